This design comes from an exercise in tuning for small area and a short achievable clock period on the open sky130 flow, not from production work. Where RTL was checked, it was by simulation tests only, not by an equivalence proof against the original. Runs are listed by start time; runs that overlapped did not see each other's results, and the first one shown may already differ from the original design. Not every run is shown, and edits may drop behaviour that the tests do not exercise. Function not checked in runs 2, 10, 17 and 18: the RTL went through the layout flow alone. Power is estimated from default activity; no workload was simulated.

==> flow/design.v <==
module branch_predictor #(
  parameter  int IDX_BITS = 5,
  localparam int TAG_BITS = 30 - IDX_BITS
) (
  input  logic        clk,
  input  logic        reset,
  input  logic [31:0] if_pc,
  output logic        pred_taken,
  output logic [31:0] pred_next_pc,
  input  logic        ex_valid,
  input  logic        ex_is_branch,
  input  logic        ex_is_jump,
  input  logic [31:0] ex_pc,
  input  logic [31:0] ex_target,
  input  logic        ex_taken
);
  localparam int ENTRIES = 1 << IDX_BITS;
  logic                valid_r   [ENTRIES];
  logic [TAG_BITS-1:0] tag_r     [ENTRIES];
  logic [31:0]         target_r  [ENTRIES];
  logic                is_jump_r [ENTRIES];
  logic [1:0]          ctr_r     [ENTRIES];
  logic [IDX_BITS-1:0] if_idx_s;
  logic [TAG_BITS-1:0] if_tag_s;
  logic [IDX_BITS-1:0] ex_idx_s;
  logic [TAG_BITS-1:0] ex_tag_s;
  logic [IDX_BITS-1:0] pht_rd_idx_s;
  logic [IDX_BITS-1:0] pht_wr_idx_s;
  logic                if_hit_s;
  logic                ex_hit_s;
  logic                upd_s;
  logic                taken_s;
  logic                wr_s;
  logic [1:0]          ctr_nxt_s;
  logic                unused_s;
  assign if_idx_s = if_pc[IDX_BITS+1:2];
  assign if_tag_s = if_pc[31:IDX_BITS+2];
  assign ex_idx_s = ex_pc[IDX_BITS+1:2];
  assign ex_tag_s = ex_pc[31:IDX_BITS+2];
  assign unused_s = ^{if_pc[1:0], ex_pc[1:0]};
  assign pht_rd_idx_s = if_idx_s;
  assign pht_wr_idx_s = ex_idx_s;
  always_comb begin
    if_hit_s   = valid_r[if_idx_s] && (tag_r[if_idx_s] == if_tag_s);
    pred_taken = if_hit_s && (is_jump_r[if_idx_s] || ctr_r[pht_rd_idx_s][1]);
    if (pred_taken) begin
      pred_next_pc = target_r[if_idx_s];
    end else begin
      pred_next_pc = if_pc + 32'd4;
    end
  end
  always_comb begin
    upd_s    = ex_valid && (ex_is_branch || ex_is_jump);
    taken_s  = ex_is_jump || ex_taken;
    ex_hit_s = valid_r[ex_idx_s] && (tag_r[ex_idx_s] == ex_tag_s);
    wr_s     = upd_s && (ex_hit_s || taken_s);
    if (ex_is_jump) begin
      ctr_nxt_s = 2'b11;
    end else if (!ex_hit_s) begin
      ctr_nxt_s = 2'b10;
    end else if (taken_s) begin
      ctr_nxt_s = (ctr_r[pht_wr_idx_s] == 2'b11) ? 2'b11 : ctr_r[pht_wr_idx_s] + 2'b01;
    end else begin
      ctr_nxt_s = (ctr_r[pht_wr_idx_s] == 2'b00) ? 2'b00 : ctr_r[pht_wr_idx_s] - 2'b01;
    end
  end
  always_ff @(posedge clk) begin
    if (reset) begin
      for (int i = 0; i < ENTRIES; i++) begin
        valid_r[i] <= 1'b0;
        ctr_r[i]   <= 2'b01;
      end
    end else if (wr_s) begin
      valid_r[ex_idx_s]   <= 1'b1;
      tag_r[ex_idx_s]     <= ex_tag_s;
      target_r[ex_idx_s]  <= ex_target;
      is_jump_r[ex_idx_s] <= ex_is_jump;
      ctr_r[pht_wr_idx_s] <= ctr_nxt_s;
    end else begin
      valid_r[ex_idx_s] <= valid_r[ex_idx_s];
    end
  end
endmodule
==> flow/run.sh <==
#!/bin/bash
# synth_recipe.tcl (not shown) runs the flow's synth.tcl, then flattens the netlist and writes it again
# the make line also repeats each setting of config.mk as NAME=value (left out here)
make -C /OpenROAD-flow-scripts/flow DESIGN_CONFIG=/design/flow/config.mk WORK_HOME=/design/flow/orfs CLKGATE_MAP_FILE= SYNTH_SCRIPT=/design/flow/synth_recipe.tcl finish
==> flow/config.mk <==
export PLATFORM = sky130hd
export DESIGN_NAME = branch_predictor
export DESIGN_NICKNAME = branch_predictor
export VERILOG_FILES = /design/flow/design.v
export SDC_FILE = /design/flow/constraint.sdc
export NUM_CORES = 4
export LEC_CHECK = 0
export CAP_MARGIN = 20
export CORE_MARGIN = 2
export CORE_UTILIZATION = 40
export SETUP_SLACK_MARGIN = 0.3
export SLEW_MARGIN = 20
==> flow/constraint.sdc <==
create_clock -name core_clock -period 7.0 [get_ports {clk}]
set_input_delay 1.4000 -clock core_clock [delete_from_list [all_inputs] [get_ports {clk}]]
set_output_delay 1.4000 -clock core_clock [all_outputs]
set_load 0.01 [all_outputs]
==> impl_metrics.env, run 1 <==
export IMPL_crit_fanout=15
export IMPL_syn_nets=4461
export IMPL_r2r_end="tag_r[8][4]$_DFFE_PP_"
export IMPL_start_util=0.403
export IMPL_netlist_top_cell_by_area="edfxtp_1"
export IMPL_power_density_nw_per_um2=253
export IMPL_setup_ws_ns=0.206
export IMPL_synth_cell_types=61
export IMPL_setup_viol=0
export IMPL_ys_flop_type="edfxtp_1"
export IMPL_required_ns=5.60
export IMPL_power_mw=25.4
export IMPL_synth_edf_count=1952
export IMPL_cts_max_path_buffers=3
export IMPL_io_buffers=132
export IMPL_start_kind="input port"
export IMPL_antenna_found_initial=21
export IMPL_worst_setup_path_end_kind="primary output"
export IMPL_grt_overflow_total=0
export IMPL_max_freq_mhz=147
export IMPL_leakagePower_nw=33.3
export IMPL_vias_per_cell=6.21
export IMPL_dpl_hpwl_mm=171
export IMPL_yosysMostFrequentCell="edfxtp_1"
export IMPL_io_pins=135
export IMPL_gp_congestion=0.986
export IMPL_ys_ff_latch=1952
export IMPL_post_route_period_util=0.971
export IMPL_track_usage=0.251
export IMPL_htree_levels=4
export IMPL_utilization=0.485
export IMPL_root_buffer="clkbuf_16"
export IMPL_arrival_ns=5.39
export IMPL_die_x_microns=461
export IMPL_drc=0
export IMPL_hold_buffers=0
export IMPL_maxCapViolCount=0
export IMPL_tightest_slew_ns=1.11
export IMPL_wl_per_cell_microns=34.5
export IMPL_grt_pass1_wl_mm=374
export IMPL_rrSetupSlack_ns=2.56
export IMPL_hold_violations=0
export IMPL_num_rows=167
export IMPL_slew_viol_final=0
export IMPL_period_minus_slack_ns=6.79
export IMPL_ant_nets=0
export IMPL_rsz0062_at_grt="yes"
export IMPL_syn_cell_area_sq_um=83500
export IMPL_critical_path_class="input port to primary output"
export IMPL_synth_common_cells="edfxtp_1, mux2i_1, mux4_2"
export IMPL_status="finished clean"
export IMPL_drive_gt1_frac=0.285
export IMPL_routed_wl_mm=271
export IMPL_area_delta_synth_final_pct=20.4
export IMPL_grt_pass1_vias=48216
export IMPL_whs_path_depth=1
export IMPL_clk_latency_ns=0.87
export IMPL_rr_worst_depth=13
export IMPL_nNetsFinal=5001
export IMPL_async_reset_ff_frac=0
export IMPL_hold_ws_ns=1.08
export IMPL_avgSynthCellArea_sq_um=19.2
export IMPL_cts_sinks=1952
export IMPL_dr_pass1_iters=6
export IMPL_vias=48736
export IMPL_hp_start="ex_target[8]"
export IMPL_dp_worst_setup_slack_ns=-0.278
export IMPL_synth_top_cell_area_share=0.702
export IMPL_core_area_sq_um=207000
export IMPL_grt_max_degree=77
export IMPL_ys_top_cells_by_area="edfxtp_1, mux4_2, mux2i_1, o22ai_1, buf_2"
export IMPL_cts_buffers=202
export IMPL_cts_tree="done"
export IMPL_slew_headroom=0.260
export IMPL_drtIter0Drc=6533
export IMPL_hold_class="input port to flop"
export IMPL_syn_inst=4358
export IMPL_ys_seq_area_frac=0.702
export IMPL_ys_warn_count=1
export IMPL_final_setup_tns_ns=0
export IMPL_min_to="target_r[6][8]$_DFFE_PP_"
export IMPL_timing_rr_start="tag_r[11][19]$_DFFE_PP_"
export IMPL_vdd_drop_max_uv=273
export IMPL_clkTransAtPathRegs_ns=0.06
export IMPL_dieArea_sq_um=212000
export IMPL_die_h_microns=461
export IMPL_skew_ns=0.0749
[layout by cell type, fill, tap and decap left out, drive strengths merged, types with 54 or more instances in the layout]
cell	n
o22ai	221
nor4	54
nand2	76
clkdlybuf4s50	98
buf	550
clkinv	82
edfxtp	1952
mux2i	561
mux4	497
nor2	71
a22oi	62
a21oi	66
clkbuf	270
[metal layers]
layer / wire length, microns / part of all wire / global-route usage
met5: 120 / 0.00044 / 0
met4: 13000 / 0.048 / 0.102
met3: 22700 / 0.084 / 0.0499
met1: 106000 / 0.39 / 0.335
met2: 129000 / 0.48 / 0.402
[cell type report]
| class | instances | area (sq um) |
|---|---|---|
| clock buffers | 264 | 5460 |
| fillers | 17222 | 107000 |
| repair buffers | 659 | 8080 |
| clock inverters | 105 | 962 |
| flip-flops and latches | 1952 | 58600 |
| diodes | 2 | 5.00 |
| well taps | 2788 | 3490 |
| multi-input cells | 2080 | 23900 |
| inverters | 3 | 20.0 |
[cells by family (layout without fill, tap and decap cells)]
kind of cell             Yosys count  count (layout)  share of synthesized area
XOR/XNOR                          59              59                    0.00619
buffers and inverters            326            1031                     0.0174
multiplexers                    1071            1071                      0.203
other                              0               2                          0
AO/OA/AOI/OAI                    569             569                     0.0457
flip-flops                      1952            1952                      0.702
adder cells (fa/ha/maj)            2               2                   0.000270
AND/OR/NAND/NOR                  379             379                     0.0253
[report_power, final]
| part | leakage [nW] | internal, mW | switching [mW] | total (mW) |
|---|---|---|---|---|
| Clock | 3.10 | 5.99 | 4.56 | 10.6 |
| Combinational | 12.5 | 0.772 | 1.11 | 1.88 |
| Sequential | 17.6 | 12.9 | 0.0298 | 13.0 |
| Total | 33.3 | 19.7 | 5.70 | 25.4 |
[how the worst max path moves through the flow]
stage                   from                     end  slack [ns]  depth (start not counted)
floorplan           ex_pc[3]  is_jump_r[5]$_DFFE_PP_       -0.40                         13
global placement    if_pc[2]         pred_next_pc[8]       -0.28                         14
detailed placement  if_pc[2]         pred_next_pc[8]       -0.28                         14
CTS                 if_pc[3]         pred_next_pc[7]        0.30                         13
global route        if_pc[2]        pred_next_pc[18]        0.16                         15
finish              if_pc[2]         pred_next_pc[5]        0.21                         15
[flip-flops by register name (all words and copies together), names as in the netlist]
| signal | cells |
|---|---|
| valid_r | 32 |
| target_r | 1024 |
| ctr_r | 64 |
| is_jump_r | 32 |
| tag_r | 800 |
[metrics by stage]
| stage | std cells | cell area, sq um |
|---|---|---|
| global route | 7852 | 101000 |
| floorplan | 4358 | 83500 |
| CTS | 7829 | 100000 |
| global placement | 7458 | 93600 |
| detailed placement | 7458 | 93600 |
| finish | 7853 | 101000 |
[what timing repair did]
item	CTS	global route
hold endpoints to repair	0	0
gates cloned	2	7
endpoints found under the setup margin	33	31
gates resized for setup	17	33
setup buffers	0	14
[critical path: stages]
cell             delay (ns)
buf_16                 0.16
buf_6                  0.20
nand3b_1               0.23
buf_12                 0.18
o22ai_1                0.09
a211oi_1               0.43
a22oi_2                0.24
xnor2_1                0.35
nand4_1                0.16
nor4_2                 0.32
nand4_1                0.26
buf_4                  0.25
buf_6                  0.18
mux2i_2                0.26
clkdlybuf4s50_1        0.60
==> run 2: changes to the inputs <==
==> flow/design.v (replaced) <==
module bp_nand4 (input logic a, b, c, d, output logic y);
  assign y = ~(a & b & c & d);
endmodule
module bp_nand3 (input logic a, b, c, output logic y);
  assign y = ~(a & b & c);
endmodule
module bp_nand2 (input logic a, b, output logic y);
  assign y = ~(a & b);
endmodule
module bp_nor3 (input logic a, b, c, output logic y);
  assign y = ~(a | b | c);
endmodule
module bp_nor2 (input logic a, b, output logic y);
  assign y = ~(a | b);
endmodule
module bp_inv (input logic a, output logic y);
  assign y = ~a;
endmodule
module bp_xnor2 (input logic a, b, output logic y);
  assign y = ~(a ^ b);
endmodule
module bp_mux2i (input logic s, a0, a1, output logic y);
  assign y = ~(s ? a1 : a0);
endmodule
module bp_dec (
  input  logic [4:0]  idx,
  output logic [31:0] sel
);
  always_comb
    for (int k = 0; k < 32; k++) sel[k] = (idx == k[4:0]);
endmodule
module bp_rd8 (
  input  logic [7:0] sel,
  input  logic [7:0] d,
  output logic       y
);
  assign y = |(sel & d);
endmodule
module bp_rdbit (
  input  logic [31:0] sel,
  input  logic [31:0] d,
  output logic        y
);
  logic [3:0] g;
  logic [1:0] h_n;
  for (genvar i = 0; i < 4; i++) begin : g_rd
    bp_rd8 u_rd (.sel(sel[8*i +: 8]), .d(d[8*i +: 8]), .y(g[i]));
  end
  bp_nor2  u_nr0 (.a(g[0]), .b(g[1]), .y(h_n[0]));
  bp_nor2  u_nr1 (.a(g[2]), .b(g[3]), .y(h_n[1]));
  bp_nand2 u_nd  (.a(h_n[0]), .b(h_n[1]), .y(y));
endmodule
module bp_match_n (
  input  logic [24:0] tag,
  input  logic [24:0] pc_tag,
  input  logic        valid,
  input  logic        ctr1,
  input  logic        sel,
  output logic        m_n
);
  logic [26:0] eq;
  logic [8:0]  l1_n;
  logic [2:0]  l2;
  for (genvar b = 0; b < 25; b++) begin : g_eq
    bp_xnor2 u_eq (.a(tag[b]), .b(pc_tag[b]), .y(eq[b]));
  end
  assign eq[25] = valid;
  assign eq[26] = ctr1;
  for (genvar i = 0; i < 9; i++) begin : g_l1
    bp_nand3 u_nd (.a(eq[3*i]), .b(eq[3*i+1]), .c(eq[3*i+2]), .y(l1_n[i]));
  end
  for (genvar i = 0; i < 3; i++) begin : g_l2
    bp_nor3 u_nr (.a(l1_n[3*i]), .b(l1_n[3*i+1]), .c(l1_n[3*i+2]), .y(l2[i]));
  end
  bp_nand4 u_m (.a(l2[0]), .b(l2[1]), .c(l2[2]), .d(sel), .y(m_n));
endmodule
module bp_rd #(
  parameter int W = 1
) (
  input  logic [31:0]     sel,
  input  logic [32*W-1:0] d,
  output logic [W-1:0]    q
);
  always_comb begin
    q = '0;
    for (int k = 0; k < 32; k++) q = q | (d[k*W +: W] & {W{sel[k]}});
  end
endmodule
module bp_inc_n (
  input  logic [31:0] pc,
  output logic [31:0] y_n
);
  assign y_n = ~{pc[31:2] + 30'd1, pc[1:0]};
endmodule
module branch_predictor (
  input  logic        clk,
  input  logic        reset,
  input  logic [31:0] if_pc,
  output logic        pred_taken,
  output logic [31:0] pred_next_pc,
  input  logic        ex_valid,
  input  logic        ex_is_branch,
  input  logic        ex_is_jump,
  input  logic [31:0] ex_pc,
  input  logic [31:0] ex_target,
  input  logic        ex_taken
);
  logic [31:0] valid_r;
  logic [24:0] tag_r    [32];
  logic [31:0] target_r [32];
  logic [1:0]  ctr_r    [32];
  logic [31:0] sel_a_s, sel_b_s, m_n_s;
  logic [31:0] col_tgt_s [32];
  logic [31:0] tgt_rd_s, tgt_rd_n_s, inc_n_s;
  logic [7:0]  or8_s;
  logic [3:0]  or16_n_s;
  logic [1:0]  or32_s;
  logic [3:0]  pt_n_s;
  always_comb
    for (int k = 0; k < 32; k++)
      for (int b = 0; b < 32; b++) col_tgt_s[b][k] = target_r[k][b];
  bp_dec u_dec_a (.idx(if_pc[6:2]), .sel(sel_a_s));
  bp_dec u_dec_b (.idx(if_pc[6:2]), .sel(sel_b_s));
  for (genvar k = 0; k < 32; k++) begin : g_ent
    bp_match_n u_m (.tag(tag_r[k]), .pc_tag(if_pc[31:7]), .valid(valid_r[k]),
                    .ctr1(ctr_r[k][1]), .sel(sel_a_s[k]), .m_n(m_n_s[k]));
  end
  for (genvar i = 0; i < 8; i++) begin : g_or8
    bp_nand4 u_nd (.a(m_n_s[4*i]), .b(m_n_s[4*i+1]), .c(m_n_s[4*i+2]), .d(m_n_s[4*i+3]),
                   .y(or8_s[i]));
  end
  for (genvar i = 0; i < 4; i++) begin : g_or16
    bp_nor2 u_nr (.a(or8_s[2*i]), .b(or8_s[2*i+1]), .y(or16_n_s[i]));
  end
  for (genvar i = 0; i < 2; i++) begin : g_or32
    bp_nand2 u_nd (.a(or16_n_s[2*i]), .b(or16_n_s[2*i+1]), .y(or32_s[i]));
  end
  for (genvar i = 0; i < 4; i++) begin : g_pt
    bp_nor2 u_nr (.a(or32_s[0]), .b(or32_s[1]), .y(pt_n_s[i]));
  end
  bp_inv u_pto (.a(pt_n_s[0]), .y(pred_taken));
  bp_inc_n u_inc (.pc(if_pc), .y_n(inc_n_s));
  for (genvar b = 0; b < 32; b++) begin : g_tgt
    bp_rdbit  u_rd  (.sel(sel_b_s), .d(col_tgt_s[b]), .y(tgt_rd_s[b]));
    bp_inv    u_iv  (.a(tgt_rd_s[b]), .y(tgt_rd_n_s[b]));
    bp_mux2i  u_out (.s(pt_n_s[b / 8]), .a0(tgt_rd_n_s[b]), .a1(inc_n_s[b]),
                     .y(pred_next_pc[b]));
  end
  logic [32*28-1:0] ex_tbl_s;
  logic [31:0] ex_sel_s, tag_we_s, tgt_we_s;
  logic [27:0] ex_rd_s;
  logic [1:0]  ctr_nxt_s;
  logic        ex_hit_s, upd_s, taken_s;
  always_comb
    for (int k = 0; k < 32; k++) ex_tbl_s[k*28 +: 28] = {ctr_r[k], valid_r[k], tag_r[k]};
  bp_dec u_dec_ex (.idx(ex_pc[6:2]), .sel(ex_sel_s));
  bp_rd #(.W(28)) u_ex_rd (.sel(ex_sel_s), .d(ex_tbl_s), .q(ex_rd_s));
  always_comb begin
    upd_s    = ex_valid && (ex_is_branch || ex_is_jump);
    taken_s  = ex_is_jump || ex_taken;
    ex_hit_s = ex_rd_s[25] && (ex_rd_s[24:0] == ex_pc[31:7]);
    if (ex_is_jump)
      ctr_nxt_s = 2'b11;
    else if (!ex_hit_s)
      ctr_nxt_s = 2'b10;
    else if (taken_s)
      ctr_nxt_s = (ex_rd_s[27:26] == 2'b11) ? 2'b11 : ex_rd_s[27:26] + 2'b01;
    else
      ctr_nxt_s = (ex_rd_s[27:26] == 2'b00) ? 2'b00 : ex_rd_s[27:26] - 2'b01;
    tag_we_s = ex_sel_s & {32{upd_s && taken_s}};
    tgt_we_s = ex_sel_s & {32{upd_s && (taken_s || ex_hit_s)}};
  end
  always_ff @(posedge clk) begin
    if (reset)
      valid_r <= '0;
    else
      valid_r <= valid_r | tag_we_s;
  end
  always_ff @(posedge clk) begin
    for (int k = 0; k < 32; k++) begin
      if (tag_we_s[k])
        tag_r[k] <= ex_pc[31:7];
      if (tgt_we_s[k]) begin
        target_r[k] <= ex_target;
        ctr_r[k]    <= ctr_nxt_s;
      end
    end
  end
endmodule
--- a/flow/config.mk
+++ b/flow/config.mk
@@ -9,4 +9,6 @@
 export CORE_MARGIN = 2
-export CORE_UTILIZATION = 40
-export SETUP_SLACK_MARGIN = 0.3
+export CORE_UTILIZATION = 65
+export SETUP_SLACK_MARGIN = 1.5
 export SLEW_MARGIN = 20
+export SYNTH_HIERARCHICAL = 1
+export SYNTH_MINIMUM_KEEP_SIZE = 0
==> impl_metrics.env, run 2 <==
export IMPL_synth_edf_count=1888
export IMPL_gp_congestion=1.01
export IMPL_synth_cell_types=40
export IMPL_skew_ns=0.0251
export IMPL_core_area_sq_um=122000
export IMPL_nNetsFinal=5738
export IMPL_grt_max_degree=35
export IMPL_drc=0
export IMPL_final_setup_tns_ns=0
export IMPL_cts_max_path_buffers=3
export IMPL_placed_cell_area_sq_um=86200
export IMPL_syn_nets=5145
export IMPL_slew_headroom=0.157
export IMPL_post_route_period_util=0.793
export IMPL_drive_gt1_frac=0.165
export IMPL_syn_inst=5042
export IMPL_arrival_ns=4.15
export IMPL_vdd_drop_max_uv=268
export IMPL_clock_power_share=0.410
export IMPL_wl_per_cell_microns=34.0
export IMPL_worst_setup_path_end_kind="primary output"
export IMPL_yosysMostFrequentCell="edfxtp_1"
export IMPL_tightest_slew_ns=1.26
export IMPL_rsz0062_at_grt="yes"
export IMPL_root_buffer="clkbuf_16"
export IMPL_ys_ff_latch=1920
export IMPL_maxCapViolCount=0
export IMPL_antenna_found_initial=12
export IMPL_power_frac_comb=0.064
export IMPL_seq_power_share=0.527
export IMPL_critical_path_class="input port to primary output"
export IMPL_syn_cell_area_sq_um=79900
export IMPL_leakagePower_nw=29.6
export IMPL_num_rows=128
export IMPL_grt_pass1_vias=50297
export IMPL_hold_class="flop to flop"
export IMPL_routed_wl_mm=252
export IMPL_power_density_nw_per_um2=256
export IMPL_grt_overflow_total=0
export IMPL_intPower_mw=18.9
export IMPL_cts_sinks=1920
export IMPL_dr_pass1_iters=6
export IMPL_most_common_layout_cells="edfxtp_1, a22oi_1, xnor2_1"
export IMPL_slew_viol_final=0
export IMPL_setup_viol=0
export IMPL_final_common_cell="edfxtp_1"
export IMPL_clkTransAtPathRegs_ns=0.06
export IMPL_place_inst=6983
export IMPL_die_x_microns=355
export IMPL_netlist_top_cell_by_area="edfxtp_1"
export IMPL_largest_reg_flops=1024
export IMPL_ant_nets=0
export IMPL_ys_top_cells_by_area="edfxtp_1, xnor2_1, a22oi_1, nand4_1, nand3_1"
export IMPL_synth_common_cells="edfxtp_1, a22oi_1, xnor2_1"
export IMPL_synth_top_cell_area_share=0.710
export IMPL_clk_latency_ns=0.84
export IMPL_die_h_microns=355
export IMPL_crit_fanout=10
export IMPL_start_util=0.656
export IMPL_avgSynthCellArea_sq_um=15.8
export IMPL_grt_pass1_wl_mm=354
export IMPL_dieArea_sq_um=126000
export IMPL_async_reset_ff_frac=0
export IMPL_hold_violations=0
export IMPL_dpl_hpwl_mm=160
export IMPL_area_delta_synth_final_pct=18.3
export IMPL_start_kind="input port"
export IMPL_ys_seq_area_frac=0.718
export IMPL_ys_warn_count=17
export IMPL_vias_per_cell=6.92
export IMPL_ys_flop_type="edfxtp_1"
export IMPL_final_area_sq_um=94500
export IMPL_rrSetupSlack_ns=2.88
export IMPL_cts_buffers=187
export IMPL_required_ns=5.60
export IMPL_cts_tree="done"
export IMPL_io_pins=135
export IMPL_swShare=0.221
export IMPL_drtIter0Drc=7610
export IMPL_htree_levels=4
export IMPL_max_freq_mhz=180
export IMPL_track_usage=0.400
export IMPL_period_minus_slack_ns=5.55
export IMPL_fin_cells=7425
export IMPL_io_buffers=132
export IMPL_vias=51394
export IMPL_status="finished clean"
export IMPL_switchingPower_mw=5.36
-- run 2: changes by cell type after synthesis, moves of 267 or more --
cell     change
xnor2_1    +801
mux2i_1    -529
nand4_1    +267
nand3_1    +287
mux4_2     -497
a22oi_1    +898
-- run 2: per-stage QoR --
step	utilization	power (mW)	hold WS [ns]	setup WS, ns
floorplan	-	13.6	0.463	1.89
global placement	0.708	14.3	0.476	0.238
detailed placement	0.708	14.4	0.490	0.230
CTS	0.773	24.2	0.502	1.40
global route	0.776	24.7	0.518	1.40
finish	0.776	24.2	0.504	1.45
-- run 2: Yosys stat by module (local to each module, per instance), a selection --
| module | cells | flops+latches | cell area [sq um] | copies in the design |
|---|---|---|---|---|
| bp_nor3 | 1 | 0 | 10.0 | 96 |
| bp_dec | 47 | 0 | 221 | 3 |
| bp_inc_n | 80 | 0 | 576 | 1 |
| bp_nand2 | 1 | 0 | 3.75 | 34 |
| bp_nor2 | 1 | 0 | 3.75 | 72 |
| bp_rd8 | 5 | 0 | 36.3 | 128 |
| bp_inv | 1 | 0 | 3.75 | 33 |
| bp_nand3 | 1 | 0 | 5.00 | 288 |
| bp_mux2i | 1 | 0 | 10.0 | 32 |
| bp_nand4 | 1 | 0 | 6.26 | 40 |
-- run 2: power groups by stage --
stage                     Combinational (mW)  Sequential (mW)  Clock (mW)
final                                   1.54             12.8        9.92
after global routing                    1.59             12.8        10.4
after CTS                               1.49             12.8        9.95
after detailed placement                1.37             13.0           0
after global placement                  1.35             13.0           0
after floorplan                        0.588             13.0           0
-- run 2: cells by family after synthesis --
kind of cell | synth area share
buf+inv | 0.0127
flops | 0.718
simple gates | 0.0813
compound gates | 0.0905
xor+xnor | 0.0935
fa+ha+maj | 0.000407
mux | 0.00401
-- run 2: final timing paths --
check | start | cells past startpoint | end
max | if_pc[3] | 14 | pred_next_pc[18]
min reg2reg | valid_r[19]$_SDFF_PP0_ | 2 | valid_r[19]$_SDFF_PP0_
max reg2reg | tag_r[12][7]$_DFFE_PP_ | 10 | target_r[23][13]$_DFFE_PP_
min | valid_r[19]$_SDFF_PP0_ | 2 | valid_r[19]$_SDFF_PP0_
-- run 2: layer usage --
| metal | up-vias | GRT usage | part of all wire |
|---|---|---|---|
| met5 | - | 0 | 0.000099 |
| met4 | 6 | 0.257 | 0.074 |
| met3 | 758 | 0.0840 | 0.11 |
| met2 | 3607 | 0.624 | 0.46 |
| met1 | 25594 | 0.515 | 0.35 |
| li1 | 21429 | - | - |
-- run 2: layout make-up --
| cell class | instances | area [sq um] |
|---|---|---|
| inverter | 38 | 143 |
| fill | 6975 | 27300 |
| clock buffer | 230 | 4890 |
| tap | 1625 | 2030 |
| multi-input combinational | 2968 | 22700 |
| antenna | 7 | 17.5 |
| sequential | 1920 | 57300 |
| timing repair buffer | 520 | 6310 |
| clock inverter | 117 | 1160 |
-- run 2: repair_timing --
item                                    in CTS  in global routing
setup buffers                               49                 14
hold buffers                                 0                  0
gates resized for setup                    230                 41
gates cloned                                23                  2
endpoints found under the setup margin    1141               1011
hold endpoints to repair                     0                  0
pin swaps                                   48                 17
-- run 2: worst max-delay path, cell delays in order --
cell and delay (ns):
buf_2 0.18, bufbuf_16 0.32, or3b_4 0.46, nor2_4 0.19, buf_4 0.17, bufbuf_16 0.29
a22oi_1 0.10, nand4_1 0.15, nor2_2 0.08, nand2_1 0.10, inv_1 0.05, mux2i_1 0.15
buf_4 0.19, dlygate4sd2_1 0.28
==> run 3: changes to the inputs <==
--- a/flow/design.v
+++ b/flow/design.v
@@ -28,4 +28,18 @@
 );
-  always_comb
-    for (int k = 0; k < 32; k++) sel[k] = (idx == k[4:0]);
+  logic [4:0] idx_n;
+  logic [3:0] lo_n;
+  logic [7:0] hi_n;
+  for (genvar i = 0; i < 5; i++) begin : g_inv
+    bp_inv u_iv (.a(idx[i]), .y(idx_n[i]));
+  end
+  for (genvar i = 0; i < 4; i++) begin : g_lo
+    bp_nand2 u_nd (.a(i[0] ? idx[0] : idx_n[0]), .b(i[1] ? idx[1] : idx_n[1]), .y(lo_n[i]));
+  end
+  for (genvar i = 0; i < 8; i++) begin : g_hi
+    bp_nand3 u_nd (.a(i[0] ? idx[2] : idx_n[2]), .b(i[1] ? idx[3] : idx_n[3]),
+                   .c(i[2] ? idx[4] : idx_n[4]), .y(hi_n[i]));
+  end
+  for (genvar k = 0; k < 32; k++) begin : g_sel
+    bp_nor2 u_nr (.a(lo_n[k % 4]), .b(hi_n[k / 4]), .y(sel[k]));
+  end
 endmodule
@@ -75,14 +89,2 @@
   bp_nand4 u_m (.a(l2[0]), .b(l2[1]), .c(l2[2]), .d(sel), .y(m_n));
-endmodule
-module bp_rd #(
-  parameter int W = 1
-) (
-  input  logic [31:0]     sel,
-  input  logic [32*W-1:0] d,
-  output logic [W-1:0]    q
-);
-  always_comb begin
-    q = '0;
-    for (int k = 0; k < 32; k++) q = q | (d[k*W +: W] & {W{sel[k]}});
-  end
 endmodule
@@ -107,3 +109,3 @@
 );
-  logic [31:0] valid_r;
+  logic        valid_r  [32];
   logic [24:0] tag_r    [32];
@@ -148,11 +150,36 @@
   end
-  logic [32*28-1:0] ex_tbl_s;
-  logic [31:0] ex_sel_s, tag_we_s, tgt_we_s;
-  logic [27:0] ex_rd_s;
-  logic [1:0]  ctr_nxt_s;
-  logic        ex_hit_s, upd_s, taken_s;
+  logic [31:0] ex_sel_s;
+  logic [31:0] col_tag_s [25];
+  logic [31:0] col_val_s, col_c0_s, col_c1_s;
+  logic [24:0] ex_tag_rd_s;
+  logic [26:0] ex_eq_s;
+  logic [8:0]  ex_l1_n_s;
+  logic [2:0]  ex_l2_s;
+  logic [1:0]  ex_ctr_s, ctr_nxt_s;
+  logic        ex_hit_n_s, ex_hit_s, upd_s, taken_s;
   always_comb
-    for (int k = 0; k < 32; k++) ex_tbl_s[k*28 +: 28] = {ctr_r[k], valid_r[k], tag_r[k]};
+    for (int k = 0; k < 32; k++) begin
+      for (int b = 0; b < 25; b++) col_tag_s[b][k] = tag_r[k][b];
+      col_val_s[k] = valid_r[k];
+      col_c0_s[k]  = ctr_r[k][0];
+      col_c1_s[k]  = ctr_r[k][1];
+    end
   bp_dec u_dec_ex (.idx(ex_pc[6:2]), .sel(ex_sel_s));
-  bp_rd #(.W(28)) u_ex_rd (.sel(ex_sel_s), .d(ex_tbl_s), .q(ex_rd_s));
+  for (genvar b = 0; b < 25; b++) begin : g_ex_tag
+    bp_rdbit u_rd (.sel(ex_sel_s), .d(col_tag_s[b]), .y(ex_tag_rd_s[b]));
+    bp_xnor2 u_eq (.a(ex_tag_rd_s[b]), .b(ex_pc[7+b]), .y(ex_eq_s[b]));
+  end
+  bp_rdbit u_rd_val (.sel(ex_sel_s), .d(col_val_s), .y(ex_eq_s[25]));
+  assign ex_eq_s[26] = 1'b1;
+  bp_rdbit u_rd_c0 (.sel(ex_sel_s), .d(col_c0_s), .y(ex_ctr_s[0]));
+  bp_rdbit u_rd_c1 (.sel(ex_sel_s), .d(col_c1_s), .y(ex_ctr_s[1]));
+  for (genvar i = 0; i < 8; i++) begin : g_ex_l1
+    bp_nand3 u_nd (.a(ex_eq_s[3*i]), .b(ex_eq_s[3*i+1]), .c(ex_eq_s[3*i+2]), .y(ex_l1_n_s[i]));
+  end
+  bp_nand2 u_ex_l1_8 (.a(ex_eq_s[24]), .b(ex_eq_s[25]), .y(ex_l1_n_s[8]));
+  for (genvar i = 0; i < 3; i++) begin : g_ex_l2
+    bp_nor3 u_nr (.a(ex_l1_n_s[3*i]), .b(ex_l1_n_s[3*i+1]), .c(ex_l1_n_s[3*i+2]), .y(ex_l2_s[i]));
+  end
+  bp_nand3 u_ex_hit (.a(ex_l2_s[0]), .b(ex_l2_s[1]), .c(ex_l2_s[2]), .y(ex_hit_n_s));
+  assign ex_hit_s = ~ex_hit_n_s;
   always_comb begin
@@ -160,3 +187,2 @@
     taken_s  = ex_is_jump || ex_taken;
-    ex_hit_s = ex_rd_s[25] && (ex_rd_s[24:0] == ex_pc[31:7]);
     if (ex_is_jump)
@@ -166,22 +192,21 @@
     else if (taken_s)
-      ctr_nxt_s = (ex_rd_s[27:26] == 2'b11) ? 2'b11 : ex_rd_s[27:26] + 2'b01;
+      ctr_nxt_s = (ex_ctr_s == 2'b11) ? 2'b11 : ex_ctr_s + 2'b01;
     else
-      ctr_nxt_s = (ex_rd_s[27:26] == 2'b00) ? 2'b00 : ex_rd_s[27:26] - 2'b01;
-    tag_we_s = ex_sel_s & {32{upd_s && taken_s}};
-    tgt_we_s = ex_sel_s & {32{upd_s && (taken_s || ex_hit_s)}};
+      ctr_nxt_s = (ex_ctr_s == 2'b00) ? 2'b00 : ex_ctr_s - 2'b01;
   end
   always_ff @(posedge clk) begin
-    if (reset)
-      valid_r <= '0;
-    else
-      valid_r <= valid_r | tag_we_s;
+    if (reset) begin
+      for (int i = 0; i < 32; i++) valid_r[i] <= 1'b0;
+    end else if (upd_s && taken_s) begin
+      valid_r[ex_pc[6:2]] <= 1'b1;
+    end
   end
   always_ff @(posedge clk) begin
-    for (int k = 0; k < 32; k++) begin
-      if (tag_we_s[k])
-        tag_r[k] <= ex_pc[31:7];
-      if (tgt_we_s[k]) begin
-        target_r[k] <= ex_target;
-        ctr_r[k]    <= ctr_nxt_s;
-      end
+    if (upd_s && taken_s)
+      tag_r[ex_pc[6:2]] <= ex_pc[31:7];
+  end
+  always_ff @(posedge clk) begin
+    if (upd_s && (taken_s || ex_hit_s)) begin
+      target_r[ex_pc[6:2]] <= ex_target;
+      ctr_r[ex_pc[6:2]]    <= ctr_nxt_s;
     end
==> impl_metrics.env, run 3 <==
export IMPL_status="finished clean"
export IMPL_worst_setup_path_end_kind="primary output"
export IMPL_hold_buffers=0
export IMPL_arrival_ns=4.11
export IMPL_maxCapViolCount=0
export IMPL_synth_top_cell_area_share=0.713
export IMPL_hold_class="flop to flop"
export IMPL_grt_overflow_total=0
export IMPL_period_minus_slack_ns=5.51
export IMPL_crit_chain="buf_4 -> buf_12 -> clkinvlp_4 -> nand3_2 -> nor2_4 -> buf_4 -> buf_4 -> a22oi_1 -> nand4_1 -> nor2_1 -> nand2_1 -> inv_1 -> mux2i_1 -> clkdlybuf4s50_1"
export IMPL_ys_flop_type="edfxtp_1"
export IMPL_power_density_nw_per_um2=258
export IMPL_core_area_sq_um=122000
export IMPL_ys_top_cells_by_area="edfxtp_1, xnor2_1, a22oi_1, nand4_1, nand3_1"
export IMPL_grt_pass1_wl_mm=331
export IMPL_cp_num_buf_inv=7
export IMPL_cts_tree="done"
export IMPL_path_delay_family="buffers and inverters"
export IMPL_drive_gt1_frac=0.169
export IMPL_syn_inst=5081
export IMPL_syn_cell_area_sq_um=79500
export IMPL_routed_wl_mm=232
export IMPL_ys_ff_latch=1920
export IMPL_num_rows=128
export IMPL_post_route_period_util=0.787
export IMPL_track_usage=0.370
export IMPL_die_h_microns=354
export IMPL_area_delta_synth_final_pct=18.2
export IMPL_wl_per_cell_microns=30.9
export IMPL_startpoint="if_pc[4]"
export IMPL_start_util=0.654
export IMPL_r2r_end="target_r[31][8]$_DFFE_PP_"
export IMPL_netlist_top_cell_by_area="edfxtp_1"
export IMPL_grt_max_degree=41
export IMPL_clkTransAtPathRegs_ns=0.06
export IMPL_cp_common_cell="buf_4"
export IMPL_vdd_drop_max_uv=281
export IMPL_antenna_found_initial=15
export IMPL_tightest_slew_ns=0.873
export IMPL_largest_reg_flops=1024
export IMPL_vias=50996
export IMPL_dieArea_sq_um=125000
export IMPL_rsz0062_at_grt="yes"
export IMPL_ys_seq_area_frac=0.721
export IMPL_hold_violations=0
export IMPL_slew_viol_final=0
export IMPL_rr_worst_depth=13
export IMPL_timing_rr_start="tag_r[10][16]$_DFFE_PP_"
export IMPL_drc=0
export IMPL_async_reset_ff_frac=0
export IMPL_setup_viol=0
export IMPL_hold_ws_ns=0.486
export IMPL_leakagePower_nw=28.9
export IMPL_crit_fanout=12
export IMPL_final_common_cell="edfxtp_1"
export IMPL_io_pins=135
export IMPL_clk_latency_ns=0.83
export IMPL_syn_nets=5184
export IMPL_drtIter0Drc=7554
export IMPL_ys_warn_count=11
export IMPL_die_x_microns=354
export IMPL_synth_common_cells="edfxtp_1, a22oi_1, xnor2_1"
export IMPL_critical_path_class="input port to primary output"
export IMPL_vias_per_cell=6.78
export IMPL_io_buffers=132
export IMPL_most_common_layout_cells="edfxtp_1, a22oi_1, xnor2_1"
export IMPL_power_mw=24.3
export IMPL_synth_edf_count=1888
export IMPL_gp_congestion=0.948
export IMPL_cp_depth=14
export IMPL_slowest_stage="clkdlybuf4s50_1"
export IMPL_slew_headroom=0.417
export IMPL_rrSetupSlack_ns=3.16
export IMPL_avgSynthCellArea_sq_um=15.6
export IMPL_required_ns=5.60
export IMPL_skew_ns=0.0308
export IMPL_crit_end="pred_next_pc[7]"
export IMPL_grt_pass1_vias=48637
export IMPL_max_freq_mhz=182
export IMPL_htree_levels=4
export IMPL_final_setup_tns_ns=0
export IMPL_cts_sinks=1920
export IMPL_dr_pass1_iters=8
export IMPL_dpl_hpwl_mm=149
export IMPL_yosysMostFrequentCell="edfxtp_1"
export IMPL_nNetsFinal=5838
export IMPL_root_buffer="clkbuf_16"
export IMPL_cts_buffers=187
export IMPL_start_kind="input port"
export IMPL_synth_cell_types=45
export IMPL_ant_nets=0
export IMPL_cts_max_path_buffers=3
export IMPL_cp_slowest_stage_delay_ns=0.52
run 3: how the worst min path moves through the flow:
stage	startpoint	to	slack, ns	cells past startpoint
after floorplan	valid_r[12]$_DFF_P_	valid_r[12]$_DFF_P_	0.45	2
after global placement	valid_r[20]$_DFF_P_	valid_r[20]$_DFF_P_	0.46	2
after detailed placement	valid_r[8]$_DFF_P_	valid_r[8]$_DFF_P_	0.47	2
after CTS	valid_r[8]$_DFF_P_	valid_r[8]$_DFF_P_	0.48	2
after global routing	valid_r[20]$_DFF_P_	valid_r[20]$_DFF_P_	0.49	2
final	valid_r[14]$_DFF_P_	valid_r[14]$_DFF_P_	0.49	2
run 3: power breakdown:
group | switching, mW | internal, mW | leakage [nW]
clock network | 4.25 | 5.70 | 2.96
logic | 1.04 | 0.520 | 8.65
registers | 0.0402 | 12.7 | 17.3
run 3: Yosys stat by module, one instance, submodules excluded, a selection:
| module | cell area, sq um | times used |
|---|---|---|
| branch_predictor | 58500 | 1 |
| bp_nand3 | 5.00 | 321 |
| bp_nand4 | 6.26 | 40 |
| bp_mux2i | 10.0 | 32 |
| bp_xnor2 | 8.76 | 825 |
| bp_nor2 | 3.75 | 224 |
| bp_nor3 | 10.0 | 99 |
| bp_inv | 3.75 | 48 |
| bp_nand2 | 3.75 | 75 |
| bp_inc_n | 594 | 1 |
| bp_rd8 | 36.3 | 240 |
run 3: repair_timing:
item | 4_1_cts | 5_1_grt
cloned | 6 | 3
pin swaps | 22 | 14
setup endpoints to repair | 450 | 1109
resized for setup | 203 | 69
setup buffers | 34 | 14
run 3: worst min-delay path: stages, from the launching register on:
cell and delay, ns:
dfxtp_1 0.32, inv_1 0.05, o22ai_1 0.06
run 3: layout make-up:
class                           instances  area (sq um)
Clock inverter                        115          1160
Clock buffer                          226          4870
Multi-Input combinational cell       3055         23000
Sequential cell                      1920         57300
Fill cell                            7105         27600
Tap cell                             1625          2030
Timing Repair Buffer                  485          5220
Inverter                               86           334
Antenna cell                            5          12.5
run 3: layer usage:
metal / share of wire / vias to the layer above / track usage
li1: - / 21776 / -
met2: 0.43 / 3284 / 0.516
met4: 0.026 / 20 / 0.105
met1: 0.40 / 25544 / 0.560
met5: 0.00059 / - / 0
met3: 0.15 / 372 / 0.123
run 3: through the flow:
stage,cell area (sq um),worst slack [ns],instances,utilization
2_1_floorplan,79800,1.16,5081,-
3_3_place_gp,86400,0.411,7113,0.711
3_5_place_dp,86400,0.353,7114,0.711
4_1_cts,93600,1.50,7495,0.770
5_1_grt,93900,1.44,7512,0.773
6_report,93900,1.49,7517,0.773
run 3: kinds of logic (layout without fill, tap and decap cells):
group | after synthesis | count (layout) | share of synthesized area
flops | 1920 | 1920 | 0.721
simple gates | 1171 | 1172 | 0.0810
compound gates | 995 | 995 | 0.0936
xor+xnor | 853 | 853 | 0.0940
buf+inv | 107 | 912 | 0.00557
mux | 32 | 32 | 0.00403
fa+ha+maj | 3 | 3 | 0.000409
other cells | 0 | 5 | 0
==> run 4: changes to the inputs <==
--- a/flow/config.mk
+++ b/flow/config.mk
@@ -10,3 +10,3 @@
 export CORE_UTILIZATION = 65
-export SETUP_SLACK_MARGIN = 1.5
+export SETUP_SLACK_MARGIN = 2.2
 export SLEW_MARGIN = 20
==> impl_metrics.env, run 4 <==
export IMPL_antenna_found_initial=8
export IMPL_crit_chain="buf_6 -> buf_12 -> clkinvlp_4 -> buf_6 -> nand3_4 -> nor2_4 -> buf_12 -> buf_4 -> a22oi_1 -> nand4_1 -> nor2_4 -> nand2_2 -> inv_1 -> mux2i_4 -> buf_6"
export IMPL_skew_ns=0.0375
export IMPL_clk_latency_ns=0.85
export IMPL_wl_per_cell_microns=33.2
export IMPL_power_frac_comb=0.074
export IMPL_arrival_ns=3.80
export IMPL_synth_compound_area_frac=0.0936
export IMPL_max_freq_mhz=192
export IMPL_synth_edf_count=1888
export IMPL_track_usage=0.397
export IMPL_clock_power_share=0.407
export IMPL_synth_top_cell_area_share=0.713
export IMPL_netlist_top_cell_by_area="edfxtp_1"
export IMPL_die_x_microns=354
export IMPL_setup_ws_ns=1.80
export IMPL_hold_buffers=0
export IMPL_avgSynthCellArea_sq_um=15.6
export IMPL_yosys_area_share_xor_xnor=0.0940
export IMPL_synthMuxAreaShare=0.00403
export IMPL_utilization=0.805
export IMPL_worst_setup_path_end_kind="primary output"
export IMPL_yosysMostFrequentCell="edfxtp_1"
export IMPL_vdd_drop_max_uv=290
export IMPL_cts_max_path_buffers=3
export IMPL_power_mw=24.6
export IMPL_ys_seq_area_frac=0.721
export IMPL_status="finished clean"
export IMPL_slowest_stage="nor2_4"
export IMPL_start_kind="input port"
export IMPL_vias=53739
export IMPL_hold_class="flop to flop"
export IMPL_grt_pass1_wl_mm=352
export IMPL_rr_worst_depth=14
export IMPL_final_setup_tns_ns=0
export IMPL_grt_pass1_vias=50839
export IMPL_slew_viol_final=0
export IMPL_num_rows=128
export IMPL_gp_congestion=0.937
export IMPL_drc=0
export IMPL_clkTransAtPathRegs_ns=0.06
export IMPL_synthAdderAreaFrac=0.000409
export IMPL_post_route_period_util=0.743
export IMPL_slew_headroom=0.195
export IMPL_root_buffer="clkbuf_16"
export IMPL_async_reset_ff_frac=0
export IMPL_ys_flop_type="edfxtp_1"
export IMPL_syn_inst=5081
export IMPL_leakagePower_nw=30.4
export IMPL_core_area_sq_um=122000
export IMPL_dr_pass1_iters=8
export IMPL_tightest_slew_ns=1.21
export IMPL_dp_worst_setup_slack_ns=0.196
export IMPL_required_ns=5.60
export IMPL_ant_nets=0
export IMPL_die_h_microns=354
export IMPL_setup_viol=0
export IMPL_most_common_layout_cells="edfxtp_1, a22oi_1, xnor2_1"
export IMPL_grt_max_degree=41
export IMPL_drtIter0Drc=8839
export IMPL_period_minus_slack_ns=5.20
export IMPL_syn_cell_area_sq_um=79500
export IMPL_vias_per_cell=6.98
export IMPL_cp_slowest_stage_delay_ns=0.28
export IMPL_critical_path_class="input port to primary output"
export IMPL_cp_common_cell="buf_6"
export IMPL_hold_violations=0
export IMPL_synth_comb_area_leader="XOR/XNOR gates"
export IMPL_synth_cell_types=45
export IMPL_io_pins=135
export IMPL_maxCapViolCount=0
export IMPL_start_util=0.654
export IMPL_nNetsFinal=6013
export IMPL_ys_warn_count=11
export IMPL_hold_ws_ns=0.484
export IMPL_power_density_nw_per_um2=251
export IMPL_seq_power_share=0.520
export IMPL_grt_overflow_total=0
export IMPL_routed_wl_mm=255
export IMPL_cts_sinks=1920
export IMPL_ys_top_cells_by_area="edfxtp_1, xnor2_1, a22oi_1, nand4_1, nand3_1"
export IMPL_dpl_hpwl_mm=150
export IMPL_swShare=0.227
export IMPL_ys_ff_latch=1920
export IMPL_whs_path_depth=2
export IMPL_synth_common_cells="edfxtp_1, a22oi_1, xnor2_1"
export IMPL_cts_buffers=187
export IMPL_htree_levels=4
export IMPL_switchingPower_mw=5.57
export IMPL_cts_tree="done"
export IMPL_syn_nets=5184
export IMPL_dieArea_sq_um=125000
export IMPL_io_buffers=132
export IMPL_drive_gt1_frac=0.219
export IMPL_yosys_area_share_simple=0.0810
export IMPL_area_delta_synth_final_pct=23.1
export IMPL_intPower_mw=19.0
export IMPL_crit_fanout=9
export IMPL_rsz0062_at_grt="yes"
export IMPL_final_common_cell="edfxtp_1"
export IMPL_largest_reg_flops=1024
## run 4: cell count changes in the layout (fill, tap and decap cells not counted), moves of 18 or more
| cell | change |
|---|---|
| nor2_4 | +70 |
| buf_4 | +57 |
| buf_12 | +53 |
| buf_16 | +32 |
| a22oi_1 | -30 |
| a22oi_2 | +30 |
| nor2_1 | -28 |
| xnor2_1 | -28 |
| xnor2_2 | +28 |
| buf_2 | +25 |
| dlymetal6s2s_1 | -22 |
| nand3_1 | -18 |
## run 4: area by class of cell
type | count | area (sq um)
antenna | 1 | 2.50
clock buffer | 236 | 4900
clock inverter | 113 | 1160
fill | 6451 | 23700
inverter | 86 | 355
multi-input combinational | 3081 | 24300
sequential | 1920 | 57300
tap | 1625 | 2030
timing repair buffer | 634 | 7740
## run 4: repair_timing
item / CTS / global route
endpoints found under the setup margin: 1185 / 1134
resized for setup: 512 / 169
pin swaps: 151 / 112
setup buffers: 106 / 49
gates cloned: 56 / 20
## run 4: power groups by stage
stage	Combinational [mW]	Clock [mW]	Sequential, mW
after CTS	1.66	10.0	12.8
after floorplan	0.634	0	13.0
after global placement	1.41	0	13.0
final	1.81	9.98	12.8
after global routing	1.87	10.5	12.8
after detailed placement	1.44	0	13.0
## run 4: final timing paths
path,endpoint,slack (ns),startpoint
setup / recovery,pred_next_pc[8],1.80,if_pc[6]
hold / removal,valid_r[12]$_DFF_P_,0.48,valid_r[12]$_DFF_P_
setup reg to reg,target_r[3][10]$_DFFE_PP_,3.30,tag_r[0][9]$_DFFE_PP_
hold reg to reg,valid_r[12]$_DFF_P_,0.48,valid_r[12]$_DFF_P_
## run 4: per-stage QoR
stage               instance area, sq um  cells
global placement                   86900   7115
finish                             97800   7696
floorplan                          80300   5081
CTS                                96300   7626
detailed placement                 86800   7115
global route                       97800   7696
## run 4: worst max-delay path, delay by kind of cell
| kind | cells | cell delay (ns) |
|---|---|---|
| AND/OR/NAND/NOR | 5 | 0.84 |
| buffers and inverters | 8 | 1.22 |
| multiplexers | 1 | 0.09 |
| AO/OA/AOI/OAI | 1 | 0.21 |
## run 4: logic make-up after synthesis
family / count (synthesis)
fa+ha+maj: 3
mux: 32
compound gates: 995
xor+xnor: 853
flops: 1920
buf+inv: 107
simple gates: 1171
## run 4: per-module statistics from Yosys, one instance, submodules excluded, a selection
module,times used,flip-flops and latches,area (sq um),cells inside
bp_nand3,321,0,5.00,1
bp_xnor2,825,0,8.76,1
bp_nand4,40,0,6.26,1
bp_nor3,99,0,10.0,1
bp_nand2,75,0,3.75,1
bp_inv,48,0,3.75,1
## run 4: layer usage
layer  global-route usage  vias up  part of all wire  routed length [microns]
li1                     -    22195                 -                        -
met1                0.587    26682              0.37                    93600
met2                0.558     4289              0.43                   110000
met3                0.132      569              0.17                    42300
met4                0.137        4             0.037                     9340
met5                    0        -           0.00012                       31
==> run 5: changes to the inputs <==
--- a/flow/config.mk
+++ b/flow/config.mk
@@ -10,3 +10,6 @@
 export CORE_UTILIZATION = 65
-export SETUP_SLACK_MARGIN = 2.2
+export CTS_BUF_LIST = sky130_fd_sc_hd__clkbuf_8 sky130_fd_sc_hd__clkbuf_16
+export CTS_CLUSTER_DIAMETER = 60
+export CTS_CLUSTER_SIZE = 28
+export SETUP_SLACK_MARGIN = 2.5
 export SLEW_MARGIN = 20
@@ -14 +17,2 @@
 export SYNTH_MINIMUM_KEEP_SIZE = 0
+export TNS_END_PERCENT = 5
==> impl_metrics.env, run 5 <==
export IMPL_status="finished clean"
export IMPL_tightest_slew_ns=1.16
export IMPL_arrival_ns=3.69
export IMPL_track_usage=0.400
export IMPL_drive_gt1_frac=0.269
export IMPL_grt_overflow_total=0
export IMPL_required_ns=5.60
export IMPL_critical_path_class="input port to primary output"
export IMPL_nNetsFinal=6043
export IMPL_async_reset_ff_frac=0
export IMPL_fill_cells=6184
export IMPL_cts_max_path_buffers=3
export IMPL_place_inst=7133
export IMPL_ys_flop_type="edfxtp_1"
export IMPL_setup_viol=0
export IMPL_avgSynthCellArea_sq_um=15.6
export IMPL_io_pins=135
export IMPL_final_setup_tns_ns=0
export IMPL_syn_inst=5081
export IMPL_final_common_cell="edfxtp_1"
export IMPL_grt_pass1_wl_mm=357
export IMPL_largest_reg_flops=1024
export IMPL_die_h_microns=354
export IMPL_vias_per_cell=7.04
export IMPL_synth_common_cells="edfxtp_1, a22oi_1, xnor2_1"
export IMPL_wl_per_cell_microns=33.3
export IMPL_maxCapViolCount=0
export IMPL_utilization=0.819
export IMPL_clk_latency_ns=0.78
export IMPL_setup_ws_ns=1.91
export IMPL_yosysMostFrequentCell="edfxtp_1"
export IMPL_core_area_sq_um=122000
export IMPL_drc=0
export IMPL_ys_warn_count=11
export IMPL_dp_worst_setup_slack_ns=0.272
export IMPL_ys_top_cells_by_area="edfxtp_1, xnor2_1, a22oi_1, nand4_1, nand3_1"
export IMPL_vias=53992
export IMPL_antenna_found_initial=10
export IMPL_area_delta_synth_final_pct=25.2
export IMPL_rsz0062_at_grt="yes"
export IMPL_slew_viol_final=0
export IMPL_power_mw=23.1
export IMPL_dpl_hpwl_mm=153
export IMPL_dieArea_sq_um=125000
export IMPL_routed_wl_mm=256
export IMPL_num_rows=128
export IMPL_cts_buffers=132
export IMPL_grt_max_degree=41
export IMPL_drtIter0Drc=9119
export IMPL_leakagePower_nw=31.2
export IMPL_clkTransAtPathRegs_ns=0.08
export IMPL_vdd_drop_max_uv=288
export IMPL_skew_ns=0.0383
export IMPL_grt_busiest_layer="met1"
export IMPL_grt_pass1_vias=51222
export IMPL_synth_edf_count=1888
export IMPL_fin_cells=7673
export IMPL_grt_util_met1=0.607
export IMPL_grt_util_met2=0.568
export IMPL_synth_cell_types=45
export IMPL_most_common_layout_cells="edfxtp_1, a22oi_1, xnor2_1"
export IMPL_root_buffer="clkbuf_16"
export IMPL_gp_congestion=0.945
export IMPL_power_density_nw_per_um2=232
export IMPL_worst_setup_path_end_kind="primary output"
export IMPL_hold_buffers=0
export IMPL_htree_levels=4
export IMPL_die_x_microns=354
export IMPL_use_met3=0.115
export IMPL_crit_fanout=32
export IMPL_ant_nets=0
export IMPL_synth_top_cell_area_share=0.713
export IMPL_syn_nets=5184
export IMPL_cts_tree="done"
export IMPL_netlist_top_cell_by_area="edfxtp_1"
export IMPL_max_freq_mhz=196
export IMPL_io_buffers=132
export IMPL_start_kind="input port"
export IMPL_syn_cell_area_sq_um=79500
export IMPL_hold_violations=0
export IMPL_hold_class="flop to flop"
export IMPL_ys_ff_latch=1920
export IMPL_period_minus_slack_ns=5.09
export IMPL_slew_headroom=0.223
export IMPL_dr_pass1_iters=6
export IMPL_ys_seq_area_frac=0.721
export IMPL_cts_sinks=1920
export IMPL_start_util=0.654
export IMPL_post_route_period_util=0.727
==> run 5: cell count changes in the layout (fill, tap and decap cells not counted), moves of 42 or more <==
cell / change
a22oi_1: -69
a22oi_2: +69
clkbuf_1: -46
clkbuf_16: -57
clkinv_1: -42
xnor2_1: -88
xnor2_2: +75
==> run 5: path summary, 6_finish.rpt <==
kind	slack, ns	end	cells after the start	from
worst max register to register	3.33	target_r[22][1]$_DFFE_PP_	13	tag_r[24][16]$_DFFE_PP_
worst max-delay path	1.91	pred_next_pc[20]	14	if_pc[6]
worst min-delay path	0.48	valid_r[9]$_DFF_P_	2	valid_r[9]$_DFF_P_
worst min register to register	0.48	valid_r[9]$_DFF_P_	2	valid_r[9]$_DFF_P_
==> run 5: per-module statistics from Yosys, one instance, submodules excluded, excerpt <==
module            flip-flops and latches  copies in the design
bp_nor2                                0                   224
bp_nand3                               0                   321
bp_inc_n                               0                     1
branch_predictor                    1920                     1
bp_nand4                               0                    40
bp_mux2i                               0                    32
bp_inv                                 0                    48
bp_nor3                                0                    99
bp_rd8                                 0                   240
==> run 5: layout make-up <==
type                    instances  area, sq um  area share
flip-flops and latches       1920        57300       0.576
multi-input cells            3066        25800       0.260
repair buffers                734         9250      0.0930
clock buffers                 139         3480      0.0350
well taps                    1625         2030      0.0204
clock inverters               100         1210      0.0122
inverters                      86          359     0.00361
diodes                          3         7.51   0.0000754
==> run 5: cell families (layout without fill, tap and decap cells) <==
group | Yosys count | in the layout | synth area share
DFF | 1920 | 1920 | 0.721
buffers and inverters | 107 | 1059 | 0.00557
and+or+nand+nor | 1171 | 1183 | 0.0810
xor gates and xnor gates | 853 | 853 | 0.0940
muxes | 32 | 32 | 0.00403
AOI/OAI and AO/OA | 995 | 995 | 0.0936
adders and majority gates | 3 | 3 | 0.000409
other | 0 | 3 | 0
==> run 5: metrics by stage <==
| step | hold WS [ns] | cell area, sq um |
|---|---|---|
| final | 0.481 | 99500 |
| after floorplan | 0.453 | 80300 |
| after global placement | 0.465 | 86700 |
| after CTS | 0.481 | 97600 |
| after detailed placement | 0.470 | 86700 |
| after global routing | 0.503 | 99500 |
==> run 5: repair_timing <==
| item | in CTS | in global routing |
|---|---|---|
| gates resized for setup | 892 | 217 |
| gates cloned | 53 | 10 |
| pin swaps | 266 | 198 |
| endpoints found under the setup margin | 1185 | 1129 |
| setup buffers | 153 | 82 |
==> run 5: report_power, final <==
| part | total, mW | internal [mW] | leakage [nW] | switching, mW |
|---|---|---|---|---|
| combinational | 1.93 | 0.740 | 11.6 | 1.19 |
| sequential | 12.7 | 12.7 | 17.3 | 0.0456 |
| clock | 8.42 | 4.12 | 2.29 | 4.30 |
==> run 5: critical path, cell delays in order <==
cell and delay, ns:
buf_12 0.11, buf_12 0.13, clkinvlp_4 0.16, buf_4 0.18, nand3_4 0.14, nor2_4 0.06, buf_12 0.16, a22oi_1 0.22
nand4_1 0.18, nor2_4 0.30, nand2_2 0.14, inv_2 0.11, mux2i_4 0.11, buf_2 0.17
==> run 5: routing by layer <==
layer	vias to the layer above	part of all wire
met1	26978	0.37
met4	12	0.035
met3	560	0.16
met5	-	0.00031
li1	22205	-
met2	4237	0.43
==> run 6: changes to the inputs <==
--- a/flow/config.mk
+++ b/flow/config.mk
@@ -13,3 +13,3 @@
 export CTS_CLUSTER_SIZE = 28
-export SETUP_SLACK_MARGIN = 2.5
+export SETUP_SLACK_MARGIN = 2.2
 export SLEW_MARGIN = 20
@@ -17,2 +17 @@
 export SYNTH_MINIMUM_KEEP_SIZE = 0
-export TNS_END_PERCENT = 5
==> impl_metrics.env, run 6 <==
export IMPL_rrSetupSlack_ns=3.36
export IMPL_clkTransAtPathRegs_ns=0.08
export IMPL_post_route_period_util=0.730
export IMPL_seq_power_share=0.557
export IMPL_critical_path_class="input port to primary output"
export IMPL_root_buffer="clkbuf_16"
export IMPL_power_density_nw_per_um2=239
export IMPL_synth_cell_types=45
export IMPL_syn_inst=5081
export IMPL_die_h_microns=354
export IMPL_skew_ns=0.0422
export IMPL_synth_top_cell_area_share=0.713
export IMPL_area_delta_synth_final_pct=20.7
export IMPL_dr_pass1_iters=8
export IMPL_max_freq_mhz=196
export IMPL_dieArea_sq_um=125000
export IMPL_power_mw=22.9
export IMPL_cts_tree="done"
export IMPL_syn_cell_area_sq_um=79500
export IMPL_whs_path_depth=2
export IMPL_maxCapViolCount=0
export IMPL_cts_max_path_buffers=3
export IMPL_vdd_drop_max_uv=299
export IMPL_final_area_sq_um=95900
export IMPL_avgSynthCellArea_sq_um=15.6
export IMPL_num_rows=128
export IMPL_arrival_ns=3.71
export IMPL_start_util=0.654
export IMPL_antenna_found_initial=6
export IMPL_ys_seq_area_frac=0.721
export IMPL_routed_wl_mm=249
export IMPL_gp_congestion=0.937
export IMPL_io_pins=135
export IMPL_grt_pass1_wl_mm=346
export IMPL_crit_chain="buf_12 -> buf_12 -> buf_4 -> xnor2_1 -> nand3_1 -> nor3_2 -> nand4_1 -> nand4_1 -> nor2_2 -> nand2_4 -> nor2_4 -> buf_8 -> buf_12 -> mux2i_2 -> buf_2"
export IMPL_rr_worst_depth=13
export IMPL_async_reset_ff_frac=0
export IMPL_multiInputGateArea_sq_um=24200
export IMPL_largest_reg_flops=1024
export IMPL_period_minus_slack_ns=5.11
export IMPL_htree_levels=4
export IMPL_ys_top_cells_by_area="edfxtp_1, xnor2_1, a22oi_1, nand4_1, nand3_1"
export IMPL_status="finished clean"
export IMPL_synth_common_cells="edfxtp_1, a22oi_1, xnor2_1"
export IMPL_netlist_top_cell_by_area="edfxtp_1"
export IMPL_io_buffers=132
export IMPL_vias_per_cell=6.96
export IMPL_timing_rr_start="tag_r[24][10]$_DFFE_PP_"
export IMPL_cts_buffers=130
export IMPL_cp_slowest_stage_delay_ns=0.23
export IMPL_ys_warn_count=11
export IMPL_cp_num_buf_inv=6
export IMPL_r2r_end="target_r[27][3]$_DFFE_PP_"
export IMPL_start_kind="input port"
export IMPL_die_x_microns=354
export IMPL_ys_flop_type="edfxtp_1"
export IMPL_ys_ff_latch=1920
export IMPL_final_common_cell="edfxtp_1"
export IMPL_grt_max_degree=41
export IMPL_clock_power_share=0.365
export IMPL_slowest_stage="nor3_2"
export IMPL_synth_edf_count=1888
export IMPL_drive_gt1_frac=0.213
export IMPL_power_frac_comb=0.078
export IMPL_cts_sinks=1920
export IMPL_hold_violations=0
export IMPL_leakagePower_nw=29.5
export IMPL_min_to="valid_r[20]$_DFF_P_"
export IMPL_ant_nets=0
export IMPL_hold_class="flop to flop"
export IMPL_most_common_layout_cells="edfxtp_1, a22oi_1, xnor2_1"
export IMPL_slew_headroom=0.201
export IMPL_required_ns=5.60
export IMPL_drtIter0Drc=8315
export IMPL_clk_latency_ns=0.81
export IMPL_register_area_sq_um=57300
export IMPL_slew_viol_final=0
export IMPL_rsz0062_at_grt="yes"
export IMPL_path_delay_family="simple AND/OR/NAND/NOR gates"
export IMPL_tightest_slew_ns=1.20
export IMPL_swShare=0.237
export IMPL_final_setup_tns_ns=0
export IMPL_vias=52576
export IMPL_worst_setup_path_end_kind="primary output"
export IMPL_wl_per_cell_microns=32.9
export IMPL_placed_cell_area_sq_um=86800
export IMPL_track_usage=0.390
export IMPL_grt_overflow_total=0
export IMPL_cp_common_cell="buf_12"
export IMPL_dpl_hpwl_mm=150
export IMPL_hp_start="valid_r[20]$_DFF_P_"
export IMPL_syn_nets=5184
export IMPL_setup_viol=0
export IMPL_yosysMostFrequentCell="edfxtp_1"
export IMPL_grt_pass1_vias=50200
export IMPL_drc=0
export IMPL_core_area_sq_um=122000
export IMPL_intPower_mw=17.5
export IMPL_nNetsFinal=5926
export IMPL_crit_fanout=5
export IMPL_switchingPower_mw=5.43
export IMPL_fill_cells=6773
[run 6: cell count changes in the layout (fill, tap and decap cells not counted), sizes merged, moves of 5 or more]
cell | previous run | this run
buf | 681 | 547
nor2 | 271 | 287
bufbuf | 10 | 1
clkbuf | 146 | 155
clkdlybuf4s15 | 0 | 6
clkinvlp | 16 | 11
[run 6: cells by family after synthesis]
| group | synth area share |
|---|---|
| flip-flops | 0.721 |
| multiplexers | 0.00403 |
| buffers and inverters | 0.00557 |
| adder cells (fa/ha/maj) | 0.000409 |
| AO/OA/AOI/OAI | 0.0936 |
| XOR/XNOR | 0.0940 |
| AND/OR/NAND/NOR | 0.0810 |
[run 6: worst max-delay path by stage]
stage          startpoint  slack (ns)  cells after the start                    endpoint
5_1_grt         if_pc[18]        1.86                     16            pred_next_pc[21]
6_report        if_pc[25]        1.89                     15            pred_next_pc[21]
3_5_place_dp     ex_pc[6]        0.20                     17  target_r[30][10]$_DFFE_PP_
4_1_cts         if_pc[18]        1.99                     16            pred_next_pc[19]
2_1_floorplan    ex_pc[4]        2.05                     15      ctr_r[22][0]$_DFFE_PP_
3_3_place_gp     ex_pc[6]        0.28                     17  target_r[30][10]$_DFFE_PP_
[run 6: power groups by stage]
stage / sequential, mW / clock (mW) / combinational (mW)
2_1_floorplan: 13.0 / 0 / 0.634
3_3_place_gp: 13.0 / 0 / 1.41
3_5_place_dp: 13.0 / 0 / 1.44
4_1_cts: 12.7 / 8.39 / 1.65
5_1_grt: 12.7 / 8.79 / 1.85
6_report: 12.7 / 8.36 / 1.79
[run 6: per-module statistics from Yosys (local to each module, per instance), excerpt]
module,flip-flops and latches,copies in the design,cells
bp_nor3,0,99,1
bp_nor2,0,224,1
bp_inc_n,0,1,85
bp_mux2i,0,32,1
bp_inv,0,48,1
branch_predictor,1920,1,2132
bp_nand4,0,40,1
bp_xnor2,0,825,1
bp_nand2,0,75,1
bp_nand3,0,321,1
bp_rd8,0,240,5
[run 6: worst min-delay path, stage by stage, from the launching register on]
cell     delay [ns]
dfxtp_1        0.33
inv_1          0.05
o22ai_1        0.06
[run 6: area by class of cell]
class,instances,share of cell area
inverter,86,0.00370
multi-input combinational,3081,0.253
sequential,1920,0.598
tap,1625,0.0212
antenna,1,0.0000261
clock buffer,141,0.0368
clock inverter,97,0.0119
timing repair buffer,604,0.0760
[run 6: what timing repair did]
| item | CTS | global route |
|---|---|---|
| gates cloned | 49 | 15 |
| pin swaps | 145 | 80 |
| setup buffers | 94 | 43 |
| hold buffers | 0 | 0 |
| setup endpoints to repair | 1185 | 1117 |
| gates resized for setup | 531 | 124 |
[run 6: per-stage QoR]
stage / instances / worst slack, ns / util / hold WS, ns
floorplan: 5081 / 2.05 / - / 0.453
global placement: 7115 / 0.280 / 0.715 / 0.463
detailed placement: 7115 / 0.196 / 0.714 / 0.471
CTS: 7496 / 1.99 / 0.780 / 0.485
global route: 7555 / 1.86 / 0.789 / 0.506
finish: 7555 / 1.89 / 0.789 / 0.485
[run 6: per-layer routing]
metal | global-route usage | vias up | share of wire
met5 | 0 | - | 0.000036
met4 | 0.131 | 2 | 0.036
met3 | 0.126 | 500 | 0.16
met2 | 0.551 | 3868 | 0.43
met1 | 0.577 | 26239 | 0.37
li1 | - | 21967 | -
==> run 7: changes to the inputs <==
--- a/flow/design.v
+++ b/flow/design.v
@@ -21,4 +21,4 @@
 endmodule
-module bp_mux2i (input logic s, a0, a1, output logic y);
-  assign y = ~(s ? a1 : a0);
+module bp_a32oi (input logic a1, a2, a3, b1, b2, output logic y);
+  assign y = ~((a1 & a2 & a3) | (b1 & b2));
 endmodule
@@ -52,2 +52,14 @@
 endmodule
+module bp_rdbit2_n (
+  input  logic [31:0] sel,
+  input  logic [31:0] d,
+  output logic [1:0]  y_n
+);
+  logic [3:0] g;
+  for (genvar i = 0; i < 4; i++) begin : g_rd
+    bp_rd8 u_rd (.sel(sel[8*i +: 8]), .d(d[8*i +: 8]), .y(g[i]));
+  end
+  bp_nor2 u_nr0 (.a(g[0]), .b(g[1]), .y(y_n[0]));
+  bp_nor2 u_nr1 (.a(g[2]), .b(g[3]), .y(y_n[1]));
+endmodule
 module bp_rdbit (
@@ -57,10 +69,5 @@
 );
-  logic [3:0] g;
   logic [1:0] h_n;
-  for (genvar i = 0; i < 4; i++) begin : g_rd
-    bp_rd8 u_rd (.sel(sel[8*i +: 8]), .d(d[8*i +: 8]), .y(g[i]));
-  end
-  bp_nor2  u_nr0 (.a(g[0]), .b(g[1]), .y(h_n[0]));
-  bp_nor2  u_nr1 (.a(g[2]), .b(g[3]), .y(h_n[1]));
-  bp_nand2 u_nd  (.a(h_n[0]), .b(h_n[1]), .y(y));
+  bp_rdbit2_n u_rd (.sel(sel), .d(d), .y_n(h_n));
+  bp_nand2    u_nd (.a(h_n[0]), .b(h_n[1]), .y(y));
 endmodule
@@ -115,3 +122,4 @@
   logic [31:0] col_tgt_s [32];
-  logic [31:0] tgt_rd_s, tgt_rd_n_s, inc_n_s;
+  logic [1:0]  tgt_h_n_s [32];
+  logic [31:0] inc_n_s;
   logic [7:0]  or8_s;
@@ -119,3 +127,3 @@
   logic [1:0]  or32_s;
-  logic [3:0]  pt_n_s;
+  logic [3:0]  pt_n_s, pt_s;
   always_comb
@@ -140,11 +148,12 @@
   for (genvar i = 0; i < 4; i++) begin : g_pt
-    bp_nor2 u_nr (.a(or32_s[0]), .b(or32_s[1]), .y(pt_n_s[i]));
-  end
-  bp_inv u_pto (.a(pt_n_s[0]), .y(pred_taken));
+    bp_nor2  u_nr (.a(or32_s[0]), .b(or32_s[1]), .y(pt_n_s[i]));
+    bp_nand4 u_nd (.a(or16_n_s[0]), .b(or16_n_s[1]), .c(or16_n_s[2]), .d(or16_n_s[3]),
+                   .y(pt_s[i]));
+  end
+  assign pred_taken = pt_s[0];
   bp_inc_n u_inc (.pc(if_pc), .y_n(inc_n_s));
   for (genvar b = 0; b < 32; b++) begin : g_tgt
-    bp_rdbit  u_rd  (.sel(sel_b_s), .d(col_tgt_s[b]), .y(tgt_rd_s[b]));
-    bp_inv    u_iv  (.a(tgt_rd_s[b]), .y(tgt_rd_n_s[b]));
-    bp_mux2i  u_out (.s(pt_n_s[b / 8]), .a0(tgt_rd_n_s[b]), .a1(inc_n_s[b]),
-                     .y(pred_next_pc[b]));
+    bp_rdbit2_n u_rd  (.sel(sel_b_s), .d(col_tgt_s[b]), .y_n(tgt_h_n_s[b]));
+    bp_a32oi    u_out (.a1(pt_s[b / 8]), .a2(tgt_h_n_s[b][0]), .a3(tgt_h_n_s[b][1]),
+                       .b1(pt_n_s[b / 8]), .b2(inc_n_s[b]), .y(pred_next_pc[b]));
   end
==> impl_metrics.env, run 7 <==
export IMPL_status="finished clean"
export IMPL_clk_latency_ns=0.81
export IMPL_skew_ns=0.0264
export IMPL_synth_top_cell_area_share=0.716
export IMPL_dpl_hpwl_mm=143
export IMPL_crit_chain="buf_2 -> inv_1 -> nand3_1 -> nor2_1 -> nand4_1 -> nand4_1 -> nor2_4 -> nand4_1 -> buf_6 -> buf_8 -> a32oi_4 -> buf_2"
export IMPL_start_kind="input port"
export IMPL_vias_per_cell=7.05
export IMPL_io_pins=135
export IMPL_grt_overflow_total=0
export IMPL_slew_headroom=0.282
export IMPL_cts_tree="done"
export IMPL_hold_class="flop to flop"
export IMPL_synth_edf_count=1888
export IMPL_area_delta_synth_final_pct=20.3
export IMPL_cts_max_path_buffers=3
export IMPL_arrival_ns=3.76
export IMPL_ys_flop_type="edfxtp_1"
export IMPL_post_route_period_util=0.737
export IMPL_cts_buffers=130
export IMPL_crit_fanout=5
export IMPL_gp_congestion=0.966
export IMPL_track_usage=0.395
export IMPL_synth_cell_types=44
export IMPL_dieArea_sq_um=125000
export IMPL_slowest_stage="nor2_4"
export IMPL_power_mw=22.8
export IMPL_power_density_nw_per_um2=240
export IMPL_core_area_sq_um=121000
export IMPL_slew_viol_final=0
export IMPL_wl_per_cell_microns=34.0
export IMPL_timing_rr_start="tag_r[28][16]$_DFFE_PP_"
export IMPL_critical_path_class="input port to primary output"
export IMPL_final_setup_tns_ns=0
export IMPL_avgSynthCellArea_sq_um=15.8
export IMPL_most_common_layout_cells="edfxtp_1, a22oi_1, xnor2_1"
export IMPL_startpoint="if_pc[4]"
export IMPL_grt_max_degree=41
export IMPL_setup_viol=0
export IMPL_fill_cells=6918
export IMPL_htree_levels=4
export IMPL_required_ns=5.60
export IMPL_dr_pass1_iters=6
export IMPL_syn_cell_area_sq_um=79100
export IMPL_vias=52418
export IMPL_cp_common_cell="nand4_1"
export IMPL_yosysMostFrequentCell="edfxtp_1"
export IMPL_syn_nets=5115
export IMPL_drive_gt1_frac=0.203
export IMPL_rsz0062_at_grt="yes"
export IMPL_clkTransAtPathRegs_ns=0.08
export IMPL_utilization=0.785
export IMPL_final_common_cell="edfxtp_1"
export IMPL_synth_common_cells="edfxtp_1, a22oi_1, xnor2_1"
export IMPL_grt_pass1_wl_mm=348
export IMPL_vdd_drop_max_uv=262
export IMPL_ys_ff_latch=1920
export IMPL_drtIter0Drc=8764
export IMPL_routed_wl_mm=253
export IMPL_async_reset_ff_frac=0
export IMPL_leakagePower_nw=28.7
export IMPL_ys_warn_count=12
export IMPL_antenna_found_initial=8
export IMPL_nNetsFinal=5798
export IMPL_tightest_slew_ns=1.07
export IMPL_die_h_microns=353
export IMPL_syn_inst=5012
export IMPL_ys_seq_area_frac=0.724
export IMPL_period_minus_slack_ns=5.16
export IMPL_die_x_microns=353
export IMPL_ys_top_cells_by_area="edfxtp_1, xnor2_1, a22oi_1, nand4_1, nand3_1"
export IMPL_io_buffers=132
export IMPL_maxCapViolCount=0
export IMPL_cp_slowest_stage_delay_ns=0.29
export IMPL_netlist_top_cell_by_area="edfxtp_1"
export IMPL_start_util=0.653
export IMPL_drc=0
export IMPL_num_rows=128
export IMPL_hold_violations=0
export IMPL_cts_sinks=1920
export IMPL_ant_nets=0
export IMPL_hp_start="valid_r[22]$_DFF_P_"
export IMPL_grt_pass1_vias=49618
export IMPL_max_freq_mhz=194
export IMPL_worst_setup_path_end_kind="primary output"
export IMPL_largest_reg_flops=1024
export IMPL_root_buffer="clkbuf_16"
==> run 7: cell types whose count changed in the layout (fill, tap and decap cells not counted), moves of 13 or more <==
cell     previous run  this run
mux2i_4            13         0
a22oi_1           933       950
nand2_1            86        54
buf_6              38        53
mux2i_1            14         0
a22oi_2            27        10
inv_1              71        52
buf_4             282       217
a32oi_2             0        14
==> run 7: power breakdown <==
part / internal, mW / switching [mW] / leakage (nW) / total (mW)
clock: 4.10 / 4.22 / 2.27 / 8.32
combinational: 0.618 / 1.16 / 9.13 / 1.78
sequential: 12.7 / 0.0408 / 17.3 / 12.7
total: 17.4 / 5.42 / 28.7 / 22.8
==> run 7: logic make-up after synthesis <==
family	count (synthesis)	synth area share
buf+inv	74	0.00375
xor+xnor	853	0.0944
flops	1920	0.724
fa+ha+maj	3	0.000411
simple gates	1135	0.0796
compound gates	1027	0.0974
==> run 7: per-stage QoR <==
step	cells	setup WS, ns	cell area [sq um]	hold WS [ns]
floorplan	5012	2.04	80000	0.453
global placement	6989	0.490	86200	0.465
detailed placement	6990	0.429	86200	0.470
CTS	7372	1.95	94100	0.481
global route	7428	1.89	95200	0.500
finish	7430	1.84	95200	0.485
==> run 7: metal layers <==
metal	global-route usage	up-vias	routed length [microns]
li1	-	21743	-
met5	0	-	52
met4	0.137	10	9060
met1	0.583	26178	94400
met2	0.558	3966	107000
met3	0.127	521	42400
==> run 7: worst paths after layout <==
check | to | slack [ns] | depth (start not counted)
setup reg to reg | target_r[13][15]$_DFFE_PP_ | 3.27 | 16
hold reg to reg | valid_r[22]$_DFF_P_ | 0.48 | 2
hold / removal | valid_r[22]$_DFF_P_ | 0.48 | 2
setup / recovery | pred_next_pc[11] | 1.84 | 12
==> run 7: area by class of cell <==
| cell class | count | area (sq um) | share of cell area |
|---|---|---|---|
| Antenna cell | 4 | 10.0 | 0.000105 |
| Clock inverter | 98 | 1130 | 0.0119 |
| Clock buffer | 140 | 3490 | 0.0367 |
| Inverter | 53 | 225 | 0.00237 |
| Multi-Input combinational cell | 3050 | 24200 | 0.254 |
| Timing Repair Buffer | 540 | 6830 | 0.0717 |
| Tap cell | 1625 | 2030 | 0.0214 |
| Sequential cell | 1920 | 57300 | 0.602 |
==> run 7: worst max-delay path: cells and delay by family <==
kind / cells / cell delay [ns]
compound gates: 1 / 0.29
simple gates: 6 / 1.12
buf+inv: 5 / 0.92
==> run 7: timing repair <==
action | CTS | global route
hold endpoints to repair | 0 | 0
gates cloned | 57 | 27
setup buffers | 87 | 26
hold buffers | 0 | 0
setup endpoints to repair | 1153 | 1082
pin swaps | 121 | 76
resized for setup | 528 | 115
==> run 7: Yosys stat by module, one instance, submodules excluded, a selection <==
module | flip-flops and latches | area, sq um | copies in the design | cells inside
bp_nand3 | 0 | 5.00 | 321 | 1
bp_inv | 0 | 3.75 | 15 | 1
bp_inc_n | 0 | 594 | 1 | 85
bp_nand4 | 0 | 6.26 | 44 | 1
bp_a32oi | 0 | 8.76 | 32 | 1
bp_nor3 | 0 | 10.0 | 99 | 1
==> run 8: changes to the inputs <==
--- a/flow/config.mk
+++ b/flow/config.mk
@@ -9,3 +9,3 @@
 export CORE_MARGIN = 2
-export CORE_UTILIZATION = 65
+export CORE_UTILIZATION = 58
 export CTS_BUF_LIST = sky130_fd_sc_hd__clkbuf_8 sky130_fd_sc_hd__clkbuf_16
==> impl_metrics.env, run 8 <==
export IMPL_fin_cells=7636
export IMPL_root_buffer="clkbuf_16"
export IMPL_placed_cell_area_sq_um=86600
export IMPL_dr_wl_met3_mm=21.9
export IMPL_post_route_period_util=0.739
export IMPL_yosysMostFrequentCell="edfxtp_1"
export IMPL_setup_viol=0
export IMPL_routed_wl_mm=254
export IMPL_start_kind="input port"
export IMPL_synth_cell_types=44
export IMPL_rrSetupSlack_ns=3.24
export IMPL_vias=51413
export IMPL_dpl_hpwl_mm=150
export IMPL_cts_tree="done"
export IMPL_grt_max_degree=41
export IMPL_syn_cell_area_sq_um=79100
export IMPL_io_pins=135
export IMPL_largest_reg_flops=1024
export IMPL_max_freq_mhz=193
export IMPL_cts_max_path_buffers=3
export IMPL_vdd_drop_max_uv=249
export IMPL_maxCapViolCount=0
export IMPL_cp_slowest_stage_delay_ns=0.29
export IMPL_dieArea_sq_um=139000
export IMPL_crit_fanout=8
export IMPL_status="finished clean"
export IMPL_grt_pass1_wl_mm=348
export IMPL_ys_top_cells_by_area="edfxtp_1, xnor2_1, a22oi_1, nand4_1, nand3_1"
export IMPL_ys_ff_latch=1920
export IMPL_most_common_layout_cells="edfxtp_1, a22oi_1, xnor2_1"
export IMPL_grt_overflow_total=0
export IMPL_nNetsFinal=5853
export IMPL_period_minus_slack_ns=5.18
export IMPL_path_delay_family="simple AND/OR/NAND/NOR gates"
export IMPL_leakagePower_nw=29.4
export IMPL_slowest_stage="nor3_4"
export IMPL_place_inst=7178
export IMPL_die_h_microns=373
export IMPL_gp_congestion=0.918
export IMPL_crit_chain="buf_16 -> buf_16 -> xnor2_1 -> nand3_1 -> nor3_4 -> nand4_1 -> nand4_1 -> nor2_4 -> buf_12 -> nand2_8 -> nor2_4 -> buf_4 -> a32oi_4 -> buf_6 -> buf_6"
export IMPL_io_buffers=132
export IMPL_final_setup_tns_ns=0
export IMPL_track_usage=0.348
export IMPL_dr_pass1_iters=6
export IMPL_power_frac_comb=0.075
export IMPL_seq_power_share=0.555
export IMPL_skew_ns=0.0379
export IMPL_syn_nets=5115
export IMPL_swShare=0.236
export IMPL_synth_top_cell_area_share=0.716
export IMPL_required_ns=5.60
export IMPL_start_util=0.584
export IMPL_area_delta_synth_final_pct=22.1
export IMPL_power_mw=23.0
export IMPL_hold_buffers=0
export IMPL_power_density_nw_per_um2=238
export IMPL_async_reset_ff_frac=0
export IMPL_synth_common_cells="edfxtp_1, a22oi_1, xnor2_1"
export IMPL_rsz0062_at_grt="yes"
export IMPL_cts_buffers=137
export IMPL_num_rows=135
export IMPL_syn_inst=5012
export IMPL_switchingPower_mw=5.43
export IMPL_critical_path_class="input port to primary output"
export IMPL_slew_headroom=0.364
export IMPL_maxUsedRoutingLayer="met5"
export IMPL_wl_met1_mm=93.7
export IMPL_worst_setup_path_end_kind="primary output"
export IMPL_wl_per_cell_microns=33.2
export IMPL_drtIter0Drc=6609
export IMPL_ant_nets=0
export IMPL_vias_per_cell=6.73
export IMPL_ys_seq_area_frac=0.724
export IMPL_grt_pass1_vias=50184
export IMPL_final_area_sq_um=96600
export IMPL_core_area_sq_um=135000
export IMPL_intPower_mw=17.5
export IMPL_cts_sinks=1920
export IMPL_netlist_top_cell_by_area="edfxtp_1"
export IMPL_drc=0
export IMPL_synth_edf_count=1888
export IMPL_clkTransAtPathRegs_ns=0.07
export IMPL_utilization=0.713
export IMPL_slew_viol_final=0
export IMPL_final_common_cell="edfxtp_1"
export IMPL_ys_warn_count=12
export IMPL_clock_power_share=0.370
export IMPL_hold_class="flop to flop"
export IMPL_cp_num_buf_inv=6
export IMPL_ys_flop_type="edfxtp_1"
export IMPL_num_antenna_cells=0
export IMPL_die_x_microns=373
export IMPL_avgSynthCellArea_sq_um=15.8
export IMPL_tightest_slew_ns=0.946
export IMPL_hold_violations=0
export IMPL_antenna_found_initial=10
export IMPL_wl_met2_mm=124
export IMPL_htree_levels=4
export IMPL_clk_latency_ns=0.81
export IMPL_arrival_ns=3.78
export IMPL_drive_gt1_frac=0.218
run 8: cell count changes in the layout (fill, tap and decap cells not counted), moves of 7 or more:
cell,delta
buf_2,-9
buf_4,+39
buf_6,+12
clkbuf_16,+11
clkdlybuf4s50_1,+10
nand3_1,-14
nand3_2,+14
nor2_4,-7
nor3_2,-11
nor3_4,+12
xnor2_1,-34
xnor2_2,+35
run 8: kinds of logic after synthesis:
family,after synthesis,share of synthesized area
flops,1920,0.724
simple gates,1135,0.0796
compound gates,1027,0.0974
xor+xnor,853,0.0944
buf+inv,74,0.00375
fa+ha+maj,3,0.000411
run 8: tightest hold or removal path: stages (launching register included):
cell and delay (ns):
dfxtp_1 0.32, inv_1 0.05, o22ai_1 0.06
run 8: per-module statistics from Yosys (local to each module, per instance), a selection:
module	copies in the design	cell area [sq um]	flip-flops and latches	cells inside
bp_rd8	240	36.3	0	5
branch_predictor	1	58400	1920	2124
bp_inv	15	3.75	0	1
bp_xnor2	825	8.76	0	1
bp_nor2	224	3.75	0	1
bp_nand4	44	6.26	0	1
bp_nand3	321	5.00	0	1
bp_a32oi	32	8.76	0	1
bp_inc_n	1	594	0	85
bp_nand2	43	3.75	0	1
bp_nor3	99	10.0	0	1
run 8: final timing paths:
| path | to | startpoint | cells after the start |
|---|---|---|---|
| max | pred_next_pc[18] | if_pc[19] | 15 |
| min | valid_r[20]$_DFF_P_ | valid_r[20]$_DFF_P_ | 2 |
| max reg2reg | target_r[15][1]$_DFFE_PP_ | tag_r[26][11]$_DFFE_PP_ | 16 |
| min reg2reg | valid_r[20]$_DFF_P_ | valid_r[20]$_DFF_P_ | 2 |
run 8: power groups by stage:
stage	Clock (mW)	Combinational [mW]	Sequential, mW
6_report	8.50	1.72	12.7
5_1_grt	8.96	1.77	12.8
4_1_cts	8.56	1.65	12.7
3_5_place_dp	0	1.41	13.0
3_3_place_gp	0	1.39	13.0
2_1_floorplan	0	0.613	13.0
run 8: layout make-up:
class | instances | area, sq um
clock inverters | 101 | 1160
multi-input cells | 3040 | 24600
inverters | 53 | 228
fillers | 8788 | 38900
flip-flops and latches | 1920 | 57300
clock buffers | 143 | 3580
well taps | 1781 | 2230
repair buffers | 598 | 7520
run 8: timing repair:
action / 4_1_cts / 5_1_grt
setup endpoints to repair: 1185 / 1110
cloned: 41 / 30
setup buffers: 103 / 40
gates resized for setup: 624 / 141
pin swaps: 155 / 85
run 8: routing by layer:
layer / global-route usage / vias up
met5: 0 / -
met4: 0.177 / 14
met3: 0.0612 / 586
met2: 0.582 / 2742
met1: 0.440 / 26230
li1: - / 21841
run 8: stage by stage:
step | hold WS, ns | setup WS [ns]
floorplan | 0.453 | 2.04
global placement | 0.462 | 0.409
global route | 0.496 | 1.84
CTS | 0.483 | 1.99
detailed placement | 0.473 | 0.368
finish | 0.484 | 1.82
==> run 9: changes to the inputs <==
--- a/flow/config.mk
+++ b/flow/config.mk
@@ -9,6 +9,6 @@
 export CORE_MARGIN = 2
-export CORE_UTILIZATION = 58
-export CTS_BUF_LIST = sky130_fd_sc_hd__clkbuf_8 sky130_fd_sc_hd__clkbuf_16
-export CTS_CLUSTER_DIAMETER = 60
-export CTS_CLUSTER_SIZE = 28
+export CORE_UTILIZATION = 65
+export CTS_BUF_LIST = sky130_fd_sc_hd__clkbuf_8
+export CTS_CLUSTER_DIAMETER = 45
+export CTS_CLUSTER_SIZE = 18
 export SETUP_SLACK_MARGIN = 2.2
==> impl_metrics.env, run 9 <==
export IMPL_hold_violations=0
export IMPL_cp_common_cell="nand4_1"
export IMPL_root_buffer="clkbuf_8"
export IMPL_hold_buffers=0
export IMPL_cts_max_path_buffers=3
export IMPL_cp_slowest_stage_delay_ns=0.31
export IMPL_routed_wl_mm=251
export IMPL_ys_flop_type="edfxtp_1"
export IMPL_gp_congestion=0.966
export IMPL_track_usage=0.397
export IMPL_netlist_top_cell_by_area="edfxtp_1"
export IMPL_rsz0062_at_grt="yes"
export IMPL_ys_warn_count=12
export IMPL_yosys_area_share_xor_xnor=0.0944
export IMPL_final_setup_tns_ns=0
export IMPL_grt_overflow_total=0
export IMPL_most_common_layout_cells="edfxtp_1, a22oi_1, xnor2_1"
export IMPL_num_rows=128
export IMPL_nNetsFinal=5830
export IMPL_cts_tree="done"
export IMPL_ys_ff_latch=1920
export IMPL_die_x_microns=353
export IMPL_async_reset_ff_frac=0
export IMPL_rr_worst_depth=15
export IMPL_io_buffers=132
export IMPL_grt_pass1_wl_mm=349
export IMPL_vias_per_cell=6.94
export IMPL_antenna_found_initial=9
export IMPL_fill_cells=7087
export IMPL_io_pins=135
export IMPL_placed_cell_area_sq_um=86200
export IMPL_dr_pass1_iters=6
export IMPL_largest_reg_flops=1024
export IMPL_cts_buffers=173
export IMPL_final_common_cell="edfxtp_1"
export IMPL_syn_nets=5115
export IMPL_critical_path_class="input port to primary output"
export IMPL_power_density_nw_per_um2=230
export IMPL_clkTransAtPathRegs_ns=0.09
export IMPL_leakagePower_nw=28.3
export IMPL_die_h_microns=353
export IMPL_period_minus_slack_ns=5.14
export IMPL_setup_ws_ns=1.86
export IMPL_start_kind="input port"
export IMPL_yosysMostFrequentCell="edfxtp_1"
export IMPL_drive_gt1_frac=0.209
export IMPL_area_delta_synth_final_pct=18.8
export IMPL_start_util=0.653
export IMPL_slew_headroom=0.375
export IMPL_grt_max_degree=41
export IMPL_syn_cell_area_sq_um=79100
export IMPL_synthMuxAreaShare=0
export IMPL_grt_pass1_vias=49579
export IMPL_skew_ns=0.0468
export IMPL_hold_class="flop to flop"
export IMPL_arrival_ns=3.74
export IMPL_whs_path_depth=2
export IMPL_required_ns=5.60
export IMPL_crit_fanout=5
export IMPL_tightest_slew_ns=0.936
export IMPL_max_freq_mhz=195
export IMPL_maxCapViolCount=0
export IMPL_drtIter0Drc=8451
export IMPL_ys_top_cells_by_area="edfxtp_1, xnor2_1, a22oi_1, nand4_1, nand3_1"
export IMPL_clk_latency_ns=0.96
export IMPL_yosys_area_share_simple=0.0796
export IMPL_worst_setup_path_end_kind="primary output"
export IMPL_synth_cell_types=44
export IMPL_dp_worst_setup_slack_ns=0.429
export IMPL_htree_levels=4
export IMPL_synth_top_cell_area_share=0.716
export IMPL_ant_nets=0
export IMPL_dieArea_sq_um=125000
export IMPL_avgSynthCellArea_sq_um=15.8
export IMPL_status="finished clean"
export IMPL_ys_seq_area_frac=0.724
export IMPL_synth_comb_area_leader="compound AO/OA/AOI/OAI gates"
export IMPL_final_area_sq_um=94000
export IMPL_slowest_stage="nor2_4"
export IMPL_drc=0
export IMPL_post_route_period_util=0.734
export IMPL_core_area_sq_um=121000
export IMPL_vdd_drop_max_uv=232
export IMPL_synth_compound_area_frac=0.0974
export IMPL_slew_viol_final=0
export IMPL_wl_per_cell_microns=33.5
export IMPL_dpl_hpwl_mm=143
export IMPL_synthAdderAreaFrac=0.000411
export IMPL_setup_viol=0
export IMPL_vias=51992
export IMPL_syn_inst=5012
export IMPL_synth_common_cells="edfxtp_1, a22oi_1, xnor2_1"
export IMPL_cts_sinks=1920
export IMPL_crit_chain="buf_2 -> inv_1 -> nand3_2 -> nor2_1 -> nand4_1 -> nand4_1 -> nor2_4 -> nand4_1 -> buf_6 -> buf_12 -> a32oi_4 -> buf_2"
export IMPL_synth_edf_count=1888
[run 9: path summary, 6_finish.rpt]
| kind | start | endpoint | slack, ns |
|---|---|---|---|
| max | if_pc[4] | pred_next_pc[11] | 1.86 |
| min | valid_r[22]$_DFF_P_ | valid_r[22]$_DFF_P_ | 0.49 |
| max reg2reg | tag_r[2][19]$_DFFE_PP_ | target_r[20][24]$_DFFE_PP_ | 3.13 |
| min reg2reg | valid_r[22]$_DFF_P_ | valid_r[22]$_DFF_P_ | 0.49 |
[run 9: worst max-delay path: cells and delay by family]
family | cells | cell delay, ns
buffers and inverters | 5 | 0.96
and+or+nand+nor | 6 | 1.05
AOI/OAI and AO/OA | 1 | 0.30
[run 9: logic make-up after synthesis]
kind of cell | count (synthesis)
DFF | 1920
AOI/OAI and AO/OA | 1027
xor gates and xnor gates | 853
buffers and inverters | 74
adders and majority gates | 3
and+or+nand+nor | 1135
[run 9: repair_timing]
action / CTS / global route
resized for setup: 502 / 110
gates cloned: 63 / 10
setup buffers: 79 / 33
endpoints found under the setup margin: 1153 / 1001
pin swaps: 139 / 54
[run 9: layout make-up]
cell class,instances,area [sq um],share of cell area
sequential,1920,57300,0.610
clock inverter,135,1340,0.0143
tap,1625,2030,0.0216
timing repair buffer,533,6630,0.0705
antenna,5,12.5,0.000133
inverter,53,225,0.00240
clock buffer,178,2450,0.0261
multi-input combinational,3046,24000,0.255
[run 9: stage by stage]
stage / total power [mW] / std cells / utilization / hold WS [ns]
4_1_cts: 21.5 / 7445 / 0.769 / 0.485
3_5_place_dp: 14.4 / 6990 / 0.711 / 0.470
5_1_grt: 22.1 / 7493 / 0.776 / 0.506
2_1_floorplan: 13.6 / 5012 / - / 0.453
3_3_place_gp: 14.4 / 6989 / 0.711 / 0.465
6_report: 21.6 / 7495 / 0.776 / 0.486
[run 9: routing by layer]
metal	share of wire	global-route usage	vias up
met3	0.17	0.127	535
li1	-	-	21801
met1	0.37	0.594	25757
met4	0.037	0.139	8
met5	0.00018	0	-
met2	0.42	0.555	3891
[run 9: power by group]
group	internal, mW	total [mW]	leakage [nW]	switching, mW
Clock	3.09	7.13	1.90	4.04
Combinational	0.610	1.76	9.07	1.15
Sequential	12.7	12.7	17.3	0.0405
Total	16.4	21.6	28.3	5.23
[run 9: per-module statistics from Yosys, one instance, submodules excluded, excerpt]
module / copies in the design / area, sq um / flops+latches / cells inside
branch_predictor: 1 / 58400 / 1920 / 2124
bp_inc_n: 1 / 594 / 0 / 85
bp_rd8: 240 / 36.3 / 0 / 5
bp_nor3: 99 / 10.0 / 0 / 1
bp_a32oi: 32 / 8.76 / 0 / 1
bp_xnor2: 825 / 8.76 / 0 / 1
bp_nand4: 44 / 6.26 / 0 / 1
bp_nand3: 321 / 5.00 / 0 / 1
bp_inv: 15 / 3.75 / 0 / 1
bp_nand2: 43 / 3.75 / 0 / 1
bp_nor2: 224 / 3.75 / 0 / 1
==> run 10: changes to the inputs <==
--- a/flow/design.v
+++ b/flow/design.v
@@ -20,2 +20,11 @@
   assign y = ~(a ^ b);
+endmodule
+module bp_a22oi (input logic a1, a2, b1, b2, output logic y);
+  assign y = ~((a1 & a2) | (b1 & b2));
+endmodule
+module bp_a222oi (input logic a1, a2, b1, b2, c1, c2, output logic y);
+  assign y = ~((a1 & a2) | (b1 & b2) | (c1 & c2));
+endmodule
+module bp_xor2 (input logic a, b, output logic y);
+  assign y = a ^ b;
 endmodule
@@ -72,2 +81,19 @@
   bp_nand2    u_nd (.a(h_n[0]), .b(h_n[1]), .y(y));
+endmodule
+module bp_rdbit_c_n (
+  input  logic [31:0] sel,
+  input  logic [31:0] d,
+  output logic        y_n
+);
+  logic [10:0] t_n;
+  logic [2:0]  g;
+  for (genvar i = 0; i < 10; i++) begin : g_ao
+    bp_a222oi u_ao (.a1(sel[3*i]), .a2(d[3*i]), .b1(sel[3*i+1]), .b2(d[3*i+1]),
+                    .c1(sel[3*i+2]), .c2(d[3*i+2]), .y(t_n[i]));
+  end
+  bp_a22oi u_ao10 (.a1(sel[30]), .a2(d[30]), .b1(sel[31]), .b2(d[31]), .y(t_n[10]));
+  bp_nand4 u_nd0 (.a(t_n[0]), .b(t_n[1]), .c(t_n[2]), .d(t_n[3]), .y(g[0]));
+  bp_nand4 u_nd1 (.a(t_n[4]), .b(t_n[5]), .c(t_n[6]), .d(t_n[7]), .y(g[1]));
+  bp_nand3 u_nd2 (.a(t_n[8]), .b(t_n[9]), .c(t_n[10]), .y(g[2]));
+  bp_nor3  u_nr  (.a(g[0]), .b(g[1]), .c(g[2]), .y(y_n));
 endmodule
@@ -162,3 +188,2 @@
   logic [31:0] col_val_s, col_c0_s, col_c1_s;
-  logic [24:0] ex_tag_rd_s;
   logic [26:0] ex_eq_s;
@@ -176,10 +201,15 @@
   bp_dec u_dec_ex (.idx(ex_pc[6:2]), .sel(ex_sel_s));
+  logic [24:0] ex_tag_rd_n_s;
+  logic        ex_val_rd_n_s;
+  logic [1:0]  ex_ctr_rd_n_s;
   for (genvar b = 0; b < 25; b++) begin : g_ex_tag
-    bp_rdbit u_rd (.sel(ex_sel_s), .d(col_tag_s[b]), .y(ex_tag_rd_s[b]));
-    bp_xnor2 u_eq (.a(ex_tag_rd_s[b]), .b(ex_pc[7+b]), .y(ex_eq_s[b]));
-  end
-  bp_rdbit u_rd_val (.sel(ex_sel_s), .d(col_val_s), .y(ex_eq_s[25]));
+    bp_rdbit_c_n u_rd (.sel(ex_sel_s), .d(col_tag_s[b]), .y_n(ex_tag_rd_n_s[b]));
+    bp_xor2      u_eq (.a(ex_tag_rd_n_s[b]), .b(ex_pc[7+b]), .y(ex_eq_s[b]));
+  end
+  bp_rdbit_c_n u_rd_val (.sel(ex_sel_s), .d(col_val_s), .y_n(ex_val_rd_n_s));
+  bp_inv       u_iv_val (.a(ex_val_rd_n_s), .y(ex_eq_s[25]));
   assign ex_eq_s[26] = 1'b1;
-  bp_rdbit u_rd_c0 (.sel(ex_sel_s), .d(col_c0_s), .y(ex_ctr_s[0]));
-  bp_rdbit u_rd_c1 (.sel(ex_sel_s), .d(col_c1_s), .y(ex_ctr_s[1]));
+  bp_rdbit_c_n u_rd_c0 (.sel(ex_sel_s), .d(col_c0_s), .y_n(ex_ctr_rd_n_s[0]));
+  bp_rdbit_c_n u_rd_c1 (.sel(ex_sel_s), .d(col_c1_s), .y_n(ex_ctr_rd_n_s[1]));
+  assign ex_ctr_s = ~ex_ctr_rd_n_s;
   for (genvar i = 0; i < 8; i++) begin : g_ex_l1
==> impl_metrics.env, run 10 <==
export IMPL_status="finished clean"
export IMPL_netlist_top_cell_by_area="edfxtp_1"
export IMPL_arrival_ns=3.91
export IMPL_largest_reg_flops=1024
export IMPL_core_area_sq_um=120000
export IMPL_ys_warn_count=12
export IMPL_io_pins=135
export IMPL_drtIter0Drc=10096
export IMPL_hold_class="flop to flop"
export IMPL_power_frac_comb=0.077
export IMPL_die_h_microns=352
export IMPL_syn_inst=4781
export IMPL_swShare=0.244
export IMPL_power_density_nw_per_um2=233
export IMPL_hold_ws_ns=0.489
export IMPL_avgSynthCellArea_sq_um=16.5
export IMPL_cts_sinks=1920
export IMPL_dr_pass1_iters=7
export IMPL_fill_cells=6888
export IMPL_rsz0062_at_grt="yes"
export IMPL_start_kind="input port"
export IMPL_skew_ns=0.0784
export IMPL_vias_per_cell=7.16
export IMPL_nNetsFinal=5602
export IMPL_ys_seq_area_frac=0.728
export IMPL_dpl_hpwl_mm=147
export IMPL_cp_slowest_stage_delay_ns=0.24
export IMPL_setup_viol=0
export IMPL_cp_num_buf_inv=7
export IMPL_rr_worst_depth=15
export IMPL_syn_nets=4884
export IMPL_die_x_microns=352
export IMPL_ys_ff_latch=1920
export IMPL_ant_nets=0
export IMPL_grt_overflow_total=0
export IMPL_period_minus_slack_ns=5.31
export IMPL_dp_worst_setup_slack_ns=0.135
export IMPL_cp_depth=16
export IMPL_track_usage=0.390
export IMPL_max_freq_mhz=188
export IMPL_ys_top_cells_by_area="edfxtp_1, xnor2_1, a22oi_1, a222oi_1, nand3_1"
export IMPL_crit_chain="buf_12 -> buf_16 -> buf_16 -> xnor2_1 -> nand3_1 -> nor3_2 -> nand4_1 -> nand4_1 -> nor2_2 -> buf_6 -> nand2_4 -> nor2_4 -> buf_6 -> a32oi_1 -> buf_4 -> buf_6"
export IMPL_critical_path_class="input port to primary output"
export IMPL_cp_common_cell="buf_6"
export IMPL_start_util=0.656
export IMPL_synth_top_cell_area_share=0.720
export IMPL_required_ns=5.60
export IMPL_synth_cell_types=50
export IMPL_vias=51975
export IMPL_cts_tree="done"
export IMPL_vdd_drop_max_uv=253
export IMPL_post_route_period_util=0.758
export IMPL_leakagePower_nw=28.3
export IMPL_whs_path_depth=2
export IMPL_setup_ws_ns=1.69
export IMPL_final_common_cell="edfxtp_1"
export IMPL_gp_congestion=0.953
export IMPL_path_delay_family="buffers and inverters"
export IMPL_maxCapViolCount=0
export IMPL_crit_fanout=7
export IMPL_final_setup_tns_ns=0
export IMPL_clock_power_share=0.339
export IMPL_htree_levels=4
export IMPL_async_reset_ff_frac=0
export IMPL_area_delta_synth_final_pct=18.7
export IMPL_yosysMostFrequentCell="edfxtp_1"
export IMPL_grt_pass1_vias=48964
export IMPL_intPower_mw=16.5
export IMPL_drc=0
export IMPL_worst_setup_path_end_kind="primary output"
export IMPL_dieArea_sq_um=124000
export IMPL_seq_power_share=0.584
export IMPL_cts_max_path_buffers=3
export IMPL_routed_wl_mm=249
export IMPL_grt_max_degree=41
export IMPL_clkTransAtPathRegs_ns=0.09
export IMPL_tightest_slew_ns=1.11
export IMPL_grt_pass1_wl_mm=344
export IMPL_slew_headroom=0.256
export IMPL_antenna_found_initial=6
export IMPL_io_buffers=132
export IMPL_synth_common_cells="edfxtp_1, xnor2_1, a22oi_1"
export IMPL_most_common_layout_cells="edfxtp_1, xnor2_1, a22oi_1"
export IMPL_drive_gt1_frac=0.225
export IMPL_cts_buffers=174
export IMPL_syn_cell_area_sq_um=78800
export IMPL_hold_violations=0
export IMPL_slew_viol_final=0
export IMPL_num_rows=127
export IMPL_ys_flop_type="edfxtp_1"
export IMPL_wl_per_cell_microns=34.4
export IMPL_root_buffer="clkbuf_8"
export IMPL_switchingPower_mw=5.32
export IMPL_slowest_stage="nand4_1"
export IMPL_hold_buffers=0
export IMPL_synth_edf_count=1888
export IMPL_clk_latency_ns=0.97
-- run 10: cell count changes in the layout (fill, tap and decap cells not counted), moves of 28 or more --
cell,delta
nor2_1,-29
nand3_1,+33
xor2_1,+28
a222oi_1,+280
nand4_1,-57
buf_4,+37
nor2_2,-31
a22oi_1,-445
nor3_2,+33
nand2_1,-38
-- run 10: kinds of logic after synthesis --
logic type,synth area share
flops,0.728
simple gates,0.0772
compound gates,0.0955
xor+xnor,0.0949
buf+inv,0.00434
fa+ha+maj,0.000159
-- run 10: timing repair --
item / 4_1_cts / 5_1_grt
endpoints found under the setup margin: 1153 / 1097
setup buffers: 72 / 35
resized for setup: 470 / 81
pin swaps: 97 / 74
gates cloned: 24 / 13
-- run 10: final timing paths --
| check | from | endpoint | slack, ns |
|---|---|---|---|
| setup / recovery | if_pc[26] | pred_next_pc[31] | 1.69 |
| hold / removal | valid_r[13]$_DFF_P_ | valid_r[13]$_DFF_P_ | 0.49 |
| setup reg to reg | tag_r[21][21]$_DFFE_PP_ | target_r[29][24]$_DFFE_PP_ | 2.90 |
| hold reg to reg | valid_r[13]$_DFF_P_ | valid_r[13]$_DFF_P_ | 0.49 |
-- run 10: worst register-to-register path, delay by kind of cell (launching register included) --
| kind | cells | cell delay (ns) |
|---|---|---|
| AO/OA/AOI/OAI | 2 | 0.63 |
| XOR/XNOR | 1 | 0.19 |
| buffers and inverters | 5 | 0.77 |
| flip-flops | 1 | 0.41 |
| AND/OR/NAND/NOR | 7 | 1.82 |
-- run 10: modules after synthesis, one instance, submodules excluded, excerpt --
module / area, sq um / copies in the design
bp_a22oi: 12.5 / 28
bp_a32oi: 8.76 / 32
bp_inv: 3.75 / 16
bp_nand2: 3.75 / 15
bp_nand3: 5.00 / 349
bp_nor2: 3.75 / 168
bp_nor3: 10.0 / 127
bp_xor2: 8.76 / 25
branch_predictor: 58500 / 1
-- run 10: stage by stage --
step                power [mW]  utilization  area [sq um]  cells
CTS                       21.7        0.771         92600   7206
detailed placement        14.4        0.716         86000   6791
floorplan                 13.6            -         79600   4781
global placement          14.4        0.716         86000   6791
finish                    21.8        0.778         93500   7260
global route              22.3        0.778         93500   7257
-- run 10: final cells by class --
cell class	instances	area, sq um	area share
Clock inverter	132	1410	0.0151
Multi-Input combinational cell	2787	23300	0.250
Tap cell	1612	2020	0.0216
Antenna cell	6	15.0	0.000161
Clock buffer	187	2570	0.0275
Inverter	54	218	0.00233
Sequential cell	1920	57300	0.613
Timing Repair Buffer	562	6560	0.0702
-- run 10: power groups by stage --
stage	sequential (mW)	clock [mW]	combinational (mW)
finish	12.7	7.39	1.67
global placement	13.0	0	1.36
detailed placement	13.0	0	1.39
CTS	12.7	7.42	1.56
floorplan	13.0	0	0.620
global route	12.8	7.83	1.72
-- run 10: layer usage --
metal  up-vias  wire length [microns]  track usage
met3       490                  44100        0.144
met5         -                     50            0
met2      4084                 105000        0.536
li1      21336                      -            -
met4         4                   8140        0.127
met1     26061                  92200        0.580
==> run 11: changes to the inputs <==
==> flow/design.v: back to that of run 7 <==
--- a/flow/config.mk
+++ b/flow/config.mk
@@ -13,2 +13,3 @@
 export CTS_CLUSTER_SIZE = 18
+export GPL_ROUTABILITY_DRIVEN = 0
 export SETUP_SLACK_MARGIN = 2.2
==> impl_metrics.env, run 11 <==
export IMPL_status="finished clean"
export IMPL_avgSynthCellArea_sq_um=15.8
export IMPL_final_area_sq_um=95300
export IMPL_r2r_end="target_r[13][30]$_DFFE_PP_"
export IMPL_start_util=0.653
export IMPL_slew_headroom=0.231
export IMPL_synth_common_cells="edfxtp_1, a22oi_1, xnor2_1"
export IMPL_start_kind="input port"
export IMPL_cp_common_cell="nand4_1"
export IMPL_synth_cell_types=44
export IMPL_drc=0
export IMPL_post_route_period_util=0.739
export IMPL_ys_flop_type="edfxtp_1"
export IMPL_ys_warn_count=12
export IMPL_core_area_sq_um=121000
export IMPL_switchingPower_mw=5.23
export IMPL_yosysMostFrequentCell="edfxtp_1"
export IMPL_power_frac_comb=0.086
export IMPL_antenna_found_initial=14
export IMPL_cp_depth=12
export IMPL_netlist_top_cell_by_area="edfxtp_1"
export IMPL_htree_levels=4
export IMPL_final_common_cell="edfxtp_1"
export IMPL_placed_cell_area_sq_um=86100
export IMPL_die_x_microns=353
export IMPL_dr_pass1_iters=7
export IMPL_vias=53147
export IMPL_required_ns=5.60
export IMPL_seq_power_share=0.582
export IMPL_fin_cells=7520
export IMPL_die_h_microns=353
export IMPL_wl_per_cell_microns=34.6
export IMPL_crit_chain="buf_2 -> inv_1 -> nand3_1 -> nor2_1 -> nand4_1 -> nand4_1 -> nor2_4 -> nand4_1 -> buf_6 -> a32oi_2 -> buf_4 -> buf_6"
export IMPL_syn_inst=5012
export IMPL_routed_wl_mm=260
export IMPL_path_delay_family="simple AND/OR/NAND/NOR gates"
export IMPL_power_density_nw_per_um2=230
export IMPL_fill_cells=6887
export IMPL_cp_slowest_stage_delay_ns=0.31
export IMPL_clkTransAtPathRegs_ns=0.10
export IMPL_syn_cell_area_sq_um=79100
export IMPL_place_inst=6994
export IMPL_crit_fanout=8
export IMPL_grt_pass1_wl_mm=360
export IMPL_worst_setup_path_end_kind="primary output"
export IMPL_cts_tree="done"
export IMPL_tightest_slew_ns=1.15
export IMPL_slowest_stage="nor2_4"
export IMPL_drtIter0Drc=8735
export IMPL_track_usage=0.411
export IMPL_vdd_drop_max_uv=273
export IMPL_root_buffer="clkbuf_8"
export IMPL_hp_start="valid_r[20]$_DFF_P_"
export IMPL_grt_pass1_vias=50140
export IMPL_cts_max_path_buffers=3
export IMPL_intPower_mw=16.7
export IMPL_final_setup_tns_ns=0
export IMPL_most_common_layout_cells="edfxtp_1, a22oi_1, xnor2_1"
export IMPL_crit_end="pred_next_pc[31]"
export IMPL_ys_seq_area_frac=0.724
export IMPL_slew_viol_final=0
export IMPL_area_delta_synth_final_pct=20.5
export IMPL_cts_buffers=169
export IMPL_arrival_ns=3.77
export IMPL_vias_per_cell=7.07
export IMPL_grt_max_degree=41
export IMPL_async_reset_ff_frac=0
export IMPL_io_pins=135
export IMPL_period_minus_slack_ns=5.17
export IMPL_hold_class="flop to flop"
export IMPL_startpoint="if_pc[4]"
export IMPL_clock_power_share=0.333
export IMPL_maxCapViolCount=0
export IMPL_ys_ff_latch=1920
export IMPL_cp_num_buf_inv=5
export IMPL_ant_nets=0
export IMPL_drive_gt1_frac=0.226
export IMPL_num_rows=128
export IMPL_dpl_hpwl_mm=145
export IMPL_io_buffers=132
export IMPL_setup_viol=0
export IMPL_synth_edf_count=1888
export IMPL_critical_path_class="input port to primary output"
export IMPL_rsz0062_at_grt="yes"
export IMPL_timing_rr_start="tag_r[2][17]$_DFFE_PP_"
export IMPL_skew_ns=0.0413
export IMPL_grt_overflow_total=0
export IMPL_ys_top_cells_by_area="edfxtp_1, xnor2_1, a22oi_1, nand4_1, nand3_1"
export IMPL_nNetsFinal=5858
export IMPL_synth_top_cell_area_share=0.716
export IMPL_rrSetupSlack_ns=3.22
export IMPL_leakagePower_nw=29.1
export IMPL_hold_violations=0
export IMPL_max_freq_mhz=193
export IMPL_swShare=0.239
export IMPL_dieArea_sq_um=125000
export IMPL_rr_worst_depth=15
export IMPL_cts_sinks=1920
export IMPL_largest_reg_flops=1024
export IMPL_clk_latency_ns=0.95
export IMPL_syn_nets=5115
run 11: worst min-delay path by stage:
stage / end / cells past startpoint / slack, ns
after CTS: valid_r[15]$_DFF_P_ / 2 / 0.48
after global routing: valid_r[11]$_DFF_P_ / 2 / 0.50
after global placement: valid_r[23]$_DFF_P_ / 2 / 0.46
after floorplan: valid_r[12]$_DFF_P_ / 2 / 0.45
after detailed placement: valid_r[22]$_DFF_P_ / 2 / 0.47
final: valid_r[20]$_DFF_P_ / 2 / 0.49
run 11: kinds of logic after synthesis:
group                    after synthesis  share of synthesized area
XOR/XNOR                             853                     0.0944
buffers and inverters                 74                    0.00375
AO/OA/AOI/OAI                       1027                     0.0974
adder cells (fa/ha/maj)                3                   0.000411
flip-flops                          1920                      0.724
AND/OR/NAND/NOR                     1135                     0.0796
run 11: layout make-up:
type / count / area [sq um] / share of cell area
clock inverter: 125 / 1410 / 0.0147
timing repair buffer: 564 / 7280 / 0.0763
inverter: 53 / 225 / 0.00236
tap: 1625 / 2030 / 0.0213
sequential: 1920 / 57300 / 0.601
antenna: 8 / 20.0 / 0.000210
clock buffer: 178 / 2450 / 0.0257
multi-input combinational: 3047 / 24600 / 0.258
run 11: per-module statistics from Yosys (local to each module, per instance), a selection:
| module | cells | times used |
|---|---|---|
| branch_predictor | 2124 | 1 |
| bp_inc_n | 85 | 1 |
| bp_rd8 | 5 | 240 |
| bp_nor3 | 1 | 99 |
| bp_a32oi | 1 | 32 |
| bp_xnor2 | 1 | 825 |
| bp_nand4 | 1 | 44 |
| bp_nand3 | 1 | 321 |
| bp_inv | 1 | 15 |
| bp_nand2 | 1 | 43 |
| bp_nor2 | 1 | 224 |
run 11: worst reg2reg max path, cell delays in order (launching register included):
cell and delay [ns]:
edfxtp_1 0.41, a22oi_1 0.21, nand4_1 0.29, nor2_4 0.28, nand2_1 0.14, xnor2_2 0.20
nand3_2 0.21, nor3_4 0.32, nand3_2 0.17, nand2b_1 0.16, a21oi_4 0.13, buf_8 0.20
nor4b_4 0.25, buf_4 0.20, buf_4 0.13, buf_12 0.16
run 11: routing by layer:
metal | GRT usage | wire (microns) | share of wire
met5 | 0 | 425 | 0.0016
met1 | 0.613 | 95200 | 0.37
met2 | 0.563 | 108000 | 0.42
met4 | 0.148 | 10400 | 0.040
met3 | 0.148 | 45600 | 0.18
run 11: repair_timing:
item,CTS,global route
setup buffers,88,31
gates resized for setup,649,76
hold buffers,0,0
cloned,88,8
setup endpoints to repair,1157,1122
pin swaps,211,65
run 11: metrics by stage:
step | power [mW] | setup WS (ns) | utilization | hold WS (ns)
after detailed placement | 14.4 | 0.361 | 0.710 | 0.471
after CTS | 21.8 | 1.95 | 0.781 | 0.482
after global placement | 14.4 | 0.432 | 0.710 | 0.464
final | 21.9 | 1.83 | 0.786 | 0.488
after floorplan | 13.6 | 2.04 | - | 0.453
after global routing | 22.4 | 1.86 | 0.786 | 0.501
run 11: power groups by stage:
stage	logic, mW	clock network [mW]	registers (mW)
floorplan	0.613	0	13.0
global placement	1.36	0	13.0
detailed placement	1.39	0	13.0
CTS	1.74	7.30	12.7
global route	1.92	7.71	12.8
finish	1.88	7.29	12.7
==> run 12: changes to the inputs <==
--- a/flow/config.mk
+++ b/flow/config.mk
@@ -9,3 +9,3 @@
 export CORE_MARGIN = 2
-export CORE_UTILIZATION = 65
+export CORE_UTILIZATION = 68
 export CTS_BUF_LIST = sky130_fd_sc_hd__clkbuf_8
@@ -13,3 +13,2 @@
 export CTS_CLUSTER_SIZE = 18
-export GPL_ROUTABILITY_DRIVEN = 0
 export SETUP_SLACK_MARGIN = 2.2
==> impl_metrics.env, run 12 <==
export IMPL_syn_nets=5115
export IMPL_final_setup_tns_ns=0
export IMPL_dr_pass1_iters=9
export IMPL_cts_sinks=1920
export IMPL_cts_tree="done"
export IMPL_vias_per_cell=7.24
export IMPL_skew_ns=0.0426
export IMPL_start_util=0.684
export IMPL_grt_overflow_total=0
export IMPL_cts_buffers=175
export IMPL_synthAdderAreaFrac=0.000411
export IMPL_netlist_top_cell_by_area="edfxtp_1"
export IMPL_arrival_ns=3.85
export IMPL_status="finished clean"
export IMPL_critical_path_class="input port to primary output"
export IMPL_yosysMostFrequentCell="edfxtp_1"
export IMPL_dpl_hpwl_mm=145
export IMPL_power_density_nw_per_um2=230
export IMPL_rrSetupSlack_ns=3.16
export IMPL_die_x_microns=345
export IMPL_rr_worst_depth=14
export IMPL_synth_top_cell_area_share=0.716
export IMPL_syn_cell_area_sq_um=79100
export IMPL_hold_violations=0
export IMPL_synth_common_cells="edfxtp_1, a22oi_1, xnor2_1"
export IMPL_max_freq_mhz=191
export IMPL_clk_latency_ns=0.97
export IMPL_yosys_area_share_simple=0.0796
export IMPL_ys_warn_count=12
export IMPL_die_h_microns=345
export IMPL_r2r_end="target_r[14][6]$_DFFE_PP_"
export IMPL_grt_pass1_wl_mm=361
export IMPL_io_buffers=132
export IMPL_drc=0
export IMPL_dieArea_sq_um=119000
export IMPL_syn_inst=5012
export IMPL_place_inst=6905
export IMPL_root_buffer="clkbuf_8"
export IMPL_worst_setup_path_end_kind="primary output"
export IMPL_largest_reg_flops=1024
export IMPL_num_rows=125
export IMPL_ys_ff_latch=1920
export IMPL_rsz0062_at_grt="yes"
export IMPL_htree_levels=4
export IMPL_yosys_area_share_xor_xnor=0.0944
export IMPL_track_usage=0.429
export IMPL_ant_nets=0
export IMPL_maxCapViolCount=0
export IMPL_fin_cells=7450
export IMPL_whs_path_depth=2
export IMPL_slew_viol_final=0
export IMPL_ys_flop_type="edfxtp_1"
export IMPL_io_pins=135
export IMPL_cts_max_path_buffers=3
export IMPL_avgSynthCellArea_sq_um=15.8
export IMPL_grt_max_degree=41
export IMPL_period_minus_slack_ns=5.25
export IMPL_final_common_cell="edfxtp_1"
export IMPL_antenna_found_initial=9
export IMPL_ys_seq_area_frac=0.724
export IMPL_required_ns=5.60
export IMPL_synth_edf_count=1888
export IMPL_utilization=0.820
export IMPL_vdd_drop_max_uv=270
export IMPL_hold_buffers=0
export IMPL_clkTransAtPathRegs_ns=0.08
export IMPL_ys_top_cells_by_area="edfxtp_1, xnor2_1, a22oi_1, nand4_1, nand3_1"
export IMPL_area_delta_synth_final_pct=19.9
export IMPL_synth_cell_types=44
export IMPL_vias=53902
export IMPL_routed_wl_mm=258
export IMPL_synth_comb_area_leader="compound AO/OA/AOI/OAI gates"
export IMPL_start_kind="input port"
export IMPL_async_reset_ff_frac=0
export IMPL_fill_cells=5852
export IMPL_wl_per_cell_microns=34.7
export IMPL_synth_compound_area_frac=0.0974
export IMPL_multiInputGateArea_sq_um=24300
export IMPL_leakagePower_nw=28.9
export IMPL_synthMuxAreaShare=0
export IMPL_timing_rr_start="tag_r[0][9]$_DFFE_PP_"
export IMPL_crit_fanout=16
export IMPL_hp_start="valid_r[22]$_DFF_P_"
export IMPL_hold_class="flop to flop"
export IMPL_core_area_sq_um=116000
export IMPL_tightest_slew_ns=1.25
export IMPL_post_route_period_util=0.750
export IMPL_slew_headroom=0.166
export IMPL_drtIter0Drc=9179
export IMPL_min_to="valid_r[22]$_DFF_P_"
export IMPL_drive_gt1_frac=0.221
export IMPL_gp_congestion=0.930
export IMPL_register_area_sq_um=57300
export IMPL_nNetsFinal=5881
export IMPL_grt_pass1_vias=51789
export IMPL_most_common_layout_cells="edfxtp_1, a22oi_1, xnor2_1"
export IMPL_setup_viol=0
run 12: cell type report:
cell class	count	share of cell area
clock buffer	180	0.0261
timing repair buffer	589	0.0775
inverter	53	0.00241
antenna	5	0.000132
clock inverter	140	0.0141
multi-input combinational	3039	0.256
tap	1524	0.0201
sequential	1920	0.604
run 12: worst max-delay path by stage:
stage | cells after the start | startpoint | endpoint
after floorplan | 15 | ex_pc[4] | ctr_r[27][0]$_DFFE_PP_
after global placement | 17 | ex_pc[5] | target_r[7][3]$_DFFE_PP_
after detailed placement | 17 | ex_pc[5] | target_r[7][3]$_DFFE_PP_
after CTS | 16 | if_pc[20] | pred_next_pc[30]
after global routing | 15 | if_pc[20] | pred_next_pc[31]
final | 14 | if_pc[31] | pred_next_pc[30]
run 12: report_power, final:
group          switching, mW  internal [mW]  total, mW
Clock                   4.17           3.03       7.20
Sequential            0.0424           12.7       12.7
Combinational           1.20          0.641       1.84
run 12: timing repair:
item | CTS | global route
cloned | 77 | 2
pin swaps | 171 | 54
endpoints found under the setup margin | 1185 | 1071
gates resized for setup | 599 | 84
setup buffers | 115 | 26
run 12: Yosys stat by module (local to each module, per instance), a selection:
module            cell area, sq um  cells inside  copies in the design  flip-flops and latches
bp_nand3                      5.00             1                   321                       0
bp_a32oi                      8.76             1                    32                       0
bp_inc_n                       594            85                     1                       0
bp_xnor2                      8.76             1                   825                       0
bp_inv                        3.75             1                    15                       0
branch_predictor             58400          2124                     1                    1920
bp_nor2                       3.75             1                   224                       0
bp_nand4                      6.26             1                    44                       0
bp_rd8                        36.3             5                   240                       0
bp_nor3                       10.0             1                    99                       0
bp_nand2                      3.75             1                    43                       0
run 12: logic make-up after synthesis:
family                     Yosys count
and+or+nand+nor                   1135
DFF                               1920
AOI/OAI and AO/OA                 1027
buffers and inverters               74
xor gates and xnor gates           853
adders and majority gates            3
run 12: worst max-delay path, stage by stage:
cell and delay [ns]:
buf_8 0.16, buf_16 0.22, xnor2_1 0.14, nand3_1 0.17, nor3_2 0.33, nand4_1 0.21
nand4_1 0.17, nor2_2 0.07, buf_6 0.16, nand4_1 0.20, buf_6 0.17, a32oi_2 0.12
buf_4 0.19, buf_6 0.12
run 12: per-stage QoR:
step / power [mW] / worst slack, ns / hold slack (ns) / cell area [sq um]
6_report: 21.8 / 1.75 / 0.483 / 94900
3_5_place_dp: 14.4 / 0.136 / 0.470 / 86000
2_1_floorplan: 13.6 / 2.04 / 0.453 / 80000
3_3_place_gp: 14.3 / 0.215 / 0.462 / 85900
5_1_grt: 22.2 / 1.80 / 0.502 / 94900
4_1_cts: 21.6 / 1.98 / 0.482 / 94400
run 12: metal layers:
metal / part of all wire / GRT usage
met1: 0.35 / 0.619
met5: 0.00090 / 0
met3: 0.19 / 0.170
met2: 0.42 / 0.595
met4: 0.041 / 0.161
==> run 13: changes to the inputs <==
--- a/flow/config.mk
+++ b/flow/config.mk
@@ -9,3 +9,3 @@
 export CORE_MARGIN = 2
-export CORE_UTILIZATION = 68
+export CORE_UTILIZATION = 65
 export CTS_BUF_LIST = sky130_fd_sc_hd__clkbuf_8
@@ -17 +17,2 @@
 export SYNTH_MINIMUM_KEEP_SIZE = 0
+export TNS_END_PERCENT = 0
==> impl_metrics.env, run 13 <==
export IMPL_status="finished clean"
export IMPL_syn_cell_area_sq_um=79100
export IMPL_slew_headroom=0.209
export IMPL_hold_violations=0
export IMPL_r2r_end="target_r[27][16]$_DFFE_PP_"
export IMPL_routed_wl_mm=251
export IMPL_drtIter0Drc=8356
export IMPL_die_x_microns=353
export IMPL_whs_path_depth=2
export IMPL_clock_power_share=0.344
export IMPL_dpl_hpwl_mm=149
export IMPL_seq_power_share=0.577
export IMPL_intPower_mw=16.7
export IMPL_grt_overflow_total=0
export IMPL_grt_pass1_wl_mm=342
export IMPL_required_ns=5.60
export IMPL_synth_cell_types=44
export IMPL_die_h_microns=353
export IMPL_cts_sinks=1920
export IMPL_period_minus_slack_ns=5.18
export IMPL_ys_seq_area_frac=0.724
export IMPL_start_kind="input port"
export IMPL_grt_pass1_vias=49540
export IMPL_synth_common_cells="edfxtp_1, a22oi_1, xnor2_1"
export IMPL_dieArea_sq_um=125000
export IMPL_ys_flop_type="edfxtp_1"
export IMPL_track_usage=0.386
export IMPL_dp_worst_setup_slack_ns=0.452
export IMPL_htree_levels=4
export IMPL_most_common_layout_cells="edfxtp_1, a22oi_1, xnor2_1"
export IMPL_power_frac_comb=0.079
export IMPL_rrSetupSlack_ns=3.04
export IMPL_hp_start="valid_r[15]$_DFF_P_"
export IMPL_crit_fanout=25
export IMPL_place_inst=7034
export IMPL_max_freq_mhz=193
export IMPL_min_to="valid_r[15]$_DFF_P_"
export IMPL_nNetsFinal=5836
export IMPL_grt_max_degree=41
export IMPL_avgSynthCellArea_sq_um=15.8
export IMPL_wl_per_cell_microns=33.4
export IMPL_ys_warn_count=12
export IMPL_ant_nets=0
export IMPL_critical_path_class="input port to primary output"
export IMPL_synth_edf_count=1888
export IMPL_cts_max_path_buffers=3
export IMPL_netlist_top_cell_by_area="edfxtp_1"
export IMPL_multiInputGateArea_sq_um=23900
export IMPL_final_common_cell="edfxtp_1"
export IMPL_synth_top_cell_area_share=0.716
export IMPL_largest_reg_flops=1024
export IMPL_syn_inst=5012
export IMPL_gp_congestion=0.925
export IMPL_leakagePower_nw=28.6
export IMPL_ys_top_cells_by_area="edfxtp_1, xnor2_1, a22oi_1, nand4_1, nand3_1"
export IMPL_core_area_sq_um=121000
export IMPL_skew_ns=0.0382
export IMPL_arrival_ns=3.78
export IMPL_start_util=0.653
export IMPL_vdd_drop_max_uv=301
export IMPL_swShare=0.243
export IMPL_area_delta_synth_final_pct=19.0
export IMPL_antenna_found_initial=14
export IMPL_tightest_slew_ns=1.18
export IMPL_hold_buffers=0
export IMPL_register_area_sq_um=57300
export IMPL_root_buffer="clkbuf_8"
export IMPL_drive_gt1_frac=0.211
export IMPL_setup_ws_ns=1.82
export IMPL_vias_per_cell=6.97
export IMPL_hold_class="flop to flop"
export IMPL_post_route_period_util=0.740
export IMPL_slew_viol_final=0
export IMPL_clk_latency_ns=0.97
export IMPL_async_reset_ff_frac=0
export IMPL_io_pins=135
export IMPL_fill_cells=7060
export IMPL_power_density_nw_per_um2=235
export IMPL_timing_rr_start="tag_r[27][16]$_DFFE_PP_"
export IMPL_yosysMostFrequentCell="edfxtp_1"
export IMPL_rr_worst_depth=14
export IMPL_drc=0
export IMPL_dr_pass1_iters=8
export IMPL_switchingPower_mw=5.38
export IMPL_final_setup_tns_ns=0
export IMPL_cts_tree="done"
export IMPL_cts_buffers=178
export IMPL_ys_ff_latch=1920
export IMPL_vias=52315
export IMPL_setup_viol=0
export IMPL_clkTransAtPathRegs_ns=0.09
export IMPL_num_rows=128
export IMPL_syn_nets=5115
export IMPL_rsz0062_at_grt="yes"
export IMPL_maxCapViolCount=0
export IMPL_fin_cells=7511
export IMPL_worst_setup_path_end_kind="primary output"
export IMPL_io_buffers=132
-- run 13: cell counts after synthesis --
Identical to the previous run, type by type.
-- run 13: per-stage QoR --
step           hold WS (ns)  power [mW]  cell area (sq um)   util
2_1_floorplan         0.453        13.6              80000      -
3_3_place_gp          0.464        14.4              86200  0.711
3_5_place_dp          0.470        14.4              86200  0.711
4_1_cts               0.485        22.0              93100  0.768
5_1_grt               0.503        22.6              94200  0.777
6_report              0.489        22.1              94200  0.777
-- run 13: worst max-delay path by stage --
stage                          from                         end
after floorplan            ex_pc[4]      ctr_r[27][0]$_DFFE_PP_
after global placement     ex_pc[4]    target_r[7][0]$_DFFE_PP_
after detailed placement   ex_pc[4]  target_r[29][25]$_DFFE_PP_
after CTS                 if_pc[23]            pred_next_pc[15]
after global routing       if_pc[2]            pred_next_pc[14]
final                      if_pc[2]            pred_next_pc[14]
-- run 13: kinds of logic (layout without fill, tap and decap cells) --
family                     Yosys count  count (layout)  share of synthesized area
AOI/OAI and AO/OA                 1027            1027                     0.0974
and+or+nand+nor                   1135            1141                     0.0796
xor gates and xnor gates           853             853                     0.0944
DFF                               1920            1920                      0.724
buffers and inverters               74             937                    0.00375
adders and majority gates            3               3                   0.000411
other                                0               5                          0
-- run 13: cell type report --
| cell class | instances | area share |
|---|---|---|
| inverter | 53 | 0.00243 |
| timing repair buffer | 556 | 0.0690 |
| tap | 1625 | 0.0216 |
| multi-input combinational | 3024 | 0.254 |
| sequential | 1920 | 0.609 |
| antenna | 5 | 0.000133 |
| clock inverter | 146 | 0.0174 |
| clock buffer | 182 | 0.0266 |
-- run 13: timing repair --
item                       in CTS  in global routing
pin swaps                     112                 67
resized for setup             422                133
setup endpoints to repair    1185               1185
gates cloned                   31                 23
setup buffers                  68                 22
-- run 13: routing by layer --
layer | GRT usage | routed length (microns)
met1 | 0.576 | 94500
met2 | 0.548 | 106000
met3 | 0.126 | 42100
met4 | 0.117 | 8010
met5 | 0 | 230
-- run 13: power groups by stage --
stage                     Combinational, mW  Clock [mW]  Sequential (mW)
after floorplan                       0.613           0             13.0
after global placement                 1.37           0             13.0
after detailed placement               1.39           0             13.0
after CTS                              1.58        7.63             12.7
after global routing                   1.80        8.03             12.8
final                                  1.75        7.61             12.7
-- run 13: per-module statistics from Yosys (local to each module, per instance), excerpt --
module / copies in the design / cells inside
branch_predictor: 1 / 2124
bp_inc_n: 1 / 85
bp_rd8: 240 / 5
bp_nor3: 99 / 1
bp_a32oi: 32 / 1
bp_xnor2: 825 / 1
bp_nand4: 44 / 1
bp_nand3: 321 / 1
bp_inv: 15 / 1
bp_nand2: 43 / 1
bp_nor2: 224 / 1
-- run 13: worst max-delay path, stage by stage --
cell and delay, ns:
buf_4 0.23, inv_1 0.12, nand2_1 0.15, buf_4 0.21, nor2_4 0.04, buf_4 0.26
a22oi_1 0.21, nand4_1 0.17, nor2_1 0.46, a32oi_2 0.19, buf_4 0.20, buf_6 0.12
==> run 14: changes to the inputs <==
--- a/flow/config.mk
+++ b/flow/config.mk
@@ -13,3 +13,3 @@
 export CTS_CLUSTER_SIZE = 18
-export SETUP_SLACK_MARGIN = 2.2
+export SETUP_SLACK_MARGIN = 2.4
 export SLEW_MARGIN = 20
@@ -17,2 +17,2 @@
 export SYNTH_MINIMUM_KEEP_SIZE = 0
-export TNS_END_PERCENT = 0
+export TNS_END_PERCENT = 5
==> impl_metrics.env, run 14 <==
export IMPL_ys_warn_count=12
export IMPL_drtIter0Drc=8206
export IMPL_clkTransAtPathRegs_ns=0.09
export IMPL_core_area_sq_um=121000
export IMPL_hold_buffers=0
export IMPL_fin_cells=7540
export IMPL_grt_pass1_wl_mm=343
export IMPL_hold_violations=0
export IMPL_synth_cell_types=44
export IMPL_synth_compound_area_frac=0.0974
export IMPL_wl_per_cell_microns=33.6
export IMPL_switchingPower_mw=5.42
export IMPL_utilization=0.781
export IMPL_synth_edf_count=1888
export IMPL_io_buffers=132
export IMPL_crit_fanout=14
export IMPL_slew_viol_final=0
export IMPL_timing_rr_start="tag_r[27][16]$_DFFE_PP_"
export IMPL_vias=52718
export IMPL_skew_ns=0.0449
export IMPL_dr_pass1_iters=6
export IMPL_max_freq_mhz=192
export IMPL_track_usage=0.388
export IMPL_rrSetupSlack_ns=3.28
export IMPL_root_buffer="clkbuf_8"
export IMPL_most_common_layout_cells="edfxtp_1, a22oi_1, xnor2_1"
export IMPL_ys_flop_type="edfxtp_1"
export IMPL_ys_ff_latch=1920
export IMPL_seq_power_share=0.575
export IMPL_start_kind="input port"
export IMPL_power_frac_comb=0.081
export IMPL_synth_common_cells="edfxtp_1, a22oi_1, xnor2_1"
export IMPL_start_util=0.653
export IMPL_die_x_microns=353
export IMPL_slew_headroom=0.210
export IMPL_nNetsFinal=5865
export IMPL_synth_top_cell_area_share=0.716
export IMPL_clock_power_share=0.344
export IMPL_required_ns=5.60
export IMPL_vias_per_cell=6.99
export IMPL_leakagePower_nw=28.8
export IMPL_cts_buffers=178
export IMPL_area_delta_synth_final_pct=19.7
export IMPL_hp_start="valid_r[15]$_DFF_P_"
export IMPL_dieArea_sq_um=125000
export IMPL_gp_congestion=0.925
export IMPL_largest_reg_flops=1024
export IMPL_yosys_area_share_xor_xnor=0.0944
export IMPL_ys_seq_area_frac=0.724
export IMPL_hold_ws_ns=0.488
export IMPL_tightest_slew_ns=1.18
export IMPL_maxCapViolCount=0
export IMPL_grt_overflow_total=0
export IMPL_intPower_mw=16.7
export IMPL_syn_nets=5115
export IMPL_arrival_ns=3.81
export IMPL_io_pins=135
export IMPL_grt_pass1_vias=49658
export IMPL_netlist_top_cell_by_area="edfxtp_1"
export IMPL_syn_inst=5012
export IMPL_routed_wl_mm=254
export IMPL_period_minus_slack_ns=5.21
export IMPL_avgSynthCellArea_sq_um=15.8
export IMPL_setup_viol=0
export IMPL_yosys_area_share_simple=0.0796
export IMPL_syn_cell_area_sq_um=79100
export IMPL_async_reset_ff_frac=0
export IMPL_cts_max_path_buffers=3
export IMPL_swShare=0.244
export IMPL_dpl_hpwl_mm=149
export IMPL_post_route_period_util=0.745
export IMPL_synthMuxAreaShare=0
export IMPL_startpoint="if_pc[9]"
export IMPL_grt_max_degree=41
export IMPL_critical_path_class="input port to primary output"
export IMPL_rr_worst_depth=14
export IMPL_num_rows=128
export IMPL_whs_path_depth=2
export IMPL_final_setup_tns_ns=0
export IMPL_hold_class="flop to flop"
export IMPL_cts_tree="done"
export IMPL_htree_levels=4
export IMPL_worst_setup_path_end_kind="primary output"
export IMPL_ant_nets=0
export IMPL_final_common_cell="edfxtp_1"
export IMPL_status="finished clean"
export IMPL_drc=0
export IMPL_drive_gt1_frac=0.218
export IMPL_place_inst=7034
export IMPL_die_h_microns=353
export IMPL_ys_top_cells_by_area="edfxtp_1, xnor2_1, a22oi_1, nand4_1, nand3_1"
export IMPL_yosysMostFrequentCell="edfxtp_1"
export IMPL_cts_sinks=1920
export IMPL_power_density_nw_per_um2=234
export IMPL_power_mw=22.2
export IMPL_vdd_drop_max_uv=302
export IMPL_synthAdderAreaFrac=0.000411
export IMPL_clk_latency_ns=0.97
export IMPL_antenna_found_initial=12
export IMPL_rsz0062_at_grt="yes"
export IMPL_synth_comb_area_leader="compound AO/OA/AOI/OAI gates"
export IMPL_fill_cells=6974
[run 14: cell counts after synthesis]
Identical to the previous run, type by type.
[run 14: final cells by class]
type	instances	area [sq um]	area share
clock buffer	182	2500	0.0265
timing repair buffer	579	6860	0.0725
sequential	1920	57300	0.605
inverter	53	229	0.00242
multi-input combinational	3030	24100	0.254
tap	1625	2030	0.0215
antenna	5	12.5	0.000132
clock inverter	146	1640	0.0173
[run 14: Yosys stat by module, one instance, submodules excluded, excerpt]
module / area [sq um] / cells / flip-flops and latches
bp_inc_n: 594 / 85 / 0
bp_nand2: 3.75 / 1 / 0
bp_inv: 3.75 / 1 / 0
bp_a32oi: 8.76 / 1 / 0
bp_nand4: 6.26 / 1 / 0
bp_rd8: 36.3 / 5 / 0
bp_nand3: 5.00 / 1 / 0
bp_xnor2: 8.76 / 1 / 0
branch_predictor: 58400 / 2124 / 1920
bp_nor2: 3.75 / 1 / 0
bp_nor3: 10.0 / 1 / 0
[run 14: routing by layer]
layer	share of wire	routed length, microns	vias to the layer above	GRT usage
met4	0.032	7990	10	0.116
met5	0.00028	71	-	0
met3	0.17	43900	497	0.130
li1	-	-	21848	-
met2	0.42	108000	4029	0.551
met1	0.37	93900	26334	0.575
[run 14: power groups by stage]
stage               clock network [mW]  logic [mW]  registers [mW]
global route                      8.03        1.84            12.8
CTS                               7.63        1.60            12.7
finish                            7.62        1.79            12.7
floorplan                            0       0.613            13.0
detailed placement                   0        1.39            13.0
global placement                     0        1.37            13.0
[run 14: per-stage QoR]
stage               worst slack [ns]  area, sq um
finish                          1.79        94700
detailed placement             0.452        86200
floorplan                       2.04        80000
global placement               0.514        86200
CTS                             1.95        93400
global route                    1.83        94700
[run 14: repair_timing]
item / 4_1_cts / 5_1_grt
setup buffers: 82 / 26
pin swaps: 125 / 56
resized for setup: 505 / 121
gates cloned: 32 / 33
setup endpoints to repair: 1185 / 1181
[run 14: kinds of logic after synthesis]
| kind of cell | Yosys count |
|---|---|
| buf+inv | 74 |
| compound gates | 1027 |
| simple gates | 1135 |
| xor+xnor | 853 |
| flops | 1920 |
| fa+ha+maj | 3 |
[run 14: worst paths after layout]
path / to
worst max register to register: target_r[7][31]$_DFFE_PP_
worst min-delay path: valid_r[15]$_DFF_P_
worst min register to register: valid_r[15]$_DFF_P_
worst max-delay path: pred_next_pc[15]
[run 14: worst max-delay path, cell delays in order]
cell	delay, ns
buf_4	0.24
clkbuf_16	0.27
buf_4	0.19
nand3_1	0.13
nor3_1	0.60
nand4_1	0.19
xor2_1	0.40
a32oi_4	0.10
buf_6	0.16
buf_6	0.12
==> run 15: changes to the inputs <==
--- a/flow/config.mk
+++ b/flow/config.mk
@@ -13,3 +13,3 @@
 export CTS_CLUSTER_SIZE = 18
-export SETUP_SLACK_MARGIN = 2.4
+export SETUP_SLACK_MARGIN = 2.2
 export SLEW_MARGIN = 20
@@ -17,2 +17,2 @@
 export SYNTH_MINIMUM_KEEP_SIZE = 0
-export TNS_END_PERCENT = 5
+export TNS_END_PERCENT = 20
==> impl_metrics.env, run 15 <==
export IMPL_nNetsFinal=5820
export IMPL_ys_seq_area_frac=0.724
export IMPL_r2r_end="target_r[23][17]$_DFFE_PP_"
export IMPL_whs_path_depth=2
export IMPL_rr_worst_depth=14
export IMPL_placed_cell_area_sq_um=86200
export IMPL_synth_edf_count=1888
export IMPL_synth_cell_types=44
export IMPL_leakagePower_nw=28.2
export IMPL_crit_fanout=8
export IMPL_drc=0
export IMPL_area_delta_synth_final_pct=18.6
export IMPL_status="finished clean"
export IMPL_htree_levels=4
export IMPL_io_pins=135
export IMPL_grt_overflow_total=0
export IMPL_max_freq_mhz=195
export IMPL_place_inst=6990
export IMPL_slew_headroom=0.369
export IMPL_grt_pass1_vias=49579
export IMPL_hold_ws_ns=0.487
export IMPL_avgSynthCellArea_sq_um=15.8
export IMPL_synth_comb_area_leader="compound AO/OA/AOI/OAI gates"
export IMPL_yosys_area_share_xor_xnor=0.0944
export IMPL_grt_max_degree=41
export IMPL_synth_top_cell_area_share=0.716
export IMPL_rsz0062_at_grt="yes"
export IMPL_routed_wl_mm=250
export IMPL_netlist_top_cell_by_area="edfxtp_1"
export IMPL_root_buffer="clkbuf_8"
export IMPL_ys_top_cells_by_area="edfxtp_1, xnor2_1, a22oi_1, nand4_1, nand3_1"
export IMPL_vdd_drop_max_uv=230
export IMPL_synthMuxAreaShare=0
export IMPL_die_x_microns=353
export IMPL_final_common_cell="edfxtp_1"
export IMPL_rrSetupSlack_ns=3.20
export IMPL_start_kind="input port"
export IMPL_die_h_microns=353
export IMPL_utilization=0.774
export IMPL_dieArea_sq_um=125000
export IMPL_dr_pass1_iters=6
export IMPL_tightest_slew_ns=0.945
export IMPL_track_usage=0.397
export IMPL_setup_ws_ns=1.87
export IMPL_synth_compound_area_frac=0.0974
export IMPL_ys_warn_count=12
export IMPL_async_reset_ff_frac=0
export IMPL_power_density_nw_per_um2=230
export IMPL_cts_tree="done"
export IMPL_clk_latency_ns=0.96
export IMPL_most_common_layout_cells="edfxtp_1, a22oi_1, xnor2_1"
export IMPL_vias_per_cell=6.96
export IMPL_synthAdderAreaFrac=0.000411
export IMPL_final_area_sq_um=93900
export IMPL_largest_reg_flops=1024
export IMPL_cts_max_path_buffers=3
export IMPL_power_mw=21.6
export IMPL_maxCapViolCount=0
export IMPL_critical_path_class="input port to primary output"
export IMPL_hold_violations=0
export IMPL_drive_gt1_frac=0.207
export IMPL_antenna_found_initial=9
export IMPL_syn_cell_area_sq_um=79100
export IMPL_gp_congestion=0.966
export IMPL_start_util=0.653
export IMPL_num_rows=128
export IMPL_hp_start="valid_r[12]$_DFF_P_"
export IMPL_hold_class="flop to flop"
export IMPL_grt_pass1_wl_mm=349
export IMPL_post_route_period_util=0.733
export IMPL_setup_viol=0
export IMPL_drtIter0Drc=8364
export IMPL_wl_per_cell_microns=33.4
export IMPL_period_minus_slack_ns=5.13
export IMPL_min_to="valid_r[12]$_DFF_P_"
export IMPL_core_area_sq_um=121000
export IMPL_worst_setup_path_end_kind="primary output"
export IMPL_yosys_area_share_simple=0.0796
export IMPL_vias=52070
export IMPL_dp_worst_setup_slack_ns=0.429
export IMPL_timing_rr_start="tag_r[3][15]$_DFFE_PP_"
export IMPL_cts_sinks=1920
export IMPL_syn_nets=5115
export IMPL_arrival_ns=3.73
export IMPL_required_ns=5.60
export IMPL_io_buffers=132
export IMPL_syn_inst=5012
export IMPL_ys_flop_type="edfxtp_1"
export IMPL_skew_ns=0.0462
export IMPL_ys_ff_latch=1920
export IMPL_clkTransAtPathRegs_ns=0.10
export IMPL_slew_viol_final=0
export IMPL_synth_common_cells="edfxtp_1, a22oi_1, xnor2_1"
export IMPL_ant_nets=0
export IMPL_yosysMostFrequentCell="edfxtp_1"
export IMPL_cts_buffers=173
export IMPL_fin_cells=7485
export IMPL_dpl_hpwl_mm=143
export IMPL_final_setup_tns_ns=0
## run 15: cell count changes in the layout (fill, tap and decap cells not counted), sizes merged, moves of 4 or more
cell	before	now
buf	514	478
inv	96	92
nor2	273	289
bufinv	21	15
clkbuf	209	187
## run 15: final cells by class
class,count,area (sq um)
Clock inverter,135,1340
Clock buffer,178,2450
Multi-Input combinational cell,3046,24000
Inverter,53,225
Antenna cell,5,12.5
Sequential cell,1920,57300
Timing Repair Buffer,523,6500
Fill cell,7102,27400
Tap cell,1625,2030
## run 15: repair_timing
| action | CTS | global route |
|---|---|---|
| gates resized for setup | 502 | 99 |
| hold buffers | 0 | 0 |
| setup buffers | 79 | 28 |
| endpoints found under the setup margin | 1153 | 1001 |
| gates cloned | 63 | 5 |
| pin swaps | 139 | 52 |
## run 15: metal layers
layer  vias to the layer above  share of wire  global-route usage
met4                        10          0.035               0.139
li1                      21792              -                   -
met2                      3847           0.42               0.555
met1                     25894           0.38               0.594
met5                         -        0.00027                   0
met3                       527           0.17               0.127
## run 15: worst max-delay path: stages
cell	delay [ns]
buf_12	0.13
bufbuf_16	0.28
xnor2_2	0.16
nand3_2	0.14
nor3_4	0.26
nand4_1	0.21
nand4_1	0.16
nor2_2	0.06
buf_6	0.15
nand2_4	0.09
nor2_2	0.05
buf_6	0.15
a32oi_2	0.19
buf_4	0.18
buf_6	0.10
## run 15: cells by family after synthesis
kind of cell / count (synthesis)
compound gates: 1027
xor+xnor: 853
fa+ha+maj: 3
buf+inv: 74
flops: 1920
simple gates: 1135
## run 15: power by group
part           total, mW  switching, mW  leakage (nW)  internal (mW)
Combinational       1.75           1.14          8.99          0.607
Clock               7.13           4.04          1.90           3.09
Sequential          12.7         0.0405          17.3           12.7
## run 15: worst max path at each step
| stage | from | endpoint | slack [ns] | cells past startpoint |
|---|---|---|---|---|
| finish | if_pc[22] | pred_next_pc[27] | 1.87 | 15 |
| global route | if_pc[16] | pred_next_pc[27] | 1.87 | 15 |
| CTS | if_pc[22] | pred_next_pc[15] | 1.96 | 17 |
| detailed placement | ex_pc[2] | target_r[27][26]$_DFFE_PP_ | 0.43 | 17 |
| global placement | ex_pc[3] | target_r[27][25]$_DFFE_PP_ | 0.49 | 17 |
| floorplan | ex_pc[4] | ctr_r[27][0]$_DFFE_PP_ | 2.04 | 15 |
## run 15: per-module statistics from Yosys (local to each module, per instance), excerpt
module            area (sq um)  times used  flops+latches  cells
bp_nand2                  3.75          43              0      1
bp_rd8                    36.3         240              0      5
bp_inc_n                   594           1              0     85
bp_nand3                  5.00         321              0      1
bp_nand4                  6.26          44              0      1
bp_a32oi                  8.76          32              0      1
bp_nor2                   3.75         224              0      1
bp_inv                    3.75          15              0      1
bp_xnor2                  8.76         825              0      1
branch_predictor         58400           1           1920   2124
bp_nor3                   10.0          99              0      1
==> run 16: changes to the inputs <==
--- a/flow/config.mk
+++ b/flow/config.mk
@@ -7,3 +7,3 @@
 export LEC_CHECK = 0
-export CAP_MARGIN = 20
+export CAP_MARGIN = 5
 export CORE_MARGIN = 2
@@ -14,3 +14,3 @@
 export SETUP_SLACK_MARGIN = 2.2
-export SLEW_MARGIN = 20
+export SLEW_MARGIN = 5
 export SYNTH_HIERARCHICAL = 1
==> impl_metrics.env, run 16 <==
export IMPL_dr_pass1_iters=6
export IMPL_seq_power_share=0.581
export IMPL_synth_top_cell_area_share=0.716
export IMPL_multiInputGateArea_sq_um=24400
export IMPL_cp_slowest_stage_delay_ns=0.29
export IMPL_syn_cell_area_sq_um=79100
export IMPL_period_minus_slack_ns=5.15
export IMPL_start_util=0.653
export IMPL_vdd_drop_max_uv=242
export IMPL_tightest_slew_ns=1.36
export IMPL_leakagePower_nw=28.4
export IMPL_syn_nets=5115
export IMPL_antenna_found_initial=8
export IMPL_dieArea_sq_um=125000
export IMPL_slew_headroom=0.0886
export IMPL_skew_ns=0.0468
export IMPL_rsz0062_at_grt="yes"
export IMPL_cp_common_cell="nand4_1"
export IMPL_register_area_sq_um=57300
export IMPL_slowest_stage="clkinvlp_4"
export IMPL_grt_pass1_wl_mm=340
export IMPL_crit_fanout=8
export IMPL_core_area_sq_um=121000
export IMPL_area_delta_synth_final_pct=19.3
export IMPL_maxCapViolCount=0
export IMPL_slew_viol_final=0
export IMPL_swShare=0.238
export IMPL_utilization=0.779
export IMPL_worst_setup_path_end_kind="primary output"
export IMPL_cts_tree="done"
export IMPL_io_buffers=132
export IMPL_cts_max_path_buffers=3
export IMPL_grt_pass1_vias=49272
export IMPL_ys_flop_type="edfxtp_1"
export IMPL_avgSynthCellArea_sq_um=15.8
export IMPL_start_kind="input port"
export IMPL_vias=52273
export IMPL_clkTransAtPathRegs_ns=0.10
export IMPL_max_freq_mhz=194
export IMPL_htree_levels=4
export IMPL_arrival_ns=3.75
export IMPL_cts_sinks=1920
export IMPL_largest_reg_flops=1024
export IMPL_syn_inst=5012
export IMPL_ys_ff_latch=1920
export IMPL_hold_violations=0
export IMPL_ys_top_cells_by_area="edfxtp_1, xnor2_1, a22oi_1, nand4_1, nand3_1"
export IMPL_grt_overflow_total=0
export IMPL_synth_common_cells="edfxtp_1, a22oi_1, xnor2_1"
export IMPL_async_reset_ff_frac=0
export IMPL_power_density_nw_per_um2=232
export IMPL_track_usage=0.383
export IMPL_crit_chain="buf_4 -> clkinvlp_4 -> nand3_4 -> nor2_1 -> nand4_1 -> nand4_1 -> nor2_2 -> buf_6 -> nand4_1 -> buf_6 -> a32oi_4 -> buf_2"
export IMPL_clock_power_share=0.338
export IMPL_final_setup_tns_ns=0
export IMPL_intPower_mw=16.7
export IMPL_grt_max_degree=41
export IMPL_yosysMostFrequentCell="edfxtp_1"
export IMPL_clk_latency_ns=0.96
export IMPL_post_route_period_util=0.736
export IMPL_routed_wl_mm=251
export IMPL_vias_per_cell=6.98
export IMPL_nNetsFinal=5820
export IMPL_final_common_cell="edfxtp_1"
export IMPL_cts_buffers=170
export IMPL_path_delay_family="buffers and inverters"
export IMPL_fill_cells=7014
export IMPL_power_frac_comb=0.081
export IMPL_ys_seq_area_frac=0.724
export IMPL_dpl_hpwl_mm=143
export IMPL_ant_nets=0
export IMPL_ys_warn_count=12
export IMPL_drc=0
export IMPL_synth_cell_types=44
export IMPL_hold_class="flop to flop"
export IMPL_drtIter0Drc=8500
export IMPL_wl_per_cell_microns=33.5
export IMPL_die_x_microns=353
export IMPL_setup_viol=0
export IMPL_critical_path_class="input port to primary output"
export IMPL_io_pins=135
export IMPL_num_rows=128
export IMPL_most_common_layout_cells="edfxtp_1, a22oi_1, xnor2_1"
export IMPL_switchingPower_mw=5.22
export IMPL_required_ns=5.60
export IMPL_drive_gt1_frac=0.209
export IMPL_synth_edf_count=1888
export IMPL_gp_congestion=0.966
export IMPL_die_h_microns=353
export IMPL_hold_buffers=0
export IMPL_root_buffer="clkbuf_8"
export IMPL_cp_num_buf_inv=5
export IMPL_status="finished clean"
export IMPL_netlist_top_cell_by_area="edfxtp_1"
run 16: cell families (layout without fill, tap and decap cells):
logic type | count (synthesis) | in the layout | share of synthesized area
AOI/OAI and AO/OA | 1027 | 1027 | 0.0974
xor gates and xnor gates | 853 | 853 | 0.0944
adders and majority gates | 3 | 3 | 0.000411
buffers and inverters | 74 | 885 | 0.00375
DFF | 1920 | 1920 | 0.724
other | 0 | 3 | 0
and+or+nand+nor | 1135 | 1169 | 0.0796
run 16: worst register-to-register path: stages (launching register included):
cell,delay (ns)
edfxtp_1,0.49
a22oi_1,0.27
nand4_1,0.24
nor2_2,0.29
nand2_1,0.12
xnor2_1,0.18
nand3_1,0.19
nor3_4,0.29
nand3_2,0.17
nand2b_1,0.15
a21oi_4,0.13
buf_12,0.23
and4b_4,0.47
buf_12,0.22
run 16: power by group through the flow:
stage          logic [mW]  registers, mW  clock network, mW
6_report             1.77           12.7               7.41
5_1_grt              1.82           12.8               7.83
4_1_cts              1.56           12.7               7.42
3_5_place_dp         1.39           13.0                  0
3_3_place_gp         1.37           13.0                  0
2_1_floorplan       0.613           13.0                  0
run 16: cell type report:
cell class                      instances  share of cell area
Clock buffer                          179              0.0261
Clock inverter                        133              0.0158
Multi-Input combinational cell       3052               0.258
Inverter                               53             0.00243
Timing Repair Buffer                  520              0.0686
Antenna cell                            3           0.0000795
Tap cell                             1625              0.0215
Sequential cell                      1920               0.607
run 16: layer usage:
layer,GRT usage,part of all wire,vias up
met5,0,0.00022,-
met4,0.127,0.036,8
met3,0.105,0.16,504
met2,0.547,0.42,3904
met1,0.577,0.38,26082
li1,-,-,21775
run 16: what timing repair did:
| item | in CTS | in global routing |
|---|---|---|
| endpoints found under the setup margin | 1153 | 953 |
| endpoints found under the hold margin | 0 | 0 |
| pin swaps | 116 | 81 |
| resized for setup | 469 | 157 |
| setup buffers | 74 | 26 |
| gates cloned | 43 | 35 |
run 16: worst paths after layout:
kind / startpoint / end / slack, ns / depth (start not counted)
worst max register to register: tag_r[3][16]$_DFFE_PP_ / target_r[25][24]$_DFFE_PP_ / 3.24 / 13
worst max-delay path: if_pc[6] / pred_next_pc[11] / 1.85 / 12
worst min-delay path: valid_r[20]$_DFF_P_ / valid_r[20]$_DFF_P_ / 0.49 / 2
worst min register to register: valid_r[20]$_DFF_P_ / valid_r[20]$_DFF_P_ / 0.49 / 2
run 16: modules after synthesis, one instance, submodules excluded, excerpt:
module    cell area, sq um  cells inside  copies in the design  flip-flops and latches
bp_a32oi              8.76             1                    32                       0
bp_nand3              5.00             1                   321                       0
bp_nand2              3.75             1                    43                       0
bp_rd8                36.3             5                   240                       0
bp_nand4              6.26             1                    44                       0
bp_inv                3.75             1                    15                       0
run 16: metrics by stage:
stage                     instance area [sq um]  hold WS, ns  total power [mW]  worst slack (ns)  cells
after floorplan                           80000        0.453              13.6              2.04   5012
after global placement                    86200        0.465              14.4             0.490   6989
after detailed placement                  86200        0.469              14.4             0.424   6989
after CTS                                 92700        0.485              21.7              1.93   7418
after global routing                      94400        0.509              22.4              1.82   7484
final                                     94400        0.487              21.9              1.85   7485
==> run 17: changes to the inputs <==
--- a/flow/design.v
+++ b/flow/design.v
@@ -20,2 +20,5 @@
   assign y = ~(a ^ b);
+endmodule
+module bp_mux2i (input logic s, a0, a1, output logic y);
+  assign y = ~(s ? a1 : a0);
 endmodule
@@ -76,2 +79,3 @@
   input  logic [24:0] pc_tag,
+  input  logic [24:0] pc_tag_n,
   input  logic        valid,
@@ -85,3 +89,3 @@
   for (genvar b = 0; b < 25; b++) begin : g_eq
-    bp_xnor2 u_eq (.a(tag[b]), .b(pc_tag[b]), .y(eq[b]));
+    bp_mux2i u_eq (.s(tag[b]), .a0(pc_tag[b]), .a1(pc_tag_n[b]), .y(eq[b]));
   end
@@ -121,2 +125,3 @@
   logic [31:0] sel_a_s, sel_b_s, m_n_s;
+  logic [24:0] pc_tag_n_s;
   logic [31:0] col_tgt_s [32];
@@ -133,4 +138,8 @@
   bp_dec u_dec_b (.idx(if_pc[6:2]), .sel(sel_b_s));
+  for (genvar b = 0; b < 25; b++) begin : g_pcn
+    bp_inv u_iv (.a(if_pc[7+b]), .y(pc_tag_n_s[b]));
+  end
   for (genvar k = 0; k < 32; k++) begin : g_ent
-    bp_match_n u_m (.tag(tag_r[k]), .pc_tag(if_pc[31:7]), .valid(valid_r[k]),
+    bp_match_n u_m (.tag(tag_r[k]), .pc_tag(if_pc[31:7]), .pc_tag_n(pc_tag_n_s),
+                    .valid(valid_r[k]),
                     .ctr1(ctr_r[k][1]), .sel(sel_a_s[k]), .m_n(m_n_s[k]));
--- a/flow/config.mk
+++ b/flow/config.mk
@@ -7,3 +7,3 @@
 export LEC_CHECK = 0
-export CAP_MARGIN = 5
+export CAP_MARGIN = 20
 export CORE_MARGIN = 2
@@ -14,3 +14,3 @@
 export SETUP_SLACK_MARGIN = 2.2
-export SLEW_MARGIN = 5
+export SLEW_MARGIN = 20
 export SYNTH_HIERARCHICAL = 1
==> impl_metrics.env, run 17 <==
export IMPL_vdd_drop_max_uv=246
export IMPL_period_minus_slack_ns=5.49
export IMPL_ys_flop_type="edfxtp_1"
export IMPL_dp_worst_setup_slack_ns=0.245
export IMPL_avgSynthCellArea_sq_um=15.9
export IMPL_arrival_ns=4.09
export IMPL_yosysMostFrequentCell="edfxtp_1"
export IMPL_synth_edf_count=1888
export IMPL_largest_reg_flops=1024
export IMPL_crit_end="pred_next_pc[14]"
export IMPL_synthAdderAreaFrac=0.000405
export IMPL_hold_class="flop to flop"
export IMPL_synth_top_cell_area_share=0.706
export IMPL_die_h_microns=356
export IMPL_root_buffer="clkbuf_8"
export IMPL_critical_path_class="input port to primary output"
export IMPL_num_rows=128
export IMPL_slew_viol_final=0
export IMPL_track_usage=0.428
export IMPL_most_common_layout_cells="edfxtp_1, a22oi_1, mux2i_1"
export IMPL_ys_warn_count=12
export IMPL_start_kind="input port"
export IMPL_tightest_slew_ns=1.19
export IMPL_max_freq_mhz=182
export IMPL_clkTransAtPathRegs_ns=0.09
export IMPL_dpl_hpwl_mm=161
export IMPL_syn_nets=5148
export IMPL_drtIter0Drc=8534
export IMPL_nNetsFinal=5900
export IMPL_synth_compound_area_frac=0.0961
export IMPL_cts_tree="done"
export IMPL_status="finished clean"
export IMPL_htree_levels=4
export IMPL_skew_ns=0.0580
export IMPL_setup_ws_ns=1.51
export IMPL_dr_pass1_iters=6
export IMPL_vias=55020
export IMPL_dieArea_sq_um=126000
export IMPL_hold_violations=0
export IMPL_ys_seq_area_frac=0.714
export IMPL_synthMuxAreaShare=0.0997
export IMPL_fill_cells=7005
export IMPL_crit_fanout=8
export IMPL_ys_ff_latch=1920
export IMPL_cts_buffers=176
export IMPL_synth_cell_types=46
export IMPL_io_pins=135
export IMPL_grt_pass1_wl_mm=381
export IMPL_grt_overflow_total=0
export IMPL_syn_inst=5045
export IMPL_setup_viol=0
export IMPL_antenna_found_initial=10
export IMPL_grt_max_degree=41
export IMPL_synth_common_cells="edfxtp_1, a22oi_1, mux2i_1"
export IMPL_async_reset_ff_frac=0
export IMPL_final_setup_tns_ns=0
export IMPL_slew_headroom=0.207
export IMPL_leakagePower_nw=31.6
export IMPL_clk_latency_ns=1.00
export IMPL_synth_comb_area_leader="multiplexers"
export IMPL_gp_congestion=1.01
export IMPL_worst_setup_path_end_kind="primary output"
export IMPL_area_delta_synth_final_pct=18.9
export IMPL_start_util=0.657
export IMPL_core_area_sq_um=122000
export IMPL_place_inst=7051
export IMPL_vias_per_cell=7.27
export IMPL_final_common_cell="edfxtp_1"
export IMPL_cts_max_path_buffers=3
export IMPL_grt_pass1_vias=53721
export IMPL_yosys_area_share_xor_xnor=0.00578
export IMPL_rsz0062_at_grt="yes"
export IMPL_fin_cells=7566
export IMPL_die_x_microns=356
export IMPL_cts_sinks=1920
export IMPL_required_ns=5.60
export IMPL_drc=0
export IMPL_syn_cell_area_sq_um=80300
export IMPL_timing_rr_start="tag_r[5][17]$_DFFE_PP_"
export IMPL_routed_wl_mm=271
export IMPL_yosys_area_share_simple=0.0789
export IMPL_netlist_top_cell_by_area="edfxtp_1"
export IMPL_wl_per_cell_microns=35.8
export IMPL_ys_top_cells_by_area="edfxtp_1, mux2i_1, a22oi_1, nand4_1, nand3_1"
export IMPL_io_buffers=132
export IMPL_drive_gt1_frac=0.218
export IMPL_post_route_period_util=0.785
export IMPL_r2r_end="target_r[13][18]$_DFFE_PP_"
export IMPL_startpoint="if_pc[11]"
export IMPL_ant_nets=0
export IMPL_rr_worst_depth=13
export IMPL_power_density_nw_per_um2=229
export IMPL_maxCapViolCount=0
export IMPL_rrSetupSlack_ns=3.38
## run 17: layer usage
metal | track usage | wire length [microns] | vias up
li1 | - | - | 22756
met1 | 0.547 | 92100 | 27419
met2 | 0.658 | 124000 | 4045
met3 | 0.111 | 33700 | 790
met4 | 0.274 | 20600 | 10
met5 | 0 | 46 | -
## run 17: stage by stage
step                      instance area [sq um]  hold slack, ns  total power, mW  utilization
after floorplan                           81100           0.453             13.6            -
after global placement                    87700           0.464             14.3        0.717
after detailed placement                  87700           0.469             14.4        0.717
after CTS                                 95000           0.482             21.8        0.778
after global routing                      95500           0.509             22.3        0.781
final                                     95500           0.483             21.8        0.781
## run 17: cell type report
class / instances / area, sq um / area share
diodes: 3 / 7.51 / 0.0000786
well taps: 1625 / 2030 / 0.0213
multi-input cells: 3051 / 25500 / 0.267
clock inverters: 138 / 1490 / 0.0156
repair inverters: 7 / 52.6 / 0.000551
clock buffers: 181 / 2490 / 0.0261
flip-flops and latches: 1920 / 57300 / 0.601
repair buffers: 563 / 6180 / 0.0647
inverters: 78 / 390 / 0.00409
## run 17: how the worst min path moves through the flow
stage	from	to	depth (start not counted)
floorplan	valid_r[12]$_DFF_P_	valid_r[12]$_DFF_P_	2
global placement	valid_r[10]$_DFF_P_	valid_r[10]$_DFF_P_	2
detailed placement	valid_r[27]$_DFF_P_	valid_r[27]$_DFF_P_	2
CTS	valid_r[27]$_DFF_P_	valid_r[27]$_DFF_P_	2
global route	valid_r[24]$_DFF_P_	valid_r[24]$_DFF_P_	2
finish	valid_r[27]$_DFF_P_	valid_r[27]$_DFF_P_	2
## run 17: modules after synthesis (local to each module, per instance), a selection
module            copies in the design  area, sq um  cells inside
branch_predictor                     1        58500          2132
bp_rd8                             240         36.3             5
bp_inv                              40         3.75             1
bp_mux2i                           800         10.0             1
bp_nand4                            44         6.26             1
bp_inc_n                             1          594            85
bp_nor2                            224         3.75             1
bp_nand2                            43         3.75             1
bp_nor3                             99         10.0             1
bp_nand3                           321         5.00             1
bp_a32oi                            32         8.76             1
bp_xnor2                            25         8.76             1
## run 17: cell families (layout without fill, tap and decap cells)
logic type	count (synthesis)	after routing
buffers and inverters	99	967
multiplexers	800	800
XOR/XNOR	53	53
AND/OR/NAND/NOR	1143	1168
adder cells (fa/ha/maj)	3	3
other	0	3
AO/OA/AOI/OAI	1027	1027
flip-flops	1920	1920
## run 17: where the power goes
part	total (mW)	internal, mW	switching (mW)
Combinational	1.60	0.490	1.11
Sequential	12.7	12.7	0.0418
Clock	7.49	3.24	4.25
Total	21.8	16.4	5.40
## run 17: critical path, cell delays in order
cell	delay, ns
buf_12	0.08
clkinvlp_4	0.21
clkbuf_16	0.24
mux2i_2	0.17
nand3_2	0.15
nor3_4	0.48
nand4_1	0.14
nand4_1	0.13
nor2_1	0.05
buf_4	0.19
nand2_8	0.12
nor2_4	0.06
buf_12	0.15
a32oi_2	0.18
buf_4	0.19
buf_6	0.11
## run 17: what timing repair did
action	4_1_cts	5_1_grt
pin swaps	127	39
gates cloned	40	1
setup endpoints to repair	1166	1104
setup buffers	131	15
hold buffers	0	0
gates resized for setup	592	68
==> run 18: changes to the inputs <==
--- a/flow/design.v
+++ b/flow/design.v
@@ -20,2 +20,11 @@
   assign y = ~(a ^ b);
+endmodule
+module bp_a22oi (input logic a1, a2, b1, b2, output logic y);
+  assign y = ~((a1 & a2) | (b1 & b2));
+endmodule
+module bp_a222oi (input logic a1, a2, b1, b2, c1, c2, output logic y);
+  assign y = ~((a1 & a2) | (b1 & b2) | (c1 & c2));
+endmodule
+module bp_xor2 (input logic a, b, output logic y);
+  assign y = a ^ b;
 endmodule
@@ -75,2 +84,19 @@
   bp_nand2    u_nd (.a(h_n[0]), .b(h_n[1]), .y(y));
+endmodule
+module bp_rdbit_c_n (
+  input  logic [31:0] sel,
+  input  logic [31:0] d,
+  output logic        y_n
+);
+  logic [10:0] t_n;
+  logic [2:0]  g;
+  for (genvar i = 0; i < 10; i++) begin : g_ao
+    bp_a222oi u_ao (.a1(sel[3*i]), .a2(d[3*i]), .b1(sel[3*i+1]), .b2(d[3*i+1]),
+                    .c1(sel[3*i+2]), .c2(d[3*i+2]), .y(t_n[i]));
+  end
+  bp_a22oi u_ao10 (.a1(sel[30]), .a2(d[30]), .b1(sel[31]), .b2(d[31]), .y(t_n[10]));
+  bp_nand4 u_nd0 (.a(t_n[0]), .b(t_n[1]), .c(t_n[2]), .d(t_n[3]), .y(g[0]));
+  bp_nand4 u_nd1 (.a(t_n[4]), .b(t_n[5]), .c(t_n[6]), .d(t_n[7]), .y(g[1]));
+  bp_nand3 u_nd2 (.a(t_n[8]), .b(t_n[9]), .c(t_n[10]), .y(g[2]));
+  bp_nor3  u_nr  (.a(g[0]), .b(g[1]), .c(g[2]), .y(y_n));
 endmodule
@@ -171,3 +197,2 @@
   logic [31:0] col_val_s, col_c0_s, col_c1_s;
-  logic [24:0] ex_tag_rd_s;
   logic [26:0] ex_eq_s;
@@ -185,10 +210,15 @@
   bp_dec u_dec_ex (.idx(ex_pc[6:2]), .sel(ex_sel_s));
+  logic [24:0] ex_tag_rd_n_s;
+  logic        ex_val_rd_n_s;
+  logic [1:0]  ex_ctr_rd_n_s;
   for (genvar b = 0; b < 25; b++) begin : g_ex_tag
-    bp_rdbit u_rd (.sel(ex_sel_s), .d(col_tag_s[b]), .y(ex_tag_rd_s[b]));
-    bp_xnor2 u_eq (.a(ex_tag_rd_s[b]), .b(ex_pc[7+b]), .y(ex_eq_s[b]));
-  end
-  bp_rdbit u_rd_val (.sel(ex_sel_s), .d(col_val_s), .y(ex_eq_s[25]));
+    bp_rdbit_c_n u_rd (.sel(ex_sel_s), .d(col_tag_s[b]), .y_n(ex_tag_rd_n_s[b]));
+    bp_xor2      u_eq (.a(ex_tag_rd_n_s[b]), .b(ex_pc[7+b]), .y(ex_eq_s[b]));
+  end
+  bp_rdbit_c_n u_rd_val (.sel(ex_sel_s), .d(col_val_s), .y_n(ex_val_rd_n_s));
+  bp_inv       u_iv_val (.a(ex_val_rd_n_s), .y(ex_eq_s[25]));
   assign ex_eq_s[26] = 1'b1;
-  bp_rdbit u_rd_c0 (.sel(ex_sel_s), .d(col_c0_s), .y(ex_ctr_s[0]));
-  bp_rdbit u_rd_c1 (.sel(ex_sel_s), .d(col_c1_s), .y(ex_ctr_s[1]));
+  bp_rdbit_c_n u_rd_c0 (.sel(ex_sel_s), .d(col_c0_s), .y_n(ex_ctr_rd_n_s[0]));
+  bp_rdbit_c_n u_rd_c1 (.sel(ex_sel_s), .d(col_c1_s), .y_n(ex_ctr_rd_n_s[1]));
+  assign ex_ctr_s = ~ex_ctr_rd_n_s;
   for (genvar i = 0; i < 8; i++) begin : g_ex_l1
==> impl_metrics.env, run 18 <==
export IMPL_status="finished clean"
export IMPL_gp_congestion=0.968
export IMPL_slowest_stage="nor3_4"
export IMPL_area_delta_synth_final_pct=18.6
export IMPL_grt_util_met1=0.538
export IMPL_drc=0
export IMPL_hold_class="flop to flop"
export IMPL_crit_fanout=12
export IMPL_netlist_top_cell_by_area="edfxtp_1"
export IMPL_setup_ws_ns=1.54
export IMPL_rsz0062_at_grt="yes"
export IMPL_die_x_microns=354
export IMPL_ys_flop_type="edfxtp_1"
export IMPL_post_route_period_util=0.780
export IMPL_arrival_ns=4.06
export IMPL_final_common_cell="edfxtp_1"
export IMPL_final_setup_tns_ns=0
export IMPL_critical_path_class="input port to primary output"
export IMPL_grt_pass1_wl_mm=364
export IMPL_syn_cell_area_sq_um=79800
export IMPL_ys_top_cells_by_area="edfxtp_1, mux2i_1, a22oi_1, a222oi_1, nand3_1"
export IMPL_use_met3=0.0912
export IMPL_cts_tree="done"
export IMPL_io_pins=135
export IMPL_clk_latency_ns=0.97
export IMPL_slew_viol_final=0
export IMPL_cp_slowest_stage_delay_ns=0.46
export IMPL_maxCapViolCount=0
export IMPL_grt_busiest_layer="met2"
export IMPL_start_util=0.655
export IMPL_power_mw=21.5
export IMPL_dieArea_sq_um=126000
export IMPL_required_ns=5.60
export IMPL_core_area_sq_um=122000
export IMPL_ant_nets=0
export IMPL_final_area_sq_um=94700
export IMPL_nNetsFinal=5622
export IMPL_hold_buffers=0
export IMPL_routed_wl_mm=261
export IMPL_clkTransAtPathRegs_ns=0.09
export IMPL_most_common_layout_cells="edfxtp_1, mux2i_1, a22oi_1"
export IMPL_syn_nets=4922
export IMPL_placed_cell_area_sq_um=87500
export IMPL_largest_reg_flops=1024
export IMPL_avgSynthCellArea_sq_um=16.6
export IMPL_synth_top_cell_area_share=0.710
export IMPL_leakagePower_nw=31.4
export IMPL_yosysMostFrequentCell="edfxtp_1"
export IMPL_grt_overflow_total=0
export IMPL_crit_chain="buf_4 -> clkinvlp_4 -> buf_12 -> buf_4 -> mux2i_1 -> nand3_2 -> nor3_4 -> nand4_1 -> nand4_1 -> nor2_4 -> buf_12 -> nand4_1 -> buf_6 -> a32oi_1 -> buf_4 -> buf_2"
export IMPL_setup_viol=0
export IMPL_max_freq_mhz=183
export IMPL_ys_ff_latch=1920
export IMPL_cts_sinks=1920
export IMPL_track_usage=0.406
export IMPL_ys_warn_count=12
export IMPL_syn_inst=4819
export IMPL_tightest_slew_ns=1.20
export IMPL_root_buffer="clkbuf_8"
export IMPL_wl_per_cell_microns=35.8
export IMPL_period_minus_slack_ns=5.46
export IMPL_io_buffers=132
export IMPL_rrSetupSlack_ns=3.07
export IMPL_grt_max_degree=41
export IMPL_num_rows=128
export IMPL_antenna_found_initial=10
export IMPL_skew_ns=0.0544
export IMPL_drtIter0Drc=9427
export IMPL_cts_max_path_buffers=3
export IMPL_ys_seq_area_frac=0.718
export IMPL_htree_levels=4
export IMPL_synth_common_cells="edfxtp_1, mux2i_1, a22oi_1"
export IMPL_worst_setup_path_end_kind="primary output"
export IMPL_drive_gt1_frac=0.229
export IMPL_grt_pass1_vias=52086
export IMPL_slew_headroom=0.201
export IMPL_synth_cell_types=45
export IMPL_hold_violations=0
export IMPL_start_kind="input port"
export IMPL_vias=53821
export IMPL_power_density_nw_per_um2=227
export IMPL_dpl_hpwl_mm=160
export IMPL_cts_buffers=174
export IMPL_async_reset_ff_frac=0
export IMPL_dr_pass1_iters=9
export IMPL_synth_edf_count=1888
export IMPL_vias_per_cell=7.39
export IMPL_vdd_drop_max_uv=269
export IMPL_die_h_microns=354
export IMPL_dp_worst_setup_slack_ns=0.0199
export IMPL_grt_util_met2=0.617
-- run 18: cell count changes after synthesis, sizes merged, moves of 28 or more --
cell / previous run / this run
a222oi: 0 / 280
a22oi: 960 / 540
nand2: 72 / 41
nand3: 338 / 366
nand4: 297 / 241
nor2: 260 / 205
-- run 18: area by class of cell --
| cell class | instances | area, sq um |
|---|---|---|
| diodes | 3 | 7.51 |
| clock buffers | 182 | 2500 |
| clock inverters | 131 | 1300 |
| fillers | 6963 | 27200 |
| inverters | 77 | 363 |
| multi-input cells | 2803 | 24800 |
| flip-flops and latches | 1920 | 57300 |
| well taps | 1625 | 2030 |
| repair buffers | 543 | 6350 |
-- run 18: kinds of logic after synthesis --
family | count (synthesis) | share of synthesized area
AOI/OAI and AO/OA | 889 | 0.0941
xor gates and xnor gates | 53 | 0.00582
adders and majority gates | 1 | 0.000157
buffers and inverters | 99 | 0.00508
DFF | 1920 | 0.718
muxes | 800 | 0.100
and+or+nand+nor | 1057 | 0.0761
-- run 18: power breakdown --
| group | switching (mW) | internal (mW) |
|---|---|---|
| combinational | 1.07 | 0.511 |
| sequential | 0.0427 | 12.7 |
| clock | 4.15 | 3.05 |
-- run 18: modules after synthesis (local to each module, per instance), excerpt --
module            cells inside  flip-flops and latches  copies in the design  area (sq um)
bp_inv                       1                       0                    41          3.75
bp_inc_n                    85                       0                     1           594
bp_xor2                      1                       0                    25          8.76
bp_a32oi                     1                       0                    32          8.76
bp_nor2                      1                       0                   168          3.75
bp_nand4                     1                       0                   100          6.26
bp_rd8                       5                       0                   128          36.3
branch_predictor          2129                    1920                     1         58400
bp_nand2                     1                       0                    15          3.75
bp_mux2i                     1                       0                   800          10.0
bp_nor3                      1                       0                   127          10.0
bp_a222oi                    1                       0                   280          10.0
-- run 18: routing by layer --
layer / part of all wire / vias to the layer above
met5: 0.00061 / -
met4: 0.074 / 12
met3: 0.12 / 762
met2: 0.46 / 4097
met1: 0.35 / 26788
li1: - / 22162
-- run 18: what timing repair did --
action                                   CTS  global route
setup buffers                             46            45
resized for setup                        519           144
gates cloned                               8            12
pin swaps                                114            84
endpoints found under the setup margin  1153          1153
-- run 18: per-stage QoR --
stage	utilization	cells	hold slack, ns
after floorplan	-	4819	0.453
after global placement	0.718	6844	0.465
after detailed placement	0.718	6846	0.470
after CTS	0.767	7213	0.480
after global routing	0.777	7283	0.497
final	0.777	7284	0.490
-- run 18: worst paths after layout --
kind,startpoint,end,cells after the start
setup reg to reg,tag_r[12][12]$_DFFE_PP_,target_r[0][24]$_DFFE_PP_,13
setup / recovery,if_pc[13],pred_next_pc[19],16
hold / removal,valid_r[15]$_DFF_P_,valid_r[15]$_DFF_P_,2
hold reg to reg,valid_r[15]$_DFF_P_,valid_r[15]$_DFF_P_,2
-- run 18: critical path, delay by kind of cell --
kind	cells	cell delay, ns
AOI/OAI and AO/OA	1	0.12
buffers and inverters	8	1.16
muxes	1	0.19
and+or+nand+nor	6	1.16
==> run 19: changes to the inputs <==
==> flow/design.v: back to that of run 7 <==
==> flow/flow/run.sh (new file) <==
#!/bin/bash
# The standard layout, with the input and output port buffers inserted as buf_4
# instead of the default port buffer cell. All output goes to standard_flow.log here,
# and ORFS keeps each step's own log under orfs/logs/.
set -euo pipefail
here="$(pwd)"
bash standard.sh "BUFFER_PORTS_ARGS=-buffer_cell sky130_fd_sc_hd__buf_4" finish > "$here/standard_flow.log" 2>&1
==> flow/standard.sh (new file) <==
#!/bin/bash
# synth_recipe.tcl (not shown) runs the flow's synth.tcl, then flattens the netlist and writes it again
# the make line also repeats each setting of config.mk as NAME=value (left out here)
make -C /OpenROAD-flow-scripts/flow DESIGN_CONFIG=/design/flow/config.mk WORK_HOME=/design/flow/orfs CLKGATE_MAP_FILE= SYNTH_SCRIPT=/design/flow/synth_recipe.tcl "${@:-finish}"
removed: flow/run.sh
==> impl_metrics.env, run 19 <==
export IMPL_status="finished clean"
export IMPL_rr_worst_depth=13
export IMPL_track_usage=0.388
export IMPL_maxCapViolCount=0
export IMPL_setup_viol=0
export IMPL_placed_cell_area_sq_um=84900
export IMPL_crit_fanout=11
export IMPL_critical_path_class="input port to primary output"
export IMPL_start_kind="input port"
export IMPL_dpl_hpwl_mm=146
export IMPL_cts_sinks=1920
export IMPL_dieArea_sq_um=125000
export IMPL_required_ns=5.60
export IMPL_skew_ns=0.0531
export IMPL_power_density_nw_per_um2=231
export IMPL_leakagePower_nw=28.6
export IMPL_synth_edf_count=1888
export IMPL_seq_power_share=0.584
export IMPL_period_minus_slack_ns=5.03
export IMPL_grt_pass1_vias=49668
export IMPL_vias_per_cell=7.01
export IMPL_cts_tree="done"
export IMPL_final_common_cell="edfxtp_1"
export IMPL_worst_setup_path_end_kind="primary output"
export IMPL_die_h_microns=353
export IMPL_ys_top_cells_by_area="edfxtp_1, xnor2_1, a22oi_1, nand4_1, nand3_1"
export IMPL_htree_levels=4
export IMPL_nNetsFinal=5720
export IMPL_netlist_top_cell_by_area="edfxtp_1"
export IMPL_slowest_stage="nor2_4"
export IMPL_clkTransAtPathRegs_ns=0.09
export IMPL_rrSetupSlack_ns=3.29
export IMPL_r2r_end="target_r[27][15]$_DFFE_PP_"
export IMPL_arrival_ns=3.63
export IMPL_fin_cells=7390
export IMPL_ys_seq_area_frac=0.724
export IMPL_cts_max_path_buffers=3
export IMPL_yosysMostFrequentCell="edfxtp_1"
export IMPL_avgSynthCellArea_sq_um=15.8
export IMPL_whs_path_depth=2
export IMPL_num_rows=128
export IMPL_final_area_sq_um=94300
export IMPL_grt_pass1_wl_mm=342
export IMPL_die_x_microns=353
export IMPL_syn_inst=5012
export IMPL_power_frac_comb=0.077
export IMPL_crit_chain="buf_12 -> clkinvlp_4 -> nand2_8 -> buf_8 -> buf_4 -> nor2_4 -> a22oi_1 -> nand4_1 -> nor2_1 -> a32oi_4 -> buf_4"
export IMPL_vdd_drop_max_uv=337
export IMPL_post_route_period_util=0.718
export IMPL_intPower_mw=16.6
export IMPL_io_pins=135
export IMPL_area_delta_synth_final_pct=19.1
export IMPL_switchingPower_mw=5.24
export IMPL_drc=0
export IMPL_timing_rr_start="tag_r[27][16]$_DFFE_PP_"
export IMPL_ys_warn_count=12
export IMPL_rsz0062_at_grt="yes"
export IMPL_cts_buffers=172
export IMPL_core_area_sq_um=121000
export IMPL_final_setup_tns_ns=0
export IMPL_ant_nets=0
export IMPL_antenna_found_initial=13
export IMPL_synth_cell_types=44
export IMPL_dr_pass1_iters=7
export IMPL_drtIter0Drc=8402
export IMPL_slew_viol_final=0
export IMPL_drive_gt1_frac=0.220
export IMPL_clock_power_share=0.339
export IMPL_root_buffer="clkbuf_8"
export IMPL_gp_congestion=0.912
export IMPL_slew_headroom=0.212
export IMPL_ys_ff_latch=1920
export IMPL_wl_per_cell_microns=33.1
export IMPL_hp_start="valid_r[16]$_DFF_P_"
export IMPL_grt_max_degree=41
export IMPL_hold_class="flop to flop"
export IMPL_io_buffers=132
export IMPL_power_mw=21.8
export IMPL_vias=51788
export IMPL_synth_common_cells="edfxtp_1, a22oi_1, xnor2_1"
export IMPL_most_common_layout_cells="edfxtp_1, a22oi_1, xnor2_1"
export IMPL_hold_ws_ns=0.489
export IMPL_place_inst=6923
export IMPL_cp_slowest_stage_delay_ns=0.47
export IMPL_syn_nets=5115
export IMPL_swShare=0.240
export IMPL_tightest_slew_ns=1.18
export IMPL_largest_reg_flops=1024
export IMPL_max_freq_mhz=199
export IMPL_clk_latency_ns=0.96
export IMPL_hold_violations=0
export IMPL_syn_cell_area_sq_um=79100
export IMPL_routed_wl_mm=245
export IMPL_min_to="valid_r[16]$_DFF_P_"
export IMPL_ys_flop_type="edfxtp_1"
export IMPL_synth_top_cell_area_share=0.716
export IMPL_start_util=0.653
export IMPL_grt_overflow_total=0
export IMPL_async_reset_ff_frac=0
export IMPL_cp_common_cell="buf_4"
run 19: cell count changes after synthesis, sizes merged, moves of 56 or more:
cell and delta:
a22oi +420, xnor2 +825, nand4 +56, a222oi -280, mux2i -800, nor2 +56
run 19: modules after synthesis (local to each module, per instance), a selection:
module	flops+latches	area, sq um
branch_predictor	1920	58400
bp_inc_n	0	594
bp_rd8	0	36.3
bp_nor3	0	10.0
bp_a32oi	0	8.76
bp_xnor2	0	8.76
bp_nand4	0	6.26
bp_nand3	0	5.00
bp_inv	0	3.75
bp_nand2	0	3.75
bp_nor2	0	3.75
run 19: area by class of cell:
| class | instances | area, sq um |
|---|---|---|
| timing repair buffer | 446 | 5700 |
| antenna | 8 | 20.0 |
| sequential | 1920 | 57300 |
| clock buffer | 184 | 2530 |
| clock inverter | 130 | 1440 |
| inverter | 53 | 244 |
| multi-input combinational | 3024 | 25000 |
| fill | 6919 | 26900 |
| tap | 1625 | 2030 |
run 19: power by group through the flow:
stage / combinational (mW) / clock, mW / sequential (mW)
final: 1.68 / 7.40 / 12.7
after global routing: 1.73 / 7.83 / 12.8
after CTS: 1.57 / 7.40 / 12.7
after detailed placement: 1.30 / 0 / 13.0
after global placement: 1.28 / 0 / 13.0
after floorplan: 0.613 / 0 / 13.0
run 19: worst max path at each step:
| stage | start | end | slack (ns) |
|---|---|---|---|
| finish | if_pc[2] | pred_next_pc[10] | 1.97 |
| global route | if_pc[4] | pred_next_pc[10] | 1.98 |
| floorplan | ex_pc[4] | ctr_r[27][0]$_DFFE_PP_ | 2.04 |
| detailed placement | ex_pc[4] | target_r[12][6]$_DFFE_PP_ | 0.77 |
| CTS | if_pc[4] | pred_next_pc[14] | 2.13 |
| global placement | ex_pc[4] | target_r[12][2]$_DFFE_PP_ | 0.88 |
run 19: cells by family after synthesis:
kind of cell,synth area share
flops,0.724
simple gates,0.0796
compound gates,0.0974
xor+xnor,0.0944
buf+inv,0.00375
fa+ha+maj,0.000411
run 19: what timing repair did:
| item | CTS | global route |
|---|---|---|
| endpoints found under the hold margin | 0 | 0 |
| hold buffers | 0 | 0 |
| gates resized for setup | 509 | 87 |
| gates cloned | 36 | 3 |
| pin swaps | 172 | 69 |
| setup buffers | 98 | 8 |
| setup endpoints to repair | 1120 | 1005 |
run 19: critical path, delay by kind of cell:
kind / cells / cell delay (ns)
AO/OA/AOI/OAI: 2 / 0.56
AND/OR/NAND/NOR: 4 / 0.82
buffers and inverters: 5 / 0.83
run 19: stage by stage:
stage,utilization,worst slack [ns]
5_1_grt,0.778,1.98
2_1_floorplan,-,2.04
3_3_place_gp,0.700,0.879
3_5_place_dp,0.700,0.768
4_1_cts,0.772,2.13
6_report,0.778,1.97
run 19: layer usage:
layer	track usage	wire length (microns)	vias up
met5	0	43	-
met4	0.166	10500	8
met3	0.130	39400	555
met2	0.535	103000	3956
met1	0.567	91400	25715
li1	-	-	21554
==> run 20: changes to the inputs <==
==> flow/flow/run.sh (replaced) <==
#!/bin/bash
# The standard layout, with the input and output port buffers inserted as buf_2
# instead of the default port buffer cell. All output goes to standard_flow.log here,
# and ORFS keeps each step's own log under orfs/logs/.
set -euo pipefail
here="$(pwd)"
bash standard.sh "BUFFER_PORTS_ARGS=-buffer_cell sky130_fd_sc_hd__buf_2" finish > "$here/standard_flow.log" 2>&1
==> impl_metrics.env, run 20 <==
export IMPL_gp_congestion=0.913
export IMPL_grt_pass1_vias=48665
export IMPL_clkTransAtPathRegs_ns=0.09
export IMPL_htree_levels=4
export IMPL_clock_power_share=0.335
export IMPL_seq_power_share=0.588
export IMPL_largest_reg_flops=1024
export IMPL_io_pins=135
export IMPL_drive_gt1_frac=0.218
export IMPL_antenna_found_initial=16
export IMPL_hold_buffers=0
export IMPL_grt_pass1_wl_mm=336
export IMPL_yosys_area_share_simple=0.0796
export IMPL_cts_max_path_buffers=3
export IMPL_final_common_cell="edfxtp_1"
export IMPL_start_util=0.653
export IMPL_ys_flop_type="edfxtp_1"
export IMPL_dpl_hpwl_mm=146
export IMPL_grt_overflow_total=0
export IMPL_worst_setup_path_end_kind="primary output"
export IMPL_slew_viol_final=0
export IMPL_cts_buffers=173
export IMPL_io_buffers=132
export IMPL_start_kind="input port"
export IMPL_switchingPower_mw=5.22
export IMPL_die_h_microns=353
export IMPL_synth_top_cell_area_share=0.716
export IMPL_arrival_ns=3.81
export IMPL_root_buffer="clkbuf_8"
export IMPL_num_rows=128
export IMPL_dr_pass1_iters=6
export IMPL_routed_wl_mm=242
export IMPL_syn_nets=5115
export IMPL_wl_per_cell_microns=32.4
export IMPL_register_area_sq_um=57300
export IMPL_synthMuxAreaShare=0
export IMPL_area_delta_synth_final_pct=18.1
export IMPL_leakagePower_nw=28.1
export IMPL_cp_common_cell="buf_12"
export IMPL_core_area_sq_um=121000
export IMPL_slew_headroom=0.222
export IMPL_skew_ns=0.0494
export IMPL_track_usage=0.378
export IMPL_ys_warn_count=12
export IMPL_period_minus_slack_ns=5.21
export IMPL_nNetsFinal=5780
export IMPL_crit_chain="buf_12 -> buf_12 -> buf_16 -> xnor2_1 -> nand3_2 -> nor3_4 -> nand4_1 -> nand4_1 -> nor2_2 -> buf_6 -> nand2_8 -> buf_6 -> nor2_4 -> buf_12 -> a32oi_2 -> buf_2"
export IMPL_clk_latency_ns=0.95
export IMPL_intPower_mw=16.4
export IMPL_netlist_top_cell_by_area="edfxtp_1"
export IMPL_multiInputGateArea_sq_um=24700
export IMPL_vias=51754
export IMPL_synth_edf_count=1888
export IMPL_fill_cells=6927
export IMPL_syn_cell_area_sq_um=79100
export IMPL_vias_per_cell=6.95
export IMPL_critical_path_class="input port to primary output"
export IMPL_power_density_nw_per_um2=232
export IMPL_post_route_period_util=0.744
export IMPL_max_freq_mhz=192
export IMPL_tightest_slew_ns=1.16
export IMPL_ys_top_cells_by_area="edfxtp_1, xnor2_1, a22oi_1, nand4_1, nand3_1"
export IMPL_ys_ff_latch=1920
export IMPL_synth_common_cells="edfxtp_1, a22oi_1, xnor2_1"
export IMPL_vdd_drop_max_uv=341
export IMPL_yosysMostFrequentCell="edfxtp_1"
export IMPL_dieArea_sq_um=125000
export IMPL_required_ns=5.60
export IMPL_avgSynthCellArea_sq_um=15.8
export IMPL_maxCapViolCount=0
export IMPL_yosys_area_share_xor_xnor=0.0944
export IMPL_final_setup_tns_ns=0
export IMPL_hold_class="flop to flop"
export IMPL_synth_cell_types=44
export IMPL_setup_viol=0
export IMPL_syn_inst=5012
export IMPL_cts_tree="done"
export IMPL_ys_seq_area_frac=0.724
export IMPL_drtIter0Drc=8057
export IMPL_synth_compound_area_frac=0.0974
export IMPL_synthAdderAreaFrac=0.000411
export IMPL_power_frac_comb=0.077
export IMPL_die_x_microns=353
export IMPL_swShare=0.241
export IMPL_async_reset_ff_frac=0
export IMPL_status="finished clean"
export IMPL_slowest_stage="a32oi_2"
export IMPL_rsz0062_at_grt="yes"
export IMPL_cp_slowest_stage_delay_ns=0.30
export IMPL_drc=0
export IMPL_most_common_layout_cells="edfxtp_1, a22oi_1, xnor2_1"
export IMPL_cts_sinks=1920
export IMPL_crit_fanout=8
export IMPL_hold_violations=0
export IMPL_synth_comb_area_leader="compound AO/OA/AOI/OAI gates"
export IMPL_grt_max_degree=41
export IMPL_ant_nets=0
export IMPL_hold_ws_ns=0.491
-- run 20: cell counts after synthesis --
No cell type changed its count.
-- run 20: logic make-up after synthesis --
family,Yosys count
AND/OR/NAND/NOR,1135
buffers and inverters,74
AO/OA/AOI/OAI,1027
flip-flops,1920
XOR/XNOR,853
adder cells (fa/ha/maj),3
-- run 20: power groups by stage --
stage	sequential (mW)	clock, mW	combinational [mW]
detailed placement	13.0	0	1.31
finish	12.7	7.26	1.67
CTS	12.7	7.29	1.52
global route	12.8	7.72	1.72
floorplan	13.0	0	0.613
global placement	13.0	0	1.29
-- run 20: Yosys stat by module, one instance, submodules excluded, a selection --
| module | times used | cells | cell area, sq um |
|---|---|---|---|
| bp_xnor2 | 825 | 1 | 8.76 |
| bp_inc_n | 1 | 85 | 594 |
| bp_nand3 | 321 | 1 | 5.00 |
| bp_rd8 | 240 | 5 | 36.3 |
| branch_predictor | 1 | 2124 | 58400 |
| bp_nand4 | 44 | 1 | 6.26 |
| bp_nor2 | 224 | 1 | 3.75 |
| bp_nand2 | 43 | 1 | 3.75 |
| bp_inv | 15 | 1 | 3.75 |
| bp_nor3 | 99 | 1 | 10.0 |
| bp_a32oi | 32 | 1 | 8.76 |
-- run 20: final cells by class --
class | count | area share
inverter | 53 | 0.00245
clock buffer | 181 | 0.0266
sequential | 1920 | 0.613
timing repair buffer | 475 | 0.0568
multi-input combinational | 3054 | 0.264
tap | 1625 | 0.0217
clock inverter | 134 | 0.0148
antenna | 7 | 0.000187
-- run 20: routing by layer --
| layer | routed length (microns) | global-route usage |
|---|---|---|
| met1 | 92300 | 0.570 |
| met2 | 106000 | 0.540 |
| met3 | 36100 | 0.110 |
| met4 | 7680 | 0.115 |
| met5 | 49 | 0 |
-- run 20: final timing paths --
kind                           startpoint                    endpoint  slack, ns  cells past startpoint
hold / removal        valid_r[20]$_DFF_P_         valid_r[20]$_DFF_P_       0.49                      2
hold reg to reg       valid_r[20]$_DFF_P_         valid_r[20]$_DFF_P_       0.49                      2
setup reg to reg  tag_r[26][13]$_DFFE_PP_  target_r[22][31]$_DFFE_PP_       3.17                     14
setup / recovery                if_pc[22]            pred_next_pc[22]       1.79                     16
-- run 20: what timing repair did --
item                       4_1_cts  5_1_grt
pin swaps                      127       99
setup buffers                   78       42
gates cloned                    36       22
gates resized for setup        418      129
setup endpoints to repair     1153      924
-- run 20: stage by stage --
stage	cells	setup slack, ns	utilization	total power [mW]	area [sq um]
after floorplan	5012	2.04	-	13.6	80000
after global placement	6949	0.767	0.700	14.3	84800
after detailed placement	6949	0.658	0.700	14.3	84800
after CTS	7378	1.97	0.760	21.6	92200
after global routing	7447	1.79	0.771	22.2	93500
final	7449	1.79	0.771	21.7	93500
-- run 20: critical path: cells and delay by family --
family / cells / cell delay (ns)
xor gates and xnor gates: 1 / 0.23
and+or+nand+nor: 7 / 0.83
AOI/OAI and AO/OA: 1 / 0.30
buffers and inverters: 7 / 1.03
==> run 21: changes to the inputs <==
==> flow/flow/run.sh (replaced) <==
#!/bin/bash
# The standard layout, with the input and output port buffers inserted as buf_4
# instead of the default port buffer cell. All output goes to standard_flow.log here,
# and ORFS keeps each step's own log under orfs/logs/.
set -euo pipefail
here="$(pwd)"
bash standard.sh "BUFFER_PORTS_ARGS=-buffer_cell sky130_fd_sc_hd__buf_4" finish > "$here/standard_flow.log" 2>&1
--- a/flow/config.mk
+++ b/flow/config.mk
@@ -13,3 +13,3 @@
 export CTS_CLUSTER_SIZE = 18
-export SETUP_SLACK_MARGIN = 2.2
+export SETUP_SLACK_MARGIN = 2.4
 export SLEW_MARGIN = 20
==> impl_metrics.env, run 21 <==
export IMPL_start_util=0.653
export IMPL_drive_gt1_frac=0.237
export IMPL_r2r_end="target_r[9][22]$_DFFE_PP_"
export IMPL_max_freq_mhz=198
export IMPL_slew_viol_final=0
export IMPL_drc=0
export IMPL_grt_max_degree=41
export IMPL_die_x_microns=353
export IMPL_switchingPower_mw=5.28
export IMPL_yosysMostFrequentCell="edfxtp_1"
export IMPL_clk_latency_ns=0.96
export IMPL_fill_cells=6737
export IMPL_netlist_top_cell_by_area="edfxtp_1"
export IMPL_placed_cell_area_sq_um=84900
export IMPL_dieArea_sq_um=125000
export IMPL_critical_path_class="input port to primary output"
export IMPL_vias_per_cell=7.05
export IMPL_hold_class="flop to flop"
export IMPL_leakagePower_nw=29.1
export IMPL_swShare=0.241
export IMPL_setup_viol=0
export IMPL_period_minus_slack_ns=5.05
export IMPL_drtIter0Drc=9190
export IMPL_vdd_drop_max_uv=320
export IMPL_synth_common_cells="edfxtp_1, a22oi_1, xnor2_1"
export IMPL_most_common_layout_cells="edfxtp_1, a22oi_1, xnor2_1"
export IMPL_avgSynthCellArea_sq_um=15.8
export IMPL_synth_edf_count=1888
export IMPL_htree_levels=4
export IMPL_maxCapViolCount=0
export IMPL_io_buffers=132
export IMPL_vias=52608
export IMPL_hold_ws_ns=0.489
export IMPL_crit_fanout=8
export IMPL_hold_violations=0
export IMPL_final_common_cell="edfxtp_1"
export IMPL_syn_inst=5012
export IMPL_cts_buffers=172
export IMPL_place_inst=6923
export IMPL_tightest_slew_ns=1.13
export IMPL_multiInputGateArea_sq_um=25500
export IMPL_antenna_found_initial=13
export IMPL_dpl_hpwl_mm=146
export IMPL_intPower_mw=16.6
export IMPL_syn_nets=5115
export IMPL_rr_worst_depth=13
export IMPL_post_route_period_util=0.721
export IMPL_ys_top_cells_by_area="edfxtp_1, xnor2_1, a22oi_1, nand4_1, nand3_1"
export IMPL_gp_congestion=0.912
export IMPL_ys_warn_count=12
export IMPL_nNetsFinal=5785
export IMPL_timing_rr_start="tag_r[31][16]$_DFFE_PP_"
export IMPL_rsz0062_at_grt="yes"
export IMPL_io_pins=135
export IMPL_clkTransAtPathRegs_ns=0.07
export IMPL_arrival_ns=3.65
export IMPL_die_h_microns=353
export IMPL_skew_ns=0.0427
export IMPL_clock_power_share=0.338
export IMPL_utilization=0.788
export IMPL_num_rows=128
export IMPL_ys_seq_area_frac=0.724
export IMPL_final_area_sq_um=95500
export IMPL_synth_cell_types=44
export IMPL_syn_cell_area_sq_um=79100
export IMPL_largest_reg_flops=1024
export IMPL_cts_max_path_buffers=3
export IMPL_power_frac_comb=0.080
export IMPL_ys_ff_latch=1920
export IMPL_dr_pass1_iters=8
export IMPL_wl_per_cell_microns=33.7
export IMPL_rrSetupSlack_ns=3.25
export IMPL_final_setup_tns_ns=0
export IMPL_grt_pass1_wl_mm=347
export IMPL_ant_nets=0
export IMPL_worst_setup_path_end_kind="primary output"
export IMPL_synth_top_cell_area_share=0.716
export IMPL_whs_path_depth=2
export IMPL_core_area_sq_um=121000
export IMPL_area_delta_synth_final_pct=20.7
export IMPL_routed_wl_mm=251
export IMPL_seq_power_share=0.582
export IMPL_root_buffer="clkbuf_8"
export IMPL_async_reset_ff_frac=0
export IMPL_hold_buffers=0
export IMPL_grt_overflow_total=0
export IMPL_power_density_nw_per_um2=229
export IMPL_ys_flop_type="edfxtp_1"
export IMPL_min_to="valid_r[11]$_DFF_P_"
export IMPL_fin_cells=7457
export IMPL_grt_pass1_vias=50134
export IMPL_cts_sinks=1920
export IMPL_register_area_sq_um=57300
export IMPL_status="finished clean"
export IMPL_cts_tree="done"
export IMPL_track_usage=0.393
export IMPL_hp_start="valid_r[11]$_DFF_P_"
export IMPL_slew_headroom=0.248
export IMPL_required_ns=5.60
export IMPL_start_kind="input port"
==> run 21: worst max-delay path by stage <==
stage | startpoint | endpoint | slack, ns | cells after the start
detailed placement | ex_pc[4] | target_r[12][6]$_DFFE_PP_ | 0.77 | 18
CTS | if_pc[4] | pred_next_pc[14] | 2.13 | 12
global route | if_pc[10] | pred_next_pc[13] | 1.93 | 14
global placement | ex_pc[4] | target_r[12][2]$_DFFE_PP_ | 0.88 | 18
floorplan | ex_pc[4] | ctr_r[27][0]$_DFFE_PP_ | 2.04 | 15
finish | if_pc[21] | pred_next_pc[13] | 1.95 | 15
==> run 21: per-stage QoR <==
stage                     worst slack [ns]  total power [mW]
after floorplan                       2.04              13.6
after global placement               0.879              14.3
after detailed placement             0.768              14.3
after CTS                             2.13              21.7
after global routing                  1.93              22.4
final                                 1.95              21.9
==> run 21: critical path, cell delays in order <==
cell and delay [ns]:
buf_16 0.14, buf_12 0.16, xnor2_2 0.25, nand3_2 0.14, nor3_4 0.26, nand4_1 0.12
nand4_1 0.15, nor2_4 0.07, buf_8 0.15, nand2_8 0.10, nor2_4 0.06, buf_12 0.15
a32oi_2 0.18, buf_4 0.18, buf_6 0.10
==> run 21: kinds of logic after synthesis <==
group / share of synthesized area
AOI/OAI and AO/OA: 0.0974
xor gates and xnor gates: 0.0944
adders and majority gates: 0.000411
buffers and inverters: 0.00375
DFF: 0.724
and+or+nand+nor: 0.0796
==> run 21: cell type report <==
type,instances,area share
Sequential cell,1920,0.600
Multi-Input combinational cell,3038,0.267
Timing Repair Buffer,497,0.0668
Clock buffer,184,0.0265
Tap cell,1625,0.0213
Clock inverter,130,0.0150
Inverter,53,0.00256
Antenna cell,10,0.000262
==> run 21: timing repair <==
item                        CTS  global route
pin swaps                   192           102
resized for setup           570           124
setup buffers               102            48
cloned                       44            15
setup endpoints to repair  1153          1094
==> run 21: modules after synthesis (local to each module, per instance), excerpt <==
module	cells	copies in the design	flops+latches	area (sq um)
bp_rd8	5	240	0	36.3
bp_nand3	1	321	0	5.00
bp_nand2	1	43	0	3.75
bp_xnor2	1	825	0	8.76
bp_inv	1	15	0	3.75
bp_nor3	1	99	0	10.0
bp_nand4	1	44	0	6.26
bp_inc_n	85	1	0	594
bp_a32oi	1	32	0	8.76
==> run 21: per-layer routing <==
metal  vias up  part of all wire  GRT usage
li1      21715                 -          -
met1     26172              0.37      0.583
met2      4142              0.43      0.546
met3       575              0.16      0.120
met4         4             0.042      0.163
met5         -          0.000080          0
==> run 21: power groups by stage <==
stage,Clock [mW],Combinational [mW],Sequential [mW]
after floorplan,0,0.613,13.0
after global placement,0,1.28,13.0
after detailed placement,0,1.30,13.0
after CTS,7.40,1.60,12.7
after global routing,7.82,1.81,12.8
final,7.40,1.75,12.7

## static timing again, ports no longer ideal
In the flow no input, the clock included, has a driving cell. The finished layouts below were timed again as built, in two steps.
Step 1: set_driving_cell puts a clkbuf_16 on clk and a buf_2 on each other input, an assumption about the parent block.
Step 2 adds t to the input delays and takes it off the output delays; t is the mean of the earliest and latest rising clock arrival at the registers after step 1. Input paths then give back, and output paths get back, about the clock's delay inside the block.
a / b / c = no drivers / after step 1 / after step 2; a / b = the first two.
| run | t, ns | setup slack, ns | clock arrival spread, ns |
|---|---|---|---|
| run 1 | 0.919 | 0.206 / -0.032 / -0.457 | 0.075 / 0.075 |
| run 2 | 0.909 | 1.446 / 1.372 / 0.463 | 0.025 / 0.025 |
| run 3 | 0.895 | 1.492 / 1.315 / 0.654 | 0.031 / 0.031 |
| run 4 | 0.909 | 1.802 / 1.767 / 1.230 | 0.037 / 0.037 |
| run 5 | 0.841 | 1.909 / 1.688 / 1.431 | 0.039 / 0.038 |
| run 6 | 0.868 | 1.889 / 1.826 / 1.341 | 0.042 / 0.042 |
| run 7 | 0.878 | 1.840 / 1.810 / 1.142 | 0.027 / 0.026 |
| run 8 | 0.876 | 1.824 / 1.741 / 1.021 | 0.038 / 0.038 |
| run 9 | 1.019 | 1.865 / 1.793 / 0.981 | 0.047 / 0.047 |
| run 10 | 0.997 | 1.691 / 1.636 / 1.063 | 0.078 / 0.079 |
| run 11 | 1.000 | 1.826 / 1.778 / 1.010 | 0.042 / 0.042 |
| run 12 | 1.024 | 1.752 / 1.683 / 1.030 | 0.044 / 0.045 |
| run 13 | 1.025 | 1.819 / 1.763 / 0.769 | 0.041 / 0.042 |
| run 14 | 1.025 | 1.787 / 1.749 / 1.137 | 0.049 / 0.048 |
| run 15 | 1.012 | 1.867 / 1.778 / 0.996 | 0.047 / 0.047 |
| run 16 | 1.012 | 1.848 / 1.791 / 1.027 | 0.050 / 0.050 |
| run 17 | 1.056 | 1.507 / 1.444 / 1.103 | 0.058 / 0.058 |
| run 18 | 1.023 | 1.542 / 1.514 / 1.130 | 0.055 / 0.054 |
| run 19 | 1.016 | 1.971 / 1.619 / 1.098 | 0.053 / 0.053 |
| run 20 | 1.011 | 1.789 / 1.663 / 1.098 | 0.052 / 0.051 |
| run 21 | 1.010 | 1.953 / 1.602 / 1.213 | 0.042 / 0.043 |
With both steps, setup timing fails in run 1, where it was met with ideal ports. For run 13, which loses most, drivers alone change the setup slack by -0.056 ns; drivers and shift together by -1.050 ns.
